This design comes from an exercise in tuning for a short achievable clock period and few clock cycles on the open sky130 flow, not from production work. At most, simulation tests tie the RTL to the original design; equivalence was not proved. Order is by start time. A run may have started before the one above it ended, and the first run may already hold edits. The series may have gaps, and a smaller design here may also do less where the tests do not look. The RTL of runs 2 to 5 was laid out without a check of its function. Power is estimated from default activity; no workload was simulated.

**flow/design.v**
```verilog
`timescale 1ns/10ps
module rv_core (
	input  logic        clk,
	input  logic        reset,
	output logic [31:0] imem_addr,
	input  logic [31:0] imem_data,
	output logic [31:0] dmem_addr,
	output logic        dmem_we,
	output logic [31:0] dmem_wdata,
	input  logic [31:0] dmem_rdata
);
	logic [11:0] pc_lo;
	logic [19:0] pc_hi;
	logic [19:0] pc_inc;
	logic        pc_c;
	logic [31:0] rf [1:31];
	logic [31:0] x_last;
	logic        x_valid;
	logic [4:0]  x_rd;
	logic        x_we;
	logic [31:0] x_ra;
	logic [31:0] x_rb;
	logic [31:0] x_imm;
	logic [31:0] x_pc;
	logic        x_fwa;
	logic        x_fwb;
	logic        x_useimm;
	logic        x_s_add;
	logic        x_s_sub;
	logic        x_s_slt;
	logic        x_s_sltu;
	logic        x_s_xor;
	logic        x_s_or;
	logic        x_s_and;
	logic        x_s_sll;
	logic        x_s_srl;
	logic        x_s_sra;
	logic        x_s_link;
	logic        x_ld;
	logic        x_st;
	logic        x_br;
	logic [2:0]  x_f3;
	logic        x_pred;
	logic        x_jalr;
	logic        sb_valid;
	logic [31:0] sb_addr;
	logic [31:0] sb_data;
	logic [31:0] inst;
	logic [4:0]  opc;
	logic [2:0]  f3;
	logic [6:0]  f7;
	logic [4:0]  rd, rs1, rs2;
	logic        enc_ok;
	logic        d_op, d_opimm, d_lui, d_auipc, d_jal, d_jalr, d_br, d_ld, d_st;
	logic        f7_zero, f7_alt;
	logic [31:0] imm_i, imm_s, imm_b, imm_u, imm_j;
	logic [19:0] pc_true_hi;
	logic [31:0] pc_cur;
	logic [31:0] link;
	logic [31:0] rs1_val, rs2_val;
	logic        pred;
	logic [31:0] imm_f;
	logic [12:0] lo_tgt;
	logic [12:0] lo_seq;
	assign inst = imem_data;
	assign opc = inst[6:2];
	assign f3 = inst[14:12];
	assign f7 = inst[31:25];
	assign rd = inst[11:7];
	assign rs1 = inst[19:15];
	assign rs2 = inst[24:20];
	assign enc_ok = inst[1:0] == 2'b11;
	assign f7_zero = f7 == 7'b0000000;
	assign f7_alt = f7 == 7'b0100000;
	assign d_op    = enc_ok && opc == 5'b01100 &&
		(f7_zero || (f7_alt && (f3 == 3'b000 || f3 == 3'b101)));
	assign d_opimm = enc_ok && opc == 5'b00100 &&
		((f3 != 3'b001 && f3 != 3'b101) || f7_zero || (f3 == 3'b101 && f7_alt));
	assign d_lui   = enc_ok && opc == 5'b01101;
	assign d_auipc = enc_ok && opc == 5'b00101;
	assign d_jal   = enc_ok && opc == 5'b11011;
	assign d_jalr  = enc_ok && opc == 5'b11001 && f3 == 3'b000;
	assign d_br    = enc_ok && opc == 5'b11000 && f3[2:1] != 2'b01;
	assign d_ld    = enc_ok && opc == 5'b00000 && f3 == 3'b010;
	assign d_st    = enc_ok && opc == 5'b01000 && f3 == 3'b010;
	assign imm_i = {{20{inst[31]}}, inst[31:20]};
	assign imm_s = {{20{inst[31]}}, inst[31:25], inst[11:7]};
	assign imm_b = {{20{inst[31]}}, inst[7], inst[30:25], inst[11:8], 1'b0};
	assign imm_u = {inst[31:12], 12'b0};
	assign imm_j = {{12{inst[31]}}, inst[19:12], inst[20], inst[30:21], 1'b0};
	assign pc_true_hi = pc_hi + pc_inc + {19'b0, pc_c};
	assign pc_cur = {pc_true_hi, pc_lo};
	assign link = pc_cur + 32'd4;
	assign rs1_val = (rs1 == 5'd0) ? 32'd0 : rf[rs1];
	assign rs2_val = (rs2 == 5'd0) ? 32'd0 : rf[rs2];
	assign pred = d_jal || (d_br && inst[31]);
	assign imm_f = d_jal ? imm_j : imm_b;
	assign lo_tgt = {1'b0, pc_lo} + {1'b0, imm_f[11:0]};
	assign lo_seq = {1'b0, pc_lo} + 13'd4;
	assign imem_addr = pc_cur;
	logic [31:0] a, b, opb;
	logic [31:0] sum, diff;
	logic        lt, ltu, eq;
	logic [31:0] alu;
	logic        taken;
	logic        redirect;
	logic [31:0] redirect_pc;
	logic [31:0] alt_pc;
	logic [10:0] ld_lo;
	logic        x_is_ld;
	logic        sb_hit;
	logic [31:0] ldata;
	logic [31:0] result;
	assign a = x_fwa ? x_last : x_ra;
	assign b = x_fwb ? x_last : x_rb;
	assign opb = x_useimm ? x_imm : b;
	assign sum = a + opb;
	assign diff = a - b;
	assign lt = $signed(a) < $signed(opb);
	assign ltu = a < opb;
	assign eq = a == b;
	assign alu =
		({32{x_s_add}}  & sum) |
		({32{x_s_sub}}  & diff) |
		({32{x_s_slt}}  & {31'b0, lt}) |
		({32{x_s_sltu}} & {31'b0, ltu}) |
		({32{x_s_xor}}  & (a ^ opb)) |
		({32{x_s_or}}   & (a | opb)) |
		({32{x_s_and}}  & (a & opb)) |
		({32{x_s_sll}}  & (a << opb[4:0])) |
		({32{x_s_srl}}  & (a >> opb[4:0])) |
		({32{x_s_sra}}  & 32'($signed(a) >>> opb[4:0])) |
		({32{x_s_link}} & b);
	always_comb begin
		case (x_f3)
			3'b000: taken = eq;
			3'b001: taken = !eq;
			3'b100: taken = lt;
			3'b101: taken = !lt;
			3'b110: taken = ltu;
			default: taken = !ltu;
		endcase
	end
	assign alt_pc = x_pc + (x_pred ? 32'd4 : x_imm);
	assign redirect = x_valid && (x_jalr || (x_br && (taken != x_pred)));
	assign redirect_pc = x_jalr ? {sum[31:1], 1'b0} : alt_pc;
	assign ld_lo = a[10:0] + x_imm[10:0];
	assign x_is_ld = x_valid && x_ld;
	assign sb_hit = sb_valid && sb_addr[10:2] == ld_lo[10:2];
	assign ldata = sb_hit ? sb_data : dmem_rdata;
	assign result = x_ld ? ldata : alu;
	assign dmem_we = sb_valid && !x_is_ld;
	assign dmem_addr = {sb_addr[31:11], x_is_ld ? ld_lo : sb_addr[10:0]};
	assign dmem_wdata = sb_data;
	always_ff @(posedge clk) begin
		if (reset) begin
			pc_lo <= 12'd0;
			pc_hi <= 20'd0;
			pc_inc <= 20'd0;
			pc_c <= 1'b0;
		end else if (redirect) begin
			pc_lo <= redirect_pc[11:0];
			pc_hi <= redirect_pc[31:12];
			pc_inc <= 20'd0;
			pc_c <= 1'b0;
		end else if (pred) begin
			pc_lo <= lo_tgt[11:0];
			pc_hi <= pc_true_hi;
			pc_inc <= imm_f[31:12];
			pc_c <= lo_tgt[12];
		end else begin
			pc_lo <= lo_seq[11:0];
			pc_hi <= pc_true_hi;
			pc_inc <= 20'd0;
			pc_c <= lo_seq[12];
		end
	end
	always_ff @(posedge clk) begin
		if (reset) begin
			for (int i = 1; i < 32; i++) begin
				rf[i] <= 32'd0;
			end
		end else if (x_valid && x_we) begin
			rf[x_rd] <= result;
		end
	end
	always_ff @(posedge clk) begin
		x_last <= result;
	end
	always_ff @(posedge clk) begin
		if (reset || redirect) begin
			x_valid <= 1'b0;
		end else begin
			x_valid <= 1'b1;
		end
		x_rd <= rd;
		x_we <= (d_op || d_opimm || d_lui || d_auipc || d_jal || d_jalr || d_ld) && rd != 5'd0;
		x_ra <= d_lui ? 32'd0 : (d_auipc ? pc_cur : rs1_val);
		x_rb <= (d_jal || d_jalr) ? link : rs2_val;
		x_imm <= d_st ? imm_s : ((d_lui || d_auipc) ? imm_u : (d_br ? imm_b : imm_i));
		x_pc <= pc_cur;
		x_fwa <= x_valid && x_we && rs1 == x_rd && !(d_lui || d_auipc);
		x_fwb <= x_valid && x_we && rs2 == x_rd && (d_op || d_br || d_st);
		x_useimm <= !(d_op || d_br);
		x_s_add <= (d_op && f3 == 3'b000 && !f7[5]) || (d_opimm && f3 == 3'b000) ||
			d_lui || d_auipc;
		x_s_sub <= d_op && f3 == 3'b000 && f7[5];
		x_s_slt <= (d_op || d_opimm) && f3 == 3'b010;
		x_s_sltu <= (d_op || d_opimm) && f3 == 3'b011;
		x_s_xor <= (d_op || d_opimm) && f3 == 3'b100;
		x_s_or <= (d_op || d_opimm) && f3 == 3'b110;
		x_s_and <= (d_op || d_opimm) && f3 == 3'b111;
		x_s_sll <= (d_op || d_opimm) && f3 == 3'b001;
		x_s_srl <= (d_op || d_opimm) && f3 == 3'b101 && !f7[5];
		x_s_sra <= (d_op || d_opimm) && f3 == 3'b101 && f7[5];
		x_s_link <= d_jal || d_jalr;
		x_ld <= d_ld;
		x_st <= d_st;
		x_br <= d_br;
		x_f3 <= f3;
		x_pred <= pred;
		x_jalr <= d_jalr;
	end
	always_ff @(posedge clk) begin
		if (reset) begin
			sb_valid <= 1'b0;
		end else if (x_valid && x_st) begin
			sb_valid <= 1'b1;
		end else if (dmem_we) begin
			sb_valid <= 1'b0;
		end
		if (x_valid && x_st) begin
			sb_addr <= sum;
			sb_data <= b;
		end
	end
endmodule
```
**flow/run.sh**
```bash
#!/bin/bash
# synth_recipe.tcl (not shown) runs the flow's synth.tcl, then flattens the netlist and writes it again
# the make line also repeats each setting of config.mk as NAME=value (left out here)
make -C /OpenROAD-flow-scripts/flow DESIGN_CONFIG=/design/flow/config.mk WORK_HOME=/design/flow/orfs CLKGATE_MAP_FILE= SYNTH_SCRIPT=/design/flow/synth_recipe.tcl finish
```
**flow/config.mk**
```make
export PLATFORM = sky130hd
export DESIGN_NAME = rv_core
export DESIGN_NICKNAME = rv_core
export VERILOG_FILES = /design/flow/design.v
export SDC_FILE = /design/flow/constraint.sdc
export NUM_CORES = 4
export LEC_CHECK = 0
export CAP_MARGIN = 30
export CORE_MARGIN = 2
export CORE_UTILIZATION = 30
export SLEW_MARGIN = 30
```
**flow/constraint.sdc**
```tcl
create_clock -name core_clock -period 7.0 [get_ports {clk}]
set_input_delay 1.4000 -clock core_clock [delete_from_list [all_inputs] [get_ports {clk}]]
set_output_delay 1.4000 -clock core_clock [all_outputs]
set_load 0.01 [all_outputs]
```
==> summary.md, run 1 <==
| Metric | Value |
|---|---|
| Status | `complete, no violations` |
| Wirelength per Cell | `31.6 um` |
| Initial antenna violation count | `15` |
| Critical-path top delay cell | `o211ai_1` |
| Fin crit period | `6310 ps` |
| Overflow after GRT | `0` |
| Die X | `511 um` |
| Area of the die | `262000 um2` |
| Gr usage total | `23.0%` |
| Htree depth | `4` |
| Register area share after synthesis | `48.3%` |
| Postcts setup bufs | `0` |
| Worst clock skew | `44.5 ps` |
| Mapped Cells | `6298` |
| EDFF count, synth | `1088` |
| DR pass1 iterations | `6` |
| Largest net degree at the start of global routing | `84` |
| DIE HEIGHT | `511 um` |
| Post-synthesis xor/xnor area fraction | `1.65%` |
| Core ar. | `256000 um2` |
| Worst skew pair latency | `820 ps` |
| Peak VDD IR | `252 uV` |
| CP Launch Type | `register` |
| Layout cell share with drive strength beyond 1 | `20.0%` |
| MaxCap Viol Count | `0` |
| Clock root cell | `clkbuf_16` |
| Worst setup EP type | `output pin` |
| WP data required | `5600 ps` |
| Cell Chain, Critical Path | `fa_1 > inv_1 > fa_1 > nor2b_1 > o31ai_1 > a21oi_1 > o211ai_1 > a31oi_1 > o211ai_1 > buf_4 > clkdlybuf4s50_1` |
| Num Clock Sinks | `1320` |
| Final TNS setup | `0 ps` |
| Area of the multi-input gates | `37000 um2` |
| Fin nets | `6595` |
| Largest family of logic cells by synthesized area | `multiplexers` |
| Filler cell count | `24964` |
| Critical path type | `reg2out` |
| Placed Cells | `9552` |
| Setup-failing EPs final | `0` |
| Cts hold-fix bufs | `0` |
| Clk buf depth | `3` |
| Placer Congestion | `0.991` |
| Max incr delay on CP | `700 ps` |
| Synth area leader | `edfxtp_1` |
| Worst-path clk slew | `60 ps` |
| Post-synth top area share | `42.3%` |
| Slew Limit Fails | `0` |
| Sequential cell area | `37300 um2` |
| Period utilization | `90.1%` |
| Slew headroom | `25.0%` |
| Area Overhead vs Synth | `13.6%` |
| RSZ-0062 raised after global routing | `no` |
| DRC viols | `0` |
| Initial DRC Count | `8376` |
| Initial Utilization | `30.1%` |
| Post-synth top flop | `edfxtp_1` |
| Crit path DAT | `4910 ps` |
| Placed cell area | `83100 um2` |
| Detail Route Antenna Nets | `0` |
| Synth Cell Area | `77300 um2` |
| CTS Buf Count | `145` |
| Syn avg cell area | `12.3 um2` |
| HPWL Detailed | `210000 um` |
| Worst-Margin Slew | `1120 ps` |
| Cell variety after synth | `99` |
| Hold Vio Cnt, Final | `0` |
| Post-synthesis compound-gate area fraction | `8.81%` |
| Final WL | `310000 um` |
| Final Instance Count excl. Fillers | `9821` |
| P per Cell Area | `233 nW/um2` |
| Syn_nets | `6577` |
| IO buf count | `162` |
| Ys Warns | `1` |
| Synth area leaders | `edfxtp_1 42%, mux4_2 18%, dfxtp_1 6.0%` |
| I/O pin cnt | `163` |
| Via count | `58502` |
| Row count | `186` |
| Worst hold path class | `reg2reg` |
| Crit-path max FO | `5` |
| CTS tree | `built` |
| Global-route wire length before repair | `433000 um` |
| Leak pwr | `31.5 nW` |
| Vias in the first global route | `57569` |
| Max Clk Rate | `0.159 GHz` |
| CTS resizes | `0` |
| Synthesized flop and latch total | `1320` |
| Synth async-reset ratio | `0%` |
| Vias per std cell | `5.96` |
| Final Cell Area | `87700 um2` |
| Hold Slack | `529 ps` |
| Simple-Gate Fraction of Synth Area | `10.5%` |
| Mux cell area share after synthesis | `23.0%` |
| Post-synthesis adder-cell area fraction | `3.52%` |
[sequential cells by signal, summed over array words and instances (netlist names), 3 cells and up]
signal   cells
pc_hi       20
pc_inc       9
pc_lo       12
rf        1024
sb_addr     32
sb_data     32
x_f3         3
x_imm       32
x_last      32
x_pc        32
x_ra        32
x_rb        32
x_rd         5
[cell usage in the layout (no fill, tap or decap), drive strengths merged, types with 37 or more instances in the layout]
master         synthesis  final
a211oi                92     92
a21o                  82     82
a21oi                186    186
a22oi                 63     63
and3                  58     58
buf                  231    282
clkbuf               331    189
clkdlybuf4s50          0    151
clkinv                 3     62
dfxtp                232    232
edfxtp              1088   1088
ha                   206    206
inv                  193    199
mux2                  77     77
mux2i                309    309
mux4                 612    612
nand2                304    304
nand2b                55     55
nand3                 71     71
nor2                1098   1098
nor2b                 58     58
nor3                  98     98
o211ai                57     57
o21ai                178    178
o22ai                 37     37
xnor2                 88     88
xor2                  57     57
[synth_stat cells, drive strengths merged (92+ instances only)]
cell,instances
clkbuf,331
edfxtp,1088
nand2,304
a21oi,186
buf,231
nor2,1098
inv,193
ha,206
a211oi,92
o21ai,178
nor3,98
dfxtp,232
mux4,612
mux2i,309
[per-stage QoR]
stage | util, % | power, mW | worst slack (ps)
2_1_floorplan | - | 11.4 | 2060
3_3_place_gp | 32.4 | 12.9 | 878
3_5_place_dp | 32.4 | 12.9 | 956
4_1_cts | 34.2 | 20.4 | 667
5_1_grt | 34.2 | 21.0 | 632
6_report | 34.2 | 20.5 | 694
[cell families after synthesis]
kind of cell             after synthesis
buffers and inverters                758
multiplexers                         998
flip-flops                          1320
AO/OA/AOI/OAI                        987
XOR/XNOR                             145
AND/OR/NAND/NOR                     1877
adder cells (fa/ha/maj)              213
[power by group]
| part | switching (mW) | total (mW) | internal [mW] | leakage (nW) |
|---|---|---|---|---|
| combinational | 2.52 | 3.97 | 1.45 | 16.2 |
| sequential | 0.151 | 8.93 | 8.78 | 13.1 |
| clock | 3.30 | 7.59 | 4.29 | 2.26 |
[final timing paths]
| check | endpoint | start | cells after the start | slack, ps |
|---|---|---|---|---|
| max | imem_addr[30] | pc_hi[0] | 11 | 690 |
| min | x_pc[0] | pc_lo[0] | 0 | 530 |
| max reg2reg | pc_inc[8] | x_fwb | 13 | 850 |
| min reg2reg | x_pc[0] | pc_lo[0] | 0 | 530 |
[metal layers]
layer / vias up / global-route usage [%] / share of wire [%]
met2: 3933 / 37.5 / 47
met4: 10 / 11.6 / 5.9
met3: 803 / 4.98 / 11
met5: - / 0 / 0.021
li1: 23941 / - / -
met1: 29815 / 28.6 / 37
[cell type report]
class	count	area share [%]
clock buffer	189	4.51
multi-input combinational	4220	42.2
sequential	1320	42.5
tap	3384	4.83
inverter	196	0.844
clock inverter	75	0.731
timing repair buffer	433	4.39
antenna	4	0.0114
[critical path: cells and delay by family (launching register included)]
| family | cells | cell delay, ps |
|---|---|---|
| buf+inv | 3 | 960 |
| flops | 1 | 320 |
| compound gates | 5 | 2040 |
| simple gates | 1 | 80 |
| fa+ha+maj | 2 | 680 |
Testbench counts, summed over its fixed seeds: cycles 27,766.
==> run 2, diff against run 1 <==
--- a/flow/design.v
+++ b/flow/design.v
@@ -42,6 +42,10 @@
 	logic [2:0]  x_f3;
 	logic        x_pred;
 	logic        x_jalr;
+	localparam int BHT_W = 6;
+	logic [(1<<BHT_W)-1:0] bht_v;
+	logic [1:0]  bht_c [(1<<BHT_W)];
+	logic [1:0]  x_bc;
 	logic        sb_valid;
 	logic [31:0] sb_addr;
 	logic [31:0] sb_data;
@@ -93,11 +97,17 @@
 	assign link = pc_cur + 32'd4;
 	assign rs1_val = (rs1 == 5'd0) ? 32'd0 : rf[rs1];
 	assign rs2_val = (rs2 == 5'd0) ? 32'd0 : rf[rs2];
-	assign pred = d_jal || (d_br && inst[31]);
+	logic [BHT_W-1:0] bi;
+	logic             bv;
+	logic [1:0]       bc;
+	assign bi = pc_lo[BHT_W+1:2];
+	assign bv = bht_v[bi];
+	assign bc = bht_c[bi];
+	assign pred = d_jal || (d_br && (bv ? bc[1] : inst[31]));
 	assign imm_f = d_jal ? imm_j : imm_b;
 	assign lo_tgt = {1'b0, pc_lo} + {1'b0, imm_f[11:0]};
 	assign lo_seq = {1'b0, pc_lo} + 13'd4;
-	assign imem_addr = pc_cur;
+	assign imem_addr = {pc_hi, pc_lo};
 	logic [31:0] a, b, opb;
 	logic [31:0] sum, diff;
 	logic        lt, ltu, eq;
@@ -220,6 +230,16 @@
 		x_f3 <= f3;
 		x_pred <= pred;
 		x_jalr <= d_jalr;
+		x_bc <= bv ? bc : (inst[31] ? 2'b10 : 2'b01);
+	end
+	always_ff @(posedge clk) begin
+		if (reset) begin
+			bht_v <= '0;
+		end else if (x_valid && x_br) begin
+			bht_v[x_pc[BHT_W+1:2]] <= 1'b1;
+			bht_c[x_pc[BHT_W+1:2]] <= taken ? ((x_bc == 2'b11) ? 2'b11 : x_bc + 2'b01)
+				: ((x_bc == 2'b00) ? 2'b00 : x_bc - 2'b01);
+		end
 	end
 	always_ff @(posedge clk) begin
 		if (reset) begin
--- a/flow/config.mk
+++ b/flow/config.mk
@@ -5,7 +5,10 @@
 export SDC_FILE = /design/flow/constraint.sdc
 export NUM_CORES = 4
 export LEC_CHECK = 0
+export ABC_CLOCK_PERIOD_IN_PS = 3000
 export CAP_MARGIN = 30
 export CORE_MARGIN = 2
 export CORE_UTILIZATION = 30
+export SETUP_SLACK_MARGIN = 3.5
 export SLEW_MARGIN = 30
+export TNS_END_PERCENT = 100
==> run 2 against run 1 <==
Net effect:
- die area is 12% higher
- first-iteration DRC count is 31% higher
- count of clock-buffer cells in the layout is 23 higher
- maximum frequency is 24% higher
==> summary.md, run 2 <==
| Metric | Value |
|---|---|
| Critical path depth | `22 (+11)` |
| R2r setup slk | `1900 ps (+1050 ps)` |
| Detail Route Antenna Nets | `0 (unchanged)` |
| Via count | `69515 (+19%)` |
| Cell Int Power | `17.2 mW (+18%)` |
| Mapped Cells | `7027 (+12%)` |
| Area Overhead vs Synth | `29.8%` |
| Hold Crit Start | `bht_v[2]` |
| Worst hold path class | `reg2reg` |
| Post-synthesis compound-gate area fraction | `9.09% (+0.28 points)` |
| Vias in the first global route | `67154 (+17%)` |
| Peak VDD IR | `287 uV (+14%)` |
| Worst skew pair latency | `870 ps (+50 ps)` |
| Ys Warns | `1 (unchanged)` |
| Status | `complete, no violations` |
| Initial antenna violation count | `18 (+3)` |
| CP delay by family, top | `simple AND/OR/NAND/NOR gates` |
| Total Power Consumption | `24.5 mW (+20%)` |
| Fin crit period | `5100 ps (-1200 ps)` |
| Area of the die | `292000 um2 (+12%)` |
| Synth async-reset ratio | `0% (unchanged)` |
| Placer Congestion | `1.00 (+0.88%)` |
| Syn avg cell area | `12.3 um2 (+0.29%)` |
| WP data required | `7570 ps (+1970 ps)` |
| Hold Slack | `467 ps (-62.6 ps)` |
| EDFF count, synth | `1216 (+12%)` |
| Initial Utilization | `30.1% (-0.045 points)` |
| Critical-path top delay cell | `or4_4` |
| Vias per std cell | `6.11 (+2.6%)` |
| Sw frac | `29.8% (+0.72 points)` |
| Period utilization | `72.9% (-17 points)` |
| Num Clock Sinks | `1514 (+15%)` |
| DIE HEIGHT | `541 um (+5.7%)` |
| Worst clock skew | `57.6 ps (+13.1 ps)` |
| Largest family of logic cells by synthesized area | `multiplexers` |
| Clock root cell | `clkbuf_16` |
| Max incr delay on CP | `560 ps (-140 ps)` |
| Final core utilization | `39.0% (+4.8 points)` |
| Simple-Gate Fraction of Synth Area | `11.1% (+0.61 points)` |
| Gr usage total | `25.0% (+2.0 points)` |
| Clk buf depth | `3 (unchanged)` |
| Slew Limit Fails | `0 (unchanged)` |
| Clk network pwr share | `37.0% (about the same)` |
| FF-to-FF End | `rf[9][2]` |
| Post-synth top area share | `42.2% (-0.050 points)` |
| Buf+Inv Stages, Crit Path | `9 (+6)` |
| Hold Path End | `bht_v[2]` |
| CP Launch Type | `register` |
| Cell variety after synth | `115 (+16%)` |
| I/O pin cnt | `163 (unchanged)` |
| Worst setup EP type | `register` |
| Final Cell Area | `112000 um2 (+28%)` |
| Reg2reg path depth | `22 (+9)` |
| Crit path DAT | `5670 ps (+760 ps)` |
| Largest net degree at the start of global routing | `90 (+7.1%)` |
| Hold Vio Cnt, Final | `0 (unchanged)` |
| HPWL Detailed | `238000 um (+13%)` |
| Worst-Margin Slew | `1130 ps (+14.5 ps)` |
| Max Clk Rate | `0.196 GHz (+24%)` |
| Overflow after GRT | `0 (unchanged)` |
| Wirelength per Cell | `33.6 um (+6.6%)` |
| Fin nets | `7734 (+17%)` |
| Final WL | `383000 um (+23%)` |
| Post-synthesis xor/xnor area fraction | `1.51% (-0.14 points)` |
| Most common cell after layout, fill and taps aside | `edfxtp_1` |
| IO buf count | `162 (unchanged)` |
| Most frequent cell after synthesis | `nor2_1` |
| Die X | `541 um (+5.7%)` |
| Number of flip-flops under the largest register name | `1024 (unchanged)` |
| Hold Path Depth | `2 (+2)` |
| Slew headroom | `24.6% (-0.43 points)` |
| DRC viols | `0 (unchanged)` |
| Synth Cell Area | `86500 um2 (+12%)` |
| Htree depth | `4 (unchanged)` |
| Post-synthesis adder-cell area fraction | `3.22% (-0.29 points)` |
| Top reg by flops | `rf` |
| Sequential power share | `41.7% (-1.9 points)` |
| Register area share after synthesis | `49.1% (+0.84 points)` |
| RSZ-0062 raised after global routing | `yes` |
| Leak pwr | `38.3 nW (+22%)` |
| Synth area leader | `edfxtp_1` |
| Critical path's most frequent cell | `buf_12` |
| Synth area leaders | `edfxtp_1 42%, mux4_2 17%, dfxtp_1 6.9%` |
| Commonest non-fill, non-tap cells in the layout | `1216 x edfxtp_1, 668 x mux4_2, 635 x nor2_1` |
| Post-synth top flop | `edfxtp_1` |
| CTS Buf Count | `169 (+17%)` |
| Final TNS setup | `0 ps (unchanged)` |
| Global-route wire length before repair | `521000 um (+20%)` |
| Layout cell share with drive strength beyond 1 | `38.7% (+19 points)` |
| Synthesized flop and latch total | `1514 (+15%)` |
| Row count | `197 (+5.9%)` |
| Placed cell area | `92800 um2 (+12%)` |
| Worst-path clk slew | `60 ps (about the same)` |
| P per Cell Area | `218 nW/um2 (-6.5%)` |
| Setup-failing EPs final | `0 (unchanged)` |
| Initial DRC Count | `10938 (+31%)` |
| Critical path type | `reg2reg` |
| DR pass1 iterations | `6 (unchanged)` |
| Top cells by count, synth | `1247 x nor2_1, 1216 x edfxtp_1, 668 x mux4_2, 333 x clkbuf_1, 314 x nand2_1` |
| Cell Chain, Critical Path | `mux2i_4 > inv_2 > ha_4 > fa_2 > a21oi_4 > nor2_2 > buf_4 > or3_4 > xor3_1 > or4_4 > nor4_4 > nand3_4 > buf_12 > buf_12 > buf_12 > buf_12 > buf_4 > mux2_4 > o21ai_4 > buf_12 > clkbuf_16 > nor2_1` |
| Syn_nets | `7310 (+11%)` |
| Mux cell area share after synthesis | `21.6% (-1.4 points)` |
| Logic pwr share | `21.3% (+1.9 points)` |
| Core ar. | `287000 um2 (+12%)` |
| CTS tree | `built` |
| Reg-to-reg critical path startpoint | `x_fwa` |
| MaxCap Viol Count | `0 (unchanged)` |
| Sw Pwr | `7.31 mW (+23%)` |
| Crit-path max FO | `8 (+3)` |
-- run 2: changes by cell type in the layout (fill, tap and decap cells not counted), moves of 60 or more --
| cell | before | now |
|---|---|---|
| and2_1 | 16 | 96 |
| edfxtp_1 | 1088 | 1216 |
| buf_6 | 2 | 140 |
| buf_16 | 1 | 61 |
| mux2i_1 | 304 | 176 |
| buf_12 | 13 | 111 |
| nor2_2 | 4 | 154 |
| nor2_4 | 0 | 468 |
| buf_4 | 258 | 332 |
| nor2_1 | 1094 | 635 |
| a211oi_1 | 91 | 31 |
-- run 2: through the flow --
stage,setup WS [ps],instances
after floorplan,2570,7027
after global routing,1820,11374
final,1900,11378
after CTS,2010,11298
after detailed placement,902,10609
after global placement,1020,10606
-- run 2: worst max-delay path by stage --
stage | start | endpoint | slack, ps
5_1_grt | x_fwa | rf[9][2] | 1820
2_1_floorplan | x_fwa | rf[10][17] | 2570
3_3_place_gp | x_fwa | rf[0][30] | 1020
6_report | x_fwa | rf[9][2] | 1900
3_5_place_dp | x_fwa | rf[21][30] | 900
4_1_cts | x_fwa | dmem_addr[4] | 2010
-- run 2: tightest hold or removal path: stages (launching register included) --
cell,delay (ps)
dfxtp_1,320
a21oi_1,40
nor2_1,70
-- run 2: metal layers --
metal,vias to the layer above,track usage (%),share of wire [%]
li1,27715,-,-
met2,5390,39.4,45
met3,983,7.38,14
met4,10,11.5,5.7
met5,-,0,0.044
met1,35417,31.6,36
-- run 2: timing repair --
item	4_1_cts	5_1_grt
hold endpoints to repair	0	0
gates resized for setup	984	1076
setup buffers	288	51
hold buffers	0	0
endpoints found under the setup margin	1748	1418
gates cloned	89	24
pin swaps	423	383
-- run 2: layout make-up --
class                      count  area (um2)
antenna                        5        12.5
clock buffer                 212        4620
clock inverter               100        1000
fill                       26438      175000
inverter                     205         863
multi-input combinational   4726       48200
sequential                  1514       42500
tap                         3781        4730
timing repair buffer         835       10300
-- run 2: cell families (layout without fill, tap and decap cells) --
logic type,count (synthesis),in the layout
AND/OR/NAND/NOR,2174,2174
flip-flops,1514,1514
AO/OA/AOI/OAI,1136,1158
multiplexers,1014,1015
buffers and inverters,824,1352
adder cells (fa/ha/maj),219,233
XOR/XNOR,146,146
other,0,5
-- run 2: power groups by stage --
| stage | clock (mW) | combinational, mW | sequential [mW] |
|---|---|---|---|
| finish | 9.07 | 5.21 | 10.2 |
| global route | 9.46 | 5.37 | 10.2 |
| CTS | 9.10 | 4.82 | 10.2 |
| detailed placement | 0 | 4.10 | 10.4 |
| global placement | 0 | 4.08 | 10.4 |
| floorplan | 0 | 2.65 | 10.3 |
==> run 3, diff against run 2 <==
==> flow/design.v (replaced) <==
`timescale 1ns/10ps
module rv_core (
	input  logic        clk,
	input  logic        reset,
	output logic [31:0] imem_addr,
	input  logic [31:0] imem_data,
	output logic [31:0] dmem_addr,
	output logic        dmem_we,
	output logic [31:0] dmem_wdata,
	input  logic [31:0] dmem_rdata
);
	localparam int BHT_W = 6;
	logic [11:0] pc_lo;
	logic [19:0] pc_hi;
	logic [19:0] pc_inc;
	logic        pc_c;
	logic [(1<<BHT_W)-1:0] bht_v;
	logic [1:0]  bht_c [(1<<BHT_W)];
	logic [31:0] rf [1:31];
	logic [31:0] x_last;
	logic        d_valid;
	logic [31:0] d_inst;
	logic [31:0] d_pc;
	logic        d_pred;
	logic [1:0]  d_bc;
	logic [31:0] d_ra;
	logic [31:0] d_rb;
	logic        d_fwa;
	logic        d_fwb;
	logic        x_valid;
	logic [4:0]  x_rd;
	logic        x_we;
	logic [31:0] x_ra;
	logic [31:0] x_rb;
	logic [31:0] x_imm;
	logic [31:0] x_alt;
	logic        x_fwa;
	logic        x_fwb;
	logic        x_useimm;
	logic        x_s_add;
	logic        x_s_sub;
	logic        x_s_slt;
	logic        x_s_sltu;
	logic        x_s_xor;
	logic        x_s_or;
	logic        x_s_and;
	logic        x_s_sll;
	logic        x_s_srl;
	logic        x_s_sra;
	logic        x_s_link;
	logic        x_ld;
	logic        x_st;
	logic        x_br;
	logic [2:0]  x_f3;
	logic        x_pred;
	logic        x_jalr;
	logic [1:0]  x_bc;
	logic [BHT_W-1:0] x_bi;
	logic [31:0] m_addr;
	logic        m_we;
	logic        sb_valid;
	logic [31:0] sb_addr;
	logic [31:0] sb_data;
	logic [31:0] inst;
	logic        f_jal, f_br;
	logic [31:0] f_imm;
	logic [19:0] pc_true_hi;
	logic [BHT_W-1:0] f_bi;
	logic        f_bv;
	logic [1:0]  f_bc;
	logic        f_pred;
	logic [12:0] lo_tgt;
	logic [12:0] lo_seq;
	logic [4:0]  f_rs1, f_rs2;
	logic [31:0] f_rs1_val, f_rs2_val;
	assign inst = imem_data;
	assign f_jal = inst[6:0] == 7'b1101111;
	assign f_br = inst[6:0] == 7'b1100011 && inst[14:13] != 2'b01;
	assign f_imm = f_jal ? {{12{inst[31]}}, inst[19:12], inst[20], inst[30:21], 1'b0}
		: {{20{inst[31]}}, inst[7], inst[30:25], inst[11:8], 1'b0};
	assign f_bi = pc_lo[BHT_W+1:2];
	assign f_bv = bht_v[f_bi];
	assign f_bc = bht_c[f_bi];
	assign f_pred = f_jal || (f_br && (f_bv ? f_bc[1] : inst[31]));
	assign pc_true_hi = pc_hi + pc_inc + {19'b0, pc_c};
	assign lo_tgt = {1'b0, pc_lo} + {1'b0, f_imm[11:0]};
	assign lo_seq = {1'b0, pc_lo} + 13'd4;
	assign imem_addr = {pc_hi, pc_lo};
	assign f_rs1 = inst[19:15];
	assign f_rs2 = inst[24:20];
	assign f_rs1_val = (f_rs1 == 5'd0) ? 32'd0 : rf[f_rs1];
	assign f_rs2_val = (f_rs2 == 5'd0) ? 32'd0 : rf[f_rs2];
	logic [4:0]  opc;
	logic [2:0]  f3;
	logic [6:0]  f7;
	logic [4:0]  rd, rs1, rs2;
	logic        enc_ok;
	logic        d_op, d_opimm, d_lui, d_auipc, d_jal, d_jalr, d_br, d_ld, d_st;
	logic        f7_zero, f7_alt;
	logic [31:0] imm_i, imm_s, imm_b, imm_u;
	logic [31:0] va, vb;
	logic [31:0] link;
	logic [31:0] alt;
	logic [10:0] ld_lo;
	logic        stall;
	assign opc = d_inst[6:2];
	assign f3 = d_inst[14:12];
	assign f7 = d_inst[31:25];
	assign rd = d_inst[11:7];
	assign rs1 = d_inst[19:15];
	assign rs2 = d_inst[24:20];
	assign enc_ok = d_inst[1:0] == 2'b11;
	assign f7_zero = f7 == 7'b0000000;
	assign f7_alt = f7 == 7'b0100000;
	assign d_op    = enc_ok && opc == 5'b01100 &&
		(f7_zero || (f7_alt && (f3 == 3'b000 || f3 == 3'b101)));
	assign d_opimm = enc_ok && opc == 5'b00100 &&
		((f3 != 3'b001 && f3 != 3'b101) || f7_zero || (f3 == 3'b101 && f7_alt));
	assign d_lui   = enc_ok && opc == 5'b01101;
	assign d_auipc = enc_ok && opc == 5'b00101;
	assign d_jal   = enc_ok && opc == 5'b11011;
	assign d_jalr  = enc_ok && opc == 5'b11001 && f3 == 3'b000;
	assign d_br    = enc_ok && opc == 5'b11000 && f3[2:1] != 2'b01;
	assign d_ld    = enc_ok && opc == 5'b00000 && f3 == 3'b010;
	assign d_st    = enc_ok && opc == 5'b01000 && f3 == 3'b010;
	assign imm_i = {{20{d_inst[31]}}, d_inst[31:20]};
	assign imm_s = {{20{d_inst[31]}}, d_inst[31:25], d_inst[11:7]};
	assign imm_b = {{20{d_inst[31]}}, d_inst[7], d_inst[30:25], d_inst[11:8], 1'b0};
	assign imm_u = {d_inst[31:12], 12'b0};
	assign va = d_fwa ? x_last : d_ra;
	assign vb = d_fwb ? x_last : d_rb;
	assign link = d_pc + 32'd4;
	assign alt = d_pc + (d_pred ? 32'd4 : imm_b);
	assign ld_lo = va[10:0] + imm_i[10:0];
	assign stall = d_valid && d_ld && x_valid && x_we && rs1 == x_rd;
	logic [31:0] a, b, opb;
	logic [31:0] sum, diff;
	logic        lt, ltu, eq;
	logic [31:0] alu;
	logic        taken;
	logic        redirect;
	logic [31:0] redirect_pc;
	logic        sb_hit;
	logic [31:0] ldata;
	logic [31:0] result;
	logic        x_store;
	logic        next_ld;
	logic        sb_valid_n;
	logic [31:0] sb_addr_n;
	assign a = x_fwa ? x_last : x_ra;
	assign b = x_fwb ? x_last : x_rb;
	assign opb = x_useimm ? x_imm : b;
	assign sum = a + opb;
	assign diff = a - b;
	assign lt = $signed(a) < $signed(opb);
	assign ltu = a < opb;
	assign eq = a == b;
	assign alu =
		({32{x_s_add}}  & sum) |
		({32{x_s_sub}}  & diff) |
		({32{x_s_slt}}  & {31'b0, lt}) |
		({32{x_s_sltu}} & {31'b0, ltu}) |
		({32{x_s_xor}}  & (a ^ opb)) |
		({32{x_s_or}}   & (a | opb)) |
		({32{x_s_and}}  & (a & opb)) |
		({32{x_s_sll}}  & (a << opb[4:0])) |
		({32{x_s_srl}}  & (a >> opb[4:0])) |
		({32{x_s_sra}}  & 32'($signed(a) >>> opb[4:0])) |
		({32{x_s_link}} & b);
	always_comb begin
		case (x_f3)
			3'b000: taken = eq;
			3'b001: taken = !eq;
			3'b100: taken = lt;
			3'b101: taken = !lt;
			3'b110: taken = ltu;
			default: taken = !ltu;
		endcase
	end
	assign redirect = x_valid && (x_jalr || (x_br && (taken != x_pred)));
	assign redirect_pc = x_jalr ? {sum[31:1], 1'b0} : x_alt;
	assign sb_hit = sb_valid && sb_addr[10:2] == m_addr[10:2];
	assign ldata = sb_hit ? sb_data : dmem_rdata;
	assign result = x_ld ? ldata : alu;
	assign x_store = x_valid && x_st;
	assign next_ld = d_valid && d_ld && !stall;
	assign sb_valid_n = x_store || (sb_valid && !m_we);
	assign sb_addr_n = x_store ? sum : sb_addr;
	assign dmem_addr = m_addr;
	assign dmem_we = m_we;
	assign dmem_wdata = sb_data;
	always_ff @(posedge clk) begin
		if (reset) begin
			pc_lo <= 12'd0;
			pc_hi <= 20'd0;
			pc_inc <= 20'd0;
			pc_c <= 1'b0;
		end else if (redirect) begin
			pc_lo <= redirect_pc[11:0];
			pc_hi <= redirect_pc[31:12];
			pc_inc <= 20'd0;
			pc_c <= 1'b0;
		end else if (stall) begin
			pc_lo <= pc_lo;
			pc_hi <= pc_hi;
			pc_inc <= pc_inc;
			pc_c <= pc_c;
		end else if (f_pred) begin
			pc_lo <= lo_tgt[11:0];
			pc_hi <= pc_true_hi;
			pc_inc <= f_imm[31:12];
			pc_c <= lo_tgt[12];
		end else begin
			pc_lo <= lo_seq[11:0];
			pc_hi <= pc_true_hi;
			pc_inc <= 20'd0;
			pc_c <= lo_seq[12];
		end
	end
	always_ff @(posedge clk) begin
		if (reset) begin
			for (int i = 1; i < 32; i++) begin
				rf[i] <= 32'd0;
			end
		end else if (x_valid && x_we) begin
			rf[x_rd] <= result;
		end
	end
	always_ff @(posedge clk) begin
		x_last <= result;
	end
	always_ff @(posedge clk) begin
		if (reset || redirect) begin
			d_valid <= 1'b0;
		end else if (!stall) begin
			d_valid <= 1'b1;
		end
		if (stall) begin
			d_ra <= va;
			d_rb <= vb;
			d_fwa <= x_valid && x_we && rs1 == x_rd;
			d_fwb <= x_valid && x_we && rs2 == x_rd;
		end else begin
			d_inst <= inst;
			d_pc <= {pc_true_hi, pc_lo};
			d_pred <= f_pred;
			d_bc <= f_bv ? f_bc : (inst[31] ? 2'b10 : 2'b01);
			d_ra <= f_rs1_val;
			d_rb <= f_rs2_val;
			d_fwa <= x_valid && x_we && f_rs1 == x_rd;
			d_fwb <= x_valid && x_we && f_rs2 == x_rd;
		end
	end
	always_ff @(posedge clk) begin
		if (reset || redirect || stall || !d_valid) begin
			x_valid <= 1'b0;
		end else begin
			x_valid <= 1'b1;
		end
		x_rd <= rd;
		x_we <= (d_op || d_opimm || d_lui || d_auipc || d_jal || d_jalr || d_ld) && rd != 5'd0;
		x_ra <= d_lui ? 32'd0 : (d_auipc ? d_pc : va);
		x_rb <= (d_jal || d_jalr) ? link : vb;
		x_imm <= d_st ? imm_s : ((d_lui || d_auipc) ? imm_u : imm_i);
		x_alt <= alt;
		x_fwa <= x_valid && x_we && rs1 == x_rd && !(d_lui || d_auipc);
		x_fwb <= x_valid && x_we && rs2 == x_rd && (d_op || d_br || d_st);
		x_useimm <= !(d_op || d_br);
		x_s_add <= (d_op && f3 == 3'b000 && !f7[5]) || (d_opimm && f3 == 3'b000) ||
			d_lui || d_auipc;
		x_s_sub <= d_op && f3 == 3'b000 && f7[5];
		x_s_slt <= (d_op || d_opimm) && f3 == 3'b010;
		x_s_sltu <= (d_op || d_opimm) && f3 == 3'b011;
		x_s_xor <= (d_op || d_opimm) && f3 == 3'b100;
		x_s_or <= (d_op || d_opimm) && f3 == 3'b110;
		x_s_and <= (d_op || d_opimm) && f3 == 3'b111;
		x_s_sll <= (d_op || d_opimm) && f3 == 3'b001;
		x_s_srl <= (d_op || d_opimm) && f3 == 3'b101 && !f7[5];
		x_s_sra <= (d_op || d_opimm) && f3 == 3'b101 && f7[5];
		x_s_link <= d_jal || d_jalr;
		x_ld <= d_ld;
		x_st <= d_st;
		x_br <= d_br;
		x_f3 <= f3;
		x_pred <= d_pred;
		x_jalr <= d_jalr;
		x_bc <= d_bc;
		x_bi <= d_pc[BHT_W+1:2];
	end
	always_ff @(posedge clk) begin
		if (reset) begin
			bht_v <= '0;
		end else if (x_valid && x_br) begin
			bht_v[x_bi] <= 1'b1;
		end
		if (x_valid && x_br) begin
			bht_c[x_bi] <= taken ? ((x_bc == 2'b11) ? 2'b11 : x_bc + 2'b01)
				: ((x_bc == 2'b00) ? 2'b00 : x_bc - 2'b01);
		end
	end
	always_ff @(posedge clk) begin
		if (reset) begin
			sb_valid <= 1'b0;
			m_we <= 1'b0;
		end else begin
			sb_valid <= sb_valid_n;
			m_we <= sb_valid_n && !next_ld;
		end
		sb_addr <= sb_addr_n;
		if (x_store) begin
			sb_data <= b;
		end
		m_addr <= {sb_addr_n[31:11], next_ld ? ld_lo : sb_addr_n[10:0]};
	end
endmodule
==> flow/flow/run.sh (new file) <==
#!/bin/bash
# The standard flow with two changes to how the layout is made: ports are
# buffered with buf_4 cells and repair may swap cells across footprints.
set -o pipefail
bash standard.sh MATCH_CELL_FOOTPRINT=0 "BUFFER_PORTS_ARGS=-buffer_cell sky130_fd_sc_hd__buf_4" finish > standard_flow.log 2>&1
==> flow/standard.sh (new file) <==
#!/bin/bash
# synth_recipe.tcl (not shown) runs the flow's synth.tcl, then flattens the netlist and writes it again
# the make line also repeats each setting of config.mk as NAME=value (left out here)
make -C /OpenROAD-flow-scripts/flow DESIGN_CONFIG=/design/flow/config.mk WORK_HOME=/design/flow/orfs CLKGATE_MAP_FILE= SYNTH_SCRIPT=/design/flow/synth_recipe.tcl "${@:-finish}"
==> flow/config.mk (replaced) <==
export PLATFORM = sky130hd
export DESIGN_NAME = rv_core
export DESIGN_NICKNAME = rv_core
export VERILOG_FILES = /design/flow/design.v
export SDC_FILE = /design/flow/constraint.sdc
export NUM_CORES = 4
export LEC_CHECK = 0
export ABC_CLOCK_PERIOD_IN_PS = 2500
export CAP_MARGIN = 30
export CORE_MARGIN = 2
export CORE_UTILIZATION = 40
export SETUP_SLACK_MARGIN = 4.2
export SLEW_MARGIN = 30
export TNS_END_PERCENT = 100
removed: flow/run.sh
==> run 3 against run 2 <==
Net effect:
- now fails the layout checks on max-capacitance violations, max-slew violations
- count of clock-buffer cells in the layout increased by 27
- worst hold slack got worse by 120 ps
- clock skew increased by 20 ps
- cell count decreased by 2.8%
- synthesized cell count increased by 3.6%
- combinational power increased by 21%
- global-route usage increased by 9.5 points
- non-clock buffer count increased by 157
- via count increased by 6.4%
- first-iteration DRC count decreased by 0.16%
- critical path type unchanged
==> summary.md, run 3 <==
| Metric | Value |
|---|---|
| Placement Setup Slack | `1140 ps (+233 ps)` |
| Synthesized flop and latch total | `1672 (+10%)` |
| Top reg by flops | `rf` |
| CP Launch Type | `register` |
| RSZ-0062 raised after global routing | `yes` |
| CTS tree | `built` |
| Worst clock skew | `77.8 ps (+20.2 ps)` |
| Row count | `174 (-12%)` |
| Syn_nets | `7556 (+3.4%)` |
| Final WL | `416000 um (+8.7%)` |
| Setup-failing EPs final | `0 (unchanged)` |
| Largest family of logic cells by synthesized area | `multiplexers` |
| Hold Vio Cnt, Final | `0 (unchanged)` |
| Peak VDD IR | `218 uV (-24%)` |
| Vias in the first global route | `70379 (+4.8%)` |
| Critical path type | `reg2reg` |
| Worst skew pair latency | `870 ps (about the same)` |
| Slew Limit Fails | `9 (+9)` |
| Cts hold-fix bufs | `0 (unchanged)` |
| DIE HEIGHT | `479 um (-12%)` |
| Worst-path clk slew | `60 ps (about the same)` |
| Largest net degree at the start of global routing | `68 (-24%)` |
| DRC viols | `0 (unchanged)` |
| IO buf count | `162 (unchanged)` |
| Post-synthesis compound-gate area fraction | `8.68% (-0.41 points)` |
| Worst-Margin Slew | `1570 ps (+439 ps)` |
| Clk buf depth | `3 (unchanged)` |
| Register area share after synthesis | `51.3% (+2.2 points)` |
| HPWL Detailed | `235000 um (-1.2%)` |
| Htree depth | `4 (unchanged)` |
| Detail Route Antenna Nets | `0 (unchanged)` |
| Post-synthesis adder-cell area fraction | `3.03% (-0.20 points)` |
| Worst hold path class | `reg2reg` |
| SO Faults | `max-capacitance violations, max-slew violations` |
| Leak pwr | `41.5 nW (+8.3%)` |
| Synth area leader | `edfxtp_1` |
| Hold Crit Start | `d_bc[0]` |
| R2r setup slk | `2460 ps (+560 ps)` |
| Die X | `479 um (-12%)` |
| Slew headroom | `-7.63% (-32 points)` |
| Via count | `73937 (+6.4%)` |
| Fin worst setup slack | `2460 ps (+564 ps)` |
| Top cells by count, synth | `1351 x nor2_1, 1272 x edfxtp_1, 702 x mux4_2, 430 x clkbuf_1, 400 x dfxtp_1` |
| Fin crit period | `4540 ps (-564 ps)` |
| P per Cell Area | `222 nW/um2 (+1.8%)` |
| Synth async-reset ratio | `0% (unchanged)` |
| Vias per std cell | `6.69 (+9.5%)` |
| Synth Cell Area | `90100 um2 (+4.2%)` |
| Fin nets | `8186 (+5.8%)` |
| Final core utilization | `54.3% (+15 points)` |
| WP data required | `7780 ps (+210 ps)` |
| I/O pin cnt | `163 (unchanged)` |
| Hold Slack | `345 ps (-122 ps)` |
| Cell variety after synth | `95 (-17%)` |
| Gr usage total | `34.5% (+9.5 points)` |
| Crit path DAT | `5320 ps (-350 ps)` |
| CP startpoint | `x_fwb` |
| Worst setup EP type | `register` |
| Layout cell share with drive strength beyond 1 | `47.0% (+8.3 points)` |
| Post-synthesis xor/xnor area fraction | `1.65% (+0.14 points)` |
| Period utilization | `64.8% (-8.1 points)` |
| Initial antenna violation count | `9 (-9)` |
| DR pass1 iterations | `10 (+4)` |
| CTS Buf Count | `180 (+6.5%)` |
| Status | `failed layout checks` |
| Synth area leaders | `edfxtp_1 42%, mux4_2 18%, dfxtp_1 8.9%` |
| Simple-Gate Fraction of Synth Area | `10.2% (-1.0 points)` |
| EDFF count, synth | `1272 (+4.6%)` |
| Total Power Consumption | `27.0 mW (+10%)` |
| Area of the die | `229000 um2 (-22%)` |
| Ys Warns | `1 (unchanged)` |
| Max Clk Rate | `0.220 GHz (+12%)` |
| Crit-path max FO | `8 (unchanged)` |
| Most frequent cell after synthesis | `nor2_1` |
| Filler cell count | `18150 (-31%)` |
| Mux cell area share after synthesis | `21.5% (-0.095 points)` |
| Mapped Cells | `7278 (+3.6%)` |
| Final TNS setup | `0 ps (unchanged)` |
| Num Clock Sinks | `1672 (+10%)` |
| Core ar. | `224000 um2 (-22%)` |
| Area Overhead vs Synth | `35.1%` |
| Initial DRC Count | `10920 (-0.16%)` |
| Overflow after GRT | `0 (unchanged)` |
| Number of flip-flops under the largest register name | `1024 (unchanged)` |
| Commonest non-fill, non-tap cells in the layout | `1272 x edfxtp_1, 702 x mux4_2, 572 x nor2_1` |
| Placer Congestion | `1.07 (+6.8%)` |
| MaxCap Viol Count | `2 (+2)` |
| Global-route wire length before repair | `556000 um (+6.6%)` |
| Post-synth top area share | `42.4% (+0.17 points)` |
| Most common cell after layout, fill and taps aside | `edfxtp_1` |
| Syn avg cell area | `12.4 um2 (+0.60%)` |
| Wirelength per Cell | `37.6 um (+12%)` |
| Post-synth top flop | `edfxtp_1` |
| Clock root cell | `clkbuf_16` |
| Reg-to-reg critical path startpoint | `x_fwb` |
| Initial Utilization | `40.2% (+10 points)` |
[run 3: logic make-up after synthesis]
family	after synthesis
muxes	1049
adders and majority gates	214
DFF	1672
and+or+nand+nor	2165
buffers and inverters	828
xor gates and xnor gates	170
AOI/OAI and AO/OA	1180
[run 3: layer usage]
| layer | vias up | global-route usage (%) | wire length, um |
|---|---|---|---|
| met5 | - | 0 | 53 |
| met4 | 8 | 19.1 | 28200 |
| met3 | 1258 | 12.2 | 62400 |
| met2 | 6030 | 51.5 | 181000 |
| met1 | 37578 | 43.8 | 144000 |
| li1 | 29063 | - | - |
[run 3: critical path, stage by stage, from the launching register on]
cell and delay, ps:
dfxtp_4 360, buf_12 140, buf_12 140, buf_8 120
mux2_4 370, mux2i_4 230, ha_4 260, nor4bb_4 180
o221a_2 270, o31a_1 300, a2111o_1 330, buf_12 160
mux2_4 210, o31ai_4 70, buf_4 150, nor4_4 260
nor3_4 70, buf_12 160, buf_12 140, or4_4 480
o21ai_2 70
[run 3: final cells by class]
cell class	count	area (um2)	share of cell area (%)
inverter	219	1070	0.881
tap	2992	3740	3.08
multi-input combinational	4838	52900	43.4
antenna	3	7.51	0.00617
sequential	1672	46400	38.1
timing repair inverter	5	53.8	0.0442
clock inverter	96	815	0.669
timing repair buffer	992	11900	9.75
clock buffer	239	4890	4.02
[run 3: where the power goes]
part	leakage, nW	internal [mW]	switching [mW]	total [mW]
clock network	2.79	5.20	4.22	9.43
logic	22.4	2.62	3.67	6.29
registers	16.3	11.1	0.246	11.3
total	41.5	18.9	8.14	27.0
[run 3: timing repair]
action                                  4_1_cts  5_1_grt
setup buffers                               406      162
endpoints found under the setup margin     2581     1576
resized for setup                          1341     1598
gates cloned                                134       33
pin swaps                                   249      317
[run 3: through the flow]
stage / area, um2 / std cells
6_report: 122000 / 11056
5_1_grt: 122000 / 11053
4_1_cts: 113000 / 10857
3_5_place_dp: 95600 / 9982
3_3_place_gp: 95500 / 9981
2_1_floorplan: 93500 / 7278
[run 3: worst paths after layout]
path                to  depth (start not counted)
max          pc_lo[11]                         20
min            x_bc[0]                          0
max reg2reg  pc_lo[11]                         20
min reg2reg    x_bc[0]                          0
==> run 4, diff against run 3 <==
--- a/flow/design.v
+++ b/flow/design.v
@@ -16,8 +16,14 @@
 	logic        pc_c;
 	logic [(1<<BHT_W)-1:0] bht_v;
 	logic [1:0]  bht_c [(1<<BHT_W)];
+	logic        u_en;
+	logic [BHT_W-1:0] u_bi;
+	logic [1:0]  u_bc;
+	logic        u_taken;
 	logic [31:0] rf [1:31];
-	logic [31:0] x_last;
+	logic [31:0] w_val;
+	logic [4:0]  w_rd;
+	logic        w_we;
 	logic        d_valid;
 	logic [31:0] d_inst;
 	logic [31:0] d_pc;
@@ -25,18 +31,15 @@
 	logic [1:0]  d_bc;
 	logic [31:0] d_ra;
 	logic [31:0] d_rb;
-	logic        d_fwa;
-	logic        d_fwb;
 	logic        x_valid;
 	logic [4:0]  x_rd;
 	logic        x_we;
-	logic [31:0] x_ra;
-	logic [31:0] x_rb;
-	logic [31:0] x_imm;
+	logic [31:0] x_a;
+	logic [31:0] x_b;
+	logic [31:0] x_bn;
+	logic [31:0] x_sd;
+	logic [31:0] x_link;
 	logic [31:0] x_alt;
-	logic        x_fwa;
-	logic        x_fwb;
-	logic        x_useimm;
 	logic        x_s_add;
 	logic        x_s_sub;
 	logic        x_s_slt;
@@ -54,6 +57,7 @@
 	logic [2:0]  x_f3;
 	logic        x_pred;
 	logic        x_jalr;
+	logic        x_early;
 	logic [1:0]  x_bc;
 	logic [BHT_W-1:0] x_bi;
 	logic [31:0] m_addr;
@@ -61,6 +65,9 @@
 	logic        sb_valid;
 	logic [31:0] sb_addr;
 	logic [31:0] sb_data;
+	logic [31:0] result;
+	logic        x_wr;
+	assign x_wr = x_valid && x_we;
 	logic [31:0] inst;
 	logic        f_jal, f_br;
 	logic [31:0] f_imm;
@@ -88,8 +95,14 @@
 	assign imem_addr = {pc_hi, pc_lo};
 	assign f_rs1 = inst[19:15];
 	assign f_rs2 = inst[24:20];
-	assign f_rs1_val = (f_rs1 == 5'd0) ? 32'd0 : rf[f_rs1];
-	assign f_rs2_val = (f_rs2 == 5'd0) ? 32'd0 : rf[f_rs2];
+	logic        f_x1, f_x2;
+	logic [31:0] f_rf1, f_rf2;
+	assign f_x1 = x_wr && f_rs1 == x_rd;
+	assign f_x2 = x_wr && f_rs2 == x_rd;
+	assign f_rf1 = (f_rs1 == 5'd0) ? 32'd0 : ((w_we && f_rs1 == w_rd) ? w_val : rf[f_rs1]);
+	assign f_rf2 = (f_rs2 == 5'd0) ? 32'd0 : ((w_we && f_rs2 == w_rd) ? w_val : rf[f_rs2]);
+	assign f_rs1_val = f_x1 ? result : f_rf1;
+	assign f_rs2_val = f_x2 ? result : f_rf2;
 	logic [4:0]  opc;
 	logic [2:0]  f3;
 	logic [6:0]  f7;
@@ -98,6 +111,7 @@
 	logic        d_op, d_opimm, d_lui, d_auipc, d_jal, d_jalr, d_br, d_ld, d_st;
 	logic        f7_zero, f7_alt;
 	logic [31:0] imm_i, imm_s, imm_b, imm_u;
+	logic        d_dep1, d_dep2;
 	logic [31:0] va, vb;
 	logic [31:0] link;
 	logic [31:0] alt;
@@ -127,13 +141,44 @@
 	assign imm_s = {{20{d_inst[31]}}, d_inst[31:25], d_inst[11:7]};
 	assign imm_b = {{20{d_inst[31]}}, d_inst[7], d_inst[30:25], d_inst[11:8], 1'b0};
 	assign imm_u = {d_inst[31:12], 12'b0};
-	assign va = d_fwa ? x_last : d_ra;
-	assign vb = d_fwb ? x_last : d_rb;
+	assign d_dep1 = x_wr && rs1 == x_rd;
+	assign d_dep2 = x_wr && rs2 == x_rd;
+	assign va = d_ra;
+	assign vb = d_rb;
 	assign link = d_pc + 32'd4;
 	assign alt = d_pc + (d_pred ? 32'd4 : imm_b);
 	assign ld_lo = va[10:0] + imm_i[10:0];
-	assign stall = d_valid && d_ld && x_valid && x_we && rs1 == x_rd;
-	logic [31:0] a, b, opb;
+	assign stall = d_valid && d_ld && d_dep1;
+	logic        d_eq, d_lt, d_ltu;
+	logic        d_taken;
+	logic        d_early;
+	logic        d_redirect;
+	logic [31:0] d_jtgt;
+	logic [31:0] d_redirect_pc;
+	assign d_eq = va == vb;
+	assign d_lt = $signed(va) < $signed(vb);
+	assign d_ltu = va < vb;
+	always_comb begin
+		case (f3)
+			3'b000: d_taken = d_eq;
+			3'b001: d_taken = !d_eq;
+			3'b100: d_taken = d_lt;
+			3'b101: d_taken = !d_lt;
+			3'b110: d_taken = d_ltu;
+			default: d_taken = !d_ltu;
+		endcase
+	end
+	assign d_early = (d_br && !d_dep1 && !d_dep2) || (d_jalr && !d_dep1);
+	assign d_jtgt = va + imm_i;
+	assign d_redirect = d_valid && ((d_br && !d_dep1 && !d_dep2 && d_taken != d_pred) ||
+		(d_jalr && !d_dep1));
+	assign d_redirect_pc = d_jalr ? {d_jtgt[31:1], 1'b0} : alt;
+	logic [31:0] xa_n, xb_n, xsd_n;
+	assign xa_n = d_lui ? 32'd0 : (d_auipc ? d_pc : (d_dep1 ? result : va));
+	assign xsd_n = d_dep2 ? result : vb;
+	assign xb_n = d_st ? imm_s : ((d_lui || d_auipc) ? imm_u :
+		((d_op || d_br) ? xsd_n : imm_i));
+	logic [31:0] a, b;
 	logic [31:0] sum, diff;
 	logic        lt, ltu, eq;
 	logic [31:0] alu;
@@ -142,31 +187,31 @@
 	logic [31:0] redirect_pc;
 	logic        sb_hit;
 	logic [31:0] ldata;
-	logic [31:0] result;
 	logic        x_store;
 	logic        next_ld;
 	logic        sb_valid_n;
 	logic [31:0] sb_addr_n;
-	assign a = x_fwa ? x_last : x_ra;
-	assign b = x_fwb ? x_last : x_rb;
-	assign opb = x_useimm ? x_imm : b;
-	assign sum = a + opb;
-	assign diff = a - b;
-	assign lt = $signed(a) < $signed(opb);
-	assign ltu = a < opb;
-	assign eq = a == b;
+	assign a = x_a;
+	assign b = x_b;
+	logic [32:0] dext;
+	assign sum = a + b;
+	assign dext = {1'b0, a} + {1'b0, x_bn} + 33'd1;
+	assign diff = dext[31:0];
+	assign ltu = !dext[32];
+	assign lt = (a[31] == x_bn[31]) ? a[31] : diff[31];
+	assign eq = (a ^ x_bn) == 32'hffffffff;
 	assign alu =
 		({32{x_s_add}}  & sum) |
 		({32{x_s_sub}}  & diff) |
 		({32{x_s_slt}}  & {31'b0, lt}) |
 		({32{x_s_sltu}} & {31'b0, ltu}) |
-		({32{x_s_xor}}  & (a ^ opb)) |
-		({32{x_s_or}}   & (a | opb)) |
-		({32{x_s_and}}  & (a & opb)) |
-		({32{x_s_sll}}  & (a << opb[4:0])) |
-		({32{x_s_srl}}  & (a >> opb[4:0])) |
-		({32{x_s_sra}}  & 32'($signed(a) >>> opb[4:0])) |
-		({32{x_s_link}} & b);
+		({32{x_s_xor}}  & (a ^ b)) |
+		({32{x_s_or}}   & (a | b)) |
+		({32{x_s_and}}  & (a & b)) |
+		({32{x_s_sll}}  & (a << b[4:0])) |
+		({32{x_s_srl}}  & (a >> b[4:0])) |
+		({32{x_s_sra}}  & 32'($signed(a) >>> b[4:0])) |
+		({32{x_s_link}} & x_link);
 	always_comb begin
 		case (x_f3)
 			3'b000: taken = eq;
@@ -177,7 +222,7 @@
 			default: taken = !ltu;
 		endcase
 	end
-	assign redirect = x_valid && (x_jalr || (x_br && (taken != x_pred)));
+	assign redirect = x_valid && !x_early && (x_jalr || (x_br && (taken != x_pred)));
 	assign redirect_pc = x_jalr ? {sum[31:1], 1'b0} : x_alt;
 	assign sb_hit = sb_valid && sb_addr[10:2] == m_addr[10:2];
 	assign ldata = sb_hit ? sb_data : dmem_rdata;
@@ -200,6 +245,11 @@
 			pc_hi <= redirect_pc[31:12];
 			pc_inc <= 20'd0;
 			pc_c <= 1'b0;
+		end else if (d_redirect) begin
+			pc_lo <= d_redirect_pc[11:0];
+			pc_hi <= d_redirect_pc[31:12];
+			pc_inc <= 20'd0;
+			pc_c <= 1'b0;
 		end else if (stall) begin
 			pc_lo <= pc_lo;
 			pc_hi <= pc_hi;
@@ -218,28 +268,32 @@
 		end
 	end
 	always_ff @(posedge clk) begin
+		w_val <= result;
+		w_rd <= x_rd;
+		if (reset) begin
+			w_we <= 1'b0;
+		end else begin
+			w_we <= x_wr;
+		end
+	end
+	always_ff @(posedge clk) begin
 		if (reset) begin
 			for (int i = 1; i < 32; i++) begin
 				rf[i] <= 32'd0;
 			end
-		end else if (x_valid && x_we) begin
-			rf[x_rd] <= result;
+		end else if (w_we) begin
+			rf[w_rd] <= w_val;
 		end
 	end
 	always_ff @(posedge clk) begin
-		x_last <= result;
-	end
-	always_ff @(posedge clk) begin
-		if (reset || redirect) begin
+		if (reset || redirect || d_redirect) begin
 			d_valid <= 1'b0;
 		end else if (!stall) begin
 			d_valid <= 1'b1;
 		end
 		if (stall) begin
-			d_ra <= va;
-			d_rb <= vb;
-			d_fwa <= x_valid && x_we && rs1 == x_rd;
-			d_fwb <= x_valid && x_we && rs2 == x_rd;
+			d_ra <= d_dep1 ? result : d_ra;
+			d_rb <= d_dep2 ? result : d_rb;
 		end else begin
 			d_inst <= inst;
 			d_pc <= {pc_true_hi, pc_lo};
@@ -247,8 +301,6 @@
 			d_bc <= f_bv ? f_bc : (inst[31] ? 2'b10 : 2'b01);
 			d_ra <= f_rs1_val;
 			d_rb <= f_rs2_val;
-			d_fwa <= x_valid && x_we && f_rs1 == x_rd;
-			d_fwb <= x_valid && x_we && f_rs2 == x_rd;
 		end
 	end
 	always_ff @(posedge clk) begin
@@ -259,13 +311,12 @@
 		end
 		x_rd <= rd;
 		x_we <= (d_op || d_opimm || d_lui || d_auipc || d_jal || d_jalr || d_ld) && rd != 5'd0;
-		x_ra <= d_lui ? 32'd0 : (d_auipc ? d_pc : va);
-		x_rb <= (d_jal || d_jalr) ? link : vb;
-		x_imm <= d_st ? imm_s : ((d_lui || d_auipc) ? imm_u : imm_i);
+		x_a <= xa_n;
+		x_b <= xb_n;
+		x_bn <= ~xb_n;
+		x_sd <= xsd_n;
+		x_link <= link;
 		x_alt <= alt;
-		x_fwa <= x_valid && x_we && rs1 == x_rd && !(d_lui || d_auipc);
-		x_fwb <= x_valid && x_we && rs2 == x_rd && (d_op || d_br || d_st);
-		x_useimm <= !(d_op || d_br);
 		x_s_add <= (d_op && f3 == 3'b000 && !f7[5]) || (d_opimm && f3 == 3'b000) ||
 			d_lui || d_auipc;
 		x_s_sub <= d_op && f3 == 3'b000 && f7[5];
@@ -284,18 +335,29 @@
 		x_f3 <= f3;
 		x_pred <= d_pred;
 		x_jalr <= d_jalr;
+		x_early <= d_early;
 		x_bc <= d_bc;
 		x_bi <= d_pc[BHT_W+1:2];
 	end
 	always_ff @(posedge clk) begin
 		if (reset) begin
+			u_en <= 1'b0;
+		end else begin
+			u_en <= x_valid && x_br;
+		end
+		u_bi <= x_bi;
+		u_bc <= x_bc;
+		u_taken <= taken;
+	end
+	always_ff @(posedge clk) begin
+		if (reset) begin
 			bht_v <= '0;
-		end else if (x_valid && x_br) begin
-			bht_v[x_bi] <= 1'b1;
+		end else if (u_en) begin
+			bht_v[u_bi] <= 1'b1;
 		end
-		if (x_valid && x_br) begin
-			bht_c[x_bi] <= taken ? ((x_bc == 2'b11) ? 2'b11 : x_bc + 2'b01)
-				: ((x_bc == 2'b00) ? 2'b00 : x_bc - 2'b01);
+		if (u_en) begin
+			bht_c[u_bi] <= u_taken ? ((u_bc == 2'b11) ? 2'b11 : u_bc + 2'b01)
+				: ((u_bc == 2'b00) ? 2'b00 : u_bc - 2'b01);
 		end
 	end
 	always_ff @(posedge clk) begin
@@ -308,7 +370,7 @@
 		end
 		sb_addr <= sb_addr_n;
 		if (x_store) begin
-			sb_data <= b;
+			sb_data <= x_sd;
 		end
 		m_addr <= {sb_addr_n[31:11], next_ld ? ld_lo : sb_addr_n[10:0]};
 	end
==> run 4 against run 3 <==
Net effect:
- the layout fails its checks (antenna violations)
- count of clock-buffer cells in the layout up 20
- non-clock buffer count rose by 33
- critical endpoint is now pc_lo[5]
- critical path type unchanged
- cell count rose by 5.0%
- clock power up 11%
- critical path depth is 6 lower
- highest routed layer unchanged
- global-route usage fell by 2.1 points
- design area rose by 0.37%
- synthesized cell count is 5.5% higher
- worst hold slack got worse by 20 ps
==> summary.md, run 4 <==
| Metric | Value |
|---|---|
| MaxCap Viol Count | `0 (-2)` |
| Top reg by flops | `rf` |
| Synth Cell Area | `96200 um2 (+6.8%)` |
| Synth area leader | `edfxtp_1` |
| RSZ-0062 raised after global routing | `yes` |
| CP Launch Type | `register` |
| SO Faults | `antenna violations` |
| Num Clock Sinks | `1747 (+4.5%)` |
| Worst-Margin Slew | `1100 ps (-470 ps)` |
| Placer Congestion | `1.05 (-1.8%)` |
| P per Cell Area | `233 nW/um2 (+4.9%)` |
| Synth area leaders | `edfxtp_1 40%, mux4_2 17%, dfxtp_1 9.9%` |
| Worst hold path class | `reg2reg` |
| Setup crit end | `pc_lo[5]` |
| Worst-path clk slew | `70 ps (about the same)` |
| Largest net degree at the start of global routing | `72 (+5.9%)` |
| Max Clk Rate | `0.262 GHz (+19%)` |
| Layout cell share with drive strength beyond 1 | `37.2% (-9.7 points)` |
| Vias in the first global route | `71066 (+0.98%)` |
| Final Instance Count excl. Fillers | `11613 (+5.0%)` |
| Crit path DAT | `4550 ps (-770 ps)` |
| CP startpoint | `d_ra[15]` |
| Initial DRC Count | `10226 (-6.4%)` |
| Largest family of logic cells by synthesized area | `multiplexers` |
| Register area share after synthesis | `49.6% (-1.7 points)` |
| Peak VDD IR | `258 uV (+18%)` |
| Post-synthesis xor/xnor area fraction | `1.81% (+0.16 points)` |
| Ys Warns | `1 (unchanged)` |
| Syn avg cell area | `12.5 um2 (+1.2%)` |
| HPWL Detailed | `260000 um (+11%)` |
| DRC viols | `0 (unchanged)` |
| Placement Setup Slack | `1840 ps (+707 ps)` |
| IO buf count | `162 (unchanged)` |
| Placed Cells | `10611 (+6.3%)` |
| Fin crit period | `3820 ps (-715 ps)` |
| Overflow after GRT | `0 (unchanged)` |
| Clk buf depth | `3 (unchanged)` |
| Mapped Cells | `7675 (+5.5%)` |
| Crit-path max FO | `14 (+6)` |
| WP data required | `7730 ps (-50 ps)` |
| Final TNS setup | `0 ps (unchanged)` |
| Clock root cell | `clkbuf_16` |
| Initial Utilization | `40.3% (+0.15 points)` |
| Global-route wire length before repair | `557000 um (+0.24%)` |
| FF-to-FF End | `pc_lo[5]` |
| Hold Vio Cnt, Final | `0 (unchanged)` |
| CTS tree | `built` |
| Detail Route Antenna Nets | `1 (+1)` |
| Reg-to-reg critical path startpoint | `d_ra[15]` |
| Synth async-reset ratio | `0% (unchanged)` |
| CTS Buf Count | `194 (+7.8%)` |
| Post-synth top area share | `39.7% (-2.7 points)` |
| Post-synthesis adder-cell area fraction | `3.11% (+0.082 points)` |
| Top cells by count, synth | `1272 x edfxtp_1, 1015 x and2_1, 744 x mux4_2, 483 x clkbuf_1, 475 x dfxtp_1` |
| Htree depth | `4 (unchanged)` |
| Post-synthesis compound-gate area fraction | `9.01% (+0.34 points)` |
| Setup-failing EPs final | `0 (unchanged)` |
| Post-synth top flop | `edfxtp_1` |
| DR pass1 iterations | `7 (-3)` |
| Reg2reg path depth | `14 (-30%)` |
| Final WL | `408000 um (-1.8%)` |
| Area Overhead vs Synth | `27.0%` |
| Worst skew pair latency | `890 ps (+20 ps)` |
| Worst setup EP type | `register` |
| Commonest non-fill, non-tap cells in the layout | `1272 x edfxtp_1, 1008 x and2_1, 744 x mux4_2` |
| Area of the die | `244000 um2 (+6.7%)` |
| Gr usage total | `32.4% (-2.1 points)` |
| Die X | `494 um (+3.3%)` |
| Number of flip-flops under the largest register name | `1024 (unchanged)` |
| Cell variety after synth | `105 (+11%)` |
| Worst clock skew | `88.7 ps (+10.9 ps)` |
| Most common cell after layout, fill and taps aside | `edfxtp_1` |
| Simple-Gate Fraction of Synth Area | `12.8% (+2.7 points)` |
| Critical path type | `reg2reg` |
| Wirelength per Cell | `35.2 um (-6.5%)` |
| Vias per std cell | `6.37 (-4.8%)` |
| I/O pin cnt | `163 (unchanged)` |
| Status | `failed layout checks` |
| DIE HEIGHT | `494 um (+3.3%)` |
| Row count | `179 (+2.9%)` |
| Most frequent cell after synthesis | `edfxtp_1` |
| Fin nets | `8565 (+4.6%)` |
| Core ar. | `239000 um2 (+6.4%)` |
| Period utilization | `54.6% (-10 points)` |
| Slew Limit Fails | `0 (-9)` |
| Initial antenna violation count | `17 (+8)` |
| Leak pwr | `45.2 nW (+9.0%)` |
| Syn_nets | `7974 (+5.5%)` |
| EDFF count, synth | `1272 (unchanged)` |
| R2r setup slk | `3180 ps (+710 ps)` |
| Mux cell area share after synthesis | `20.1% (-1.5 points)` |
| Synthesized flop and latch total | `1747 (+4.5%)` |
| Fin worst setup slack | `3180 ps (+715 ps)` |
| Via count | `73918 (-0.026%)` |
| Slew headroom | `26.1% (+34 points)` |
| Filler cell count | `20083 (+11%)` |
[run 4: changes by cell type after synthesis, sizes merged, moves of 24 or more]
cell,before,now
mux4,702,744
a21oi,285,364
mux2,76,48
o22ai,98,27
clkbuf,430,485
and2,36,1015
mux2i,271,199
nor2,1351,468
o21ai,217,316
o211ai,89,26
nand4,22,46
dfxtp,400,475
[run 4: how the worst min path moves through the flow]
stage                 start       to  slack, ps  cells past startpoint
detailed placement  x_bc[0]  u_bc[0]        310                      0
floorplan           x_bc[0]  u_bc[0]        310                      0
global placement    x_bc[1]  u_bc[1]        310                      0
global route        x_bi[0]  u_bi[0]        330                      0
CTS                 x_bc[0]  u_bc[0]        330                      0
finish              x_bc[0]  u_bc[0]        330                      0
[run 4: power breakdown]
part / switching (mW) / leakage, nW / internal (mW) / total (mW)
combinational: 3.44 / 25.1 / 2.49 / 5.93
clock: 4.61 / 3.16 / 5.91 / 10.5
sequential: 0.496 / 16.9 / 11.5 / 12.0
total: 8.55 / 45.2 / 19.9 / 28.5
[run 4: final cells by class]
type,instances,area [um2],area share (%)
tap,3167,3960,3.24
antenna,11,27.5,0.0225
sequential,1747,48000,39.3
timing repair buffer,1025,11200,9.17
clock inverter,106,1150,0.942
inverter,218,936,0.766
timing repair inverter,2,17.5,0.0143
clock buffer,259,5360,4.39
multi-input combinational,5078,51500,42.2
[run 4: routing by layer]
metal | track usage, % | up-vias | share of wire, %
met5 | 0 | - | 0.0066
li1 | - | 30242 | -
met4 | 21.8 | 4 | 8.1
met2 | 49.1 | 4977 | 44
met3 | 7.58 | 1222 | 11
met1 | 41.4 | 37473 | 37
[run 4: kinds of logic after synthesis]
kind of cell,Yosys count
simple gates,2329
flops,1747
compound gates,1315
mux,991
buf+inv,859
fa+ha+maj,235
xor+xnor,199
[run 4: worst max-delay path: stages, from the launching register on]
cell      delay [ps]
dfxtp_1          610
ha_1             250
nand4_1          190
nor4_4           320
o21ai_0          130
o211ai_1         240
buf_4            200
a211oi_2          80
or3_1            420
a21oi_2          190
nor3_4            70
buf_12           150
buf_12           140
or3_1            390
a311oi_2         270
[run 4: through the flow]
| step | util (%) | hold slack [ps] | power, mW | cell area [um2] |
|---|---|---|---|---|
| 2_1_floorplan | - | 310 | 14.7 | 98500 |
| 3_3_place_gp | 42.8 | 312 | 16.5 | 102000 |
| 3_5_place_dp | 43.0 | 312 | 16.5 | 103000 |
| 4_1_cts | 49.6 | 326 | 27.9 | 118000 |
| 5_1_grt | 51.2 | 332 | 29.1 | 122000 |
| 6_report | 51.2 | 325 | 28.5 | 122000 |
[run 4: timing repair]
| item | in CTS | in global routing |
|---|---|---|
| pin swaps | 255 | 209 |
| endpoints found under the setup margin | 1820 | 516 |
| gates resized for setup | 1193 | 433 |
| hold buffers | 0 | 0 |
| setup buffers | 382 | 186 |
| cloned | 46 | 11 |
==> run 5, diff against run 4 <==
--- a/flow/design.v
+++ b/flow/design.v
@@ -39,7 +39,11 @@
 	logic [31:0] x_bn;
 	logic [31:0] x_sd;
 	logic [31:0] x_link;
-	logic [31:0] x_alt;
+	logic [11:0] x_alt_lo;
+	logic [19:0] x_alt_hi;
+	logic [19:0] x_alt_inc;
+	logic        x_alt_c;
+	logic        x_r_eq, x_r_ne, x_r_lt, x_r_ge, x_r_ltu, x_r_geu;
 	logic        x_s_add;
 	logic        x_s_sub;
 	logic        x_s_slt;
@@ -56,8 +60,6 @@
 	logic        x_br;
 	logic [2:0]  x_f3;
 	logic        x_pred;
-	logic        x_jalr;
-	logic        x_early;
 	logic [1:0]  x_bc;
 	logic [BHT_W-1:0] x_bi;
 	logic [31:0] m_addr;
@@ -114,7 +116,10 @@
 	logic        d_dep1, d_dep2;
 	logic [31:0] va, vb;
 	logic [31:0] link;
-	logic [31:0] alt;
+	logic [12:0] alt_lo;
+	logic [19:0] alt_inc;
+	logic [12:0] b_lo;
+	logic [12:0] s_lo;
 	logic [10:0] ld_lo;
 	logic        stall;
 	assign opc = d_inst[6:2];
@@ -146,15 +151,20 @@
 	assign va = d_ra;
 	assign vb = d_rb;
 	assign link = d_pc + 32'd4;
-	assign alt = d_pc + (d_pred ? 32'd4 : imm_b);
+	assign b_lo = {1'b0, d_pc[11:0]} + {1'b0, imm_b[11:0]};
+	assign s_lo = {1'b0, d_pc[11:0]} + 13'd4;
+	assign alt_lo = d_pred ? s_lo : b_lo;
+	assign alt_inc = d_pred ? 20'd0 : imm_b[31:12];
 	assign ld_lo = va[10:0] + imm_i[10:0];
-	assign stall = d_valid && d_ld && d_dep1;
+	assign stall = d_valid && (d_ld || d_jalr) && d_dep1;
 	logic        d_eq, d_lt, d_ltu;
 	logic        d_taken;
-	logic        d_early;
 	logic        d_redirect;
-	logic [31:0] d_jtgt;
-	logic [31:0] d_redirect_pc;
+	logic [12:0] d_jlo;
+	logic [11:0] d_rlo;
+	logic [19:0] d_rhi;
+	logic [19:0] d_rinc;
+	logic        d_rc;
 	assign d_eq = va == vb;
 	assign d_lt = $signed(va) < $signed(vb);
 	assign d_ltu = va < vb;
@@ -168,11 +178,13 @@
 			default: d_taken = !d_ltu;
 		endcase
 	end
-	assign d_early = (d_br && !d_dep1 && !d_dep2) || (d_jalr && !d_dep1);
-	assign d_jtgt = va + imm_i;
+	assign d_jlo = {1'b0, va[11:0]} + {1'b0, imm_i[11:0]};
 	assign d_redirect = d_valid && ((d_br && !d_dep1 && !d_dep2 && d_taken != d_pred) ||
 		(d_jalr && !d_dep1));
-	assign d_redirect_pc = d_jalr ? {d_jtgt[31:1], 1'b0} : alt;
+	assign d_rlo = d_jalr ? {d_jlo[11:1], 1'b0} : alt_lo[11:0];
+	assign d_rhi = d_jalr ? va[31:12] : d_pc[31:12];
+	assign d_rinc = d_jalr ? imm_i[31:12] : alt_inc;
+	assign d_rc = d_jalr ? d_jlo[12] : alt_lo[12];
 	logic [31:0] xa_n, xb_n, xsd_n;
 	assign xa_n = d_lui ? 32'd0 : (d_auipc ? d_pc : (d_dep1 ? result : va));
 	assign xsd_n = d_dep2 ? result : vb;
@@ -184,7 +196,6 @@
 	logic [31:0] alu;
 	logic        taken;
 	logic        redirect;
-	logic [31:0] redirect_pc;
 	logic        sb_hit;
 	logic [31:0] ldata;
 	logic        x_store;
@@ -222,8 +233,8 @@
 			default: taken = !ltu;
 		endcase
 	end
-	assign redirect = x_valid && !x_early && (x_jalr || (x_br && (taken != x_pred)));
-	assign redirect_pc = x_jalr ? {sum[31:1], 1'b0} : x_alt;
+	assign redirect = (x_r_eq && eq) || (x_r_ne && !eq) || (x_r_lt && lt) ||
+		(x_r_ge && !lt) || (x_r_ltu && ltu) || (x_r_geu && !ltu);
 	assign sb_hit = sb_valid && sb_addr[10:2] == m_addr[10:2];
 	assign ldata = sb_hit ? sb_data : dmem_rdata;
 	assign result = x_ld ? ldata : alu;
@@ -234,37 +245,44 @@
 	assign dmem_addr = m_addr;
 	assign dmem_we = m_we;
 	assign dmem_wdata = sb_data;
+	logic [11:0] n_lo;
+	logic [19:0] n_hi;
+	logic [19:0] n_inc;
+	logic        n_c;
+	always_comb begin
+		if (d_redirect) begin
+			n_lo = d_rlo;
+			n_hi = d_rhi;
+			n_inc = d_rinc;
+			n_c = d_rc;
+		end else if (stall) begin
+			n_lo = pc_lo;
+			n_hi = pc_hi;
+			n_inc = pc_inc;
+			n_c = pc_c;
+		end else if (f_pred) begin
+			n_lo = lo_tgt[11:0];
+			n_hi = pc_true_hi;
+			n_inc = f_imm[31:12];
+			n_c = lo_tgt[12];
+		end else begin
+			n_lo = lo_seq[11:0];
+			n_hi = pc_true_hi;
+			n_inc = 20'd0;
+			n_c = lo_seq[12];
+		end
+	end
 	always_ff @(posedge clk) begin
 		if (reset) begin
 			pc_lo <= 12'd0;
 			pc_hi <= 20'd0;
 			pc_inc <= 20'd0;
 			pc_c <= 1'b0;
-		end else if (redirect) begin
-			pc_lo <= redirect_pc[11:0];
-			pc_hi <= redirect_pc[31:12];
-			pc_inc <= 20'd0;
-			pc_c <= 1'b0;
-		end else if (d_redirect) begin
-			pc_lo <= d_redirect_pc[11:0];
-			pc_hi <= d_redirect_pc[31:12];
-			pc_inc <= 20'd0;
-			pc_c <= 1'b0;
-		end else if (stall) begin
-			pc_lo <= pc_lo;
-			pc_hi <= pc_hi;
-			pc_inc <= pc_inc;
-			pc_c <= pc_c;
-		end else if (f_pred) begin
-			pc_lo <= lo_tgt[11:0];
-			pc_hi <= pc_true_hi;
-			pc_inc <= f_imm[31:12];
-			pc_c <= lo_tgt[12];
 		end else begin
-			pc_lo <= lo_seq[11:0];
-			pc_hi <= pc_true_hi;
-			pc_inc <= 20'd0;
-			pc_c <= lo_seq[12];
+			pc_lo <= redirect ? x_alt_lo : n_lo;
+			pc_hi <= redirect ? x_alt_hi : n_hi;
+			pc_inc <= redirect ? x_alt_inc : n_inc;
+			pc_c <= redirect ? x_alt_c : n_c;
 		end
 	end
 	always_ff @(posedge clk) begin
@@ -303,6 +321,8 @@
 			d_rb <= f_rs2_val;
 		end
 	end
+	logic x_go;
+	assign x_go = !reset && !redirect && d_valid && d_br && (d_dep1 || d_dep2);
 	always_ff @(posedge clk) begin
 		if (reset || redirect || stall || !d_valid) begin
 			x_valid <= 1'b0;
@@ -316,7 +336,16 @@
 		x_bn <= ~xb_n;
 		x_sd <= xsd_n;
 		x_link <= link;
-		x_alt <= alt;
+		x_alt_lo <= alt_lo[11:0];
+		x_alt_hi <= d_pc[31:12];
+		x_alt_inc <= alt_inc;
+		x_alt_c <= alt_lo[12];
+		x_r_eq <= x_go && (d_pred ? f3 == 3'b001 : f3 == 3'b000);
+		x_r_ne <= x_go && (d_pred ? f3 == 3'b000 : f3 == 3'b001);
+		x_r_lt <= x_go && (d_pred ? f3 == 3'b101 : f3 == 3'b100);
+		x_r_ge <= x_go && (d_pred ? f3 == 3'b100 : f3 == 3'b101);
+		x_r_ltu <= x_go && (d_pred ? f3 == 3'b111 : f3 == 3'b110);
+		x_r_geu <= x_go && (d_pred ? f3 == 3'b110 : f3 == 3'b111);
 		x_s_add <= (d_op && f3 == 3'b000 && !f7[5]) || (d_opimm && f3 == 3'b000) ||
 			d_lui || d_auipc;
 		x_s_sub <= d_op && f3 == 3'b000 && f7[5];
@@ -334,8 +363,6 @@
 		x_br <= d_br;
 		x_f3 <= f3;
 		x_pred <= d_pred;
-		x_jalr <= d_jalr;
-		x_early <= d_early;
 		x_bc <= d_bc;
 		x_bi <= d_pc[BHT_W+1:2];
 	end
==> run 5 against run 4 <==
Net effect:
- the run now finishes clean
- worst hold slack about the same
- non-clock buffer count decreased by 87
- area after synthesis decreased by 2.0%
- critical endpoint is now d_rb[6]
- largest cell class unchanged
- largest power group unchanged
==> summary.md, run 5 <==
| Metric | Value |
|---|---|
| Slew headroom | `30.3% (+4.2 points)` |
| Critical path type | `reg2reg` |
| Worst skew pair latency | `880 ps (about the same)` |
| Worst clock skew | `50.1 ps (-38.5 ps)` |
| Ys Warns | `1 (unchanged)` |
| HPWL Detailed | `220000 um (-15%)` |
| Status | `complete, no violations` |
| Cell variety after synth | `106 (+0.95%)` |
| Synth area leader | `edfxtp_1` |
| Hold Slack | `325 ps (-0.0410 ps)` |
| Largest net degree at the start of global routing | `87 (+21%)` |
| I/O pin cnt | `163 (unchanged)` |
| Worst hold path class | `reg2reg` |
| Vias in the first global route | `69757 (-1.8%)` |
| Synth async-reset ratio | `0% (unchanged)` |
| Clk buf depth | `3 (unchanged)` |
| Max Clk Rate | `0.248 GHz (-5.2%)` |
| CTS tree | `built` |
| Setup-failing EPs final | `0 (unchanged)` |
| Synth Cell Area | `94200 um2 (-2.0%)` |
| Sequential cell area | `48200 um2 (+0.38%)` |
| Row count | `178 (-0.56%)` |
| Via count | `70753 (-4.3%)` |
| IO buf count | `162 (unchanged)` |
| Syn_nets | `7620 (-4.4%)` |
| Critical-path top delay cell | `a221oi_4` |
| WP data required | `7740 ps (about the same)` |
| Core ar. | `235000 um2 (-1.6%)` |
| Crit-path max FO | `2 (-12)` |
| Worst setup EP type | `register` |
| Worst-Margin Slew | `1040 ps (-57.4 ps)` |
| Layout cell share with drive strength beyond 1 | `36.6% (-0.67 points)` |
| DRC viols | `0 (unchanged)` |
| P per Cell Area | `235 nW/um2 (+0.79%)` |
| Wirelength per Cell | `33.4 um (-5.1%)` |
| Commonest non-fill, non-tap cells in the layout | `1272 x edfxtp_1, 1003 x and2_1, 749 x mux4_2` |
| Die X | `489 um (-1.0%)` |
| Most frequent cell after synthesis | `edfxtp_1` |
| Area Overhead vs Synth | `25.7%` |
| Worst-path clk slew | `70 ps (about the same)` |
| Mapped Cells | `7359 (-4.1%)` |
| Peak VDD IR | `244 uV (-5.4%)` |
| Global-route wire length before repair | `520000 um (-6.6%)` |
| Placer Congestion | `0.994 (-5.2%)` |
| DIE HEIGHT | `489 um (-1.0%)` |
| Critical path's most frequent cell | `buf_6` |
| Period utilization | `57.6% (+3.0 points)` |
| Final TNS setup | `0 ps (unchanged)` |
| Htree depth | `4 (unchanged)` |
| Synthesized flop and latch total | `1752 (+0.29%)` |
| Overflow after GRT | `0 (unchanged)` |
| CP Launch Type | `register` |
| Post-synth top flop | `edfxtp_1` |
| Clock root cell | `clkbuf_16` |
| Number of flip-flops under the largest register name | `1024 (unchanged)` |
| Hold Vio Cnt, Final | `0 (unchanged)` |
| Placed Cells | `10200 (-3.9%)` |
| Max incr delay on CP | `490 ps (-120 ps)` |
| Fin crit period | `4030 ps (+208 ps)` |
| MaxCap Viol Count | `0 (unchanged)` |
| Vias per std cell | `6.30 (-0.98%)` |
| Cell Chain, Critical Path | `inv_4 > ha_4 > inv_2 > fa_2 > a21o_1 > a21oi_4 > buf_6 > buf_6 > buf_6 > buf_6 > buf_6 > buf_6 > buf_6 > buf_6 > buf_6 > o21ai_2 > a21o_1 > xor2_2 > a221oi_2 > a22oi_2 > buf_6 > a221oi_4 > a21oi_2` |
| Syn avg cell area | `12.8 um2 (+2.2%)` |
| RSZ-0062 raised after global routing | `yes` |
| Initial DRC Count | `9271 (-9.3%)` |
| Post-synth top area share | `40.5% (+0.81 points)` |
| CTS Buf Count | `193 (-0.52%)` |
| Filler cell count | `19728 (-1.8%)` |
| EDFF count, synth | `1272 (unchanged)` |
| DR pass1 iterations | `8 (+1)` |
| Leak pwr | `43.8 nW (-3.2%)` |
| Final Instance Count excl. Fillers | `11226 (-3.3%)` |
| Gr usage total | `30.5% (-1.9 points)` |
| Final WL | `375000 um (-8.2%)` |
| Detail Route Antenna Nets | `0 (-1)` |
| Most common cell after layout, fill and taps aside | `edfxtp_1` |
| Synth area leaders | `edfxtp_1 41%, mux4_2 18%, dfxtp_1 10%` |
| Top reg by flops | `rf` |
| Initial Utilization | `40.1% (-0.17 points)` |
| Crit path DAT | `4770 ps (+220 ps)` |
| Slew Limit Fails | `0 (unchanged)` |
| Register area share after synthesis | `50.7% (+1.1 points)` |
| Top cells by count, synth | `1272 x edfxtp_1, 1008 x and2_1, 749 x mux4_2, 500 x nor2_1, 480 x dfxtp_1` |
| Fin nets | `8169 (-4.6%)` |
| Initial antenna violation count | `17 (unchanged)` |
| Num Clock Sinks | `1752 (+0.29%)` |
| Area of the die | `239000 um2 (-2.0%)` |
| Area of the multi-input gates | `48700 um2 (-5.4%)` |
[run 5: cell types whose count changed in the layout (fill, tap and decap cells not counted), moves of 19 or more]
cell,delta
buf_4,-96
nand2_1,-70
or2_4,+53
o21ai_4,-44
buf_12,+43
o21ai_1,-38
dfxtp_1,-30
nor2_1,+29
ha_4,-26
o21ai_2,-23
a21oi_1,+21
dfxtp_2,+20
a211oi_2,-19
buf_16,-19
[run 5: kinds of logic after synthesis]
kind of cell               share of synthesized area, %
and+or+nand+nor                                    12.9
muxes                                              20.7
adders and majority gates                          2.67
buffers and inverters                              3.51
AOI/OAI and AO/OA                                  8.02
xor gates and xnor gates                           1.50
DFF                                                50.7
[run 5: layout make-up]
class,instances,share of cell area [%]
Clock buffer,261,4.55
Sequential cell,1752,40.7
Timing Repair Buffer,938,8.83
Antenna cell,4,0.00845
Clock inverter,98,0.867
Multi-Input combinational cell,4825,41.1
Tap cell,3150,3.33
Inverter,198,0.657
[run 5: repair_timing]
action / in CTS / in global routing
endpoints found under the hold margin: 0 / 0
gates resized for setup: 1053 / 395
cloned: 60 / 4
setup buffers: 447 / 152
hold buffers: 0 / 0
pin swaps: 196 / 178
setup endpoints to repair: 1396 / 818
[run 5: final timing paths]
kind | slack, ps | depth (start not counted) | start | endpoint
max | 2970 | 23 | x_a[0] | d_rb[6]
min | 330 | 0 | x_bi[2] | u_bi[2]
max reg2reg | 2970 | 23 | x_a[0] | d_rb[6]
min reg2reg | 330 | 0 | x_bi[2] | u_bi[2]
[run 5: critical path, delay by kind of cell (launching register included)]
| kind | cells | cell delay (ps) |
|---|---|---|
| buffers and inverters | 12 | 1110 |
| DFF | 1 | 370 |
| xor gates and xnor gates | 1 | 170 |
| adders and majority gates | 2 | 470 |
| AOI/OAI and AO/OA | 8 | 1760 |
[run 5: routing by layer]
metal	GRT usage, %	wire (um)
met5	0	185
met4	17.0	24700
met3	7.02	41000
met2	48.3	174000
met1	38.7	135000
[run 5: metrics by stage]
stage	setup slack [ps]	power, mW	cell area [um2]	util, %
3_3_place_gp	1810	16.0	99300	42.3
5_1_grt	2970	28.5	118000	50.5
4_1_cts	3160	27.3	115000	49.1
3_5_place_dp	1830	16.0	99300	42.3
2_1_floorplan	2690	14.6	96300	-
6_report	2970	27.8	118000	50.5
[run 5: where the power goes]
group	total (mW)	switching [mW]	internal [mW]
Combinational	5.34	2.93	2.41
Sequential	12.1	0.525	11.6
Clock	10.4	4.59	5.79
Total	27.8	8.04	19.8
==> run 6, diff against run 5 <==
--- a/flow/design.v
+++ b/flow/design.v
@@ -36,14 +36,9 @@
 	logic        x_we;
 	logic [31:0] x_a;
 	logic [31:0] x_b;
-	logic [31:0] x_bn;
 	logic [31:0] x_sd;
 	logic [31:0] x_link;
-	logic [11:0] x_alt_lo;
-	logic [19:0] x_alt_hi;
-	logic [19:0] x_alt_inc;
-	logic        x_alt_c;
-	logic        x_r_eq, x_r_ne, x_r_lt, x_r_ge, x_r_ltu, x_r_geu;
+	logic [31:0] x_alt;
 	logic        x_s_add;
 	logic        x_s_sub;
 	logic        x_s_slt;
@@ -60,6 +55,8 @@
 	logic        x_br;
 	logic [2:0]  x_f3;
 	logic        x_pred;
+	logic        x_jalr;
+	logic        x_early;
 	logic [1:0]  x_bc;
 	logic [BHT_W-1:0] x_bi;
 	logic [31:0] m_addr;
@@ -97,14 +94,12 @@
 	assign imem_addr = {pc_hi, pc_lo};
 	assign f_rs1 = inst[19:15];
 	assign f_rs2 = inst[24:20];
-	logic        f_x1, f_x2;
-	logic [31:0] f_rf1, f_rf2;
-	assign f_x1 = x_wr && f_rs1 == x_rd;
-	assign f_x2 = x_wr && f_rs2 == x_rd;
-	assign f_rf1 = (f_rs1 == 5'd0) ? 32'd0 : ((w_we && f_rs1 == w_rd) ? w_val : rf[f_rs1]);
-	assign f_rf2 = (f_rs2 == 5'd0) ? 32'd0 : ((w_we && f_rs2 == w_rd) ? w_val : rf[f_rs2]);
-	assign f_rs1_val = f_x1 ? result : f_rf1;
-	assign f_rs2_val = f_x2 ? result : f_rf2;
+	assign f_rs1_val = (f_rs1 == 5'd0) ? 32'd0 :
+		(x_wr && f_rs1 == x_rd) ? result :
+		(w_we && f_rs1 == w_rd) ? w_val : rf[f_rs1];
+	assign f_rs2_val = (f_rs2 == 5'd0) ? 32'd0 :
+		(x_wr && f_rs2 == x_rd) ? result :
+		(w_we && f_rs2 == w_rd) ? w_val : rf[f_rs2];
 	logic [4:0]  opc;
 	logic [2:0]  f3;
 	logic [6:0]  f7;
@@ -116,10 +111,7 @@
 	logic        d_dep1, d_dep2;
 	logic [31:0] va, vb;
 	logic [31:0] link;
-	logic [12:0] alt_lo;
-	logic [19:0] alt_inc;
-	logic [12:0] b_lo;
-	logic [12:0] s_lo;
+	logic [31:0] alt;
 	logic [10:0] ld_lo;
 	logic        stall;
 	assign opc = d_inst[6:2];
@@ -151,20 +143,15 @@
 	assign va = d_ra;
 	assign vb = d_rb;
 	assign link = d_pc + 32'd4;
-	assign b_lo = {1'b0, d_pc[11:0]} + {1'b0, imm_b[11:0]};
-	assign s_lo = {1'b0, d_pc[11:0]} + 13'd4;
-	assign alt_lo = d_pred ? s_lo : b_lo;
-	assign alt_inc = d_pred ? 20'd0 : imm_b[31:12];
+	assign alt = d_pc + (d_pred ? 32'd4 : imm_b);
 	assign ld_lo = va[10:0] + imm_i[10:0];
-	assign stall = d_valid && (d_ld || d_jalr) && d_dep1;
+	assign stall = d_valid && d_ld && d_dep1;
 	logic        d_eq, d_lt, d_ltu;
 	logic        d_taken;
+	logic        d_early;
 	logic        d_redirect;
-	logic [12:0] d_jlo;
-	logic [11:0] d_rlo;
-	logic [19:0] d_rhi;
-	logic [19:0] d_rinc;
-	logic        d_rc;
+	logic [31:0] d_jtgt;
+	logic [31:0] d_redirect_pc;
 	assign d_eq = va == vb;
 	assign d_lt = $signed(va) < $signed(vb);
 	assign d_ltu = va < vb;
@@ -178,13 +165,11 @@
 			default: d_taken = !d_ltu;
 		endcase
 	end
-	assign d_jlo = {1'b0, va[11:0]} + {1'b0, imm_i[11:0]};
+	assign d_early = (d_br && !d_dep1 && !d_dep2) || (d_jalr && !d_dep1);
+	assign d_jtgt = va + imm_i;
 	assign d_redirect = d_valid && ((d_br && !d_dep1 && !d_dep2 && d_taken != d_pred) ||
 		(d_jalr && !d_dep1));
-	assign d_rlo = d_jalr ? {d_jlo[11:1], 1'b0} : alt_lo[11:0];
-	assign d_rhi = d_jalr ? va[31:12] : d_pc[31:12];
-	assign d_rinc = d_jalr ? imm_i[31:12] : alt_inc;
-	assign d_rc = d_jalr ? d_jlo[12] : alt_lo[12];
+	assign d_redirect_pc = d_jalr ? {d_jtgt[31:1], 1'b0} : alt;
 	logic [31:0] xa_n, xb_n, xsd_n;
 	assign xa_n = d_lui ? 32'd0 : (d_auipc ? d_pc : (d_dep1 ? result : va));
 	assign xsd_n = d_dep2 ? result : vb;
@@ -196,6 +181,7 @@
 	logic [31:0] alu;
 	logic        taken;
 	logic        redirect;
+	logic [31:0] redirect_pc;
 	logic        sb_hit;
 	logic [31:0] ldata;
 	logic        x_store;
@@ -204,13 +190,11 @@
 	logic [31:0] sb_addr_n;
 	assign a = x_a;
 	assign b = x_b;
-	logic [32:0] dext;
 	assign sum = a + b;
-	assign dext = {1'b0, a} + {1'b0, x_bn} + 33'd1;
-	assign diff = dext[31:0];
-	assign ltu = !dext[32];
-	assign lt = (a[31] == x_bn[31]) ? a[31] : diff[31];
-	assign eq = (a ^ x_bn) == 32'hffffffff;
+	assign diff = a - b;
+	assign lt = $signed(a) < $signed(b);
+	assign ltu = a < b;
+	assign eq = a == b;
 	assign alu =
 		({32{x_s_add}}  & sum) |
 		({32{x_s_sub}}  & diff) |
@@ -233,8 +217,8 @@
 			default: taken = !ltu;
 		endcase
 	end
-	assign redirect = (x_r_eq && eq) || (x_r_ne && !eq) || (x_r_lt && lt) ||
-		(x_r_ge && !lt) || (x_r_ltu && ltu) || (x_r_geu && !ltu);
+	assign redirect = x_valid && !x_early && (x_jalr || (x_br && (taken != x_pred)));
+	assign redirect_pc = x_jalr ? {sum[31:1], 1'b0} : x_alt;
 	assign sb_hit = sb_valid && sb_addr[10:2] == m_addr[10:2];
 	assign ldata = sb_hit ? sb_data : dmem_rdata;
 	assign result = x_ld ? ldata : alu;
@@ -245,44 +229,37 @@
 	assign dmem_addr = m_addr;
 	assign dmem_we = m_we;
 	assign dmem_wdata = sb_data;
-	logic [11:0] n_lo;
-	logic [19:0] n_hi;
-	logic [19:0] n_inc;
-	logic        n_c;
-	always_comb begin
-		if (d_redirect) begin
-			n_lo = d_rlo;
-			n_hi = d_rhi;
-			n_inc = d_rinc;
-			n_c = d_rc;
-		end else if (stall) begin
-			n_lo = pc_lo;
-			n_hi = pc_hi;
-			n_inc = pc_inc;
-			n_c = pc_c;
-		end else if (f_pred) begin
-			n_lo = lo_tgt[11:0];
-			n_hi = pc_true_hi;
-			n_inc = f_imm[31:12];
-			n_c = lo_tgt[12];
-		end else begin
-			n_lo = lo_seq[11:0];
-			n_hi = pc_true_hi;
-			n_inc = 20'd0;
-			n_c = lo_seq[12];
-		end
-	end
 	always_ff @(posedge clk) begin
 		if (reset) begin
 			pc_lo <= 12'd0;
 			pc_hi <= 20'd0;
 			pc_inc <= 20'd0;
 			pc_c <= 1'b0;
+		end else if (redirect) begin
+			pc_lo <= redirect_pc[11:0];
+			pc_hi <= redirect_pc[31:12];
+			pc_inc <= 20'd0;
+			pc_c <= 1'b0;
+		end else if (d_redirect) begin
+			pc_lo <= d_redirect_pc[11:0];
+			pc_hi <= d_redirect_pc[31:12];
+			pc_inc <= 20'd0;
+			pc_c <= 1'b0;
+		end else if (stall) begin
+			pc_lo <= pc_lo;
+			pc_hi <= pc_hi;
+			pc_inc <= pc_inc;
+			pc_c <= pc_c;
+		end else if (f_pred) begin
+			pc_lo <= lo_tgt[11:0];
+			pc_hi <= pc_true_hi;
+			pc_inc <= f_imm[31:12];
+			pc_c <= lo_tgt[12];
 		end else begin
-			pc_lo <= redirect ? x_alt_lo : n_lo;
-			pc_hi <= redirect ? x_alt_hi : n_hi;
-			pc_inc <= redirect ? x_alt_inc : n_inc;
-			pc_c <= redirect ? x_alt_c : n_c;
+			pc_lo <= lo_seq[11:0];
+			pc_hi <= pc_true_hi;
+			pc_inc <= 20'd0;
+			pc_c <= lo_seq[12];
 		end
 	end
 	always_ff @(posedge clk) begin
@@ -321,8 +298,6 @@
 			d_rb <= f_rs2_val;
 		end
 	end
-	logic x_go;
-	assign x_go = !reset && !redirect && d_valid && d_br && (d_dep1 || d_dep2);
 	always_ff @(posedge clk) begin
 		if (reset || redirect || stall || !d_valid) begin
 			x_valid <= 1'b0;
@@ -333,19 +308,9 @@
 		x_we <= (d_op || d_opimm || d_lui || d_auipc || d_jal || d_jalr || d_ld) && rd != 5'd0;
 		x_a <= xa_n;
 		x_b <= xb_n;
-		x_bn <= ~xb_n;
 		x_sd <= xsd_n;
 		x_link <= link;
-		x_alt_lo <= alt_lo[11:0];
-		x_alt_hi <= d_pc[31:12];
-		x_alt_inc <= alt_inc;
-		x_alt_c <= alt_lo[12];
-		x_r_eq <= x_go && (d_pred ? f3 == 3'b001 : f3 == 3'b000);
-		x_r_ne <= x_go && (d_pred ? f3 == 3'b000 : f3 == 3'b001);
-		x_r_lt <= x_go && (d_pred ? f3 == 3'b101 : f3 == 3'b100);
-		x_r_ge <= x_go && (d_pred ? f3 == 3'b100 : f3 == 3'b101);
-		x_r_ltu <= x_go && (d_pred ? f3 == 3'b111 : f3 == 3'b110);
-		x_r_geu <= x_go && (d_pred ? f3 == 3'b110 : f3 == 3'b111);
+		x_alt <= alt;
 		x_s_add <= (d_op && f3 == 3'b000 && !f7[5]) || (d_opimm && f3 == 3'b000) ||
 			d_lui || d_auipc;
 		x_s_sub <= d_op && f3 == 3'b000 && f7[5];
@@ -363,6 +328,8 @@
 		x_br <= d_br;
 		x_f3 <= f3;
 		x_pred <= d_pred;
+		x_jalr <= d_jalr;
+		x_early <= d_early;
 		x_bc <= d_bc;
 		x_bi <= d_pc[BHT_W+1:2];
 	end
==> run 6 against run 5 <==
Net effect:
- maximum frequency decreased by 2.7%
- clock skew increased by 14 ps
- register-to-register slack got worse by 110 ps
- die area increased by 0.51%
- combinational power increased by 7.9%
- synthesized cell count increased by 1.5%
- power about the same
- sequential share of layout area decreased by 0.44 points
- cell count increased by 0.23%
- design area decreased by 0.68%
- global-route usage increased by 1.1 points
- first-iteration DRC count increased by 9.7%
==> summary.md, run 6 <==
| Metric | Value |
|---|---|
| Post-synth top area share | `40.3% (-0.21 points)` |
| Number of flip-flops under the largest register name | `1024 (unchanged)` |
| Post-synthesis compound-gate area fraction | `8.53% (+0.51 points)` |
| Clk buf depth | `3 (unchanged)` |
| Critical-path top delay cell | `o41a_1` |
| Filler cell count | `20030 (+1.5%)` |
| Synth Cell Area | `94700 um2 (+0.52%)` |
| Largest family of logic cells by synthesized area | `multiplexers` |
| Fin crit period | `4140 ps (+112 ps)` |
| Synth area leaders | `edfxtp_1 40%, mux4_2 18%, dfxtp_1 9.4%` |
| Synthesized flop and latch total | `1715 (-2.1%)` |
| FF-to-FF End | `pc_lo[8]` |
| Peak VDD IR | `211 uV (-13%)` |
| Initial DRC Count | `10169 (+9.7%)` |
| WP data required | `7780 ps (+40 ps)` |
| Largest net degree at the start of global routing | `65 (-25%)` |
| Top cells by count, synth | `1272 x edfxtp_1, 1006 x and2_1, 747 x mux4_2, 490 x nor2_1, 482 x clkbuf_1` |
| Initial antenna violation count | `33 (+16)` |
| Syn avg cell area | `12.7 um2 (-1.0%)` |
| DRC viols | `0 (unchanged)` |
| Slew headroom | `24.8% (-5.6 points)` |
| Commonest non-fill, non-tap cells in the layout | `1272 x edfxtp_1, 1004 x and2_1, 747 x mux4_2` |
| Setup crit end | `pc_lo[8]` |
| Final WL | `391000 um (+4.2%)` |
| Global-route wire length before repair | `542000 um (+4.1%)` |
| Fin nets | `8221 (+0.64%)` |
| Crit path DAT | `4930 ps (+160 ps)` |
| Vias in the first global route | `70042 (+0.41%)` |
| Leak pwr | `43.5 nW (-0.71%)` |
| Gr usage total | `31.6% (+1.1 points)` |
| Reg2reg path depth | `19 (-17%)` |
| CTS Buf Count | `190 (-1.6%)` |
| Register area share after synthesis | `49.7% (-1.0 points)` |
| Syn_nets | `7770 (+2.0%)` |
| Row count | `178 (unchanged)` |
| I/O pin cnt | `163 (unchanged)` |
| Area Overhead vs Synth | `24.2%` |
| Detail Route Antenna Nets | `0 (unchanged)` |
| Most frequent cell after synthesis | `edfxtp_1` |
| Vias per std cell | `6.38 (+1.2%)` |
| Post-synth top flop | `edfxtp_1` |
| Cell variety after synth | `97 (-8.5%)` |
| Buf+Inv Stages, Crit Path | `8 (-4)` |
| DIE HEIGHT | `491 um (+0.26%)` |
| HPWL Detailed | `239000 um (+8.6%)` |
| Post-synthesis adder-cell area fraction | `3.14% (+0.48 points)` |
| Ys Warns | `1 (unchanged)` |
| MaxCap Viol Count | `0 (unchanged)` |
| Synth area leader | `edfxtp_1` |
| Worst-Margin Slew | `1130 ps (+84.3 ps)` |
| EDFF count, synth | `1272 (unchanged)` |
| Die X | `491 um (+0.26%)` |
| Total Power Consumption | `27.8 mW (about the same)` |
| Htree depth | `4 (unchanged)` |
| Setup-failing EPs final | `0 (unchanged)` |
| Final TNS setup | `0 ps (unchanged)` |
| Worst-path clk slew | `70 ps (about the same)` |
| Worst hold path class | `reg2reg` |
| Num Clock Sinks | `1715 (-2.1%)` |
| Top reg by flops | `rf` |
| Worst clock skew | `64.1 ps (+14.0 ps)` |
| Max incr delay on CP | `430 ps (-60 ps)` |
| Hold Vio Cnt, Final | `0 (unchanged)` |
| Placer Congestion | `1.00 (+0.97%)` |
| CTS tree | `built` |
| Critical path depth | `19 (-17%)` |
| Mux cell area share after synthesis | `20.5% (-0.16 points)` |
| IO buf count | `162 (unchanged)` |
| CP Launch Type | `register` |
| Area of the die | `241000 um2 (+0.51%)` |
| Reg-to-reg critical path startpoint | `x_b[1]` |
| Critical path type | `reg2reg` |
| CP startpoint | `x_b[1]` |
| Critical path's most frequent cell | `buf_6` |
| Slew Limit Fails | `0 (unchanged)` |
| DR pass1 iterations | `6 (-2)` |
| Post-synthesis xor/xnor area fraction | `1.86% (+0.37 points)` |
| Overflow after GRT | `0 (unchanged)` |
| R2r setup slk | `2860 ps (-110 ps)` |
| Via count | `71764 (+1.4%)` |
| Core ar. | `235000 um2 (+0.28%)` |
| Worst skew pair latency | `880 ps (about the same)` |
| Period utilization | `59.2% (+1.6 points)` |
| Wirelength per Cell | `34.7 um (+4.0%)` |
| P per Cell Area | `236 nW/um2 (+0.63%)` |
| Max Clk Rate | `0.241 GHz (-2.7%)` |
| Clock root cell | `clkbuf_16` |
| CP delay by family, top | `compound AO/OA/AOI/OAI gates` |
| Simple-Gate Fraction of Synth Area | `12.8% (-0.15 points)` |
| Cts hold-fix bufs | `0 (unchanged)` |
| Status | `complete, no violations` |
| RSZ-0062 raised after global routing | `yes` |
| Most common cell after layout, fill and taps aside | `edfxtp_1` |
| Hold Slack | `324 ps (-1.42 ps)` |
| Worst setup EP type | `register` |
| Crit-path max FO | `7 (+5)` |
| Initial Utilization | `40.2% (+0.092 points)` |
| Synth async-reset ratio | `0% (unchanged)` |
| Cell Chain, Critical Path | `buf_6 > buf_6 > buf_16 > fa_2 > nor3_4 > o31a_1 > o41a_1 > buf_6 > o31a_1 > o21a_4 > a211o_4 > a211o_1 > o211ai_1 > buf_6 > buf_6 > buf_6 > clkbuf_16 > a21oi_1 > a221oi_2` |
| Mapped Cells | `7472 (+1.5%)` |
| Layout cell share with drive strength beyond 1 | `34.9% (-1.7 points)` |
run 6: changes by cell type after synthesis, moves of 22 or more:
cell / before / now
xnor2_1: 110 / 139
ha_1: 188 / 225
a211oi_1: 50 / 77
a21o_1: 73 / 51
nand2_1: 319 / 293
o21ai_0: 150 / 219
o21ai_1: 46 / 7
a22o_1: 10 / 35
nand3b_1: 14 / 41
dfxtp_1: 480 / 443
run 6: worst min path at each step:
stage | from | end | slack (ps) | cells past startpoint
after CTS | x_bi[5] | u_bi[5] | 330 | 0
after global routing | x_bi[1] | u_bi[1] | 340 | 0
final | x_bi[5] | u_bi[5] | 320 | 0
after floorplan | x_bc[0] | u_bc[0] | 310 | 0
after global placement | x_bc[1] | u_bc[1] | 310 | 0
after detailed placement | x_bc[1] | u_bc[1] | 310 | 0
run 6: logic make-up after synthesis:
logic type,count (synthesis)
AOI/OAI and AO/OA,1221
xor gates and xnor gates,200
adders and majority gates,234
buffers and inverters,842
DFF,1715
muxes,1002
and+or+nand+nor,2258
run 6: routing by layer:
layer	vias up	GRT usage (%)	share of wire (%)	wire length (um)
met1	36753	40.7	37	146000
met2	4639	48.1	45	174000
met4	16	18.1	7.0	27400
met3	1117	8.41	11	43400
li1	29239	-	-	-
met5	-	0	0.028	110
run 6: final cells by class:
cell class,instances,area (um2),share of cell area [%]
Antenna cell,11,27.5,0.0234
Clock buffer,241,5150,4.38
Clock inverter,119,1150,0.981
Inverter,205,860,0.730
Multi-Input combinational cell,4934,49700,42.3
Sequential cell,1715,47300,40.2
Tap cell,3150,3940,3.35
Timing Repair Buffer,873,9420,8.01
Timing Repair inverter,4,37.5,0.0319
run 6: timing repair:
item,4_1_cts,5_1_grt
setup endpoints to repair,1303,580
setup buffers,398,119
pin swaps,210,176
endpoints found under the hold margin,0,0
gates resized for setup,960,321
gates cloned,48,3
run 6: worst register-to-register path: stages, from the launching register on:
cell	delay, ps
dfxtp_4	390
buf_6	110
buf_6	90
buf_16	120
fa_2	240
nor3_4	50
o31a_1	280
o41a_1	440
buf_6	150
o31a_1	300
o21a_4	240
a211o_4	380
a211o_1	300
o211ai_1	110
buf_6	200
buf_6	120
buf_6	90
clkbuf_16	150
a21oi_1	60
a221oi_2	250
run 6: stage by stage:
stage / cell area [um2] / setup WS [ps] / util, % / std cells
final: 118000 / 2860 / 50.0 / 11252
after global routing: 118000 / 2820 / 50.0 / 11243
after CTS: 115000 / 2880 / 48.9 / 11119
after detailed placement: 100000 / 1470 / 42.5 / 10313
after global placement: 99900 / 1570 / 42.4 / 10309
after floorplan: 96900 / 2680 / - / 7472
run 6: report_power, final:
group | leakage, nW | internal, mW | switching, mW
registers | 16.6 | 11.3 | 0.509
logic | 23.8 | 2.41 | 3.35
clock network | 3.07 | 5.67 | 4.53
Testbench counts for the RTL of run 6, summed over its fixed seeds: cycles 28,767.
==> run 7, diff against run 6 <==
==> flow/design.v (replaced) <==
`timescale 1ns/10ps
module rv_core (
	input  logic        clk,
	input  logic        reset,
	output logic [31:0] imem_addr,
	input  logic [31:0] imem_data,
	output logic [31:0] dmem_addr,
	output logic        dmem_we,
	output logic [31:0] dmem_wdata,
	input  logic [31:0] dmem_rdata
);
	localparam int BHT_W = 6;
	function automatic logic [32:0] ks_add(input logic [31:0] x, input logic [31:0] y,
		input logic ci);
		logic [31:0] p0, g, p, gn, pn;
		logic [32:0] r;
		p0 = x ^ y;
		g = x & y;
		p = p0;
		g[0] = g[0] | (p0[0] & ci);
		for (int d = 1; d < 32; d = d * 2) begin
			for (int i = 0; i < 32; i++) begin
				if (i >= d) begin
					gn[i] = g[i] | (p[i] & g[i - d]);
					pn[i] = p[i] & p[i - d];
				end else begin
					gn[i] = g[i];
					pn[i] = p[i];
				end
			end
			g = gn;
			p = pn;
		end
		r[0] = p0[0] ^ ci;
		for (int i = 1; i < 32; i++) begin
			r[i] = p0[i] ^ g[i - 1];
		end
		r[32] = g[31];
		ks_add = r;
	endfunction
	logic [11:0] pc_lo;
	logic [19:0] pc_hi;
	logic [19:0] pc_inc;
	logic        pc_c;
	logic [(1<<BHT_W)-1:0] bht_v;
	logic [1:0]  bht_c [(1<<BHT_W)];
	logic        u_en;
	logic [BHT_W-1:0] u_bi;
	logic [1:0]  u_bc;
	logic        u_taken;
	logic [31:0] rf [1:31];
	logic [31:0] w_val;
	logic [4:0]  w_rd;
	logic        w_we;
	logic        x_valid;
	logic [4:0]  x_rd;
	logic        x_we;
	logic [31:0] x_a;
	logic [31:0] x_b;
	logic [31:0] x_bn;
	logic [31:0] x_sd;
	logic [31:0] x_link;
	logic [11:0] x_alt_lo;
	logic [19:0] x_alt_hi;
	logic [19:0] x_alt_inc;
	logic        x_alt_c;
	logic        x_r_eq, x_r_ne, x_r_lt, x_r_ge, x_r_ltu, x_r_geu, x_r_jalr;
	logic        x_s_add;
	logic        x_s_sub;
	logic        x_s_slt;
	logic        x_s_sltu;
	logic        x_s_la;
	logic        x_s_lx;
	logic        x_s_sll;
	logic        x_s_sr;
	logic        x_s_sra;
	logic        x_s_link;
	logic        x_ld;
	logic        x_st;
	logic        x_br;
	logic [2:0]  x_f3;
	logic [1:0]  x_bc;
	logic [BHT_W-1:0] x_bi;
	logic [31:0] m_addr;
	logic        m_we;
	logic        sb_valid;
	logic [31:0] sb_addr;
	logic [31:0] sb_data;
	logic [31:0] result;
	logic        x_wr;
	logic        redirect;
	assign x_wr = x_valid && x_we;
	logic [31:0] inst;
	logic [4:0]  opc;
	logic [2:0]  f3;
	logic [6:0]  f7;
	logic [4:0]  rd, rs1, rs2;
	logic        enc_ok;
	logic        d_op, d_opimm, d_lui, d_auipc, d_jal, d_jalr, d_br, d_ld, d_st;
	logic        f7_zero, f7_alt;
	logic [31:0] imm_i, imm_s, imm_b, imm_u, imm_j;
	logic [19:0] pc_true_hi;
	logic [31:0] pc_cur;
	logic [BHT_W-1:0] f_bi;
	logic        f_bv;
	logic [1:0]  f_bc;
	logic        f_bt;
	logic        f_pred;
	logic [12:0] lo_j;
	logic [12:0] lo_b;
	logic [12:0] lo_seq;
	assign inst = imem_data;
	assign opc = inst[6:2];
	assign f3 = inst[14:12];
	assign f7 = inst[31:25];
	assign rd = inst[11:7];
	assign rs1 = inst[19:15];
	assign rs2 = inst[24:20];
	assign enc_ok = inst[1:0] == 2'b11;
	assign f7_zero = f7 == 7'b0000000;
	assign f7_alt = f7 == 7'b0100000;
	assign d_op    = enc_ok && opc == 5'b01100 &&
		(f7_zero || (f7_alt && (f3 == 3'b000 || f3 == 3'b101)));
	assign d_opimm = enc_ok && opc == 5'b00100 &&
		((f3 != 3'b001 && f3 != 3'b101) || f7_zero || (f3 == 3'b101 && f7_alt));
	assign d_lui   = enc_ok && opc == 5'b01101;
	assign d_auipc = enc_ok && opc == 5'b00101;
	assign d_jal   = enc_ok && opc == 5'b11011;
	assign d_jalr  = enc_ok && opc == 5'b11001 && f3 == 3'b000;
	assign d_br    = enc_ok && opc == 5'b11000 && f3[2:1] != 2'b01;
	assign d_ld    = enc_ok && opc == 5'b00000 && f3 == 3'b010;
	assign d_st    = enc_ok && opc == 5'b01000 && f3 == 3'b010;
	assign imm_i = {{20{inst[31]}}, inst[31:20]};
	assign imm_s = {{20{inst[31]}}, inst[31:25], inst[11:7]};
	assign imm_b = {{20{inst[31]}}, inst[7], inst[30:25], inst[11:8], 1'b0};
	assign imm_u = {inst[31:12], 12'b0};
	assign imm_j = {{12{inst[31]}}, inst[19:12], inst[20], inst[30:21], 1'b0};
	assign pc_true_hi = pc_hi + pc_inc + {19'b0, pc_c};
	assign pc_cur = {pc_true_hi, pc_lo};
	assign f_bi = pc_lo[BHT_W+1:2];
	assign f_bv = bht_v[f_bi];
	assign f_bc = bht_c[f_bi];
	assign f_bt = d_br && (f_bv ? f_bc[1] : inst[31]);
	assign f_pred = d_jal || f_bt;
	logic [32:0] lo_j_w, lo_b_w, ld_w, jlo_w;
	assign lo_j_w = ks_add({20'd0, pc_lo}, {20'd0, imm_j[11:0]}, 1'b0);
	assign lo_b_w = ks_add({20'd0, pc_lo}, {20'd0, imm_b[11:0]}, 1'b0);
	assign lo_j = lo_j_w[12:0];
	assign lo_b = lo_b_w[12:0];
	assign lo_seq = {1'b0, pc_lo} + 13'd4;
	assign imem_addr = {pc_hi, pc_lo};
	logic        f_x1, f_x2;
	logic [31:0] f_rf1, f_rf2;
	logic        stall;
	logic [10:0] ld_lo;
	assign f_x1 = x_wr && rs1 == x_rd;
	assign f_x2 = x_wr && rs2 == x_rd;
	assign f_rf1 = (rs1 == 5'd0) ? 32'd0 : ((w_we && rs1 == w_rd) ? w_val : rf[rs1]);
	assign f_rf2 = (rs2 == 5'd0) ? 32'd0 : ((w_we && rs2 == w_rd) ? w_val : rf[rs2]);
	assign stall = d_ld && f_x1;
	assign ld_w = ks_add(f_rf1, imm_i, 1'b0);
	assign ld_lo = ld_w[10:0];
	logic [31:0] xa_n, xb_n, xsd_n, xa_o, xb_o;
	logic        fa, fb;
	assign fa = f_x1 && !(d_lui || d_auipc);
	assign fb = f_x2 && (d_op || d_br);
	assign xa_o = d_lui ? 32'd0 : (d_auipc ? pc_cur : f_rf1);
	assign xb_o = d_st ? imm_s : ((d_lui || d_auipc) ? imm_u : ((d_op || d_br) ? f_rf2 : imm_i));
	assign xa_n = fa ? result : xa_o;
	assign xb_n = fb ? result : xb_o;
	assign xsd_n = f_x2 ? result : f_rf2;
	logic [31:0] a, b;
	logic [31:0] sum, diff;
	logic [32:0] sext, dext;
	logic        lt, ltu, eq;
	logic        taken;
	logic [12:0] jlo;
	logic        sb_hit;
	logic [31:0] ldata;
	logic        x_store;
	logic        next_ld;
	logic        sb_valid_n;
	logic [31:0] sb_addr_n;
	assign a = x_a;
	assign b = x_b;
	assign sext = ks_add(a, b, 1'b0);
	assign sum = sext[31:0];
	assign dext = ks_add(a, x_bn, 1'b1);
	assign diff = dext[31:0];
	assign ltu = !dext[32];
	assign lt = (a[31] == x_bn[31]) ? a[31] : diff[31];
	assign eq = (a ^ x_bn) == 32'hffffffff;
	logic [32:0] sr_ext;
	logic [31:0] rest;
	assign sr_ext = $signed({x_s_sra && a[31], a}) >>> b[4:0];
	assign rest =
		({32{x_s_slt}}  & {31'b0, lt}) |
		({32{x_s_sltu}} & {31'b0, ltu}) |
		({32{x_s_la}}   & (a & b)) |
		({32{x_s_lx}}   & (a ^ b)) |
		({32{x_s_sll}}  & (a << b[4:0])) |
		({32{x_s_sr}}   & sr_ext[31:0]) |
		({32{x_s_link}} & x_link);
	always_comb begin
		case (x_f3)
			3'b000: taken = eq;
			3'b001: taken = !eq;
			3'b100: taken = lt;
			3'b101: taken = !lt;
			3'b110: taken = ltu;
			default: taken = !ltu;
		endcase
	end
	assign redirect = x_r_jalr || (x_r_eq && eq) || (x_r_ne && !eq) || (x_r_lt && lt) ||
		(x_r_ge && !lt) || (x_r_ltu && ltu) || (x_r_geu && !ltu);
	assign jlo_w = ks_add({20'd0, a[11:0]}, {20'd0, b[11:0]}, 1'b0);
	assign jlo = jlo_w[12:0];
	assign sb_hit = sb_valid && sb_addr[10:2] == m_addr[10:2];
	assign ldata = sb_hit ? sb_data : dmem_rdata;
	assign result = x_s_add ? sum : (x_s_sub ? diff : (x_ld ? ldata : rest));
	assign x_store = x_valid && x_st;
	assign next_ld = d_ld && !stall;
	assign sb_valid_n = x_store || (sb_valid && !m_we);
	assign sb_addr_n = x_store ? sum : sb_addr;
	assign dmem_addr = m_addr;
	assign dmem_we = m_we;
	assign dmem_wdata = sb_data;
	logic [11:0] n_lo;
	logic [19:0] n_hi;
	logic [19:0] n_inc;
	logic        n_c;
	always_comb begin
		if (stall) begin
			n_lo = pc_lo;
			n_hi = pc_hi;
			n_inc = pc_inc;
			n_c = pc_c;
		end else if (d_jal) begin
			n_lo = lo_j[11:0];
			n_hi = pc_true_hi;
			n_inc = imm_j[31:12];
			n_c = lo_j[12];
		end else if (f_bt) begin
			n_lo = lo_b[11:0];
			n_hi = pc_true_hi;
			n_inc = imm_b[31:12];
			n_c = lo_b[12];
		end else begin
			n_lo = lo_seq[11:0];
			n_hi = pc_true_hi;
			n_inc = 20'd0;
			n_c = lo_seq[12];
		end
	end
	logic [11:0] r_lo;
	logic [19:0] r_hi;
	logic [19:0] r_inc;
	logic        r_c;
	assign r_lo = x_r_jalr ? {jlo[11:1], 1'b0} : x_alt_lo;
	assign r_hi = x_r_jalr ? a[31:12] : x_alt_hi;
	assign r_inc = x_r_jalr ? b[31:12] : x_alt_inc;
	assign r_c = x_r_jalr ? jlo[12] : x_alt_c;
	always_ff @(posedge clk) begin
		if (reset) begin
			pc_lo <= 12'd0;
			pc_hi <= 20'd0;
			pc_inc <= 20'd0;
			pc_c <= 1'b0;
		end else begin
			pc_lo <= redirect ? r_lo : n_lo;
			pc_hi <= redirect ? r_hi : n_hi;
			pc_inc <= redirect ? r_inc : n_inc;
			pc_c <= redirect ? r_c : n_c;
		end
	end
	always_ff @(posedge clk) begin
		w_val <= result;
		w_rd <= x_rd;
		if (reset) begin
			w_we <= 1'b0;
		end else begin
			w_we <= x_wr;
		end
	end
	always_ff @(posedge clk) begin
		if (reset) begin
			for (int i = 1; i < 32; i++) begin
				rf[i] <= 32'd0;
			end
		end else if (w_we) begin
			rf[w_rd] <= w_val;
		end
	end
	logic x_go;
	logic [12:0] alt_lo;
	assign x_go = !reset && !redirect && !stall;
	assign alt_lo = f_bt ? lo_seq : lo_b;
	always_ff @(posedge clk) begin
		x_valid <= x_go;
		x_rd <= rd;
		x_we <= (d_op || d_opimm || d_lui || d_auipc || d_jal || d_jalr || d_ld) && rd != 5'd0;
		x_a <= xa_n;
		x_b <= xb_n;
		x_bn <= ~xb_n;
		x_sd <= xsd_n;
		x_link <= pc_cur + 32'd4;
		x_alt_lo <= alt_lo[11:0];
		x_alt_hi <= pc_true_hi;
		x_alt_inc <= f_bt ? 20'd0 : imm_b[31:12];
		x_alt_c <= alt_lo[12];
		x_r_eq <= x_go && d_br && (f_bt ? f3 == 3'b001 : f3 == 3'b000);
		x_r_ne <= x_go && d_br && (f_bt ? f3 == 3'b000 : f3 == 3'b001);
		x_r_lt <= x_go && d_br && (f_bt ? f3 == 3'b101 : f3 == 3'b100);
		x_r_ge <= x_go && d_br && (f_bt ? f3 == 3'b100 : f3 == 3'b101);
		x_r_ltu <= x_go && d_br && (f_bt ? f3 == 3'b111 : f3 == 3'b110);
		x_r_geu <= x_go && d_br && (f_bt ? f3 == 3'b110 : f3 == 3'b111);
		x_r_jalr <= x_go && d_jalr;
		x_s_add <= (d_op && f3 == 3'b000 && !f7[5]) || (d_opimm && f3 == 3'b000) ||
			d_lui || d_auipc;
		x_s_sub <= d_op && f3 == 3'b000 && f7[5];
		x_s_slt <= (d_op || d_opimm) && f3 == 3'b010;
		x_s_sltu <= (d_op || d_opimm) && f3 == 3'b011;
		x_s_la <= (d_op || d_opimm) && f3[2:1] == 2'b11;
		x_s_lx <= (d_op || d_opimm) && (f3 == 3'b100 || f3 == 3'b110);
		x_s_sll <= (d_op || d_opimm) && f3 == 3'b001;
		x_s_sr <= (d_op || d_opimm) && f3 == 3'b101;
		x_s_sra <= (d_op || d_opimm) && f3 == 3'b101 && f7[5];
		x_s_link <= d_jal || d_jalr;
		x_ld <= d_ld;
		x_st <= d_st;
		x_br <= d_br;
		x_f3 <= f3;
		x_bc <= f_bv ? f_bc : (inst[31] ? 2'b10 : 2'b01);
		x_bi <= f_bi;
	end
	always_ff @(posedge clk) begin
		if (reset) begin
			u_en <= 1'b0;
		end else begin
			u_en <= x_valid && x_br;
		end
		u_bi <= x_bi;
		u_bc <= x_bc;
		u_taken <= taken;
	end
	always_ff @(posedge clk) begin
		if (reset) begin
			bht_v <= '0;
		end else if (u_en) begin
			bht_v[u_bi] <= 1'b1;
		end
		if (u_en) begin
			bht_c[u_bi] <= u_taken ? ((u_bc == 2'b11) ? 2'b11 : u_bc + 2'b01)
				: ((u_bc == 2'b00) ? 2'b00 : u_bc - 2'b01);
		end
	end
	always_ff @(posedge clk) begin
		if (reset) begin
			sb_valid <= 1'b0;
			m_we <= 1'b0;
		end else begin
			sb_valid <= sb_valid_n;
			m_we <= sb_valid_n && !next_ld;
		end
		sb_addr <= sb_addr_n;
		if (x_store) begin
			sb_data <= x_sd;
		end
		m_addr <= {sb_addr_n[31:11], next_ld ? ld_lo : sb_addr_n[10:0]};
	end
endmodule
==> run 7 against run 6 <==
Net effect:
- non-clock buffer count rose by 117
- flip-flop and latch count fell by 84
- power fell by 6.7%
- clock skew fell by 21 ps
- sequential share of layout area fell by 0.099 points
- still clean
- global-route usage rose by 0.90 points
==> summary.md, run 7 <==
| Metric | Value |
|---|---|
| Placed Cells | `9260 (-10%)` |
| Peak VDD IR | `202 uV (-4.1%)` |
| Leak pwr | `41.0 nW (-5.7%)` |
| CP Launch Type | `input port` |
| Worst skew pair latency | `880 ps (about the same)` |
| Overflow after GRT | `0 (unchanged)` |
| Cell variety after synth | `83 (-14%)` |
| Global-route wire length before repair | `509000 um (-6.1%)` |
| Detail Route Antenna Nets | `0 (unchanged)` |
| DR pass1 iterations | `6 (unchanged)` |
| RSZ-0062 raised after global routing | `yes` |
| Initial antenna violation count | `35 (+6.1%)` |
| EDFF count, synth | `1205 (-5.3%)` |
| Final WL | `373000 um (-4.5%)` |
| Initial Utilization | `40.4% (+0.12 points)` |
| Fin nets | `7452 (-9.4%)` |
| Period utilization | `57.4% (-1.8 points)` |
| Critical path type | `in2reg` |
| P per Cell Area | `231 nW/um2 (-2.1%)` |
| Filler cell count | `17920 (-11%)` |
| Met3 Use GR | `7.99% (-0.42 points)` |
| Via count | `66423 (-7.4%)` |
| Final Instance Count excl. Fillers | `10277 (-8.7%)` |
| Synth Cell Area | `87800 um2 (-7.3%)` |
| Synth area leaders | `edfxtp_1 41%, mux4_2 19%, dfxtp_1 9.7%` |
| Top reg by flops | `rf` |
| Area of the die | `223000 um2 (-7.2%)` |
| CP startpoint | `imem_data[15]` |
| WP data required | `7760 ps (-20 ps)` |
| Sequential cell area | `45000 um2 (-5.0%)` |
| Clock root cell | `clkbuf_16` |
| Clk buf depth | `3 (unchanged)` |
| Area of the multi-input gates | `45700 um2 (-8.1%)` |
| Gr usage total | `32.5% (+0.90 points)` |
| Grt peak-use layer | `met2` |
| Synth async-reset ratio | `0% (unchanged)` |
| Final Cell Area | `112000 um2 (-4.8%)` |
| Top cells by count, synth | `1205 x edfxtp_1, 1006 x and2_1, 759 x mux4_2, 455 x clkbuf_1, 426 x dfxtp_1` |
| Post-synth top area share | `41.2% (+0.88 points)` |
| Hold Crit Start | `x_bi[0]` |
| CTS Buf Count | `179 (-5.8%)` |
| Worst hold path class | `reg2reg` |
| IO buf count | `162 (unchanged)` |
| Vias in the first global route | `63943 (-8.7%)` |
| Status | `complete, no violations` |
| Placer Congestion | `1.05 (+4.4%)` |
| Layout cell share with drive strength beyond 1 | `39.8% (+4.8 points)` |
| Die X | `473 um (-3.7%)` |
| Num Clock Sinks | `1631 (-4.9%)` |
| Htree depth | `4 (unchanged)` |
| Worst clock skew | `42.6 ps (-21.5 ps)` |
| Wirelength per Cell | `36.3 um (+4.5%)` |
| Largest net degree at the start of global routing | `92 (+42%)` |
| Synth area leader | `edfxtp_1` |
| Final TNS setup | `0 ps (unchanged)` |
| Placed cell area | `92600 um2 (-7.5%)` |
| I/O pin cnt | `163 (unchanged)` |
| Commonest non-fill, non-tap cells in the layout | `1205 x edfxtp_1, 1000 x and2_1, 759 x mux4_2` |
| Worst-path clk slew | `60 ps (about the same)` |
| Worst setup EP type | `register` |
| Mapped Cells | `6688 (-10%)` |
| Post-synth top flop | `edfxtp_1` |
| Initial DRC Count | `9186 (-9.7%)` |
| Cts hold-fix bufs | `0 (unchanged)` |
| Grt met1 use | `41.5% (+0.81 points)` |
| Core ar. | `218000 um2 (-7.6%)` |
| Number of flip-flops under the largest register name | `1024 (unchanged)` |
| Vias per std cell | `6.46 (+1.3%)` |
| Area Overhead vs Synth | `27.6%` |
| Row count | `171 (-3.9%)` |
| Most common cell after layout, fill and taps aside | `edfxtp_1` |
| Syn avg cell area | `13.1 um2 (+3.6%)` |
| Register area share after synthesis | `50.9% (+1.2 points)` |
| Slew headroom | `26.3% (+1.6 points)` |
| Hold Vio Cnt, Final | `0 (unchanged)` |
| Slew Limit Fails | `0 (unchanged)` |
| MaxCap Viol Count | `0 (unchanged)` |
| Fin crit period | `4020 ps (-123 ps)` |
| Synthesized flop and latch total | `1631 (-4.9%)` |
| Final core utilization | `51.5% (+1.5 points)` |
| Most frequent cell after synthesis | `edfxtp_1` |
| CTS tree | `built` |
| Max Clk Rate | `0.249 GHz (+3.1%)` |
| Crit-path max FO | `6 (-1)` |
| Syn_nets | `6876 (-12%)` |
| Setup-failing EPs final | `0 (unchanged)` |
| Worst-Margin Slew | `1100 ps (-21.6 ps)` |
| DIE HEIGHT | `473 um (-3.7%)` |
| Crit path DAT | `4780 ps (-150 ps)` |
| Ys Warns | `1 (unchanged)` |
| Reg-to-reg critical path startpoint | `w_rd[4]` |
| HPWL Detailed | `220000 um (-8.2%)` |
| DRC viols | `0 (unchanged)` |
| GRT met2 Usage | `50.2% (+2.1 points)` |
==> run 7: logic make-up after synthesis <==
kind of cell / after synthesis / share of synthesized area (%)
adder cells (fa/ha/maj): 124 / 1.82
AND/OR/NAND/NOR: 2073 / 12.7
AO/OA/AOI/OAI: 1046 / 7.95
buffers and inverters: 699 / 3.20
multiplexers: 966 / 21.9
XOR/XNOR: 149 / 1.49
flip-flops: 1631 / 50.9
==> run 7: repair_timing <==
action	4_1_cts	5_1_grt
setup endpoints to repair	1099	861
hold endpoints to repair	0	0
setup buffers	427	167
gates resized for setup	1110	375
pin swaps	227	226
cloned	72	11
==> run 7: worst max-delay path: stages <==
cell	delay [ps]
buf_16	160
mux4_2	510
mux4_2	580
mux2i_1	210
a211oi_2	110
ha_2	190
inv_2	60
fa_2	210
inv_2	40
a21oi_2	110
o21bai_1	100
a21oi_1	180
o21bai_1	120
a21o_1	180
a21oi_2	160
buf_4	140
xnor2_1	50
mux2_4	250
==> run 7: worst paths after layout <==
check | end | slack, ps | depth (start not counted)
worst min register to register | u_bi[0] | 330 | 0
worst max register to register | m_addr[8] | 3270 | 19
worst min-delay path | u_bi[0] | 330 | 0
worst max-delay path | m_addr[8] | 2980 | 18
==> run 7: report_power, final <==
| part | switching [mW] | leakage [nW] | internal [mW] |
|---|---|---|---|
| Combinational | 2.83 | 22.4 | 2.30 |
| Clock | 4.28 | 2.90 | 5.48 |
| Sequential | 0.330 | 15.7 | 10.7 |
==> run 7: cell type report <==
| cell class | count | share of cell area, % |
|---|---|---|
| Clock inverter | 114 | 1.17 |
| Antenna cell | 9 | 0.0201 |
| Tap cell | 2854 | 3.19 |
| Clock buffer | 217 | 4.18 |
| Sequential cell | 1631 | 40.1 |
| Inverter | 86 | 0.328 |
| Timing Repair Buffer | 990 | 10.2 |
| Multi-Input combinational cell | 4376 | 40.8 |
==> run 7: through the flow <==
stage	setup WS [ps]	power [mW]	hold slack, ps
finish	2980	25.9	325
global route	2930	26.5	328
CTS	3200	25.4	326
detailed placement	1430	14.8	312
global placement	1360	14.8	311
floorplan	2180	13.4	310
==> run 7: metal layers <==
layer  share of wire (%)  up-vias
met5               0.033        -
met4                 7.1       18
met3                  11     1094
met2                  45     4615
met1                  36    33965
li1                    -    26731
Testbench counts for the RTL of run 7, summed over its fixed seeds: cycles 27,416.
==> run 8, diff against run 7 <==
--- a/flow/design.v
+++ b/flow/design.v
@@ -155,10 +155,20 @@
 	logic [10:0] ld_lo;
 	assign f_x1 = x_wr && rs1 == x_rd;
 	assign f_x2 = x_wr && rs2 == x_rd;
-	assign f_rf1 = (rs1 == 5'd0) ? 32'd0 : ((w_we && rs1 == w_rd) ? w_val : rf[rs1]);
-	assign f_rf2 = (rs2 == 5'd0) ? 32'd0 : ((w_we && rs2 == w_rd) ? w_val : rf[rs2]);
-	assign stall = d_ld && f_x1;
-	assign ld_w = ks_add(f_rf1, imm_i, 1'b0);
+	logic [31:0] rf0 [32];
+	logic        f_w1, f_w2;
+	always_comb begin
+		rf0[0] = 32'd0;
+		for (int i = 1; i < 32; i++) begin
+			rf0[i] = rf[i];
+		end
+	end
+	assign f_w1 = w_we && rs1 == w_rd;
+	assign f_w2 = w_we && rs2 == w_rd;
+	assign f_rf1 = f_w1 ? w_val : rf0[rs1];
+	assign f_rf2 = f_w2 ? w_val : rf0[rs2];
+	assign stall = d_ld && (f_x1 || f_w1);
+	assign ld_w = ks_add(rf0[rs1], imm_i, 1'b0);
 	assign ld_lo = ld_w[10:0];
 	logic [31:0] xa_n, xb_n, xsd_n, xa_o, xb_o;
 	logic        fa, fb;
--- a/flow/config.mk
+++ b/flow/config.mk
@@ -9,6 +9,6 @@
 export CAP_MARGIN = 30
 export CORE_MARGIN = 2
 export CORE_UTILIZATION = 40
-export SETUP_SLACK_MARGIN = 4.2
+export SETUP_SLACK_MARGIN = 3.4
 export SLEW_MARGIN = 30
 export TNS_END_PERCENT = 100
==> run 8 against run 7 <==
Net effect:
- clock power shrank 2.3%
- first-iteration DRC count grew 81%
- via count grew 17%
- still clean
- die area down 5.8%
- clock skew increased by 26 ps
- sequential power grew 4%
- cell count rose by 4.9%
- count of clock-buffer cells in the layout grew 11
==> summary.md, run 8 <==
| Metric | Value |
|---|---|
| Placer Congestion | `1.05 (+0.38%)` |
| DR pass1 iterations | `12 (+6)` |
| Synth area leader | `edfxtp_1` |
| Vias in the first global route | `70776 (+11%)` |
| Top cells by count, synth | `1173 x edfxtp_1, 1037 x and2_1, 883 x a22oi_1, 553 x clkbuf_1, 494 x nand2_1` |
| Peak VDD IR | `283 uV (+40%)` |
| Total Power Consumption | `26.6 mW (+2.4%)` |
| Synth area leaders | `edfxtp_1 43%, dfxtp_1 10%, a22oi_1 8.0%` |
| Worst skew pair latency | `910 ps (+30 ps)` |
| Worst setup EP type | `register` |
| IO buf count | `162 (unchanged)` |
| CTS Buf Count | `178 (-0.56%)` |
| Max Clk Rate | `0.257 GHz (+3.5%)` |
| Worst hold path class | `reg2reg` |
| Register area share after synthesis | `52.9% (+2.0 points)` |
| Max incr delay on CP | `460 ps (-120 ps)` |
| Initial Utilization | `40.3% (about the same)` |
| Buf+Inv Stages, Crit Path | `5 (+1)` |
| Syn_nets | `7781 (+13%)` |
| Initial antenna violation count | `66 (+89%)` |
| Hold Path End | `u_bi[0]` |
| Setup-failing EPs final | `0 (unchanged)` |
| Ys Warns | `2 (+1)` |
| Synthesized flop and latch total | `1599 (-2.0%)` |
| Fin crit period | `3890 ps (-135 ps)` |
| Slew Limit Fails | `0 (unchanged)` |
| Slew headroom | `23.8% (-2.6 points)` |
| Hold Crit Start | `x_bi[0]` |
| CP startpoint | `imem_data[15]` |
| Worst-Margin Slew | `1140 ps (+38.4 ps)` |
| Final core utilization | `48.5% (-3.0 points)` |
| CP Launch Type | `input port` |
| Reg-to-reg critical path startpoint | `x_a[31]` |
| RSZ-0062 raised after global routing | `yes` |
| Filler cell count | `18385 (+2.6%)` |
| Most common cell after layout, fill and taps aside | `edfxtp_1` |
| Sequential cell area | `43900 um2 (-2.4%)` |
| Vias per std cell | `7.20 (+11%)` |
| Placed cell area | `87600 um2 (-5.3%)` |
| Largest net degree at the start of global routing | `86 (-6.5%)` |
| Core ar. | `205000 um2 (-5.8%)` |
| Hold Vio Cnt, Final | `0 (unchanged)` |
| Period utilization | `55.5% (-1.9 points)` |
| Critical-path top delay cell | `buf_4` |
| DRC viols | `0 (unchanged)` |
| R2r setup slk | `3310 ps (+40 ps)` |
| Synth async-reset ratio | `0% (unchanged)` |
| Global-route wire length before repair | `636000 um (+25%)` |
| Cell variety after synth | `97 (+17%)` |
| CP delay by family, top | `buffers and inverters` |
| Commonest non-fill, non-tap cells in the layout | `1173 x edfxtp_1, 1017 x and2_1, 844 x a22oi_1` |
| Fin nets | `8064 (+8.2%)` |
| Htree depth | `4 (unchanged)` |
| Layout cell share with drive strength beyond 1 | `22.0% (-18 points)` |
| Most frequent cell after synthesis | `edfxtp_1` |
| Worst clock skew | `68.6 ps (+26.0 ps)` |
| Placed Cells | `10054 (+8.6%)` |
| P per Cell Area | `267 nW/um2 (+15%)` |
| Area of the multi-input gates | `38600 um2 (-16%)` |
| EDFF count, synth | `1173 (-2.7%)` |
| I/O pin cnt | `163 (unchanged)` |
| Mapped Cells | `7593 (+14%)` |
| Post-synth top flop | `edfxtp_1` |
| Syn avg cell area | `10.9 um2 (-17%)` |
| Final Instance Count excl. Fillers | `10776 (+4.9%)` |
| HPWL Detailed | `299000 um (+36%)` |
| Final Cell Area | `99500 um2 (-11%)` |
| Die X | `459 um (-3.0%)` |
| Crit path DAT | `4660 ps (-120 ps)` |
| Gr usage total | `44.6% (+12 points)` |
| Number of flip-flops under the largest register name | `992 (-3.1%)` |
| Leak pwr | `37.1 nW (-9.4%)` |
| MaxCap Viol Count | `0 (unchanged)` |
| DIE HEIGHT | `459 um (-3.0%)` |
| Wirelength per Cell | `45.1 um (+24%)` |
| Reg2reg path depth | `11 (-8)` |
| CTS tree | `built` |
| Post-synth top area share | `42.6% (+1.4 points)` |
| Clock root cell | `clkbuf_16` |
| Area Overhead vs Synth | `20.3%` |
| Critical path type | `in2reg` |
| Final TNS setup | `0 ps (unchanged)` |
| Overflow after GRT | `0 (unchanged)` |
| Detail Route Antenna Nets | `0 (unchanged)` |
| Clk buf depth | `3 (unchanged)` |
| Area of the die | `210000 um2 (-5.8%)` |
| Initial DRC Count | `16645 (+81%)` |
| Crit-path max FO | `19 (+13)` |
| Cell Chain, Critical Path | `buf_12 > or2_4 > buf_12 > buf_4 > nor2_4 > buf_4 > buf_4 > a22oi_1 > nand2_1 > nor4_1 > nand2_1 > ha_1 > a21o_1 > a21o_1 > a21o_1 > xor2_1 > mux2_4` |
| Row count | `166 (-2.9%)` |
| Final WL | `486000 um (+30%)` |
| Status | `complete, no violations` |
| WP data required | `7780 ps (+20 ps)` |
| Top reg by flops | `rf` |
| Hold Path Depth | `0 (unchanged)` |
| Worst-path clk slew | `60 ps (about the same)` |
| FF-to-FF End | `x_b[5]` |
| Via count | `77640 (+17%)` |
| Num Clock Sinks | `1599 (-2.0%)` |
| Synth Cell Area | `82700 um2 (-5.9%)` |
[run 8: worst max-delay path by stage]
| stage | to | slack, ps | cells after the start |
|---|---|---|---|
| 2_1_floorplan | m_addr[8] | 2600 | 21 |
| 3_3_place_gp | m_addr[10] | 1290 | 18 |
| 3_5_place_dp | m_addr[10] | 1450 | 20 |
| 4_1_cts | m_addr[10] | 3200 | 21 |
| 5_1_grt | m_addr[10] | 3160 | 21 |
| 6_report | m_addr[8] | 3110 | 17 |
[run 8: kinds of logic (layout without fill, tap and decap cells)]
| group | after synthesis | count (layout) | synth area share (%) |
|---|---|---|---|
| AOI/OAI and AO/OA | 2009 | 2011 | 17.5 |
| xor gates and xnor gates | 159 | 159 | 1.68 |
| adders and majority gates | 124 | 124 | 1.93 |
| buffers and inverters | 769 | 1192 | 3.77 |
| DFF | 1599 | 1599 | 52.9 |
| muxes | 258 | 258 | 5.06 |
| other | 0 | 65 | 0 |
| and+or+nand+nor | 2675 | 2680 | 17.2 |
[run 8: worst register-to-register path: cells and delay by family (launching register included)]
kind | cells | cell delay [ps]
AO/OA/AOI/OAI | 8 | 2810
AND/OR/NAND/NOR | 1 | 70
buffers and inverters | 2 | 410
flip-flops | 1 | 330
[run 8: layout make-up]
type | instances | share of cell area [%]
Antenna cell | 65 | 0.164
Sequential cell | 1599 | 44.1
Tap cell | 2688 | 3.38
Timing Repair Buffer | 770 | 7.32
Inverter | 95 | 0.376
Clock inverter | 99 | 1.07
Clock buffer | 228 | 4.78
Multi-Input combinational cell | 5232 | 38.8
[run 8: where the power goes]
part           internal (mW)  total (mW)  leakage (nW)  switching (mW)
Sequential              10.8        11.5          15.4           0.729
Combinational           1.96        5.48          18.9            3.52
Clock                   5.25        9.54          2.80            4.29
[run 8: repair_timing]
action / 4_1_cts / 5_1_grt
hold buffers: 0 / 0
setup buffers: 198 / 110
setup endpoints to repair: 660 / 287
gates cloned: 10 / 11
pin swaps: 94 / 101
resized for setup: 416 / 230
[run 8: per-layer routing]
layer / wire length [um] / vias up / share of wire, % / GRT usage, %
met5: 833 / - / 0.17 / 1.17
li1: - / 29295 / - / -
met2: 198000 / 7899 / 41 / 63.2
met3: 71400 / 2633 / 15 / 18.7
met4: 52800 / 37 / 11 / 37.5
met1: 162000 / 37776 / 33 / 52.0
[run 8: through the flow]
stage | setup WS [ps] | hold WS (ps)
final | 3110 | 322
after global routing | 3160 | 319
after CTS | 3200 | 322
after detailed placement | 1450 | 312
after global placement | 1290 | 311
after floorplan | 2600 | 310
Testbench counts for the RTL of run 8, summed over its fixed seeds: cycles 27,590.
==> run 9, diff against run 8 <==
--- a/flow/design.v
+++ b/flow/design.v
@@ -81,7 +81,8 @@
 	logic [2:0]  x_f3;
 	logic [1:0]  x_bc;
 	logic [BHT_W-1:0] x_bi;
-	logic [31:0] m_addr;
+	logic [10:0] m_ld_addr;
+	logic        m_ld;
 	logic        m_we;
 	logic        sb_valid;
 	logic [31:0] sb_addr;
@@ -225,14 +226,14 @@
 		(x_r_ge && !lt) || (x_r_ltu && ltu) || (x_r_geu && !ltu);
 	assign jlo_w = ks_add({20'd0, a[11:0]}, {20'd0, b[11:0]}, 1'b0);
 	assign jlo = jlo_w[12:0];
-	assign sb_hit = sb_valid && sb_addr[10:2] == m_addr[10:2];
+	assign sb_hit = sb_valid && sb_addr[10:2] == m_ld_addr[10:2];
 	assign ldata = sb_hit ? sb_data : dmem_rdata;
 	assign result = x_s_add ? sum : (x_s_sub ? diff : (x_ld ? ldata : rest));
 	assign x_store = x_valid && x_st;
 	assign next_ld = d_ld && !stall;
 	assign sb_valid_n = x_store || (sb_valid && !m_we);
 	assign sb_addr_n = x_store ? sum : sb_addr;
-	assign dmem_addr = m_addr;
+	assign dmem_addr = {sb_addr[31:11], m_ld ? m_ld_addr : sb_addr[10:0]};
 	assign dmem_we = m_we;
 	assign dmem_wdata = sb_data;
 	logic [11:0] n_lo;
@@ -368,14 +369,16 @@
 		if (reset) begin
 			sb_valid <= 1'b0;
 			m_we <= 1'b0;
+			m_ld <= 1'b0;
 		end else begin
 			sb_valid <= sb_valid_n;
 			m_we <= sb_valid_n && !next_ld;
+			m_ld <= next_ld;
 		end
 		sb_addr <= sb_addr_n;
 		if (x_store) begin
 			sb_data <= x_sd;
 		end
-		m_addr <= {sb_addr_n[31:11], next_ld ? ld_lo : sb_addr_n[10:0]};
+		m_ld_addr <= ld_lo;
 	end
 endmodule
==> run 9 against run 8 <==
Net effect:
- still clean
- via count grew 0.42%
- area after synthesis grew 0.70%
- worst hold slack gained 5.3 ps
- flip-flop and latch count grew 1
- critical path depth shrank 4
- sequential power is essentially flat
- worst setup slack gained 15 ps
- non-clock buffer count shrank 51
- register-to-register slack lost 30 ps
- largest cell class unchanged
- highest routed layer unchanged
==> summary.md, run 9 <==
| Metric | Value |
|---|---|
| Status | `complete, no violations` |
| Worst-path clk slew | `60 ps (about the same)` |
| Number of flip-flops under the largest register name | `992 (unchanged)` |
| Commonest non-fill, non-tap cells in the layout | `1184 x edfxtp_1, 1016 x and2_1, 851 x a22oi_1` |
| Reg-to-reg critical path startpoint | `x_a[31]` |
| I/O pin cnt | `163 (unchanged)` |
| Register area share after synthesis | `52.7% (-0.21 points)` |
| Worst skew pair latency | `870 ps (-40 ps)` |
| Hold Path Depth | `0 (unchanged)` |
| Final core utilization | `48.1% (-0.42 points)` |
| Ys Warns | `2 (unchanged)` |
| Initial antenna violation count | `72 (+9.1%)` |
| Global-route wire length before repair | `656000 um (+3.1%)` |
| Reg2reg path depth | `9 (-2)` |
| Post-synth top area share | `42.7% (+0.10 points)` |
| Filler cell count | `18856 (+2.6%)` |
| Hold Vio Cnt, Final | `0 (unchanged)` |
| Vias per std cell | `7.16 (-0.56%)` |
| Placer Congestion | `1.08 (+2.3%)` |
| Hold Crit Start | `x_bi[2]` |
| Final TNS setup | `0 ps (unchanged)` |
| Worst setup EP type | `register` |
| EDFF count, synth | `1184 (+0.94%)` |
| RSZ-0062 raised after global routing | `yes` |
| R2r setup slk | `3280 ps (-30 ps)` |
| CTS Buf Count | `179 (+0.56%)` |
| Post-synth top flop | `edfxtp_1` |
| Via count | `77965 (+0.42%)` |
| CP delay by family, top | `simple AND/OR/NAND/NOR gates` |
| Clock root cell | `clkbuf_16` |
| Synth async-reset ratio | `0% (unchanged)` |
| Top cells by count, synth | `1184 x edfxtp_1, 1035 x and2_1, 867 x a22oi_1, 552 x clkbuf_1, 487 x nand2_1` |
| Overflow after GRT | `0 (unchanged)` |
| Leak pwr | `36.9 nW (-0.51%)` |
| IO buf count | `162 (unchanged)` |
| Worst clock skew | `64.7 ps (-3.92 ps)` |
| WP data required | `7740 ps (-40 ps)` |
| Initial DRC Count | `15494 (-6.9%)` |
| Setup-failing EPs final | `0 (unchanged)` |
| Num Clock Sinks | `1600 (+0.063%)` |
| Mapped Cells | `7653 (+0.79%)` |
| Most frequent cell after synthesis | `edfxtp_1` |
| HPWL Detailed | `320000 um (+7.0%)` |
| Layout cell share with drive strength beyond 1 | `20.7% (-1.3 points)` |
| Vias in the first global route | `71802 (+1.4%)` |
| Row count | `167 (+0.60%)` |
| Htree depth | `4 (unchanged)` |
| Final WL | `500000 um (+3.0%)` |
| MaxCap Viol Count | `0 (unchanged)` |
| Crit-path max FO | `15 (-4)` |
| Initial Utilization | `40.2% (-0.12 points)` |
| Cell Chain, Critical Path | `buf_12 > or3_4 > nor2_4 > buf_6 > buf_4 > a22oi_1 > nand2_1 > nor3_1 > nand2_1 > ha_1 > a21oi_1 > o21ai_1 > xnor2_1` |
| Fin nets | `8074 (+0.12%)` |
| Synthesized flop and latch total | `1600 (+0.063%)` |
| Fin crit period | `3870 ps (-15.4 ps)` |
| Sequential cell area | `44000 um2 (+0.28%)` |
| Worst hold path class | `reg2reg` |
| Critical path's most frequent cell | `nand2_1` |
| Critical path type | `in2reg` |
| Hold Slack | `327 ps (+5.32 ps)` |
| Worst-Margin Slew | `1150 ps (+3.31 ps)` |
| Synth Cell Area | `83200 um2 (+0.70%)` |
| Detail Route Antenna Nets | `0 (unchanged)` |
| Final Cell Area | `99600 um2 (+0.13%)` |
| Wirelength per Cell | `46.0 um (+2.0%)` |
| DR pass1 iterations | `12 (unchanged)` |
| Period utilization | `55.3% (-0.22 points)` |
| Top reg by flops | `rf` |
| Max incr delay on CP | `510 ps (+50 ps)` |
| Slew headroom | `23.6% (-0.22 points)` |
| FF-to-FF End | `w_val[31]` |
| Critical path depth | `13 (-4)` |
| Cell variety after synth | `97 (unchanged)` |
| Largest net degree at the start of global routing | `73 (-15%)` |
| P per Cell Area | `270 nW/um2 (+0.92%)` |
| Max Clk Rate | `0.258 GHz (+0.40%)` |
| CP Launch Type | `input port` |
| Most common cell after layout, fill and taps aside | `edfxtp_1` |
| Die X | `460 um (+0.35%)` |
| Peak VDD IR | `277 uV (-2.2%)` |
| Critical-path top delay cell | `nand2_1` |
| Area of the multi-input gates | `39200 um2 (+1.5%)` |
| CTS tree | `built` |
| Area Overhead vs Synth | `19.7%` |
| Gr usage total | `46.0% (+1.4 points)` |
| Syn avg cell area | `10.9 um2 (about the same)` |
| Syn_nets | `7841 (+0.77%)` |
| Buf+Inv Stages, Crit Path | `3 (-2)` |
| Area of the die | `212000 um2 (+0.69%)` |
| Placed cell area | `88700 um2 (+1.3%)` |
| Synth area leader | `edfxtp_1` |
| DIE HEIGHT | `460 um (+0.35%)` |
| Crit path DAT | `4610 ps (-50 ps)` |
| Clk buf depth | `3 (unchanged)` |
| DRC viols | `0 (unchanged)` |
| Hold Path End | `u_bi[2]` |
| Core ar. | `207000 um2 (+1.0%)` |
| Synth area leaders | `edfxtp_1 43%, dfxtp_1 10%, a22oi_1 7.8%` |
| Slew Limit Fails | `0 (unchanged)` |
[run 9: cell types whose count changed after synthesis, moves of 19 or more]
cell       change
mux2i_1       +23
o21ai_0       -27
a21oi_1       -22
inv_1         +19
and3_1        +51
buf_1         +21
a2111oi_0     +21
[run 9: through the flow]
stage	setup slack [ps]	power [mW]	instances
after floorplan	2750	14.2	7653
after global routing	3050	27.3	10833
after detailed placement	1760	16.5	10230
after CTS	3320	26.3	10750
after global placement	1640	16.4	10226
final	3130	26.8	10882
[run 9: cell type report]
class | count | share of cell area [%]
Antenna cell | 55 | 0.138
Clock buffer | 235 | 4.93
Clock inverter | 99 | 0.937
Inverter | 111 | 0.421
Multi-Input combinational cell | 5275 | 39.3
Sequential cell | 1600 | 44.2
Tap cell | 2788 | 3.50
Timing Repair Buffer | 719 | 6.59
[run 9: power by group]
group          switching (mW)  internal [mW]  leakage, nW
sequential              0.733           10.9         15.4
combinational            3.63           1.98         18.7
clock                    4.33           5.26         2.83
[run 9: how the worst max path moves through the flow]
stage	startpoint	end	slack, ps
after floorplan	imem_data[19]	m_ld_addr[10]	2750
after global placement	imem_data[24]	x_bn[18]	1640
after detailed placement	imem_data[23]	x_bn[18]	1760
after CTS	imem_data[16]	m_ld_addr[10]	3320
after global routing	imem_data[16]	m_ld_addr[10]	3050
final	imem_data[17]	m_ld_addr[10]	3130
[run 9: what timing repair did]
item	in CTS	in global routing
hold buffers	0	0
pin swaps	96	55
gates resized for setup	367	185
cloned	9	3
setup buffers	177	74
setup endpoints to repair	307	221
[run 9: cells by family after synthesis]
kind of cell	synth area share [%]
AO/OA/AOI/OAI	17.4
XOR/XNOR	1.46
adder cells (fa/ha/maj)	1.92
buffers and inverters	3.71
flip-flops	52.7
multiplexers	5.28
AND/OR/NAND/NOR	17.5
[run 9: routing by layer]
metal  share of wire (%)  global-route usage (%)  vias to the layer above  wire length [um]
li1                    -                       -                    29501                 -
met1                  35                    55.1                    38351            173000
met2                  41                    66.4                     7669            207000
met3                  13                    16.2                     2414             67400
met4                  10                    37.5                       30             51500
met5                0.11                   0.850                        -               551
Testbench counts for the RTL of run 9, summed over its fixed seeds: cycles 27,590.

## afterwards: timing with drivers on the ports
The results above use ideal ports. As a check the final layouts listed here were re-extracted and re-timed, cells and wires unchanged.
Step 1, drivers: a clkbuf_16 drives clk and a buf_2 each remaining input, both assumed.
Step 2 moves the port delays by t, midway between the first and last clock arrival at a register: inputs arrive t later, outputs are due t later. That takes back most of the time a late clock gives input paths.
Three values: ideal ports, drivers, drivers and shift; two values: the first two.
| run | t, ns | setup slack, ns | hold slack, ns | worst setup path after step 2 |
|---|---|---|---|---|
| run 1 | 0.898 | 0.694 / 0.593 / 0.847 | 0.529 / 0.529 / 0.529 | register to register |
| run 2 | 0.939 | 1.897 / 1.897 / 1.810 | 0.467 / 0.467 / 0.467 | input to register |
| run 3 | 0.913 | 2.461 / 2.461 / 2.112 | 0.345 / 0.345 / 0.345 | input to register |
| run 4 | 0.952 | 3.176 / 3.176 / 2.295 | 0.325 / 0.325 / 0.325 | input to register |
| run 5 | 0.950 | 2.968 / 2.968 / 2.416 | 0.325 / 0.325 / 0.325 | input to register |
| run 6 | 0.943 | 2.856 / 2.856 / 2.173 | 0.324 / 0.324 / 0.324 | input to register |
| run 7 | 0.951 | 2.979 / 2.571 / 1.620 | 0.325 / 0.325 / 0.325 | input to register |
| run 8 | 0.979 | 3.114 / 3.101 / 2.122 | 0.322 / 0.322 / 0.322 | input to register |
| run 9 | 0.941 | 3.130 / 3.107 / 2.166 | 0.327 / 0.327 / 0.327 | input to register |
For run 7, which loses most, drivers alone change the setup slack by -0.408 ns; drivers and shift together by -1.359 ns.
